Context: an optimization exercise on an open-source flow, tuned for small area, a short achievable clock period and few clock cycles per item. The choices shown serve that exercise and are no tape-out recipe.
At most, simulation tests tie the RTL to the original design; equivalence was not proved.
Order is by start time. A run may have started before the one above it ended, and the first run may already hold edits.
Some runs may be left out. An edit can pass the tests and still lose a function that they never use.
Only the layout flow was run in runs 3 and 4; the RTL was not checked for function there.

File: design/flow/constraint.sdc
create_clock -name core_clock -period 6.0 [get_ports {clock}]
set_input_delay 1.2000 -clock core_clock [delete_from_list [all_inputs] [get_ports {clock}]]
set_output_delay 1.2000 -clock core_clock [all_outputs]
set_load 0.01 [all_outputs]
File: design/flow/design.v
package sli_pkg;
   localparam int ValueWidth = 32;
   localparam int CountWidth = 5;
   typedef enum logic [1:0] {
      ACT_INSERT = 2'd0,
      ACT_DELETE = 2'd1,
      ACT_LIST   = 2'd2,
      ACT_NONE   = 2'd3
   } action_type;
   typedef enum logic [1:0] {
      ST_OK       = 2'd0,
      ST_FULL     = 2'd1,
      ST_EMPTY    = 2'd2,
      ST_NOTFOUND = 2'd3
   } status_type;
endpackage
module sli_ram #(
   parameter int Width = 32,
   parameter int Depth = 16
) (
   input  logic                     clock,
   input  logic                     wr_en,
   input  logic [$clog2(Depth)-1:0] wr_addr,
   input  logic [Width-1:0]         wr_data,
   input  logic [$clog2(Depth)-1:0] rd_addr,
   output logic [Width-1:0]         rd_data
);
   logic [Width-1:0] mem [Depth];
   always_ff @(posedge clock) begin
      if (wr_en) begin
         mem[wr_addr] <= wr_data;
      end
      rd_data <= mem[rd_addr];
   end
endmodule
module sli_ctrl #(
   parameter int Capacity = 16
) (
   input  logic                           clock,
   input  logic                           reset,
   input  logic                           in_valid,
   output logic                           in_ready,
   input  logic [1:0]                     in_action,
   input  logic [sli_pkg::ValueWidth-1:0] in_value,
   output logic                           out_valid,
   input  logic                           out_ready,
   output logic [1:0]                     out_status,
   output logic [sli_pkg::ValueWidth-1:0] out_entry,
   output logic [sli_pkg::CountWidth-1:0] out_count,
   output logic                           out_last
);
   localparam int AW = $clog2(Capacity);
   localparam int NW = $clog2(Capacity + 1);
   localparam int VW = sli_pkg::ValueWidth;
   typedef enum logic [5:0] {
      S_IDLE  = 6'b000001,
      S_SCAN  = 6'b000010,   
      S_SHUP  = 6'b000100,   
      S_SHDN  = 6'b001000,   
      S_LIST  = 6'b010000,
      S_OUT   = 6'b100000
   } state_type;
   state_type         state_ff, state_in;
   logic [NW-1:0]     count_ff, count_in;
   logic [NW-1:0]     idx_ff, idx_in;       
   logic              rdv_ff, rdv_in;       
   logic [1:0]        act_ff, act_in;
   logic [VW-1:0]     val_ff, val_in;
   logic              ov_ff, ov_in;
   logic [1:0]        ost_ff, ost_in;
   logic [VW-1:0]     oent_ff, oent_in;
   logic              olast_ff, olast_in;
   logic              lent_ff, lent_in;     
   logic              wr_en;
   logic [AW-1:0]     wr_addr, rd_addr;
   logic [VW-1:0]     wr_data, rd_data;
   logic [NW-1:0]     prev;
   sli_ram #(.Width(VW), .Depth(Capacity)) u_ram (
      .clock, .wr_en, .wr_addr, .wr_data, .rd_addr, .rd_data
   );
   assign prev = idx_ff - NW'(1);
   assign in_ready = (state_ff == S_IDLE) && !ov_ff;
   assign out_valid = ov_ff;
   assign out_status = ost_ff;
   assign out_entry = lent_ff ? rd_data : oent_ff;
   assign out_count = sli_pkg::CountWidth'(count_ff);
   assign out_last = olast_ff;
   always_comb begin
      state_in = state_ff; count_in = count_ff; idx_in = idx_ff; rdv_in = 1'b0;
      act_in = act_ff; val_in = val_ff;
      ov_in = ov_ff; ost_in = ost_ff; oent_in = oent_ff; olast_in = olast_ff;
      lent_in = lent_ff;
      wr_en = 1'b0; wr_addr = AW'(0); wr_data = val_ff;
      rd_addr = AW'(idx_ff);
      if (ov_ff && out_ready) begin
         ov_in = 1'b0; lent_in = 1'b0;
      end
      case (state_ff)
         S_IDLE: begin
            if (in_valid && in_ready) begin
               act_in = in_action; val_in = in_value; idx_in = '0;
               ost_in = sli_pkg::ST_OK; oent_in = '0; olast_in = 1'b1;
               case (in_action)
                  sli_pkg::ACT_INSERT: begin
                     if (count_ff >= NW'(Capacity)) begin
                        ost_in = sli_pkg::ST_FULL; ov_in = 1'b1;
                     end else if (count_ff == '0) begin
                        state_in = S_SHUP;
                     end else begin
                        state_in = S_SCAN; rdv_in = 1'b1;
                        idx_in = NW'(1);
                     end
                  end
                  sli_pkg::ACT_DELETE: begin
                     if (count_ff == '0) begin
                        ost_in = sli_pkg::ST_EMPTY; ov_in = 1'b1;
                     end else begin
                        state_in = S_SCAN; rdv_in = 1'b1; idx_in = NW'(1);
                     end
                  end
                  sli_pkg::ACT_LIST: begin
                     if (count_ff == '0) begin
                        ost_in = sli_pkg::ST_EMPTY; ov_in = 1'b1;
                     end else begin
                        state_in = S_LIST;
                     end
                  end
                  default: ov_in = 1'b1;
               endcase
               rd_addr = AW'(0);
            end
         end
         S_SCAN: begin
            rd_addr = AW'(idx_ff);
            rdv_in = 1'b1;
            idx_in = idx_ff + NW'(1);
            if (act_ff == sli_pkg::ACT_INSERT) begin
               if ($signed(val_ff) <= $signed(rd_data)) begin
                  idx_in = prev; state_in = S_SHUP; rdv_in = 1'b0;
               end else if (idx_ff == count_ff) begin
                  idx_in = count_ff; state_in = S_SHUP; rdv_in = 1'b0;
               end
            end else begin
               if (val_ff == rd_data) begin
                  idx_in = prev; state_in = S_SHDN; rdv_in = 1'b0;
               end else if (idx_ff == count_ff) begin
                  ost_in = sli_pkg::ST_NOTFOUND; ov_in = 1'b1;
                  state_in = S_IDLE;
               end
            end
            if (state_in == S_SHUP) begin
               act_in = act_ff;
            end
         end
         S_SHUP: begin
            if (!rdv_ff) begin
               oent_in = VW'(count_ff);
               rd_addr = AW'(count_ff - NW'(1));
               rdv_in = 1'b1;
               if (count_ff == idx_ff) begin
                  wr_en = 1'b1; wr_addr = AW'(idx_ff); wr_data = val_ff;
                  count_in = count_ff + NW'(1); ov_in = 1'b1; state_in = S_IDLE;
                  rdv_in = 1'b0;
               end
            end else begin
               wr_en = 1'b1; wr_addr = AW'(oent_ff); wr_data = rd_data;
               oent_in = oent_ff - VW'(1);
               rd_addr = AW'(oent_ff - VW'(2));
               rdv_in = 1'b1;
               if (NW'(oent_ff) == idx_ff + NW'(1)) begin
                  rdv_in = 1'b0; state_in = S_OUT;
               end
            end
         end
         S_SHDN: begin
            if (!rdv_ff) begin
               rd_addr = AW'(idx_ff + NW'(1));
               rdv_in = 1'b1;
               if (idx_ff + NW'(1) >= count_ff) begin
                  count_in = count_ff - NW'(1); ov_in = 1'b1;
                  state_in = S_IDLE; rdv_in = 1'b0;
               end
            end else begin
               wr_en = 1'b1; wr_addr = AW'(idx_ff); wr_data = rd_data;
               idx_in = idx_ff + NW'(1);
               rd_addr = AW'(idx_ff + NW'(2));
               if (idx_ff + NW'(2) >= count_ff) begin
                  count_in = count_ff - NW'(1); ov_in = 1'b1;
                  state_in = S_IDLE; rdv_in = 1'b0;
               end else begin
                  rdv_in = 1'b1;
               end
            end
         end
         S_LIST: begin
            rd_addr = AW'(idx_ff);
            if (!ov_ff || out_ready) begin
               ov_in = 1'b1; lent_in = 1'b1; ost_in = sli_pkg::ST_OK;
               olast_in = (idx_ff + NW'(1) == count_ff);
               if (idx_ff + NW'(1) == count_ff) begin
                  state_in = S_IDLE;
               end else begin
                  idx_in = idx_ff + NW'(1);
               end
            end else begin
               rd_addr = AW'(prev);
            end
         end
         S_OUT: begin
            wr_en = 1'b1; wr_addr = AW'(idx_ff); wr_data = val_ff;
            count_in = count_ff + NW'(1); ov_in = 1'b1;
            oent_in = '0; state_in = S_IDLE;
         end
         default: state_in = S_IDLE;
      endcase
      if (state_ff != S_SHUP && state_in == S_SHUP) begin
         oent_in = '0;
      end
      if (state_ff == S_SHUP && state_in == S_IDLE) begin
         oent_in = '0;
      end
   end
   always_ff @(posedge clock) begin
      if (reset) begin
         state_ff <= S_IDLE; count_ff <= '0; ov_ff <= 1'b0; lent_ff <= 1'b0;
         rdv_ff <= 1'b0; idx_ff <= '0;
      end else begin
         state_ff <= state_in; count_ff <= count_in; ov_ff <= ov_in;
         lent_ff <= lent_in; rdv_ff <= rdv_in; idx_ff <= idx_in;
      end
      act_ff <= act_in; val_ff <= val_in; ost_ff <= ost_in;
      oent_ff <= oent_in; olast_ff <= olast_in;
   end
endmodule
module sorted_list_insert_delete #(
   parameter int CAPACITY = 16
) (
   input  logic        clock,
   input  logic        reset,
   input  logic        req_tvalid,
   output logic        req_tready,
   input  logic [39:0] req_tdata,    
   output logic        rsp_tvalid,
   input  logic        rsp_tready,
   output logic [39:0] rsp_tdata,    
   output logic        rsp_tlast
);
   logic [1:0]  st;
   logic [31:0] ent;
   logic [4:0]  cnt;
   sli_ctrl #(.Capacity(CAPACITY)) u_ctrl (
      .clock, .reset,
      .in_valid(req_tvalid), .in_ready(req_tready),
      .in_action(req_tdata[1:0]), .in_value(req_tdata[33:2]),
      .out_valid(rsp_tvalid), .out_ready(rsp_tready),
      .out_status(st), .out_entry(ent), .out_count(cnt), .out_last(rsp_tlast)
   );
   assign rsp_tdata = {1'b0, cnt, ent, st};
endmodule
File: design/flow/run.sh
#!/bin/bash
# synth_recipe.tcl (not shown) runs the flow's synth.tcl, then flattens the netlist and writes it again
# the make line also repeats each setting of config.mk as NAME=value (left out here)
make -C /OpenROAD-flow-scripts/flow DESIGN_CONFIG=/design/flow/config.mk WORK_HOME=/design/flow/orfs CLKGATE_MAP_FILE= SYNTH_SCRIPT=/design/flow/synth_recipe.tcl finish
File: design/flow/config.mk
export PLATFORM = sky130hd
export DESIGN_NAME = sorted_list_insert_delete
export DESIGN_NICKNAME = sorted_list_insert_delete
export VERILOG_FILES = /design/flow/design.v
export SDC_FILE = /design/flow/constraint.sdc
export NUM_CORES = 4
export LEC_CHECK = 0
export CAP_MARGIN = 20
export CORE_MARGIN = 2
export CORE_UTILIZATION = 40
export SLEW_MARGIN = 20
==> results of run 1 <==
per-layer routing:
| layer | part of all wire (%) | routed length (um) |
|---|---|---|
| met3 | 5.9 | 4600 |
| met2 | 49 | 38200 |
| met1 | 42 | 33000 |
| met4 | 3.2 | 2520 |
| met5 | 0 | 0 |
tightest hold or removal path, cell delays in order, from the launching register on:
cell     delay, ns
dfxtp_1       0.32
xnor2_1       0.15
a21oi_1       0.04
state kept, by name, summed over array words and instances (netlist names), 2 cells and up:
name and flops:
u_ctrl.ost_ff 2, u_ctrl.oent_ff 32, u_ctrl.count_ff 5, u_ctrl.state_ff 6
u_ctrl.u_ram.mem 512, u_ctrl.act_ff 2, u_ctrl.idx_ff 5, u_ctrl.u_ram.rd_data 32
u_ctrl.val_ff 32
worst min-delay path by stage:
stage                               endpoint  cells after the start          startpoint  slack [ns]
after global placement    u_ctrl.oent_ff[20]                      2  u_ctrl.oent_ff[20]        0.54
after CTS                 u_ctrl.oent_ff[20]                      2  u_ctrl.oent_ff[20]        0.56
after global routing      u_ctrl.oent_ff[31]                      2  u_ctrl.oent_ff[31]        0.59
final                     u_ctrl.oent_ff[20]                      2  u_ctrl.oent_ff[20]        0.56
after detailed placement  u_ctrl.oent_ff[20]                      2  u_ctrl.oent_ff[20]        0.55
after floorplan           u_ctrl.oent_ff[31]                      2  u_ctrl.oent_ff[31]        0.50
logic make-up (layout without fill, tap and decap cells):
logic type,after synthesis,after routing,synth area share [%]
compound gates,474,474,11.6
xor+xnor,52,52,1.65
fa+ha+maj,60,60,2.71
buf+inv,189,329,2.96
flops,632,632,65.7
mux,136,136,6.82
other cells,1,1,0.0136
simple gates,453,453,8.48
final cells by class:
cell class / count / area (um^2) / area share [%]
flip-flops and latches: 632 / 18100 / 56.9
multi-input cells: 1176 / 8860 / 27.8
clock buffers: 91 / 1820 / 5.70
repair buffers: 155 / 1420 / 4.47
well taps: 882 / 1100 / 3.46
clock inverters: 28 / 323 / 1.01
inverters: 55 / 206 / 0.648
cell usage in the layout, fill, tap and decap left out, types with 47 or more instances in the layout:
cell and instances:
o21ai_0 128, clkbuf_16 67, nor2_1 47, edfxtp_1 549
clkdlybuf4s50_1 79, dfxtp_1 82, mux2_2 96, buf_4 71
ha_1 59, o22ai_1 68, nand2_1 153, inv_1 54
a21oi_1 55, and3_1 65
per-stage QoR:
stage | cell area (um^2) | hold slack [ns] | instances
2_1_floorplan | 27600 | 0.503 | 1997
3_3_place_gp | 29700 | 0.542 | 2900
3_5_place_dp | 29700 | 0.552 | 2900
4_1_cts | 31900 | 0.562 | 3019
5_1_grt | 31900 | 0.593 | 3019
6_report | 31900 | 0.564 | 3019
==> results by group, run 1 <==
Run status
  – Outcome: timing/DRC/antenna clean

Synthesis
  – Async set-or-reset flop fraction in the synthesized netlist: 0%
  – Synth cell count leaders: edfxtp_1 (549), nand2_1 (154), o21ai_0 (135)
  – Main flop type after synthesis: edfxtp_1
  – Count leader, synth: edfxtp_1
  – Synthesized area: roughly 28000 um^2
  – Synth area leader: edfxtp_1
  – Post-synthesis sequential area ratio: around 66%
  – Area fraction of the dominant cell type after synthesis: 59.7%
  – Synth unique cells: 89
  – Mapped Nets: 2100
  – #FFs+latches synth: 632
  – Syn. warnings: 2
  – EDFF count, synth: 549
  – Synth Instances: 1997
  – Syn avg cell area: 13.8 um^2
  – Synth area leaders: edfxtp_1 (60%), dfxtp_1 (6.0%), mux2_2 (3.9%), ha_1 (2.7%), mux4_2 (2.6%)

STA
  – RSZ-0062 raised after global routing: no
  – Final Hold Fails: 0
  – Final Setup Violations: 0
  – Count of pins over their slew limit: 0
  – Fin crit share: 70.7%
  – Fmax: 236 MHz
  – Tmin final: 4.24 ns
  – Worst clock skew: approximately 0.022 ns
  – Final worst slack: approximately 1.8 ns
  – Setup tns final: 0 ns
  – Slew of the pin with the lowest slew margin: 1.09 ns
  – Slew margin rel.: 26.8%

Cells and area
  – Final nets: between 2000 and 2500
  – Final core occ: 46.6%
  – # diodes: 0
  – Syn-to-layout area delta: 15.5%
  – Share of cells above drive strength 1: 16.5%
  – Filler cells: approximately 6000

Setup path
  – Crit path required time: 6.21 ns
  – R2R depth: 11
  – CP Class: reg2reg
  – Setup crit end: u_ctrl.u_ram.mem[2][11]
  – CP most frequent cell: buf_4
  – Crit. Startpoint: u_ctrl.count_ff[1]
  – Worst Path Buf+Inv: 3
  – Critical path depth: 11
  – CP peak stage delay: about 0.62 ns
  – Critical Path Start Type: flop
  – CP cell instances: inv_1, ha_1, nor2b_1, nand4_1, buf_4, o31a_1, o21ai_0, a22oi_1, nand2b_1, nor2_4, buf_4
  – R2R Path Start: u_ctrl.count_ff[1]
  – Critical path data arrival time: around 4.5 ns
  – Worst path slowest cell: buf_4
  – Worst Path Max Fanout: 32
  – RR Endpoint: u_ctrl.u_ram.mem[2][11]
  – Worst path top cell family by delay: buffers and inverters
  – Internal reg-to-reg setup slack: roughly 1.8 ns
  – Crit path capture type: flop

Floorplan
  – Starting Density: between 40% and 50%
  – Die Y: ~270 um
  – Cell Rows: 96
  – # IOs: 87
  – Die ar.: roughly 71000 um^2
  – Core area: around 70000 um^2
  – Die X-Extent: 267 um

Clock network
  – CTS Sinks: about 630
  – H-tree depth: 3
  – CTS Buf Count: 66
  – Root Buffer: clkbuf_16
  – Hold-fix buffers, CTS: 0
  – CTS Buffer Depth: 3
  – TritonCTS clock tree: done
  – Clock transition at path regs: 0.06 ns
  – PostCTS Resize Cnt: 0
  – Clk latency of the worst-skew pair: 0.60 ns
  – Setup repair bufs after CTS: 0

Global routing
  – First-pass GRT wire length: 115 mm
  – Busiest metal layer after global routing: met2
  – Gr usage total: 21.9%
  – GRT overflow: 0
  – Initial antenna violation count: 0
  – Largest net degree at the start of global routing: between 60 and 70
  – GR Layer Usage met2: 36.4%
  – Global-route met3 utilization: 2.80%
  – Vias in the first global route: 17900
  – GR Util met1: approximately 29%

Routing
  – First DRT Iteration DRCs: approximately 2000
  – Detailed Route WL: 78.3 mm
  – DR vias: 18000
  – Wirelength per Cell: 25.9 um
  – Vias/cell: about 6
  – Routed Antenna Nets: 0
  – Drt pass-1 iters: 8
  – Residual DRC: 0

Placement
  – HPWL Detailed: roughly 46 mm
  – Gpl congestion: 0.924
  – Dpl ws: 1.28 ns
  – Buffers added on ports: 79

Run
  – Max Cap Viol: 0

Worst hold path
  – Worst hold path class: reg2reg
Testbench counts, summed over its fixed seeds: cycles 44,001, items 3,200.
Power of run 1 is not shown: the default activity estimate is doubtful for this run.
==> run 2, diff against run 1 <==
==> design/flow/design.v (replaced) <==
package sli_pkg;
   localparam int ValueWidth = 32;
   localparam int CountWidth = 5;
   typedef enum logic [1:0] {
      ACT_INSERT = 2'd0,
      ACT_DELETE = 2'd1,
      ACT_LIST   = 2'd2,
      ACT_NONE   = 2'd3
   } action_type;
   typedef enum logic [1:0] {
      ST_OK       = 2'd0,
      ST_FULL     = 2'd1,
      ST_EMPTY    = 2'd2,
      ST_NOTFOUND = 2'd3
   } status_type;
endpackage
module sli_ram #(
   parameter int Width = 32,
   parameter int Depth = 16
) (
   input  logic                     clock,
   input  logic                     wr_en,
   input  logic [$clog2(Depth)-1:0] wr_addr,
   input  logic [Width-1:0]         wr_data,
   input  logic [$clog2(Depth)-1:0] rd_addr,
   output logic [Width-1:0]         rd_data
);
   logic [Width-1:0] mem [Depth];
   always_ff @(posedge clock) begin
      if (wr_en) begin
         mem[wr_addr] <= wr_data;
      end
      rd_data <= mem[rd_addr];
   end
endmodule
module sli_ctrl #(
   parameter int Capacity = 16
) (
   input  logic                           clock,
   input  logic                           reset,
   input  logic                           in_valid,
   output logic                           in_ready,
   input  logic [1:0]                     in_action,
   input  logic [sli_pkg::ValueWidth-1:0] in_value,
   output logic                           out_valid,
   input  logic                           out_ready,
   output logic [1:0]                     out_status,
   output logic [sli_pkg::ValueWidth-1:0] out_entry,
   output logic [sli_pkg::CountWidth-1:0] out_count,
   output logic                           out_last
);
   localparam int NW = $clog2(Capacity + 1);
   localparam int VW = sli_pkg::ValueWidth;
   logic [VW-1:0]     ent_ff [Capacity];
   logic [NW-1:0]     count_ff;
   logic              iv_ff;
   logic [1:0]        iact_ff;
   logic [VW-1:0]     ival_ff;
   logic              ov_ff;
   logic [1:0]        ost_ff;
   logic [VW-1:0]     oent_ff;
   logic [NW-1:0]     ocnt_ff;
   logic              olast_ff;
   logic              lmode_ff;             
   logic [NW-1:0]     lrem_ff;              
   logic              exec, step, rot, ins, del;
   logic [Capacity-1:0] vld, lt, eq, top;
   logic              found, full, empty;
   logic [VW-1:0]     vbus;
   assign full  = (count_ff == NW'(Capacity));
   assign empty = (count_ff == '0);
   assign exec = iv_ff && (!ov_ff || (out_ready && olast_ff));
   assign step = ov_ff && lmode_ff && !olast_ff && out_ready;
   assign in_ready = !iv_ff || !ov_ff || (out_ready && olast_ff);
   always_comb begin
      for (int i = 0; i < Capacity; i++) begin
         vld[i] = (NW'(i) < count_ff);
         top[i] = (NW'(i) == count_ff - NW'(1));
         lt[i]  = vld[i] && ($signed(ent_ff[i]) < $signed(ival_ff));
         eq[i]  = vld[i] && (ent_ff[i] == ival_ff);
      end
   end
   assign found = |eq;
   assign ins = exec && (iact_ff == sli_pkg::ACT_INSERT) && !full;
   assign del = exec && (iact_ff == sli_pkg::ACT_DELETE) && found;
   assign rot = step || (exec && (iact_ff == sli_pkg::ACT_LIST) && !empty);
   assign vbus = rot ? ent_ff[0] : ival_ff;
   always_ff @(posedge clock) begin
      for (int i = 0; i < Capacity; i++) begin
         if (ins && !lt[i]) begin
            if (i == 0) ent_ff[i] <= vbus;
            else if (lt[(i+Capacity-1)%Capacity]) ent_ff[i] <= vbus;
            else ent_ff[i] <= ent_ff[(i+Capacity-1)%Capacity];
         end else if ((del && !lt[i]) || (rot && !top[i])) begin
            if (i < Capacity - 1) ent_ff[i] <= ent_ff[(i+1)%Capacity];
         end else if (rot) begin
            ent_ff[i] <= vbus;
         end
      end
   end
   always_ff @(posedge clock) begin
      if (reset) begin
         count_ff <= '0; iv_ff <= 1'b0; ov_ff <= 1'b0; lmode_ff <= 1'b0;
      end else begin
         if (in_valid && in_ready) iv_ff <= 1'b1;
         else if (exec) iv_ff <= 1'b0;
         if (ins) count_ff <= count_ff + NW'(1);
         if (del) count_ff <= count_ff - NW'(1);
         if (exec) begin
            ov_ff <= 1'b1;
            lmode_ff <= (iact_ff == sli_pkg::ACT_LIST) && !empty;
         end else if (ov_ff && out_ready && olast_ff) begin
            ov_ff <= 1'b0;
            lmode_ff <= 1'b0;
         end
      end
      if (in_valid && in_ready) begin
         iact_ff <= in_action; ival_ff <= in_value;
      end
      if (exec) begin
         ost_ff <= sli_pkg::ST_OK; oent_ff <= '0; olast_ff <= 1'b1;
         ocnt_ff <= count_ff;
         case (iact_ff)
            sli_pkg::ACT_INSERT: begin
               if (full) ost_ff <= sli_pkg::ST_FULL;
               else ocnt_ff <= count_ff + NW'(1);
            end
            sli_pkg::ACT_DELETE: begin
               if (empty) ost_ff <= sli_pkg::ST_EMPTY;
               else if (!found) ost_ff <= sli_pkg::ST_NOTFOUND;
               else ocnt_ff <= count_ff - NW'(1);
            end
            sli_pkg::ACT_LIST: begin
               if (empty) ost_ff <= sli_pkg::ST_EMPTY;
               else begin
                  oent_ff <= ent_ff[0];
                  olast_ff <= (count_ff == NW'(1));
                  lrem_ff <= count_ff - NW'(1);
               end
            end
            default: ;
         endcase
      end else if (step) begin
         oent_ff <= ent_ff[0];
         olast_ff <= (lrem_ff == NW'(1));
         lrem_ff <= lrem_ff - NW'(1);
      end
   end
   assign out_valid  = ov_ff;
   assign out_status = ost_ff;
   assign out_entry  = oent_ff;
   assign out_count  = sli_pkg::CountWidth'(ocnt_ff);
   assign out_last   = olast_ff;
endmodule
module sorted_list_insert_delete #(
   parameter int CAPACITY = 16
) (
   input  logic        clock,
   input  logic        reset,
   input  logic        req_tvalid,
   output logic        req_tready,
   input  logic [39:0] req_tdata,    
   output logic        rsp_tvalid,
   input  logic        rsp_tready,
   output logic [39:0] rsp_tdata,    
   output logic        rsp_tlast
);
   logic [1:0]  st;
   logic [31:0] ent;
   logic [4:0]  cnt;
   sli_ctrl #(.Capacity(CAPACITY)) u_ctrl (
      .clock, .reset,
      .in_valid(req_tvalid), .in_ready(req_tready),
      .in_action(req_tdata[1:0]), .in_value(req_tdata[33:2]),
      .out_valid(rsp_tvalid), .out_ready(rsp_tready),
      .out_status(st), .out_entry(ent), .out_count(cnt), .out_last(rsp_tlast)
   );
   assign rsp_tdata = {1'b0, cnt, ent, st};
endmodule
==> results by group, run 2 <==
Cells and area
  – Seq. cell area: 17900 um^2 (-1.3%)
  – Multi-input gate area: 22500 um^2 (+150%)
  – Share of cells above drive strength 1: 10.7% (-5.9 points)
  – Top reg by flops: u_ctrl.ent_ff
  – Final nets: 4541 (+110%)
  – Leading cell types in the layout, fill and taps excluded: edfxtp_1 (591), ha_1 (520), a21oi_1 (363)
  – Biggest regs: u_ctrl.ent_ff (512), u_ctrl.ival_ff (32), u_ctrl.oent_ff (32)
  – Filler cells: 9583 (+60%)
  – Most common cell after layout, fill and taps aside: edfxtp_1
  – # diodes: 0 (unchanged)
  – Max FFs per register: 512 (unchanged)
  – Syn-to-layout area delta: 12.9%

Global routing
  – Initial antenna violation count: 1 (+1)
  – GRT overflow: 0 (unchanged)
  – Gr usage total: 25.5% (+3.6 points)
  – Largest net degree at the start of global routing: 67 (+1.5%)
  – Vias in the first global route: 33400 (+87%)
  – First-pass GRT wire length: 209 mm (+81%)

Floorplan
  – Starting Density: 40.2% (-0.088 points)
  – Die Y: 326 um (+22%)
  – Cell Rows: 118 (+23%)
  – Die ar.: 107000 um^2 (+50%)
  – # IOs: 87 (unchanged)
  – Die X-Extent: 326 um (+22%)
  – Core area: 103000 um^2 (+51%)

STA
  – Fin crit share: 88.2% (+17 points)
  – Fmax: 189 MHz (-20%)
  – Worst clock skew: 0.0219 ns (+0.0000938 ns)
  – Slew margin rel.: 30.4% (+3.7 points)
  – Final Hold Fails: 0 (unchanged)
  – Tmin final: 5.29 ns (+1.05 ns)
  – Final Setup Violations: 0 (unchanged)
  – Count of pins over their slew limit: 0 (unchanged)
  – Slew of the pin with the lowest slew margin: 1.02 ns (-0.0693 ns)
  – Setup tns final: 0 ns (unchanged)
  – RSZ-0062 raised after global routing: no

Setup path
  – Crit path required time: 6.34 ns (+0.13 ns)
  – CP most frequent cell: buf_4
  – CP cell instances: inv_1, ha_1, nand4_1, nor4_1, buf_4, nand3_1, o2111ai_1, or4_1, a21oi_4, buf_4, nand2_1, buf_4, o22ai_1, a211oi_1
  – CP peak stage delay: 0.85 ns (+0.23 ns)
  – R2R Path Start: u_ctrl.ival_ff[29]
  – Crit. Startpoint: u_ctrl.ival_ff[29]
  – Worst Path Buf+Inv: 4 (+1)
  – CP Class: reg2reg
  – Worst path slowest cell: or4_1
  – Critical path data arrival time: 5.63 ns (+1.18 ns)
  – Crit path capture type: flop
  – Worst path top cell family by delay: simple AND/OR/NAND/NOR gates
  – Internal reg-to-reg setup slack: 0.71 ns (-1.05 ns)
  – Critical Path Start Type: flop
  – Worst Path Max Fanout: 31 (-3.1%)

Clock network
  – CTS Buffer Depth: 3 (unchanged)
  – Root Buffer: clkbuf_16
  – Hold-fix buffers, CTS: 0 (unchanged)
  – H-tree depth: 3 (unchanged)
  – PostCTS Resize Cnt: 0 (unchanged)
  – TritonCTS clock tree: done
  – Clk latency of the worst-skew pair: 0.63 ns (+0.03 ns)
  – Setup repair bufs after CTS: 0 (unchanged)
  – CTS Sinks: 599 (-5.2%)
  – CTS Buf Count: 72 (+9.1%)
  – Clock transition at path regs: 0.06 ns (about the same)

Synthesis
  – Syn avg cell area: 10.6 um^2 (-23%)
  – EDFF count, synth: 591 (+7.7%)
  – Syn. warnings: 2 (unchanged)
  – Async set-or-reset flop fraction in the synthesized netlist: 0% (unchanged)
  – Area fraction of the dominant cell type after synthesis: 42.7% (-17 points)
  – Post-synthesis sequential area ratio: 43.1% (-23 points)
  – Synth area leaders: edfxtp_1 (43%), ha_1 (16%), a221o_1 (4.7%), a21oi_1 (4.4%), a211oi_1 (2.3%)
  – #FFs+latches synth: 599 (-5.2%)
  – Synth cell count leaders: edfxtp_1 (591), ha_1 (520), a21oi_1 (366)
  – Synth unique cells: 93 (+4.5%)
  – Main flop type after synthesis: edfxtp_1
  – Mapped Nets: 4469 (+110%)
  – Synth area leader: edfxtp_1
  – Synth Instances: 3905 (+96%)
  – Count leader, synth: edfxtp_1
  – Synthesized area: 41600 um^2 (+51%)

Run status
  – Outcome: timing/DRC/antenna clean

Routing
  – Drt pass-1 iters: 6 (-2)
  – Detailed Route WL: 139 mm (+78%)
  – Wirelength per Cell: 25.8 um (-0.55%)
  – Vias/cell: 6.40 (+7.1%)
  – Residual DRC: 0 (unchanged)
  – DR vias: 34600 (+92%)
  – First DRT Iteration DRCs: 3358 (+66%)
  – Routed Antenna Nets: 0 (unchanged)

Placement
  – HPWL Detailed: 112 mm (+140%)
  – Buffers added on ports: 79 (unchanged)
  – Gpl congestion: 0.930 (+0.69%)

Worst hold path
  – Hold Startpoint: u_ctrl.lmode_ff
  – Worst hold path class: reg2reg

Run
  – Max Cap Viol: 0 (unchanged)
==> run 2: worst register-to-register path, stage by stage, from the launching register on <==
cell and delay, ns:
edfxtp_1 0.51, inv_1 0.62, ha_1 0.38, nand4_1 0.17
nor4_1 0.08, buf_4 0.17, nand3_1 0.24, o2111ai_1 0.26
or4_1 0.85, a21oi_4 0.76, buf_4 0.35, nand2_1 0.07
buf_4 0.26, o22ai_1 0.23, a211oi_1 0.08
==> run 2: through the flow <==
stage	setup slack [ns]	util, %	hold WS [ns]	cell area [um^2]	cells
2_1_floorplan	0.751	-	0.454	41600	3905
3_3_place_gp	0.990	43.2	0.483	44700	5281
3_5_place_dp	0.890	43.2	0.491	44700	5281
4_1_cts	0.871	45.4	0.501	46900	5405
5_1_grt	0.623	45.4	0.537	46900	5407
6_report	0.711	45.4	0.502	46900	5407
==> run 2: cell type report <==
cell class	count	share of cell area [%]
multi-input combinational	2949	48.0
sequential	599	38.2
timing repair buffer	243	4.52
clock buffer	93	4.05
tap	1380	3.68
inverter	112	0.896
clock inverter	31	0.682
==> run 2: per-layer routing <==
layer / track usage [%] / wire length [um] / up-vias
met5: 0 / 10 / -
met4: 9.54 / 5310 / 2
met3: 3.60 / 10700 / 249
met2: 41.6 / 64300 / 1474
met1: 34.4 / 59100 / 17100
li1: - / - / 15800
==> run 2: final timing paths <==
| kind | end | cells after the start |
|---|---|---|
| setup / recovery | u_ctrl.ent_ff[3][20] | 14 |
| hold reg to reg | u_ctrl.lmode_ff | 2 |
| setup reg to reg | u_ctrl.ent_ff[3][20] | 14 |
| hold / removal | u_ctrl.lmode_ff | 2 |
==> run 2: cell families after synthesis <==
group,after synthesis,synth area share [%]
fa+ha+maj,520,15.6
mux,128,3.29
flops,599,43.1
simple gates,900,10.5
compound gates,1385,23.6
other cells,1,0.00902
xor+xnor,15,0.316
buf+inv,357,3.55
Testbench counts for the RTL of run 2, summed over its fixed seeds: cycles 6,677, items 3,200.
Power of run 2 is not shown: the default activity estimate is doubtful for this run.
==> run 3, diff against run 2 <==
==> design/flow/design.v (replaced) <==
package sli_pkg;
   localparam int ValueWidth = 32;
   localparam int CountWidth = 5;
   typedef enum logic [1:0] {
      ACT_INSERT = 2'd0,
      ACT_DELETE = 2'd1,
      ACT_LIST   = 2'd2,
      ACT_NONE   = 2'd3
   } action_type;
   typedef enum logic [1:0] {
      ST_OK       = 2'd0,
      ST_FULL     = 2'd1,
      ST_EMPTY    = 2'd2,
      ST_NOTFOUND = 2'd3
   } status_type;
endpackage
module sli_ram #(
   parameter int Width = 32,
   parameter int Depth = 16
) (
   input  logic                     clock,
   input  logic                     wr_en,
   input  logic [$clog2(Depth)-1:0] wr_addr,
   input  logic [Width-1:0]         wr_data,
   input  logic [$clog2(Depth)-1:0] rd_addr,
   output logic [Width-1:0]         rd_data
);
   logic [Width-1:0] mem [Depth];
   always_ff @(posedge clock) begin
      if (wr_en) begin
         mem[wr_addr] <= wr_data;
      end
      rd_data <= mem[rd_addr];
   end
endmodule
module sli_ctrl #(
   parameter int Capacity = 16
) (
   input  logic                           clock,
   input  logic                           reset,
   input  logic                           in_valid,
   output logic                           in_ready,
   input  logic [1:0]                     in_action,
   input  logic [sli_pkg::ValueWidth-1:0] in_value,
   output logic                           out_valid,
   input  logic                           out_ready,
   output logic [1:0]                     out_status,
   output logic [sli_pkg::ValueWidth-1:0] out_entry,
   output logic [sli_pkg::CountWidth-1:0] out_count,
   output logic                           out_last
);
   localparam int NW = $clog2(Capacity + 1);
   localparam int VW = sli_pkg::ValueWidth;
   localparam int RW = 2 + VW + NW + 1;      
   logic [VW-1:0]     ent_ff [Capacity];
   logic [NW-1:0]     count_ff;
   logic              iv_ff;
   logic [1:0]        iact_ff;
   logic [VW-1:0]     ival_ff;
   logic              lact_ff;
   logic [NW-1:0]     lrem_ff;
   logic              qv0_ff, qv1_ff;
   logic [RW-1:0]     q0_ff, q1_ff;
   logic              exec, step, rot, ins, del, push, pop;
   logic [Capacity-1:0] vld, lt, eq, top;
   logic              found, full, empty;
   logic [VW-1:0]     vbus;
   logic [RW-1:0]     res;
   function automatic logic [1:0] cmp_lt_eq(input logic [VW-1:0] a, input logic [VW-1:0] b);
      logic [VW-1:0] ua, ub, g, p;
      ua = {~a[VW-1], a[VW-2:0]};
      ub = {~b[VW-1], b[VW-2:0]};
      g = ~ua & ub;
      p = ~(ua ^ ub);
      for (int l = 1; l < VW; l = l * 2) begin
         for (int k = 0; k < VW; k = k + 2 * l) begin
            g[k] = g[k+l] | (p[k+l] & g[k]);
            p[k] = p[k+l] & p[k];
         end
      end
      cmp_lt_eq = {g[0], p[0]};
   endfunction
   assign full  = (count_ff == NW'(Capacity));
   assign empty = (count_ff == '0);
   assign exec = iv_ff && !lact_ff && !qv1_ff;
   assign step = lact_ff && !qv1_ff;
   assign push = exec || step;
   assign pop  = qv0_ff && out_ready;
   assign in_ready = !iv_ff || (!lact_ff && !qv1_ff);
   always_comb begin
      for (int i = 0; i < Capacity; i++) begin
         logic [1:0] c;
         c = cmp_lt_eq(ent_ff[i], ival_ff);
         vld[i] = (NW'(i) < count_ff);
         top[i] = (NW'(i) == count_ff - NW'(1));
         lt[i]  = vld[i] && c[1];
         eq[i]  = vld[i] && c[0];
      end
   end
   assign found = |eq;
   assign ins = exec && (iact_ff == sli_pkg::ACT_INSERT) && !full;
   assign del = exec && (iact_ff == sli_pkg::ACT_DELETE) && found;
   assign rot = step || (exec && (iact_ff == sli_pkg::ACT_LIST) && !empty);
   assign vbus = rot ? ent_ff[0] : ival_ff;
   logic [Capacity-1:0] s_hold, s_dn, s_up, s_v;
   always_comb begin
      for (int i = 0; i < Capacity; i++) begin
         logic below_lt;
         below_lt = (i == 0) ? 1'b1 : lt[(i+Capacity-1)%Capacity];
         s_v[i]  = (ins && !lt[i] && below_lt) || (rot && top[i]);
         s_dn[i] = ins && !lt[i] && !below_lt;
         s_up[i] = ((del && !lt[i]) || (rot && !top[i])) && (i < Capacity - 1);
         s_hold[i] = !(s_v[i] || s_dn[i] || s_up[i]);
      end
   end
   always_ff @(posedge clock) begin
      for (int i = 0; i < Capacity; i++) begin
         ent_ff[i] <= ({VW{s_hold[i]}} & ent_ff[i])
                    | ({VW{s_dn[i]}} & ent_ff[(i+Capacity-1)%Capacity])
                    | ({VW{s_up[i]}} & ent_ff[(i+1)%Capacity])
                    | ({VW{s_v[i]}} & vbus);
      end
   end
   always_comb begin
      logic [1:0]    st;
      logic [NW-1:0] cn;
      logic          last;
      st = sli_pkg::ST_OK; cn = count_ff; last = 1'b1;
      if (step) begin
         last = (lrem_ff == NW'(1));
      end else begin
         case (iact_ff)
            sli_pkg::ACT_INSERT: begin
               if (full) st = sli_pkg::ST_FULL;
               else cn = count_ff + NW'(1);
            end
            sli_pkg::ACT_DELETE: begin
               if (empty) st = sli_pkg::ST_EMPTY;
               else if (!found) st = sli_pkg::ST_NOTFOUND;
               else cn = count_ff - NW'(1);
            end
            sli_pkg::ACT_LIST: begin
               if (empty) st = sli_pkg::ST_EMPTY;
               else last = (count_ff == NW'(1));
            end
            default: ;
         endcase
      end
      res = {last, cn, rot ? ent_ff[0] : VW'(0), st};
   end
   always_ff @(posedge clock) begin
      if (reset) begin
         count_ff <= '0; iv_ff <= 1'b0; lact_ff <= 1'b0;
         qv0_ff <= 1'b0; qv1_ff <= 1'b0;
      end else begin
         if (in_valid && in_ready) iv_ff <= 1'b1;
         else if (exec) iv_ff <= 1'b0;
         if (ins) count_ff <= count_ff + NW'(1);
         if (del) count_ff <= count_ff - NW'(1);
         if (exec) lact_ff <= (iact_ff == sli_pkg::ACT_LIST) && (count_ff > NW'(1));
         else if (step && lrem_ff == NW'(1)) lact_ff <= 1'b0;
         if (pop) begin
            qv0_ff <= qv1_ff || push;
            qv1_ff <= qv1_ff && push;
         end else if (!qv0_ff) begin
            qv0_ff <= push;
         end else if (push) begin
            qv1_ff <= 1'b1;
         end
      end
      if (in_valid && in_ready) begin
         iact_ff <= in_action; ival_ff <= in_value;
      end
      if (exec) lrem_ff <= count_ff - NW'(1);
      else if (step) lrem_ff <= lrem_ff - NW'(1);
      if (pop) begin
         q0_ff <= qv1_ff ? q1_ff : res;
         q1_ff <= res;
      end else if (!qv0_ff) begin
         q0_ff <= res;
      end else if (!qv1_ff) begin
         q1_ff <= res;
      end
   end
   assign out_valid  = qv0_ff;
   assign out_status = q0_ff[1:0];
   assign out_entry  = q0_ff[VW+1:2];
   assign out_count  = sli_pkg::CountWidth'(q0_ff[RW-2:VW+2]);
   assign out_last   = q0_ff[RW-1];
endmodule
module sorted_list_insert_delete #(
   parameter int CAPACITY = 16
) (
   input  logic        clock,
   input  logic        reset,
   input  logic        req_tvalid,
   output logic        req_tready,
   input  logic [39:0] req_tdata,    
   output logic        rsp_tvalid,
   input  logic        rsp_tready,
   output logic [39:0] rsp_tdata,    
   output logic        rsp_tlast
);
   logic [1:0]  st;
   logic [31:0] ent;
   logic [4:0]  cnt;
   sli_ctrl #(.Capacity(CAPACITY)) u_ctrl (
      .clock, .reset,
      .in_valid(req_tvalid), .in_ready(req_tready),
      .in_action(req_tdata[1:0]), .in_value(req_tdata[33:2]),
      .out_valid(rsp_tvalid), .out_ready(rsp_tready),
      .out_status(st), .out_entry(ent), .out_count(cnt), .out_last(rsp_tlast)
   );
   assign rsp_tdata = {1'b0, cnt, ent, st};
endmodule
--- a/design/flow/config.mk
+++ b/design/flow/config.mk
@@ -5,7 +5,9 @@
 export SDC_FILE = /design/flow/constraint.sdc
 export NUM_CORES = 4
 export LEC_CHECK = 0
+export ABC_CLOCK_PERIOD_IN_PS = 3000
 export CAP_MARGIN = 20
 export CORE_MARGIN = 2
 export CORE_UTILIZATION = 40
+export SETUP_SLACK_MARGIN = 3.0
 export SLEW_MARGIN = 20
==> results by group, run 3 <==
Synthesis
  – Main flop type after synthesis: dfxtp_1
  – Mapped Nets: 5582 (+25%)
  – Synth cell count leaders: nand2_1 (648), inv_1 (541), dfxtp_1 (521)
  – Synth area leaders: dfxtp_1 (25%), ha_1 (15%), edfxtp_1 (8.5%), a22oi_1 (6.5%), nand2_1 (5.8%)
  – Async set-or-reset flop fraction in the synthesized netlist: 0% (unchanged)
  – #FFs+latches synth: 640 (+6.8%)
  – Count leader, synth: nand2_1
  – Synth unique cells: 92 (-1.1%)
  – Area fraction of the dominant cell type after synthesis: 24.8% (-18 points)
  – Post-synthesis sequential area ratio: 33.3% (-9.8 points)
  – EDFF count, synth: 119 (-80%)
  – Syn avg cell area: 8.39 um^2 (-21%)
  – Syn. warnings: 2 (unchanged)
  – Synth area leader: dfxtp_1
  – Synth Instances: 5018 (+29%)
  – Synthesized area: 42100 um^2 (+1.2%)

Global routing
  – Initial antenna violation count: 3 (+2)
  – GRT overflow: 0 (unchanged)
  – First-pass GRT wire length: 246 mm (+18%)
  – Largest net degree at the start of global routing: 53 (-21%)
  – Gr usage total: 29.6% (+4.1 points)
  – Vias in the first global route: 39800 (+19%)

Clock network
  – Clk latency of the worst-skew pair: 0.68 ns (+0.05 ns)
  – CTS Buf Count: 79 (+9.7%)
  – CTS Sinks: 640 (+6.8%)
  – H-tree depth: 3 (unchanged)
  – TritonCTS clock tree: done
  – CTS Buffer Depth: 3 (unchanged)
  – Clock transition at path regs: 0.06 ns (about the same)
  – Root Buffer: clkbuf_16

Placement
  – Gpl congestion: 1.01 (+9.1%)
  – HPWL Detailed: 117 mm (+4.6%)
  – Placed cell area: 44800 um^2 (+0.22%)
  – Buffers added on ports: 79 (unchanged)
  – Dpl ws: 1.14 ns (+0.252 ns)

STA
  – Count of pins over their slew limit: 0 (unchanged)
  – Worst clock skew: 0.0331 ns (+0.0113 ns)
  – Tmin final: 3.86 ns (-1.43 ns)
  – Final Setup Violations: 0 (unchanged)
  – Final worst slack: 2.14 ns (+1.43 ns)
  – Slew of the pin with the lowest slew margin: 1.09 ns (+0.0688 ns)
  – Fmax: 259 MHz (+37%)
  – Fin crit share: 64.3% (-24 points)
  – Slew margin rel.: 27.3% (-3.1 points)
  – Hold Slack: 0.483 ns (-0.0184 ns)
  – Final Hold Fails: 0 (unchanged)
  – RSZ-0062 raised after global routing: yes
  – Setup tns final: 0 ns (unchanged)

Cells and area
  – Max FFs per register: 512 (unchanged)
  – Final Cell Area: 52000 um^2 (+11%)
  – Top reg by flops: u_ctrl.ent_ff
  – Syn-to-layout area delta: 23.5%
  – Leading cell types in the layout, fill and taps excluded: nand2_1 (639), inv_1 (539), dfxtp_1 (515)
  – Final nets: 5785 (+27%)
  – Most common cell after layout, fill and taps aside: nand2_1
  – Biggest regs: u_ctrl.ent_ff (512), u_ctrl.q0_ff (40), u_ctrl.q1_ff (40)
  – Share of cells above drive strength 1: 13.3% (+2.6 points)

Floorplan
  – Core area: 104000 um^2 (+0.57%)
  – Die X-Extent: 328 um (+0.61%)
  – Starting Density: 40.5% (+0.27 points)
  – Die ar.: 108000 um^2 (+1.2%)
  – Cell Rows: 118 (unchanged)
  – # IOs: 87 (unchanged)
  – Die Y: 328 um (+0.61%)

Routing
  – Wirelength per Cell: 25.1 um (-2.6%)
  – Drt pass-1 iters: 10 (+4)
  – First DRT Iteration DRCs: 4577 (+36%)
  – Detailed Route WL: 168 mm (+20%)
  – Routed Antenna Nets: 0 (unchanged)
  – Residual DRC: 0 (unchanged)
  – DR vias: 41500 (+20%)
  – Vias/cell: 6.23 (-2.7%)

Run
  – Max Cap Viol: 0 (unchanged)

Run status
  – Outcome: timing/DRC/antenna clean

Setup path
  – Crit path required time: 6.60 ns (+0.26 ns)
  – Worst Path Max Fanout: 18 (-42%)
  – Crit path capture type: flop
  – Critical path data arrival time: 4.46 ns (-1.17 ns)
  – R2R depth: 15 (+1)
  – Critical Path Start Type: flop
  – CP Class: reg2reg

Worst hold path
  – Worst Hold Path Cells: 2 (unchanged)
  – Worst hold path class: reg2reg
run 3: repair_timing:
| item | CTS | global route |
|---|---|---|
| setup buffers | 170 | 14 |
| gates resized for setup | 246 | 85 |
| pin swaps | 47 | 18 |
| hold buffers | 0 | 0 |
| cloned | 32 | 18 |
| setup endpoints to repair | 538 | 532 |
run 3: final cells by class:
class / count / area (um^2)
clock buffers: 111 / 2310
inverters: 543 / 2050
fillers: 9798 / 52000
flip-flops and latches: 640 / 14000
diodes: 5 / 12.5
multi-input cells: 3535 / 26300
repair buffers: 422 / 5120
clock inverters: 35 / 450
well taps: 1380 / 1730
run 3: metal layers:
layer,global-route usage [%],share of wire [%]
met5,0.577,0.055
met1,39.4,42
met4,14.5,6.1
met3,5.25,7.9
met2,46.2,44
run 3: cell families after synthesis:
kind of cell / synth area share, %
compound gates: 27.7
xor+xnor: 0.247
fa+ha+maj: 15.5
buf+inv: 7.93
flops: 33.3
mux: 0.149
other cells: 0.00891
simple gates: 15.3
run 3: through the flow:
step                      cells  util (%)
after floorplan            5018         -
after global placement     6286      43.1
after detailed placement   6286      43.1
after CTS                  6634      49.2
after global routing       6668      50.0
final                      6671      50.0
run 3: path summary, 6_finish.rpt:
| check | start | endpoint | slack (ns) |
|---|---|---|---|
| max | u_ctrl.ival_ff[31] | u_ctrl.ent_ff[7][29] | 2.14 |
| min | u_ctrl.ent_ff[2][8] | u_ctrl.ent_ff[3][8] | 0.48 |
| max reg2reg | u_ctrl.ival_ff[31] | u_ctrl.ent_ff[7][29] | 2.14 |
| min reg2reg | u_ctrl.ent_ff[2][8] | u_ctrl.ent_ff[3][8] | 0.48 |
run 3: critical path, cell delays in order (launching register included):
cell	delay, ns
edfxtp_1	0.43
clkinvlp_4	0.16
buf_12	0.17
buf_4	0.15
ha_1	0.29
nand4_1	0.22
nor4_2	0.09
nand4_1	0.27
o2111ai_2	0.18
or4_4	0.59
a21boi_4	0.42
buf_4	0.20
buf_8	0.16
clkbuf_16	0.22
a22oi_1	0.11
nand3_1	0.10
Power of run 3 is not shown: the default activity estimate is doubtful for this run.
==> run 4, diff against run 3 <==
--- a/design/flow/design.v
+++ b/design/flow/design.v
@@ -57,13 +57,17 @@
    logic              iv_ff;
    logic [1:0]        iact_ff;
    logic [VW-1:0]     ival_ff;
+   logic              cv_ff;
+   logic [1:0]        cact_ff;
+   logic [VW-1:0]     cval_ff;
+   logic [Capacity-1:0] clt_ff, ceq_ff;      
    logic              lact_ff;
    logic [NW-1:0]     lrem_ff;
    logic              qv0_ff, qv1_ff;
    logic [RW-1:0]     q0_ff, q1_ff;
-   logic              exec, step, rot, ins, del, push, pop;
-   logic [Capacity-1:0] vld, lt, eq, top;
-   logic              found, full, empty;
+   logic              exec, step, rot, ins, del, push, pop, cload;
+   logic [Capacity-1:0] vld, lt, eq, top, rlt, req;
+   logic              found, full, empty, vlt, veq;
    logic [VW-1:0]     vbus;
    logic [RW-1:0]     res;
    function automatic logic [1:0] cmp_lt_eq(input logic [VW-1:0] a, input logic [VW-1:0] b);
@@ -82,26 +86,29 @@
    endfunction
    assign full  = (count_ff == NW'(Capacity));
    assign empty = (count_ff == '0);
-   assign exec = iv_ff && !lact_ff && !qv1_ff;
-   assign step = lact_ff && !qv1_ff;
-   assign push = exec || step;
-   assign pop  = qv0_ff && out_ready;
-   assign in_ready = !iv_ff || (!lact_ff && !qv1_ff);
+   assign exec  = cv_ff && !lact_ff && !qv1_ff;
+   assign step  = lact_ff && !qv1_ff;
+   assign push  = exec || step;
+   assign pop   = qv0_ff && out_ready;
+   assign cload = iv_ff && (!cv_ff || exec);
+   assign in_ready = !iv_ff || !cv_ff || exec;
    always_comb begin
       for (int i = 0; i < Capacity; i++) begin
          logic [1:0] c;
-         c = cmp_lt_eq(ent_ff[i], ival_ff);
          vld[i] = (NW'(i) < count_ff);
          top[i] = (NW'(i) == count_ff - NW'(1));
-         lt[i]  = vld[i] && c[1];
-         eq[i]  = vld[i] && c[0];
+         lt[i]  = vld[i] && clt_ff[i];
+         eq[i]  = vld[i] && ceq_ff[i];
+         c = cmp_lt_eq(ent_ff[i], ival_ff);
+         rlt[i] = c[1];
+         req[i] = c[0];
       end
    end
    assign found = |eq;
-   assign ins = exec && (iact_ff == sli_pkg::ACT_INSERT) && !full;
-   assign del = exec && (iact_ff == sli_pkg::ACT_DELETE) && found;
-   assign rot = step || (exec && (iact_ff == sli_pkg::ACT_LIST) && !empty);
-   assign vbus = rot ? ent_ff[0] : ival_ff;
+   assign ins = exec && (cact_ff == sli_pkg::ACT_INSERT) && !full;
+   assign del = exec && (cact_ff == sli_pkg::ACT_DELETE) && found;
+   assign rot = step || (exec && (cact_ff == sli_pkg::ACT_LIST) && !empty);
+   assign vbus = rot ? ent_ff[0] : cval_ff;
    logic [Capacity-1:0] s_hold, s_dn, s_up, s_v;
    always_comb begin
       for (int i = 0; i < Capacity; i++) begin
@@ -119,6 +126,27 @@
                     | ({VW{s_dn[i]}} & ent_ff[(i+Capacity-1)%Capacity])
                     | ({VW{s_up[i]}} & ent_ff[(i+1)%Capacity])
                     | ({VW{s_v[i]}} & vbus);
+      end
+   end
+   logic [Capacity-1:0] src_lt, src_eq;
+   always_comb begin
+      logic [1:0] c;
+      c = cmp_lt_eq(cval_ff, ival_ff);
+      src_lt = cload ? rlt : clt_ff;
+      src_eq = cload ? req : ceq_ff;
+      vlt = rot ? src_lt[0] : c[1];
+      veq = rot ? src_eq[0] : c[0];
+   end
+   always_ff @(posedge clock) begin
+      for (int i = 0; i < Capacity; i++) begin
+         clt_ff[i] <= (s_hold[i] & src_lt[i])
+                    | (s_dn[i] & src_lt[(i+Capacity-1)%Capacity])
+                    | (s_up[i] & src_lt[(i+1)%Capacity])
+                    | (s_v[i] & vlt);
+         ceq_ff[i] <= (s_hold[i] & src_eq[i])
+                    | (s_dn[i] & src_eq[(i+Capacity-1)%Capacity])
+                    | (s_up[i] & src_eq[(i+1)%Capacity])
+                    | (s_v[i] & veq);
       end
    end
    always_comb begin
@@ -129,7 +157,7 @@
       if (step) begin
          last = (lrem_ff == NW'(1));
       end else begin
-         case (iact_ff)
+         case (cact_ff)
             sli_pkg::ACT_INSERT: begin
                if (full) st = sli_pkg::ST_FULL;
                else cn = count_ff + NW'(1);
@@ -150,14 +178,16 @@
    end
    always_ff @(posedge clock) begin
       if (reset) begin
-         count_ff <= '0; iv_ff <= 1'b0; lact_ff <= 1'b0;
+         count_ff <= '0; iv_ff <= 1'b0; cv_ff <= 1'b0; lact_ff <= 1'b0;
          qv0_ff <= 1'b0; qv1_ff <= 1'b0;
       end else begin
          if (in_valid && in_ready) iv_ff <= 1'b1;
-         else if (exec) iv_ff <= 1'b0;
+         else if (cload) iv_ff <= 1'b0;
+         if (cload) cv_ff <= 1'b1;
+         else if (exec) cv_ff <= 1'b0;
          if (ins) count_ff <= count_ff + NW'(1);
          if (del) count_ff <= count_ff - NW'(1);
-         if (exec) lact_ff <= (iact_ff == sli_pkg::ACT_LIST) && (count_ff > NW'(1));
+         if (exec) lact_ff <= (cact_ff == sli_pkg::ACT_LIST) && (count_ff > NW'(1));
          else if (step && lrem_ff == NW'(1)) lact_ff <= 1'b0;
          if (pop) begin
             qv0_ff <= qv1_ff || push;
@@ -170,6 +200,9 @@
       end
       if (in_valid && in_ready) begin
          iact_ff <= in_action; ival_ff <= in_value;
+      end
+      if (cload) begin
+         cact_ff <= iact_ff; cval_ff <= ival_ff;
       end
       if (exec) lrem_ff <= count_ff - NW'(1);
       else if (step) lrem_ff <= lrem_ff - NW'(1);
--- a/design/flow/config.mk
+++ b/design/flow/config.mk
@@ -5,9 +5,9 @@
 export SDC_FILE = /design/flow/constraint.sdc
 export NUM_CORES = 4
 export LEC_CHECK = 0
-export ABC_CLOCK_PERIOD_IN_PS = 3000
+export ABC_CLOCK_PERIOD_IN_PS = 2500
 export CAP_MARGIN = 20
 export CORE_MARGIN = 2
 export CORE_UTILIZATION = 40
-export SETUP_SLACK_MARGIN = 3.0
+export SETUP_SLACK_MARGIN = 3.5
 export SLEW_MARGIN = 20
==> results by group, run 4 <==
Run status
  – Outcome: timing/DRC/antenna clean

Synthesis
  – Mapped Nets: 5383 (-3.6%)
  – Post-synthesis sequential area ratio: 36.6% (+3.4 points)
  – Post-synthesis xor/xnor area fraction: 0.184% (-0.063 points)
  – Largest family of logic cells by synthesized area: compound AO/OA/AOI/OAI gates
  – Synth unique cells: 90 (-2.2%)
  – Main flop type after synthesis: dfxtp_1
  – Syn avg cell area: 8.95 um^2 (+6.7%)
  – Simple logic cell fraction of the synthesized area: 10.5% (-4.8 points)
  – #FFs+latches synth: 707 (+10%)
  – Synth Instances: 4787 (-4.6%)
  – EDFF count, synth: 153 (+29%)
  – Synthesized area: 42800 um^2 (+1.8%)
  – Synth area leaders: dfxtp_1 (26%), ha_1 (16%), edfxtp_1 (11%), o21ai_0 (7.2%), a222oi_1 (6.8%)
  – Async set-or-reset flop fraction in the synthesized netlist: 0% (unchanged)
  – Area fraction of the dominant cell type after synthesis: 25.9% (+1.1 points)
  – Syn. warnings: 2 (unchanged)
  – Count leader, synth: o21ai_0
  – Synth area leader: dfxtp_1
  – Post-synthesis adder-cell area fraction: 16.2% (+0.69 points)
  – Mux cell area share after synthesis: 0.205% (+0.056 points)
  – Synth cell count leaders: o21ai_0 (616), inv_1 (565), dfxtp_1 (554)
  – Compound-Gate Fraction of Synth Area: 29.0% (+1.3 points)

Cells and area
  – Share of cells above drive strength 1: 20.8% (+7.5 points)
  – Leading cell types in the layout, fill and taps excluded: inv_1 (559), dfxtp_1 (545), ha_1 (535)
  – Max FFs per register: 512 (unchanged)
  – Most common cell after layout, fill and taps aside: inv_1
  – Biggest regs: u_ctrl.ent_ff (512), u_ctrl.q0_ff (40), u_ctrl.q1_ff (40)
  – Syn-to-layout area delta: 32.9%
  – Top reg by flops: u_ctrl.ent_ff
  – Final nets: 5798 (+0.22%)
  – Final core occ: 53.4% (+3.4 points)

Clock network
  – CTS Buf Count: 84 (+6.3%)
  – CTS Buffer Depth: 3 (unchanged)
  – H-tree depth: 3 (unchanged)
  – Clk latency of the worst-skew pair: 0.69 ns (about the same)
  – CTS Sinks: 707 (+10%)
  – TritonCTS clock tree: done
  – Clock transition at path regs: 0.07 ns (about the same)
  – Hold-fix buffers, CTS: 0 (unchanged)
  – Root Buffer: clkbuf_16

Routing
  – Vias/cell: 6.74 (+8.2%)
  – WL met2: 83.4 mm (+14%)
  – Metal-1 WL: 72.9 mm (+2.7%)
  – Drt pass-1 iters: 14 (+4)
  – Max layer used: met4
  – Detail Route met3 WL: 25.3 mm (+91%)
  – First DRT Iteration DRCs: 8703 (+90%)
  – DR vias: 45000 (+8.2%)
  – Routed Antenna Nets: 0 (unchanged)
  – Detailed Route WL: 201 mm (+20%)
  – Residual DRC: 0 (unchanged)
  – Wirelength per Cell: 30.1 um (+20%)

Placement
  – Buffers added on ports: 79 (unchanged)
  – HPWL Detailed: 121 mm (+3.5%)
  – Gpl congestion: 0.992 (-2.3%)
  – Dpl ws: 2.00 ns (+0.854 ns)

Global routing
  – Gr usage total: 34.4% (+4.8 points)
  – Vias in the first global route: 42000 (+5.6%)
  – First-pass GRT wire length: 283 mm (+15%)
  – Largest net degree at the start of global routing: 41 (-23%)
  – GRT overflow: 0 (unchanged)
  – Initial antenna violation count: 6 (+3)

Run
  – Max Cap Viol: 0 (unchanged)

STA
  – RSZ-0062 raised after global routing: yes
  – Count of pins over their slew limit: 0 (unchanged)
  – Slew margin rel.: 36.7% (+9.4 points)
  – Worst clock skew: 0.0391 ns (+0.00599 ns)
  – Hold Slack: 0.473 ns (-0.0102 ns)
  – Slew of the pin with the lowest slew margin: 0.947 ns (-0.144 ns)
  – Tmin final: 3.29 ns (-0.569 ns)
  – Final Setup Violations: 0 (unchanged)
  – Fin crit share: 54.8% (-9.5 points)
  – Fmax: 304 MHz (+17%)
  – Final Hold Fails: 0 (unchanged)
  – Setup tns final: 0 ns (unchanged)
  – Final worst slack: 2.71 ns (+0.569 ns)

Setup path
  – Worst path slowest cell: dfxtp_4
  – CP Class: reg2reg
  – CP cell instances: buf_4, buf_4, o31a_1, nor2_2, nand2_1, nor2_1, o32ai_4, buf_12, a222oi_1, o21ai_1
  – Worst Path Max Fanout: 17 (-1)
  – CP peak stage delay: 0.41 ns (-0.18 ns)
  – Critical Path Start Type: flop
  – Crit path required time: 6.53 ns (-0.07 ns)
  – R2R Path Start: u_ctrl.count_ff[1]
  – CP most frequent cell: buf_4
  – Crit path capture type: flop
  – Critical path data arrival time: 3.82 ns (-0.64 ns)
  – Crit. Startpoint: u_ctrl.count_ff[1]

Worst hold path
  – Worst hold path class: reg2reg
  – Hold Startpoint: u_ctrl.iact_ff[0]

Floorplan
  – Cell Rows: 120 (+1.7%)
  – # IOs: 87 (unchanged)
  – Starting Density: 40.2% (-0.32 points)
  – Die Y: 331 um (+0.86%)
  – Die X-Extent: 331 um (+0.86%)
  – Core area: 107000 um^2 (+2.6%)
  – Die ar.: 110000 um^2 (+1.7%)
[run 4: changes by cell type in the layout (fill, tap and decap cells not counted), moves of 47 or more]
| cell | before | now |
|---|---|---|
| o21ai_1 | 11 | 286 |
| a222oi_1 | 96 | 293 |
| a22oi_1 | 322 | 3 |
| nand3_1 | 160 | 60 |
| buf_16 | 16 | 63 |
| buf_6 | 33 | 93 |
| nand2_1 | 639 | 376 |
| o211ai_1 | 105 | 21 |
| nor2_1 | 213 | 133 |
| o21ai_2 | 5 | 55 |
| a221o_1 | 69 | 204 |
[run 4: critical path: cells and delay by family (launching register included)]
kind / cells / cell delay (ns)
buffers and inverters: 3 / 0.53
DFF: 1 / 0.41
AOI/OAI and AO/OA: 4 / 1.09
and+or+nand+nor: 3 / 1.07
[run 4: worst paths after layout]
kind                                            end  slack (ns)  cells past startpoint
worst min-delay path              u_ctrl.cact_ff[0]        0.47                      0
worst max-delay path            u_ctrl.ent_ff[4][4]        2.71                     10
worst max register to register  u_ctrl.ent_ff[4][4]        2.71                     10
worst min register to register    u_ctrl.cact_ff[0]        0.47                      0
[run 4: metal layers]
layer	vias to the layer above	GRT usage, %
li1	19400	-
met1	21400	42.4
met2	3264	50.6
met3	922	9.87
met4	0	26.3
met5	-	0.521
[run 4: layout make-up]
type | count | area (um^2)
Fill cell | 9329 | 49700
Timing Repair Buffer | 562 | 7460
Inverter | 565 | 2150
Antenna cell | 2 | 5.00
Clock buffer | 122 | 2420
Timing Repair inverter | 1 | 7.51
Multi-Input combinational cell | 3281 | 27100
Clock inverter | 28 | 293
Tap cell | 1403 | 1760
Sequential cell | 707 | 15700
[run 4: timing repair]
| item | CTS | global route |
|---|---|---|
| setup buffers | 255 | 48 |
| gates cloned | 90 | 9 |
| setup endpoints to repair | 710 | 578 |
| gates resized for setup | 837 | 252 |
| pin swaps | 311 | 194 |
[run 4: kinds of logic (layout without fill, tap and decap cells)]
| logic type | after synthesis | after routing |
|---|---|---|
| adders and majority gates | 553 | 553 |
| buffers and inverters | 820 | 1278 |
| other | 1 | 3 |
| xor gates and xnor gates | 9 | 9 |
| AOI/OAI and AO/OA | 1735 | 1755 |
| muxes | 8 | 8 |
| and+or+nand+nor | 954 | 955 |
| DFF | 707 | 707 |
[run 4: stage by stage]
step | std cells | area [um^2]
after detailed placement | 6117 | 45800
after floorplan | 4787 | 43600
after CTS | 6612 | 55600
after global routing | 6669 | 56900
after global placement | 6114 | 45800
final | 6671 | 56900
Power of run 4 is not shown: the default activity estimate is doubtful for this run.
==> run 5, diff against run 4 <==
--- a/design/flow/design.v
+++ b/design/flow/design.v
@@ -54,60 +54,66 @@
    localparam int RW = 2 + VW + NW + 1;      
    logic [VW-1:0]     ent_ff [Capacity];
    logic [NW-1:0]     count_ff;
+   logic [Capacity-1:0] vld_ff;              
    logic              iv_ff;
    logic [1:0]        iact_ff;
    logic [VW-1:0]     ival_ff;
    logic              cv_ff;
    logic [1:0]        cact_ff;
    logic [VW-1:0]     cval_ff;
-   logic [Capacity-1:0] clt_ff, ceq_ff;      
+   logic [Capacity-1:0] clt_ff;              
+   logic              cins_ff, cdel_ff, crot_ff, cfound_ff;
+   logic              rdy_ff;
    logic              lact_ff;
    logic [NW-1:0]     lrem_ff;
    logic              qv0_ff, qv1_ff;
    logic [RW-1:0]     q0_ff, q1_ff;
    logic              exec, step, rot, ins, del, push, pop, cload;
-   logic [Capacity-1:0] vld, lt, eq, top, rlt, req;
-   logic              found, full, empty, vlt, veq;
+   logic [Capacity-1:0] vld, lt, top, rlt, req, nvld;
+   logic              full, empty, vlt, veq;
+   logic [NW-1:0]     ncount;
    logic [VW-1:0]     vbus;
    logic [RW-1:0]     res;
    function automatic logic [1:0] cmp_lt_eq(input logic [VW-1:0] a, input logic [VW-1:0] b);
-      logic [VW-1:0] ua, ub, g, p;
+      logic [VW-1:0] ua, ub, k, p;
       ua = {~a[VW-1], a[VW-2:0]};
       ub = {~b[VW-1], b[VW-2:0]};
-      g = ~ua & ub;
+      k = ua & ~ub;
       p = ~(ua ^ ub);
       for (int l = 1; l < VW; l = l * 2) begin
-         for (int k = 0; k < VW; k = k + 2 * l) begin
-            g[k] = g[k+l] | (p[k+l] & g[k]);
-            p[k] = p[k+l] & p[k];
+         for (int j = 0; j < VW; j = j + 2 * l) begin
+            k[j] = k[j+l] | (p[j+l] & k[j]);
+            p[j] = p[j+l] & p[j];
          end
       end
-      cmp_lt_eq = {g[0], p[0]};
+      cmp_lt_eq = {~k[0] & ~p[0], p[0]};
    endfunction
-   assign full  = (count_ff == NW'(Capacity));
-   assign empty = (count_ff == '0);
+   assign full  = vld_ff[Capacity-1];
+   assign empty = !vld_ff[0];
    assign exec  = cv_ff && !lact_ff && !qv1_ff;
    assign step  = lact_ff && !qv1_ff;
    assign push  = exec || step;
    assign pop   = qv0_ff && out_ready;
    assign cload = iv_ff && (!cv_ff || exec);
-   assign in_ready = !iv_ff || !cv_ff || exec;
+   assign in_ready = rdy_ff;
    always_comb begin
       for (int i = 0; i < Capacity; i++) begin
          logic [1:0] c;
-         vld[i] = (NW'(i) < count_ff);
-         top[i] = (NW'(i) == count_ff - NW'(1));
-         lt[i]  = vld[i] && clt_ff[i];
-         eq[i]  = vld[i] && ceq_ff[i];
+         vld[i] = vld_ff[i];
+         top[i] = vld_ff[i] && ((i == Capacity - 1) || !vld_ff[(i+1)%Capacity]);
+         lt[i]  = clt_ff[i];
          c = cmp_lt_eq(ent_ff[i], ival_ff);
          rlt[i] = c[1];
          req[i] = c[0];
       end
    end
-   assign found = |eq;
-   assign ins = exec && (cact_ff == sli_pkg::ACT_INSERT) && !full;
-   assign del = exec && (cact_ff == sli_pkg::ACT_DELETE) && found;
-   assign rot = step || (exec && (cact_ff == sli_pkg::ACT_LIST) && !empty);
+   assign ins = exec && cins_ff;
+   assign del = exec && cdel_ff;
+   assign rot = step || (exec && crot_ff);
+   assign ncount = ins ? count_ff + NW'(1) : del ? count_ff - NW'(1) : count_ff;
+   always_comb begin
+      nvld = ins ? {vld[Capacity-2:0], 1'b1} : del ? {1'b0, vld[Capacity-1:1]} : vld;
+   end
    assign vbus = rot ? ent_ff[0] : cval_ff;
    logic [Capacity-1:0] s_hold, s_dn, s_up, s_v;
    always_comb begin
@@ -133,21 +139,40 @@
       logic [1:0] c;
       c = cmp_lt_eq(cval_ff, ival_ff);
       src_lt = cload ? rlt : clt_ff;
-      src_eq = cload ? req : ceq_ff;
       vlt = rot ? src_lt[0] : c[1];
-      veq = rot ? src_eq[0] : c[0];
-   end
-   always_ff @(posedge clock) begin
-      for (int i = 0; i < Capacity; i++) begin
-         clt_ff[i] <= (s_hold[i] & src_lt[i])
-                    | (s_dn[i] & src_lt[(i+Capacity-1)%Capacity])
-                    | (s_up[i] & src_lt[(i+1)%Capacity])
-                    | (s_v[i] & vlt);
-         ceq_ff[i] <= (s_hold[i] & src_eq[i])
-                    | (s_dn[i] & src_eq[(i+Capacity-1)%Capacity])
-                    | (s_up[i] & src_eq[(i+1)%Capacity])
-                    | (s_v[i] & veq);
-      end
+      veq = rot ? req[0] : c[0];
+   end
+   logic [Capacity-1:0] mlt, meq;
+   always_comb begin
+      for (int i = 0; i < Capacity; i++) begin
+         mlt[i] = ((s_hold[i] & src_lt[i])
+                 | (s_dn[i] & src_lt[(i+Capacity-1)%Capacity])
+                 | (s_up[i] & src_lt[(i+1)%Capacity])
+                 | (s_v[i] & vlt)) & nvld[i];
+         meq[i] = ((s_hold[i] & req[i])
+                 | (s_dn[i] & req[(i+Capacity-1)%Capacity])
+                 | (s_up[i] & req[(i+1)%Capacity])
+                 | (s_v[i] & veq)) & nvld[i];
+      end
+   end
+   always_ff @(posedge clock) begin
+      clt_ff <= mlt;
+      if (cload) begin
+         cins_ff <= (iact_ff == sli_pkg::ACT_INSERT) && !nvld[Capacity-1];
+         cfound_ff <= |meq;
+         cdel_ff <= (iact_ff == sli_pkg::ACT_DELETE) && (|meq);
+         crot_ff <= (iact_ff == sli_pkg::ACT_LIST) && nvld[0];
+      end
+   end
+   logic niv, ncv, nlact, nqv1;
+   always_comb begin
+      niv = (in_valid && in_ready) || (iv_ff && !cload);
+      ncv = cload || (cv_ff && !exec);
+      if (exec) nlact = crot_ff && (count_ff > NW'(1));
+      else if (step && lrem_ff == NW'(1)) nlact = 1'b0;
+      else nlact = lact_ff;
+      if (pop) nqv1 = qv1_ff && push;
+      else nqv1 = qv1_ff || (qv0_ff && push);
    end
    always_comb begin
       logic [1:0]    st;
@@ -164,7 +189,7 @@
             end
             sli_pkg::ACT_DELETE: begin
                if (empty) st = sli_pkg::ST_EMPTY;
-               else if (!found) st = sli_pkg::ST_NOTFOUND;
+               else if (!cfound_ff) st = sli_pkg::ST_NOTFOUND;
                else cn = count_ff - NW'(1);
             end
             sli_pkg::ACT_LIST: begin
@@ -178,17 +203,18 @@
    end
    always_ff @(posedge clock) begin
       if (reset) begin
-         count_ff <= '0; iv_ff <= 1'b0; cv_ff <= 1'b0; lact_ff <= 1'b0;
-         qv0_ff <= 1'b0; qv1_ff <= 1'b0;
+         count_ff <= '0; vld_ff <= '0; iv_ff <= 1'b0; cv_ff <= 1'b0; lact_ff <= 1'b0;
+         qv0_ff <= 1'b0; qv1_ff <= 1'b0; rdy_ff <= 1'b1;
       end else begin
+         rdy_ff <= !niv || !ncv || (!nlact && !nqv1);
          if (in_valid && in_ready) iv_ff <= 1'b1;
          else if (cload) iv_ff <= 1'b0;
          if (cload) cv_ff <= 1'b1;
          else if (exec) cv_ff <= 1'b0;
+         vld_ff <= nvld;
          if (ins) count_ff <= count_ff + NW'(1);
          if (del) count_ff <= count_ff - NW'(1);
-         if (exec) lact_ff <= (cact_ff == sli_pkg::ACT_LIST) && (count_ff > NW'(1));
-         else if (step && lrem_ff == NW'(1)) lact_ff <= 1'b0;
+         lact_ff <= nlact;
          if (pop) begin
             qv0_ff <= qv1_ff || push;
             qv1_ff <= qv1_ff && push;
==> results by group, run 5 <==
Clock network
  – CTS Sinks: 712 (+0.71%)
  – TritonCTS clock tree: done
  – Clk latency of the worst-skew pair: 0.65 ns (-0.04 ns)
  – H-tree depth: 3 (unchanged)
  – Root Buffer: clkbuf_16
  – CTS Buf Count: 81 (-3.6%)
  – Clock transition at path regs: 0.06 ns (about the same)
  – CTS Buffer Depth: 3 (unchanged)

Floorplan
  – # IOs: 87 (unchanged)
  – Core area: 101000 um^2 (-4.8%)
  – Die ar.: 104000 um^2 (-4.8%)
  – Die Y: 323 um (-2.4%)
  – Starting Density: 40.2% (about the same)
  – Die X-Extent: 323 um (-2.4%)
  – Cell Rows: 117 (-2.5%)

Setup path
  – CP peak stage delay: 0.59 ns (+0.18 ns)
  – Worst Path Max Fanout: 9 (-8)
  – Crit path required time: 6.40 ns (-0.13 ns)
  – Worst path slowest cell: o41ai_4
  – R2R Path Start: u_ctrl.ival_ff[28]
  – Critical path data arrival time: 3.84 ns (+0.02 ns)
  – Worst Path Buf+Inv: 4 (+1)
  – Crit path capture type: flop
  – Critical Path Start Type: flop
  – Worst path top cell family by delay: simple AND/OR/NAND/NOR gates
  – CP most frequent cell: nand4_1
  – Crit. Startpoint: u_ctrl.ival_ff[28]
  – CP Class: reg2reg
  – CP cell instances: clkinvlp_4, buf_12, ha_1, nand4_1, nor3_4, nand4_1, buf_4, buf_8, a21oi_2, o41ai_4, o2111ai_2, or4_4, and3b_1

Global routing
  – GRT overflow: 0 (unchanged)
  – Initial antenna violation count: 1 (-5)
  – First-pass GRT wire length: 213 mm (-25%)
  – Largest net degree at the start of global routing: 46 (+12%)
  – Gr usage total: 25.7% (-8.7 points)
  – Vias in the first global route: 35500 (-16%)

Placement
  – Placed insts: 5542 (-9.4%)
  – Buffers added on ports: 79 (unchanged)
  – Placed cell area: 43600 um^2 (-4.9%)
  – Gpl congestion: 0.956 (-3.6%)
  – HPWL Detailed: 101 mm (-17%)

Synthesis
  – Mapped Nets: 4860 (-9.7%)
  – #FFs+latches synth: 712 (+0.71%)
  – Compound-Gate Fraction of Synth Area: 30.2% (+1.3 points)
  – Post-synthesis adder-cell area fraction: 16.9% (+0.73 points)
  – Synth Instances: 4267 (-11%)
  – Async set-or-reset flop fraction in the synthesized netlist: 0% (unchanged)
  – Area fraction of the dominant cell type after synthesis: 27.3% (+1.4 points)
  – Synthesized area: 40700 um^2 (-4.9%)
  – Synth unique cells: 78 (-13%)
  – Mux cell area share after synthesis: 0.276% (+0.072 points)
  – EDFF count, synth: 157 (+2.6%)
  – Synth area leader: dfxtp_1
  – Simple logic cell fraction of the synthesized area: 9.90% (-0.57 points)
  – Count leader, synth: o21ai_0
  – Largest family of logic cells by synthesized area: compound AO/OA/AOI/OAI gates
  – Syn. warnings: 2 (unchanged)
  – Main flop type after synthesis: dfxtp_1
  – Synth area leaders: dfxtp_1 (27%), ha_1 (17%), edfxtp_1 (12%), a222oi_1 (8.6%), o21ai_0 (7.5%)
  – Syn avg cell area: 9.55 um^2 (+6.7%)
  – Post-synthesis sequential area ratio: 38.8% (+2.2 points)
  – Post-synthesis xor/xnor area fraction: 0.236% (+0.052 points)
  – Synth cell count leaders: o21ai_0 (612), dfxtp_1 (555), ha_1 (549)

Routing
  – Vias/cell: 6.43 (-4.6%)
  – DR vias: 37500 (-17%)
  – Wirelength per Cell: 23.9 um (-21%)
  – Drt pass-1 iters: 10 (-4)
  – First DRT Iteration DRCs: 5499 (-37%)
  – Residual DRC: 0 (unchanged)
  – Detailed Route WL: 139 mm (-31%)
  – Routed Antenna Nets: 0 (unchanged)

Worst hold path
  – Worst hold path class: reg2reg
  – Hold Startpoint: u_ctrl.ival_ff[0]

STA
  – Slew margin rel.: 29.9% (-6.8 points)
  – Tmin final: 3.44 ns (+0.146 ns)
  – Count of pins over their slew limit: 0 (unchanged)
  – Setup tns final: 0 ns (unchanged)
  – Final Hold Fails: 0 (unchanged)
  – RSZ-0062 raised after global routing: yes
  – Fmax: 291 MHz (-4.2%)
  – Final Setup Violations: 0 (unchanged)
  – Worst clock skew: 0.0233 ns (-0.0158 ns)
  – Fin crit share: 57.3% (+2.4 points)
  – Slew of the pin with the lowest slew margin: 1.05 ns (+0.105 ns)

Cells and area
  – Most common cell after layout, fill and taps aside: o21ai_0
  – Filler cells: 9347 (+0.19%)
  – Biggest regs: u_ctrl.ent_ff (512), u_ctrl.q0_ff (40), u_ctrl.q1_ff (40)
  – Post-Layout Cell Count: 5826 (-13%)
  – Final nets: 4986 (-14%)
  – Multi-input gate area: 24700 um^2 (-8.8%)
  – Share of cells above drive strength 1: 14.3% (-6.4 points)
  – Syn-to-layout area delta: 20.1%
  – Top reg by flops: u_ctrl.ent_ff
  – Max FFs per register: 512 (unchanged)
  – Final Cell Area: 48900 um^2 (-14%)
  – Leading cell types in the layout, fill and taps excluded: o21ai_0 (608), dfxtp_1 (551), ha_1 (526)
  – Seq. cell area: 15800 um^2 (+0.77%)

Run status
  – Outcome: timing/DRC/antenna clean

Run
  – Max Cap Viol: 0 (unchanged)
[run 5: repair_timing]
action | in CTS | in global routing
setup buffers | 113 | 17
endpoints found under the hold margin | 0 | 0
cloned | 3 | 3
gates resized for setup | 314 | 43
pin swaps | 49 | 17
endpoints found under the setup margin | 631 | 302
hold buffers | 0 | 0
[run 5: stage by stage]
| step | setup WS, ns | hold slack (ns) | utilization (%) |
|---|---|---|---|
| 2_1_floorplan | 3.12 | 0.426 | - |
| 3_3_place_gp | 1.47 | 0.427 | 43.0 |
| 3_5_place_dp | 1.30 | 0.435 | 43.0 |
| 4_1_cts | 2.66 | 0.459 | 47.8 |
| 5_1_grt | 2.50 | 0.475 | 48.2 |
| 6_report | 2.56 | 0.454 | 48.2 |
[run 5: layout make-up]
type | instances | area share, %
Antenna cell | 1 | 0.00511
Clock buffer | 108 | 4.71
Clock inverter | 39 | 0.854
Inverter | 75 | 0.711
Multi-Input combinational cell | 3179 | 50.6
Sequential cell | 712 | 32.4
Tap cell | 1368 | 3.50
Timing Repair Buffer | 344 | 7.29
[run 5: worst paths after layout]
path,end,slack [ns],cells after the start
setup / recovery,u_ctrl.cdel_ff,2.56,13
hold / removal,u_ctrl.cval_ff[0],0.45,0
setup reg to reg,u_ctrl.cdel_ff,2.56,13
hold reg to reg,u_ctrl.cval_ff[0],0.45,0
[run 5: layer usage]
layer / wire, um / track usage (%) / share of wire (%)
met1: 59800 / 34.6 / 43
met2: 63400 / 41.5 / 46
met3: 10300 / 3.27 / 7.4
met4: 5560 / 10.6 / 4.0
met5: 0 / 0 / 0
[run 5: worst register-to-register path: stages, from the launching register on]
cell and delay, ns:
edfxtp_1 0.39, clkinvlp_4 0.13, buf_12 0.16, ha_1 0.27, nand4_1 0.18, nor3_4 0.08
nand4_1 0.12, buf_4 0.13, buf_8 0.15, a21oi_2 0.11, o41ai_4 0.60, o2111ai_2 0.19
or4_4 0.49, and3b_1 0.19
[run 5: cells by family (layout without fill, tap and decap cells)]
group	Yosys count	count (layout)
mux	11	11
simple gates	850	853
other cells	1	2
flops	712	712
compound gates	1753	1753
xor+xnor	11	11
buf+inv	379	566
fa+ha+maj	550	550
Testbench counts for the RTL of run 5, summed over its fixed seeds: cycles 6,685, items 3,200.
Power of run 5 is not shown: the default activity estimate is doubtful for this run.
==> run 6, diff against run 5 <==
--- a/design/flow/design.v
+++ b/design/flow/design.v
@@ -61,8 +61,9 @@
    logic              cv_ff;
    logic [1:0]        cact_ff;
    logic [VW-1:0]     cval_ff;
-   logic [Capacity-1:0] clt_ff;              
-   logic              cins_ff, cdel_ff, crot_ff, cfound_ff;
+   logic [Capacity-1:0] clt_ff, ceq_ff;      
+   logic              cins_ff, cdel_ff, crot_ff;   
+   logic              exec_ff, step_ff, cload_ff, ins_ff, delr_ff, rot_ff;
    logic              rdy_ff;
    logic              lact_ff;
    logic [NW-1:0]     lrem_ff;
@@ -70,7 +71,7 @@
    logic [RW-1:0]     q0_ff, q1_ff;
    logic              exec, step, rot, ins, del, push, pop, cload;
    logic [Capacity-1:0] vld, lt, top, rlt, req, nvld;
-   logic              full, empty, vlt, veq;
+   logic              full, empty, vlt, veq, found;
    logic [NW-1:0]     ncount;
    logic [VW-1:0]     vbus;
    logic [RW-1:0]     res;
@@ -90,11 +91,11 @@
    endfunction
    assign full  = vld_ff[Capacity-1];
    assign empty = !vld_ff[0];
-   assign exec  = cv_ff && !lact_ff && !qv1_ff;
-   assign step  = lact_ff && !qv1_ff;
+   assign exec  = exec_ff;
+   assign step  = step_ff;
    assign push  = exec || step;
    assign pop   = qv0_ff && out_ready;
-   assign cload = iv_ff && (!cv_ff || exec);
+   assign cload = cload_ff;
    assign in_ready = rdy_ff;
    always_comb begin
       for (int i = 0; i < Capacity; i++) begin
@@ -107,9 +108,10 @@
          req[i] = c[0];
       end
    end
-   assign ins = exec && cins_ff;
-   assign del = exec && cdel_ff;
-   assign rot = step || (exec && crot_ff);
+   assign found = |ceq_ff;
+   assign ins = ins_ff;
+   assign del = delr_ff && found;
+   assign rot = rot_ff;
    assign ncount = ins ? count_ff + NW'(1) : del ? count_ff - NW'(1) : count_ff;
    always_comb begin
       nvld = ins ? {vld[Capacity-2:0], 1'b1} : del ? {1'b0, vld[Capacity-1:1]} : vld;
@@ -139,8 +141,9 @@
       logic [1:0] c;
       c = cmp_lt_eq(cval_ff, ival_ff);
       src_lt = cload ? rlt : clt_ff;
+      src_eq = cload ? req : ceq_ff;
       vlt = rot ? src_lt[0] : c[1];
-      veq = rot ? req[0] : c[0];
+      veq = rot ? src_eq[0] : c[0];
    end
    logic [Capacity-1:0] mlt, meq;
    always_comb begin
@@ -149,23 +152,22 @@
                  | (s_dn[i] & src_lt[(i+Capacity-1)%Capacity])
                  | (s_up[i] & src_lt[(i+1)%Capacity])
                  | (s_v[i] & vlt)) & nvld[i];
-         meq[i] = ((s_hold[i] & req[i])
-                 | (s_dn[i] & req[(i+Capacity-1)%Capacity])
-                 | (s_up[i] & req[(i+1)%Capacity])
+         meq[i] = ((s_hold[i] & src_eq[i])
+                 | (s_dn[i] & src_eq[(i+Capacity-1)%Capacity])
+                 | (s_up[i] & src_eq[(i+1)%Capacity])
                  | (s_v[i] & veq)) & nvld[i];
       end
    end
    always_ff @(posedge clock) begin
       clt_ff <= mlt;
-      if (cload) begin
-         cins_ff <= (iact_ff == sli_pkg::ACT_INSERT) && !nvld[Capacity-1];
-         cfound_ff <= |meq;
-         cdel_ff <= (iact_ff == sli_pkg::ACT_DELETE) && (|meq);
-         crot_ff <= (iact_ff == sli_pkg::ACT_LIST) && nvld[0];
-      end
-   end
-   logic niv, ncv, nlact, nqv1;
-   always_comb begin
+      ceq_ff <= meq;
+      cins_ff <= ncins; cdel_ff <= ncdel; crot_ff <= ncrot;
+   end
+   logic niv, ncv, nlact, nqv1, ncins, ncdel, ncrot, nexec, nstep;
+   always_comb begin
+      ncins = cload ? (iact_ff == sli_pkg::ACT_INSERT) && !nvld[Capacity-1] : cins_ff;
+      ncdel = cload ? (iact_ff == sli_pkg::ACT_DELETE) : cdel_ff;
+      ncrot = cload ? (iact_ff == sli_pkg::ACT_LIST) && nvld[0] : crot_ff;
       niv = (in_valid && in_ready) || (iv_ff && !cload);
       ncv = cload || (cv_ff && !exec);
       if (exec) nlact = crot_ff && (count_ff > NW'(1));
@@ -173,6 +175,8 @@
       else nlact = lact_ff;
       if (pop) nqv1 = qv1_ff && push;
       else nqv1 = qv1_ff || (qv0_ff && push);
+      nexec = ncv && !nlact && !nqv1;
+      nstep = nlact && !nqv1;
    end
    always_comb begin
       logic [1:0]    st;
@@ -189,7 +193,7 @@
             end
             sli_pkg::ACT_DELETE: begin
                if (empty) st = sli_pkg::ST_EMPTY;
-               else if (!cfound_ff) st = sli_pkg::ST_NOTFOUND;
+               else if (!found) st = sli_pkg::ST_NOTFOUND;
                else cn = count_ff - NW'(1);
             end
             sli_pkg::ACT_LIST: begin
@@ -205,7 +209,15 @@
       if (reset) begin
          count_ff <= '0; vld_ff <= '0; iv_ff <= 1'b0; cv_ff <= 1'b0; lact_ff <= 1'b0;
          qv0_ff <= 1'b0; qv1_ff <= 1'b0; rdy_ff <= 1'b1;
+         exec_ff <= 1'b0; step_ff <= 1'b0; cload_ff <= 1'b0;
+         ins_ff <= 1'b0; delr_ff <= 1'b0; rot_ff <= 1'b0;
       end else begin
+         exec_ff <= nexec;
+         step_ff <= nstep;
+         cload_ff <= niv && (!ncv || nexec);
+         ins_ff <= nexec && ncins;
+         delr_ff <= nexec && ncdel;
+         rot_ff <= nstep || (nexec && ncrot);
          rdy_ff <= !niv || !ncv || (!nlact && !nqv1);
          if (in_valid && in_ready) iv_ff <= 1'b1;
          else if (cload) iv_ff <= 1'b0;
--- a/design/flow/config.mk
+++ b/design/flow/config.mk
@@ -5,7 +5,6 @@
 export SDC_FILE = /design/flow/constraint.sdc
 export NUM_CORES = 4
 export LEC_CHECK = 0
-export ABC_CLOCK_PERIOD_IN_PS = 2500
 export CAP_MARGIN = 20
 export CORE_MARGIN = 2
 export CORE_UTILIZATION = 40
==> results by group, run 6 <==
Run status
  – Outcome: timing/DRC/antenna clean

Routing
  – Residual DRC: 0 (unchanged)
  – WL met2: 72.5 mm (+14%)
  – Detail Route met3 WL: 18.7 mm (+82%)
  – First DRT Iteration DRCs: 7939 (+44%)
  – DR vias: 41600 (+11%)
  – Metal-1 WL: 68.0 mm (+14%)
  – Drt pass-1 iters: 13 (+3)
  – Detailed Route WL: 168 mm (+21%)
  – Max layer used: met4
  – Wirelength per Cell: 26.3 um (+10%)
  – Routed Antenna Nets: 0 (unchanged)
  – Vias/cell: 6.49 (+0.85%)

Placement
  – Buffers added on ports: 79 (unchanged)
  – HPWL Detailed: 116 mm (+15%)
  – Gpl congestion: 0.952 (-0.40%)

STA
  – Worst clock skew: 0.0204 ns (-0.00287 ns)
  – Fin crit share: 48.2% (-9.0 points)
  – RSZ-0062 raised after global routing: yes
  – Count of pins over their slew limit: 0 (unchanged)
  – Setup tns final: 0 ns (unchanged)
  – Slew margin rel.: 29.2% (-0.70 points)
  – Slew of the pin with the lowest slew margin: 1.06 ns (+0.00645 ns)
  – Final Hold Fails: 0 (unchanged)
  – Final Setup Violations: 0 (unchanged)
  – Tmin final: 2.89 ns (-0.542 ns)
  – Fmax: 345 MHz (+19%)

Synthesis
  – Synth Instances: 4762 (+12%)
  – Main flop type after synthesis: dfxtp_1
  – Synth area leader: dfxtp_1
  – Synth area leaders: dfxtp_1 (27%), ha_1 (16%), edfxtp_1 (11%), a222oi_1 (11%), nand2_1 (11%)
  – Count leader, synth: nand2_1
  – Mapped Nets: 5355 (+10%)
  – Syn avg cell area: 8.93 um^2 (-6.5%)
  – Synthesized area: 42500 um^2 (+4.3%)
  – Area fraction of the dominant cell type after synthesis: 27.3% (+0.050 points)
  – Synth unique cells: 86 (+10%)
  – #FFs+latches synth: 733 (+2.9%)
  – Post-synthesis sequential area ratio: 38.1% (-0.71 points)
  – Synth cell count leaders: nand2_1 (1198), dfxtp_1 (580), ha_1 (549)
  – EDFF count, synth: 153 (-2.5%)
  – Async set-or-reset flop fraction in the synthesized netlist: 0% (unchanged)
  – Syn. warnings: 2 (unchanged)

Cells and area
  – # diodes: 0 (-1)
  – Filler cells: 9708 (+3.9%)
  – Final nets: 5549 (+11%)
  – Final core occ: 48.9% (+0.71 points)
  – Max FFs per register: 512 (unchanged)
  – Syn-to-layout area delta: 21.2%
  – Most common cell after layout, fill and taps aside: nand2_1
  – Multi-input gate area: 26300 um^2 (+6.5%)
  – Share of cells above drive strength 1: 14.6% (+0.22 points)
  – Biggest regs: u_ctrl.ent_ff (512), u_ctrl.q0_ff (40), u_ctrl.q1_ff (40)
  – Leading cell types in the layout, fill and taps excluded: nand2_1 (1196), dfxtp_1 (576), ha_1 (515)
  – Seq. cell area: 16200 um^2 (+2.4%)
  – Top reg by flops: u_ctrl.ent_ff

Floorplan
  – # IOs: 87 (unchanged)
  – Die ar.: 109000 um^2 (+4.3%)
  – Die X-Extent: 330 um (+2.1%)
  – Starting Density: 40.4% (+0.21 points)
  – Cell Rows: 119 (+1.7%)
  – Core area: 105000 um^2 (+3.8%)
  – Die Y: 330 um (+2.1%)

Clock network
  – TritonCTS clock tree: done
  – Root Buffer: clkbuf_16
  – CTS Buffer Depth: 3 (unchanged)
  – Clock transition at path regs: 0.06 ns (about the same)
  – H-tree depth: 3 (unchanged)
  – Hold-fix buffers, CTS: 0 (unchanged)
  – CTS Sinks: 733 (+2.9%)
  – Clk latency of the worst-skew pair: 0.66 ns (about the same)
  – CTS Buf Count: 83 (+2.5%)

Setup path
  – Critical path depth: 10 (-3)
  – Worst path slowest cell: o21ai_0
  – Internal reg-to-reg setup slack: 3.11 ns (+0.54 ns)
  – Setup crit end: u_ctrl.clt_ff[13]
  – Critical path data arrival time: 3.42 ns (-0.42 ns)
  – Critical Path Start Type: flop
  – R2R Path Start: u_ctrl.ival_ff[1]
  – Worst Path Max Fanout: 5 (-4)
  – CP peak stage delay: 0.42 ns (-0.17 ns)
  – RR Endpoint: u_ctrl.clt_ff[13]
  – Worst Path Buf+Inv: 2 (-2)
  – Crit path capture type: flop
  – CP Class: reg2reg
  – Crit. Startpoint: u_ctrl.ival_ff[1]
  – Crit path required time: 6.53 ns (+0.13 ns)
  – CP cell instances: clkinvlp_4, buf_12, ha_1, a21oi_1, o21ai_0, nor4b_1, o31a_1, o31ai_2, a222oi_1, a21oi_1
  – R2R depth: 10 (-3)
  – Worst path top cell family by delay: compound AO/OA/AOI/OAI gates
  – CP most frequent cell: a21oi_1

Global routing
  – First-pass GRT wire length: 248 mm (+17%)
  – Initial antenna violation count: 1 (unchanged)
  – Largest net degree at the start of global routing: 69 (+50%)
  – GRT overflow: 0 (unchanged)
  – Vias in the first global route: 38700 (+9.0%)
  – Gr usage total: 29.8% (+4.2 points)

Worst hold path
  – Hold Startpoint: u_ctrl.ival_ff[9]
  – Worst hold path class: reg2reg

Run
  – Max Cap Viol: 0 (unchanged)
## run 6: changes by cell type after synthesis, moves of 69 or more
cell,delta
o21ai_0,-388
clkbuf_1,-72
a21o_1,-80
inv_1,+69
a222oi_1,+100
a221o_1,-90
nand2_1,+921
## run 6: per-layer routing
layer	global-route usage, %	up-vias
met4	15.7	0
met2	45.3	2614
met3	4.50	420
li1	-	18700
met1	40.9	19800
met5	0	-
## run 6: area by class of cell
cell class / count / area share [%]
timing repair buffer: 398 / 7.58
clock buffer: 119 / 4.69
multi-input combinational: 3594 / 51.1
inverter: 146 / 1.20
clock inverter: 32 / 0.558
tap: 1391 / 3.38
sequential: 733 / 31.5
## run 6: worst min-delay path by stage
stage               depth (start not counted)            endpoint
CTS                                         0   u_ctrl.cval_ff[9]
global placement                            0  u_ctrl.cval_ff[21]
floorplan                                   0   u_ctrl.cval_ff[0]
global route                                0   u_ctrl.cval_ff[9]
finish                                      0   u_ctrl.cval_ff[9]
detailed placement                          0  u_ctrl.cval_ff[26]
## run 6: kinds of logic after synthesis
kind of cell | share of synthesized area [%]
adders and majority gates | 16.2
and+or+nand+nor | 17.2
buffers and inverters | 4.59
DFF | 38.1
muxes | 0.150
other | 0.00882
AOI/OAI and AO/OA | 23.5
xor gates and xnor gates | 0.309
## run 6: what timing repair did
action	CTS	global route
resized for setup	423	42
pin swaps	152	34
gates cloned	4	4
setup endpoints to repair	605	276
setup buffers	151	20
## run 6: through the flow
| step | hold slack (ns) | cell area [um^2] | setup slack (ns) | cells |
|---|---|---|---|---|
| global route | 0.459 | 51500 | 3.03 | 6413 |
| finish | 0.450 | 51500 | 3.11 | 6413 |
| CTS | 0.452 | 51100 | 3.14 | 6388 |
| detailed placement | 0.434 | 45000 | 2.05 | 6082 |
| global placement | 0.428 | 45000 | 1.99 | 6080 |
| floorplan | 0.426 | 42500 | 3.48 | 4762 |
Testbench counts for the RTL of run 6, summed over its fixed seeds: cycles 6,685, items 3,200.
Power of run 6 is not shown: the default activity estimate is doubtful for this run.
==> run 7, diff against run 6 <==
--- a/design/flow/config.mk
+++ b/design/flow/config.mk
@@ -7,6 +7,6 @@
 export LEC_CHECK = 0
 export CAP_MARGIN = 20
 export CORE_MARGIN = 2
-export CORE_UTILIZATION = 40
+export CORE_UTILIZATION = 60
 export SETUP_SLACK_MARGIN = 3.5
 export SLEW_MARGIN = 20
==> results by group, run 7 <==
Cells and area
  – Final nets: 5532 (-0.31%)
  – Final core occ: 72.6% (+24 points)
  – Leading cell types in the layout, fill and taps excluded: nand2_1 (1195), dfxtp_1 (575), ha_1 (528)
  – Syn-to-layout area delta: 19.6%
  – Max FFs per register: 512 (unchanged)
  – Biggest regs: u_ctrl.ent_ff (512), u_ctrl.q0_ff (40), u_ctrl.q1_ff (40)
  – # diodes: 0 (unchanged)
  – Share of cells above drive strength 1: 14.4% (-0.14 points)
  – Top reg by flops: u_ctrl.ent_ff
  – Most common cell after layout, fill and taps aside: nand2_1

Clock network
  – Clk latency of the worst-skew pair: 0.65 ns (about the same)
  – CTS Buffer Depth: 3 (unchanged)
  – TritonCTS clock tree: done
  – H-tree depth: 3 (unchanged)
  – Root Buffer: clkbuf_16
  – Hold-fix buffers, CTS: 0 (unchanged)
  – CTS Sinks: 733 (unchanged)
  – Clock transition at path regs: 0.07 ns (about the same)
  – CTS Buf Count: 82 (-1.2%)

STA
  – RSZ-0062 raised after global routing: yes
  – Count of pins over their slew limit: 0 (unchanged)
  – Fmax: 324 MHz (-6.3%)
  – Setup tns final: 0 ns (unchanged)
  – Worst clock skew: 0.0305 ns (+0.0101 ns)
  – Slew margin rel.: 26.9% (-2.3 points)
  – Slew of the pin with the lowest slew margin: 1.10 ns (+0.0383 ns)
  – Fin crit share: 51.5% (+3.3 points)
  – Final Setup Violations: 0 (unchanged)
  – Tmin final: 3.09 ns (+0.196 ns)
  – Final Hold Fails: 0 (unchanged)

Synthesis
  – Syn avg cell area: 8.93 um^2 (unchanged)
  – Area fraction of the dominant cell type after synthesis: 27.3% (unchanged)
  – #FFs+latches synth: 733 (unchanged)
  – Synth cell count leaders: nand2_1 (1198), dfxtp_1 (580), ha_1 (549)
  – Async set-or-reset flop fraction in the synthesized netlist: 0% (unchanged)
  – Synth area leader: dfxtp_1
  – Main flop type after synthesis: dfxtp_1
  – Count leader, synth: nand2_1
  – EDFF count, synth: 153 (unchanged)
  – Synth Instances: 4762 (unchanged)
  – Mapped Nets: 5355 (unchanged)
  – Post-synthesis sequential area ratio: 38.1% (unchanged)
  – Synth area leaders: dfxtp_1 (27%), ha_1 (16%), edfxtp_1 (11%), a222oi_1 (11%), nand2_1 (11%)
  – Syn. warnings: 2 (unchanged)
  – Synth unique cells: 86 (unchanged)
  – Synthesized area: 42500 um^2 (unchanged)

Routing
  – Vias/cell: 7.09 (+9.3%)
  – Wirelength per Cell: 27.4 um (+4.4%)
  – DR vias: 42100 (+1.3%)
  – Routed Antenna Nets: 0 (unchanged)
  – First DRT Iteration DRCs: 8476 (+6.8%)
  – Drt pass-1 iters: 12 (-1)
  – Residual DRC: 0 (unchanged)
  – Detailed Route WL: 163 mm (-3.3%)

Placement
  – Gpl congestion: 0.972 (+2.1%)
  – HPWL Detailed: 109 mm (-5.6%)
  – Buffers added on ports: 79 (unchanged)

Floorplan
  – Cell Rows: 97 (-18%)
  – Starting Density: 60.7% (+20 points)
  – Die Y: 270 um (-18%)
  – Die X-Extent: 270 um (-18%)
  – # IOs: 87 (unchanged)
  – Die ar.: 73000 um^2 (-33%)
  – Core area: 70000 um^2 (-33%)

Run status
  – Outcome: timing/DRC/antenna clean

Setup path
  – Worst Path Max Fanout: 8 (+3)
  – CP Class: reg2reg
  – Critical Path Start Type: flop
  – Critical path data arrival time: 3.61 ns (+0.19 ns)
  – Worst path top cell family by delay: buffers and inverters
  – Worst path slowest cell: edfxtp_1
  – CP peak stage delay: 0.42 ns (about the same)
  – Crit path capture type: flop
  – CP cell instances: clkinvlp_4, buf_6, ha_4, nand4_1, nor4_4, o31ai_2, a311oi_2, nor3_2, buf_4, buf_12, o21ai_2, a31oi_1
  – Crit path required time: 6.52 ns (about the same)
  – Worst Path Buf+Inv: 4 (+2)

Global routing
  – Initial antenna violation count: 0 (-1)
  – First-pass GRT wire length: 233 mm (-6.1%)
  – Largest net degree at the start of global routing: 72 (+4.3%)
  – Vias in the first global route: 37900 (-2.1%)
  – GRT overflow: 0 (unchanged)
  – Gr usage total: 41.1% (+11 points)

Worst hold path
  – Worst hold path class: reg2reg

Run
  – Max Cap Viol: 0 (unchanged)
==> run 7: cell counts after synthesis <==
Identical to the previous run, type by type.
==> run 7: final timing paths <==
| check | endpoint | depth (start not counted) | slack, ns | startpoint |
|---|---|---|---|---|
| max reg2reg | u_ctrl.clt_ff[9] | 12 | 2.91 | u_ctrl.ival_ff[12] |
| min reg2reg | u_ctrl.cval_ff[30] | 0 | 0.45 | u_ctrl.ival_ff[30] |
| max | u_ctrl.clt_ff[9] | 12 | 2.91 | u_ctrl.ival_ff[12] |
| min | u_ctrl.cval_ff[30] | 0 | 0.45 | u_ctrl.ival_ff[30] |
==> run 7: timing repair <==
action	4_1_cts	5_1_grt
setup endpoints to repair	615	341
cloned	6	24
resized for setup	277	143
pin swaps	57	104
setup buffers	98	52
==> run 7: through the flow <==
stage	instance area [um^2]	hold slack, ns	worst slack [ns]	instances
3_5_place_dp	44400	0.434	1.94	5614
4_1_cts	49300	0.448	3.10	5866
2_1_floorplan	42500	0.426	3.48	4762
3_3_place_gp	44300	0.430	1.99	5613
6_report	50900	0.450	2.91	5943
5_1_grt	50900	0.449	2.91	5943
==> run 7: layer usage <==
layer  share of wire, %  routed length (um)  up-vias  track usage, %
met5                  0                   0        -               0
met4                5.3                8560        0            16.2
met3                 14               22600      513            9.11
met2                 43               69500     3082            60.9
met1                 38               62200    19800            58.0
li1                   -                   -    18700               -
==> run 7: final cells by class <==
type / count / area, um^2
Tap cell: 940 / 1180
Multi-Input combinational cell: 3610 / 26300
Inverter: 146 / 632
Clock buffer: 114 / 2410
Sequential cell: 733 / 16200
Clock inverter: 34 / 455
Fill cell: 5257 / 19200
Timing Repair Buffer: 366 / 3650
==> run 7: logic make-up after synthesis <==
family                     share of synthesized area (%)
adders and majority gates                           16.2
and+or+nand+nor                                     17.2
xor gates and xnor gates                           0.309
other                                            0.00882
DFF                                                 38.1
muxes                                              0.150
AOI/OAI and AO/OA                                   23.5
buffers and inverters                               4.59
Power of run 7 is not shown: the default activity estimate is doubtful for this run.
==> run 8, diff against run 7 <==
--- a/design/flow/design.v
+++ b/design/flow/design.v
@@ -57,11 +57,11 @@
    logic [Capacity-1:0] vld_ff;              
    logic              iv_ff;
    logic [1:0]        iact_ff;
-   logic [VW-1:0]     ival_ff;
+   logic [VW-1:0]     ivaln_ff;           
    logic              cv_ff;
    logic [1:0]        cact_ff;
    logic [VW-1:0]     cval_ff;
-   logic [Capacity-1:0] clt_ff, ceq_ff;      
+   logic [Capacity-1:0] cc_ff [4];
    logic              cins_ff, cdel_ff, crot_ff;   
    logic              exec_ff, step_ff, cload_ff, ins_ff, delr_ff, rot_ff;
    logic              rdy_ff;
@@ -70,24 +70,31 @@
    logic              qv0_ff, qv1_ff;
    logic [RW-1:0]     q0_ff, q1_ff;
    logic              exec, step, rot, ins, del, push, pop, cload;
-   logic [Capacity-1:0] vld, lt, top, rlt, req, nvld;
-   logic              full, empty, vlt, veq, found;
+   logic [Capacity-1:0] vld, lt, top, nvld;
+   logic [Capacity-1:0] rc [4];
+   logic [3:0]        vc;
+   logic              full, empty, found;
    logic [NW-1:0]     ncount;
    logic [VW-1:0]     vbus;
    logic [RW-1:0]     res;
-   function automatic logic [1:0] cmp_lt_eq(input logic [VW-1:0] a, input logic [VW-1:0] b);
-      logic [VW-1:0] ua, ub, k, p;
-      ua = {~a[VW-1], a[VW-2:0]};
-      ub = {~b[VW-1], b[VW-2:0]};
-      k = ua & ~ub;
-      p = ~(ua ^ ub);
-      for (int l = 1; l < VW; l = l * 2) begin
-         for (int j = 0; j < VW; j = j + 2 * l) begin
+   localparam int HW = VW / 2;
+   function automatic logic [1:0] cmp_half(input logic [HW-1:0] a, input logic [HW-1:0] bn);
+      logic [HW-1:0] k, p;
+      k = a & bn;
+      p = a ^ bn;
+      for (int l = 1; l < HW; l = l * 2) begin
+         for (int j = 0; j < HW; j = j + 2 * l) begin
             k[j] = k[j+l] | (p[j+l] & k[j]);
             p[j] = p[j+l] & p[j];
          end
       end
-      cmp_lt_eq = {~k[0] & ~p[0], p[0]};
+      cmp_half = {~k[0] & ~p[0], p[0]};
+   endfunction
+   function automatic logic [3:0] cmp_split(input logic [VW-1:0] a, input logic [VW-1:0] bn);
+      logic [VW-1:0] ua, ubn;
+      ua  = {~a[VW-1], a[VW-2:0]};
+      ubn = {~bn[VW-1], bn[VW-2:0]};
+      cmp_split = {cmp_half(ua[VW-1:HW], ubn[VW-1:HW]), cmp_half(ua[HW-1:0], ubn[HW-1:0])};
    endfunction
    assign full  = vld_ff[Capacity-1];
    assign empty = !vld_ff[0];
@@ -99,16 +106,15 @@
    assign in_ready = rdy_ff;
    always_comb begin
       for (int i = 0; i < Capacity; i++) begin
-         logic [1:0] c;
+         logic [3:0] c;
          vld[i] = vld_ff[i];
          top[i] = vld_ff[i] && ((i == Capacity - 1) || !vld_ff[(i+1)%Capacity]);
-         lt[i]  = clt_ff[i];
-         c = cmp_lt_eq(ent_ff[i], ival_ff);
-         rlt[i] = c[1];
-         req[i] = c[0];
-      end
-   end
-   assign found = |ceq_ff;
+         lt[i]  = cc_ff[0][i] || (cc_ff[1][i] && cc_ff[2][i]);
+         c = cmp_split(ent_ff[i], ivaln_ff);
+         for (int f = 0; f < 4; f++) rc[f][i] = c[3-f];
+      end
+   end
+   assign found = |(cc_ff[1] & cc_ff[3]);
    assign ins = ins_ff;
    assign del = delr_ff && found;
    assign rot = rot_ff;
@@ -136,31 +142,26 @@
                     | ({VW{s_v[i]}} & vbus);
       end
    end
-   logic [Capacity-1:0] src_lt, src_eq;
-   always_comb begin
-      logic [1:0] c;
-      c = cmp_lt_eq(cval_ff, ival_ff);
-      src_lt = cload ? rlt : clt_ff;
-      src_eq = cload ? req : ceq_ff;
-      vlt = rot ? src_lt[0] : c[1];
-      veq = rot ? src_eq[0] : c[0];
-   end
-   logic [Capacity-1:0] mlt, meq;
-   always_comb begin
-      for (int i = 0; i < Capacity; i++) begin
-         mlt[i] = ((s_hold[i] & src_lt[i])
-                 | (s_dn[i] & src_lt[(i+Capacity-1)%Capacity])
-                 | (s_up[i] & src_lt[(i+1)%Capacity])
-                 | (s_v[i] & vlt)) & nvld[i];
-         meq[i] = ((s_hold[i] & src_eq[i])
-                 | (s_dn[i] & src_eq[(i+Capacity-1)%Capacity])
-                 | (s_up[i] & src_eq[(i+1)%Capacity])
-                 | (s_v[i] & veq)) & nvld[i];
-      end
-   end
-   always_ff @(posedge clock) begin
-      clt_ff <= mlt;
-      ceq_ff <= meq;
+   logic [Capacity-1:0] src [4];
+   logic [Capacity-1:0] mc [4];
+   always_comb begin
+      logic [3:0] c;
+      c = cmp_split(cval_ff, ivaln_ff);
+      for (int f = 0; f < 4; f++) begin
+         src[f] = cload ? rc[f] : cc_ff[f];
+         vc[f] = rot ? src[f][0] : c[3-f];
+         for (int i = 0; i < Capacity; i++) begin
+            mc[f][i] = (s_hold[i] & src[f][i])
+                     | (s_dn[i] & src[f][(i+Capacity-1)%Capacity])
+                     | (s_up[i] & src[f][(i+1)%Capacity])
+                     | (s_v[i] & vc[f]);
+         end
+      end
+      mc[0] = mc[0] & nvld;
+      mc[1] = mc[1] & nvld;
+   end
+   always_ff @(posedge clock) begin
+      for (int f = 0; f < 4; f++) cc_ff[f] <= mc[f];
       cins_ff <= ncins; cdel_ff <= ncdel; crot_ff <= ncrot;
    end
    logic niv, ncv, nlact, nqv1, ncins, ncdel, ncrot, nexec, nstep;
@@ -204,6 +205,10 @@
          endcase
       end
       res = {last, cn, rot ? ent_ff[0] : VW'(0), st};
+   end
+   always_ff @(posedge clock) begin
+      ivaln_ff <= ({VW{in_valid && in_ready}} & ~in_value)
+                | ({VW{!(in_valid && in_ready)}} & ivaln_ff);
    end
    always_ff @(posedge clock) begin
       if (reset) begin
@@ -237,10 +242,10 @@
          end
       end
       if (in_valid && in_ready) begin
-         iact_ff <= in_action; ival_ff <= in_value;
+         iact_ff <= in_action;
       end
       if (cload) begin
-         cact_ff <= iact_ff; cval_ff <= ival_ff;
+         cact_ff <= iact_ff; cval_ff <= ~ivaln_ff;
       end
       if (exec) lrem_ff <= count_ff - NW'(1);
       else if (step) lrem_ff <= lrem_ff - NW'(1);
--- a/design/flow/config.mk
+++ b/design/flow/config.mk
@@ -7,6 +7,6 @@
 export LEC_CHECK = 0
 export CAP_MARGIN = 20
 export CORE_MARGIN = 2
-export CORE_UTILIZATION = 60
+export CORE_UTILIZATION = 40
 export SETUP_SLACK_MARGIN = 3.5
 export SLEW_MARGIN = 20
==> results by group, run 8 <==
Synthesis
  – Synth area leader: dfxtp_1
  – Synth Instances: 4944 (+3.8%)
  – Main flop type after synthesis: dfxtp_1
  – Area fraction of the dominant cell type after synthesis: 27.5% (+0.21 points)
  – Mapped Nets: 5537 (+3.4%)
  – Synth area leaders: dfxtp_1 (28%), ha_1 (15%), a221o_1 (10%), edfxtp_1 (10%), o21ai_0 (7.5%)
  – Syn avg cell area: 9.00 um^2 (+0.85%)
  – Post-synthesis sequential area ratio: 37.9% (-0.27 points)
  – #FFs+latches synth: 765 (+4.4%)
  – EDFF count, synth: 153 (unchanged)
  – Count leader, synth: nand2_1
  – Synth unique cells: 71 (-17%)
  – Syn. warnings: 6 (+4)
  – Async set-or-reset flop fraction in the synthesized netlist: 0% (unchanged)
  – Synthesized area: 44500 um^2 (+4.7%)
  – Synth cell count leaders: nand2_1 (684), o21ai_0 (664), dfxtp_1 (612)

Setup path
  – Critical path data arrival time: 3.39 ns (-0.22 ns)
  – Worst Path Max Fanout: 15 (+7)
  – CP peak stage delay: 0.46 ns (+0.04 ns)
  – Worst path slowest cell: a32oi_1
  – CP cell instances: buf_12, buf_4, ha_1, nand4_1, nor3_1, o2111ai_1, a32oi_1, o22ai_1, a221oi_2, nor2_1
  – Crit path capture type: flop
  – Crit path required time: 6.55 ns (+0.03 ns)
  – Worst Path Buf+Inv: 2 (-2)
  – CP Class: reg2reg
  – Critical Path Start Type: flop
  – Worst path top cell family by delay: compound AO/OA/AOI/OAI gates

Cells and area
  – Biggest regs: u_ctrl.ent_ff (512), u_ctrl.cc_ff (64)
  – Syn-to-layout area delta: 19.5%
  – Leading cell types in the layout, fill and taps excluded: nand2_1 (677), o21ai_0 (657), dfxtp_1 (596)
  – Filler cells: 10500 (+100%)
  – Max FFs per register: 512 (unchanged)
  – Share of cells above drive strength 1: 12.7% (-1.7 points)
  – Multi-input gate area: 27400 um^2 (+4.1%)
  – Final nets: 5645 (+2.0%)
  – Seq. cell area: 16900 um^2 (+4.1%)
  – Most common cell after layout, fill and taps aside: nand2_1
  – Top reg by flops: u_ctrl.ent_ff

Floorplan
  – # IOs: 87 (unchanged)
  – Die Y: 338 um (+25%)
  – Die X-Extent: 338 um (+25%)
  – Core area: 111000 um^2 (+58%)
  – Starting Density: 40.3% (-20 points)
  – Die ar.: 114000 um^2 (+56%)
  – Cell Rows: 122 (+26%)

STA
  – RSZ-0062 raised after global routing: yes
  – Fmax: 352 MHz (+8.9%)
  – Fin crit share: 47.3% (-4.2 points)
  – Count of pins over their slew limit: 0 (unchanged)
  – Final Setup Violations: 0 (unchanged)
  – Slew margin rel.: 36.9% (+10 points)
  – Slew of the pin with the lowest slew margin: 0.946 ns (-0.150 ns)
  – Final Hold Fails: 0 (unchanged)
  – Tmin final: 2.84 ns (-0.253 ns)
  – Setup tns final: 0 ns (unchanged)
  – Worst clock skew: 0.0234 ns (-0.00710 ns)

Clock network
  – Clk latency of the worst-skew pair: 0.67 ns (+0.02 ns)
  – Root Buffer: clkbuf_16
  – TritonCTS clock tree: done
  – CTS Buffer Depth: 3 (unchanged)
  – Clock transition at path regs: 0.06 ns (about the same)
  – CTS Buf Count: 89 (+8.5%)
  – CTS Sinks: 765 (+4.4%)
  – H-tree depth: 3 (unchanged)

Routing
  – Detailed Route WL: 147 mm (-10%)
  – Residual DRC: 0 (unchanged)
  – First DRT Iteration DRCs: 4169 (-51%)
  – Routed Antenna Nets: 0 (unchanged)
  – DR vias: 40500 (-3.8%)
  – Vias/cell: 6.13 (-14%)
  – Drt pass-1 iters: 6 (-6)
  – Wirelength per Cell: 22.2 um (-19%)

Global routing
  – Gr usage total: 24.6% (-16 points)
  – GRT overflow: 0 (unchanged)
  – Vias in the first global route: 38600 (+1.9%)
  – First-pass GRT wire length: 225 mm (-3.7%)
  – Largest net degree at the start of global routing: 70 (-2.8%)
  – Initial antenna violation count: 1 (+1)

Placement
  – Buffers added on ports: 79 (unchanged)
  – HPWL Detailed: 107 mm (-1.6%)
  – Gpl congestion: 0.915 (-5.8%)

Worst hold path
  – Worst hold path class: reg2reg

Run status
  – Outcome: timing/DRC/antenna clean

Run
  – Max Cap Viol: 0 (unchanged)
==> run 8: changes by cell type after synthesis, sizes merged, moves of 41 or more <==
| cell | before | now |
|---|---|---|
| a222oi | 452 | 0 |
| o22ai | 14 | 63 |
| a22oi | 47 | 88 |
| a221o | 40 | 459 |
| o21ai | 247 | 693 |
| nand2 | 1199 | 684 |
==> run 8: area by class of cell <==
| type | count | share of cell area (%) |
|---|---|---|
| Antenna cell | 1 | 0.00471 |
| Clock buffer | 139 | 5.13 |
| Timing Repair Buffer | 329 | 6.72 |
| Inverter | 141 | 1.04 |
| Tap cell | 1488 | 3.50 |
| Sequential cell | 765 | 31.7 |
| Multi-Input combinational cell | 3726 | 51.5 |
| Clock inverter | 21 | 0.388 |
==> run 8: cells by family after synthesis <==
group / share of synthesized area [%]
compound gates: 29.4
simple gates: 12.8
flops: 37.9
fa+ha+maj: 15.4
buf+inv: 4.10
xor+xnor: 0.295
mux: 0.115
other cells: 0.00843
==> run 8: final timing paths <==
check | start | end | slack (ns) | depth (start not counted)
worst min register to register | u_ctrl.cins_ff | u_ctrl.cins_ff | 0.45 | 2
worst max-delay path | flop | u_ctrl.cc_ff[0][4] | 3.16 | 10
worst min-delay path | u_ctrl.cins_ff | u_ctrl.cins_ff | 0.45 | 2
worst max register to register | flop | u_ctrl.cc_ff[0][4] | 3.16 | 10
==> run 8: per-layer routing <==
metal,wire (um),vias up,track usage (%)
met3,8660,221,2.20
li1,-,19400,-
met5,0,-,0
met1,69600,19600,36.0
met2,64700,1364,38.9
met4,3670,0,6.34
==> run 8: stage by stage <==
stage                     area, um^2  cells  hold WS (ns)  utilization, %  setup slack [ns]
after floorplan                44600   4944         0.415               -              3.43
after global placement         46800   6304         0.429            42.4              2.44
after detailed placement       46900   6306         0.433            42.4              2.36
after CTS                      51900   6561         0.449            46.9              3.17
after global routing           53200   6609         0.482            48.1              3.04
final                          53200   6610         0.449            48.1              3.16
==> run 8: tightest hold or removal path, stage by stage, from the launching register on <==
cell and delay (ns):
dfxtp_1 0.31, nand2_1 0.06, nand2_1 0.05
==> run 8: timing repair <==
action / 4_1_cts / 5_1_grt
hold buffers: 0 / 0
gates cloned: 9 / 10
endpoints found under the setup margin: 674 / 598
resized for setup: 276 / 180
hold endpoints to repair: 0 / 0
pin swaps: 48 / 138
setup buffers: 86 / 38
Testbench counts for the RTL of run 8, summed over its fixed seeds: cycles 6,685, items 3,200.
Power of run 8 is not shown: the default activity estimate is doubtful for this run.
==> run 9, diff against run 8 <==
--- a/design/flow/config.mk
+++ b/design/flow/config.mk
@@ -10,3 +10,4 @@
 export CORE_UTILIZATION = 40
 export SETUP_SLACK_MARGIN = 3.5
 export SLEW_MARGIN = 20
+export TNS_END_PERCENT = 30
==> results by group, run 9 <==
Run status
  – Outcome: timing/DRC/antenna clean

Routing
  – Vias/cell: 6.13 (about the same)
  – Residual DRC: 0 (unchanged)
  – Drt pass-1 iters: 6 (unchanged)
  – DR vias: 40600 (+0.13%)
  – Routed Antenna Nets: 0 (unchanged)
  – Wirelength per Cell: 22.6 um (+2.0%)
  – First DRT Iteration DRCs: 4021 (-3.6%)
  – Detailed Route WL: 150 mm (+2.2%)

Placement
  – Gpl congestion: 0.910 (-0.63%)
  – HPWL Detailed: 107 mm (about the same)
  – Buffers added on ports: 79 (unchanged)
  – Placed insts: 6303 (-0.048%)

Cells and area
  – Max FFs per register: 512 (unchanged)
  – Post-Layout Cell Count: 6619 (+0.14%)
  – Biggest regs: u_ctrl.ent_ff (512), u_ctrl.cc_ff (64)
  – Share of cells above drive strength 1: 13.4% (+0.64 points)
  – Final nets: 5649 (+0.071%)
  – Most common cell after layout, fill and taps aside: nand2_1
  – Top reg by flops: u_ctrl.ent_ff
  – Final core occ: 48.6% (+0.51 points)
  – Filler cells: 10500 (+0.019%)
  – Leading cell types in the layout, fill and taps excluded: nand2_1 (679), o21ai_0 (656), dfxtp_1 (596)
  – Syn-to-layout area delta: 20.8%

Synthesis
  – Synth area leaders: dfxtp_1 (28%), ha_1 (15%), a221o_1 (10%), edfxtp_1 (10%), o21ai_0 (7.5%)
  – Synthesized area: 44500 um^2 (unchanged)
  – Syn. warnings: 6 (unchanged)
  – Area fraction of the dominant cell type after synthesis: 27.5% (unchanged)
  – Mapped Nets: 5537 (unchanged)
  – Post-synthesis sequential area ratio: 37.9% (unchanged)
  – #FFs+latches synth: 765 (unchanged)
  – Syn avg cell area: 9.00 um^2 (unchanged)
  – Main flop type after synthesis: dfxtp_1
  – EDFF count, synth: 153 (unchanged)
  – Synth cell count leaders: nand2_1 (684), o21ai_0 (664), dfxtp_1 (612)
  – Synth unique cells: 71 (unchanged)
  – Synth area leader: dfxtp_1
  – Count leader, synth: nand2_1
  – Synth Instances: 4944 (unchanged)
  – Async set-or-reset flop fraction in the synthesized netlist: 0% (unchanged)

STA
  – Count of pins over their slew limit: 0 (unchanged)
  – Slew of the pin with the lowest slew margin: 1.05 ns (+0.108 ns)
  – Fin crit share: 45.8% (-1.5 points)
  – Final Setup Violations: 0 (unchanged)
  – RSZ-0062 raised after global routing: yes
  – Worst clock skew: 0.0166 ns (-0.00686 ns)
  – Final Hold Fails: 0 (unchanged)
  – Slew margin rel.: 29.7% (-7.2 points)
  – Setup tns final: 0 ns (unchanged)
  – Tmin final: 2.75 ns (-0.0884 ns)
  – Fmax: 364 MHz (+3.2%)

Global routing
  – GRT overflow: 0 (unchanged)
  – First-pass GRT wire length: 222 mm (-1.3%)
  – Vias in the first global route: 38400 (-0.55%)
  – Largest net degree at the start of global routing: 70 (unchanged)
  – Gr usage total: 24.3% (-0.32 points)
  – Initial antenna violation count: 2 (+1)

Worst hold path
  – WHS Endpoint: u_ctrl.cins_ff
  – Worst Hold Path Cells: 2 (unchanged)
  – Worst hold path class: reg2reg
  – Hold Startpoint: u_ctrl.cins_ff

Setup path
  – Worst Path Buf+Inv: 2 (unchanged)
  – Crit path capture type: flop
  – RR Endpoint: u_ctrl.cc_ff[0][1]
  – CP peak stage delay: 0.48 ns (+0.02 ns)
  – Critical path data arrival time: 3.28 ns (-0.11 ns)
  – CP cell instances: buf_6, ha_4, nand4_1, nor4_2, o211ai_1, a32oi_4, o22ai_4, buf_12, a2111oi_4, nor2_1
  – R2R depth: 10 (unchanged)
  – Crit path required time: 6.53 ns (-0.02 ns)
  – Worst path top cell family by delay: compound AO/OA/AOI/OAI gates
  – Worst Path Max Fanout: 8 (-7)
  – Worst path slowest cell: edfxtp_1
  – CP Class: reg2reg
  – Internal reg-to-reg setup slack: 3.25 ns (+0.09 ns)
  – Critical Path Start Type: flop

Clock network
  – CTS Buffer Depth: 3 (unchanged)
  – CTS Buf Count: 89 (unchanged)
  – H-tree depth: 3 (unchanged)
  – TritonCTS clock tree: done
  – Root Buffer: clkbuf_16
  – Clock transition at path regs: 0.06 ns (about the same)
  – CTS Sinks: 765 (unchanged)
  – Hold-fix buffers, CTS: 0 (unchanged)
  – Clk latency of the worst-skew pair: 0.66 ns (about the same)

Floorplan
  – Die ar.: 114000 um^2 (unchanged)
  – # IOs: 87 (unchanged)
  – Starting Density: 40.3% (unchanged)
  – Cell Rows: 122 (unchanged)
  – Die X-Extent: 338 um (unchanged)
  – Core area: 111000 um^2 (unchanged)
  – Die Y: 338 um (unchanged)

Run
  – Max Cap Viol: 0 (unchanged)
run 9: cell counts after synthesis:
Identical to the previous run, type by type.
run 9: per-stage QoR:
step	hold WS [ns]	cell area [um^2]	setup WS (ns)
floorplan	0.415	44600	3.43
global placement	0.430	46800	2.31
detailed placement	0.431	46900	2.39
CTS	0.446	51100	3.18
global route	0.473	53700	3.17
finish	0.448	53700	3.25
run 9: cell type report:
cell class	count	area, um^2	share of cell area, %
Tap cell	1488	1860	3.46
Sequential cell	765	16900	31.4
Inverter	141	548	1.02
Clock buffer	142	2670	4.97
Clock inverter	22	214	0.398
Antenna cell	2	5.00	0.00931
Multi-Input combinational cell	3727	27800	51.7
Timing Repair Buffer	332	3780	7.04
run 9: worst max-delay path by stage:
| stage | cells after the start | end | slack (ns) | from |
|---|---|---|---|---|
| floorplan | 9 | u_ctrl.cc_ff[3][4] | 3.43 | flop |
| global placement | 6 | u_ctrl.ent_ff[0][22] | 2.31 | u_ctrl.delr_ff |
| detailed placement | 6 | u_ctrl.ent_ff[10][23] | 2.39 | u_ctrl.delr_ff |
| CTS | 12 | u_ctrl.cc_ff[0][12] | 3.18 | flop |
| global route | 10 | u_ctrl.cc_ff[0][1] | 3.17 | flop |
| finish | 10 | u_ctrl.cc_ff[0][1] | 3.25 | flop |
run 9: timing repair:
item / CTS / global route
pin swaps: 28 / 160
endpoints found under the setup margin: 734 / 606
setup buffers: 63 / 63
cloned: 6 / 17
resized for setup: 128 / 313
run 9: cells by family (layout without fill, tap and decap cells):
kind of cell	Yosys count	count (layout)	synth area share [%]
AO/OA/AOI/OAI	1884	1889	29.4
XOR/XNOR	15	15	0.295
adder cells (fa/ha/maj)	549	549	15.4
buffers and inverters	457	637	4.10
flip-flops	765	765	37.9
multiplexers	5	5	0.115
other	1	3	0.00843
AND/OR/NAND/NOR	1268	1268	12.8
run 9: tightest hold or removal path, cell delays in order, from the launching register on:
cell and delay (ns):
dfxtp_1 0.30, nand2_1 0.06, nand2_1 0.06
run 9: layer usage:
| layer | part of all wire (%) | global-route usage [%] | up-vias |
|---|---|---|---|
| li1 | - | - | 19400 |
| met1 | 47 | 35.1 | 19500 |
| met2 | 44 | 38.5 | 1421 |
| met3 | 6.5 | 2.85 | 220 |
| met4 | 2.5 | 5.83 | 2 |
| met5 | 0.0087 | 0 | - |
Power of run 9 is not shown: the default activity estimate is doubtful for this run.
==> run 10, diff against run 9 <==
--- a/design/flow/design.v
+++ b/design/flow/design.v
@@ -61,63 +61,59 @@
    logic              cv_ff;
    logic [1:0]        cact_ff;
    logic [VW-1:0]     cval_ff;
-   logic [Capacity-1:0] cc_ff [4];
+   logic [Capacity-1:0] clt_ff, ceq_ff;      
    logic              cins_ff, cdel_ff, crot_ff;   
    logic              exec_ff, step_ff, cload_ff, ins_ff, delr_ff, rot_ff;
    logic              rdy_ff;
    logic              lact_ff;
    logic [NW-1:0]     lrem_ff;
    logic              qv0_ff, qv1_ff;
-   logic [RW-1:0]     q0_ff, q1_ff;
-   logic              exec, step, rot, ins, del, push, pop, cload;
-   logic [Capacity-1:0] vld, lt, top, nvld;
-   logic [Capacity-1:0] rc [4];
-   logic [3:0]        vc;
-   logic              full, empty, found;
+   logic [RW-1:0]     q0_ff;
+   logic [RW-VW-1:0]  q1_ff;                 
+   logic              exec, step, rot, ins, del, push, pop, cload, lok;
+   logic [Capacity-1:0] vld, lt, top, rlt, req, nvld;
+   logic              full, empty, vlt, veq, found;
    logic [NW-1:0]     ncount;
    logic [VW-1:0]     vbus;
    logic [RW-1:0]     res;
-   localparam int HW = VW / 2;
-   function automatic logic [1:0] cmp_half(input logic [HW-1:0] a, input logic [HW-1:0] bn);
-      logic [HW-1:0] k, p;
-      k = a & bn;
-      p = a ^ bn;
-      for (int l = 1; l < HW; l = l * 2) begin
-         for (int j = 0; j < HW; j = j + 2 * l) begin
+   function automatic logic [1:0] cmp_lt_eq(input logic [VW-1:0] a, input logic [VW-1:0] bn);
+      logic [VW-1:0] ua, ubn, k, p;
+      ua  = {~a[VW-1], a[VW-2:0]};
+      ubn = {~bn[VW-1], bn[VW-2:0]};
+      k = ua & ubn;
+      p = ua ^ ubn;
+      for (int l = 1; l < VW; l = l * 2) begin
+         for (int j = 0; j < VW; j = j + 2 * l) begin
             k[j] = k[j+l] | (p[j+l] & k[j]);
             p[j] = p[j+l] & p[j];
          end
       end
-      cmp_half = {~k[0] & ~p[0], p[0]};
-   endfunction
-   function automatic logic [3:0] cmp_split(input logic [VW-1:0] a, input logic [VW-1:0] bn);
-      logic [VW-1:0] ua, ubn;
-      ua  = {~a[VW-1], a[VW-2:0]};
-      ubn = {~bn[VW-1], bn[VW-2:0]};
-      cmp_split = {cmp_half(ua[VW-1:HW], ubn[VW-1:HW]), cmp_half(ua[HW-1:0], ubn[HW-1:0])};
+      cmp_lt_eq = {~k[0] & ~p[0], p[0]};
    endfunction
    assign full  = vld_ff[Capacity-1];
    assign empty = !vld_ff[0];
-   assign exec  = exec_ff;
-   assign step  = step_ff;
+   assign pop   = qv0_ff && out_ready;
+   assign lok   = !qv0_ff || out_ready;
+   assign exec  = exec_ff && (!crot_ff || lok);
+   assign step  = step_ff && lok;
    assign push  = exec || step;
-   assign pop   = qv0_ff && out_ready;
    assign cload = cload_ff;
    assign in_ready = rdy_ff;
    always_comb begin
       for (int i = 0; i < Capacity; i++) begin
-         logic [3:0] c;
+         logic [1:0] c;
          vld[i] = vld_ff[i];
          top[i] = vld_ff[i] && ((i == Capacity - 1) || !vld_ff[(i+1)%Capacity]);
-         lt[i]  = cc_ff[0][i] || (cc_ff[1][i] && cc_ff[2][i]);
-         c = cmp_split(ent_ff[i], ivaln_ff);
-         for (int f = 0; f < 4; f++) rc[f][i] = c[3-f];
-      end
-   end
-   assign found = |(cc_ff[1] & cc_ff[3]);
+         lt[i]  = clt_ff[i];
+         c = cmp_lt_eq(ent_ff[i], ivaln_ff);
+         rlt[i] = c[1];
+         req[i] = c[0];
+      end
+   end
+   assign found = |ceq_ff;
    assign ins = ins_ff;
    assign del = delr_ff && found;
-   assign rot = rot_ff;
+   assign rot = rot_ff && lok;
    assign ncount = ins ? count_ff + NW'(1) : del ? count_ff - NW'(1) : count_ff;
    always_comb begin
       nvld = ins ? {vld[Capacity-2:0], 1'b1} : del ? {1'b0, vld[Capacity-1:1]} : vld;
@@ -142,26 +138,31 @@
                     | ({VW{s_v[i]}} & vbus);
       end
    end
-   logic [Capacity-1:0] src [4];
-   logic [Capacity-1:0] mc [4];
-   always_comb begin
-      logic [3:0] c;
-      c = cmp_split(cval_ff, ivaln_ff);
-      for (int f = 0; f < 4; f++) begin
-         src[f] = cload ? rc[f] : cc_ff[f];
-         vc[f] = rot ? src[f][0] : c[3-f];
-         for (int i = 0; i < Capacity; i++) begin
-            mc[f][i] = (s_hold[i] & src[f][i])
-                     | (s_dn[i] & src[f][(i+Capacity-1)%Capacity])
-                     | (s_up[i] & src[f][(i+1)%Capacity])
-                     | (s_v[i] & vc[f]);
-         end
-      end
-      mc[0] = mc[0] & nvld;
-      mc[1] = mc[1] & nvld;
-   end
-   always_ff @(posedge clock) begin
-      for (int f = 0; f < 4; f++) cc_ff[f] <= mc[f];
+   logic [Capacity-1:0] src_lt, src_eq;
+   always_comb begin
+      logic [1:0] c;
+      c = cmp_lt_eq(cval_ff, ivaln_ff);
+      src_lt = cload ? rlt : clt_ff;
+      src_eq = cload ? req : ceq_ff;
+      vlt = rot ? src_lt[0] : c[1];
+      veq = rot ? src_eq[0] : c[0];
+   end
+   logic [Capacity-1:0] mlt, meq;
+   always_comb begin
+      for (int i = 0; i < Capacity; i++) begin
+         mlt[i] = ((s_hold[i] & src_lt[i])
+                 | (s_dn[i] & src_lt[(i+Capacity-1)%Capacity])
+                 | (s_up[i] & src_lt[(i+1)%Capacity])
+                 | (s_v[i] & vlt)) & nvld[i];
+         meq[i] = ((s_hold[i] & src_eq[i])
+                 | (s_dn[i] & src_eq[(i+Capacity-1)%Capacity])
+                 | (s_up[i] & src_eq[(i+1)%Capacity])
+                 | (s_v[i] & veq)) & nvld[i];
+      end
+   end
+   always_ff @(posedge clock) begin
+      clt_ff <= mlt;
+      ceq_ff <= meq;
       cins_ff <= ncins; cdel_ff <= ncdel; crot_ff <= ncrot;
    end
    logic niv, ncv, nlact, nqv1, ncins, ncdel, ncrot, nexec, nstep;
@@ -207,10 +208,6 @@
       res = {last, cn, rot ? ent_ff[0] : VW'(0), st};
    end
    always_ff @(posedge clock) begin
-      ivaln_ff <= ({VW{in_valid && in_ready}} & ~in_value)
-                | ({VW{!(in_valid && in_ready)}} & ivaln_ff);
-   end
-   always_ff @(posedge clock) begin
       if (reset) begin
          count_ff <= '0; vld_ff <= '0; iv_ff <= 1'b0; cv_ff <= 1'b0; lact_ff <= 1'b0;
          qv0_ff <= 1'b0; qv1_ff <= 1'b0; rdy_ff <= 1'b1;
@@ -218,12 +215,12 @@
          ins_ff <= 1'b0; delr_ff <= 1'b0; rot_ff <= 1'b0;
       end else begin
          exec_ff <= nexec;
+         cload_ff <= niv && (!ncv || (nexec && !ncrot));
          step_ff <= nstep;
-         cload_ff <= niv && (!ncv || nexec);
          ins_ff <= nexec && ncins;
          delr_ff <= nexec && ncdel;
          rot_ff <= nstep || (nexec && ncrot);
-         rdy_ff <= !niv || !ncv || (!nlact && !nqv1);
+         rdy_ff <= !niv || !ncv || (nexec && !ncrot);
          if (in_valid && in_ready) iv_ff <= 1'b1;
          else if (cload) iv_ff <= 1'b0;
          if (cload) cv_ff <= 1'b1;
@@ -242,7 +239,7 @@
          end
       end
       if (in_valid && in_ready) begin
-         iact_ff <= in_action;
+         iact_ff <= in_action; ivaln_ff <= ~in_value;
       end
       if (cload) begin
          cact_ff <= iact_ff; cval_ff <= ~ivaln_ff;
@@ -250,12 +247,12 @@
       if (exec) lrem_ff <= count_ff - NW'(1);
       else if (step) lrem_ff <= lrem_ff - NW'(1);
       if (pop) begin
-         q0_ff <= qv1_ff ? q1_ff : res;
-         q1_ff <= res;
+         q0_ff <= qv1_ff ? {q1_ff[RW-VW-1:2], VW'(0), q1_ff[1:0]} : res;
+         q1_ff <= {res[RW-1:VW+2], res[1:0]};
       end else if (!qv0_ff) begin
          q0_ff <= res;
       end else if (!qv1_ff) begin
-         q1_ff <= res;
+         q1_ff <= {res[RW-1:VW+2], res[1:0]};
       end
    end
    assign out_valid  = qv0_ff;
==> results by group, run 10 <==
Synthesis
  – Synth Instances: 4646 (-6.0%)
  – Synth area leaders: dfxtp_1 (28%), ha_1 (17%), a222oi_1 (11%), nand2_1 (11%), edfxtp_1 (8.8%)
  – Synthesized area: 41500 um^2 (-6.8%)
  – Area fraction of the dominant cell type after synthesis: 28.0% (+0.45 points)
  – #FFs+latches synth: 701 (-8.4%)
  – Synth area leader: dfxtp_1
  – Synth unique cells: 88 (+24%)
  – Syn avg cell area: 8.93 um^2 (-0.77%)
  – Async set-or-reset flop fraction in the synthesized netlist: 0% (unchanged)
  – EDFF count, synth: 121 (-21%)
  – Mapped Nets: 5239 (-5.4%)
  – Post-synthesis sequential area ratio: 36.7% (-1.1 points)
  – Count leader, synth: nand2_1
  – Synth cell count leaders: nand2_1 (1167), dfxtp_1 (580), ha_1 (549)
  – Syn. warnings: 2 (-4)
  – Main flop type after synthesis: dfxtp_1

STA
  – Fmax: 344 MHz (-5.5%)
  – Slew margin rel.: 18.0% (-12 points)
  – Fin crit share: 48.5% (+2.7 points)
  – Final Hold Fails: 0 (unchanged)
  – Final Setup Violations: 0 (unchanged)
  – Setup tns final: 0 ns (unchanged)
  – Count of pins over their slew limit: 0 (unchanged)
  – Slew of the pin with the lowest slew margin: 1.23 ns (+0.175 ns)
  – RSZ-0062 raised after global routing: yes
  – Worst clock skew: 0.0313 ns (+0.0147 ns)
  – Tmin final: 2.91 ns (+0.159 ns)

Floorplan
  – Cell Rows: 118 (-3.3%)
  – Die Y: 326 um (-3.4%)
  – Core area: 103000 um^2 (-6.6%)
  – # IOs: 87 (unchanged)
  – Die X-Extent: 326 um (-3.4%)
  – Die ar.: 106000 um^2 (-6.7%)
  – Starting Density: 40.2% (-0.059 points)

Cells and area
  – Final Cell Area: 50800 um^2 (-5.5%)
  – Leading cell types in the layout, fill and taps excluded: nand2_1 (1131), dfxtp_1 (576), ha_1 (529)
  – Syn-to-layout area delta: 22.4%
  – Biggest regs: u_ctrl.ent_ff (512), u_ctrl.q0_ff (40)
  – Final nets: 5453 (-3.5%)
  – Share of cells above drive strength 1: 15.2% (+1.9 points)
  – Post-Layout Cell Count: 6304 (-4.8%)
  – Most common cell after layout, fill and taps aside: nand2_1
  – Filler cells: 9440 (-10%)
  – Max FFs per register: 512 (unchanged)
  – # diodes: 0 (-2)
  – Top reg by flops: u_ctrl.ent_ff

Global routing
  – Gr usage total: 29.7% (+5.4 points)
  – GRT overflow: 0 (unchanged)
  – First-pass GRT wire length: 244 mm (+10%)
  – Initial antenna violation count: 0 (-2)
  – Largest net degree at the start of global routing: 55 (-21%)
  – Vias in the first global route: 37300 (-2.6%)

Routing
  – First DRT Iteration DRCs: 7693 (+91%)
  – Residual DRC: 0 (unchanged)
  – Detailed Route WL: 168 mm (+12%)
  – DR vias: 41000 (+1.0%)
  – Drt pass-1 iters: 14 (+8)
  – Routed Antenna Nets: 0 (unchanged)
  – Wirelength per Cell: 26.7 um (+18%)
  – Vias/cell: 6.50 (+6.1%)

Placement
  – HPWL Detailed: 114 mm (+6.5%)
  – Gpl congestion: 0.932 (+2.5%)
  – Buffers added on ports: 79 (unchanged)
  – Placed cell area: 43700 um^2 (-6.7%)
  – Placed insts: 5930 (-5.9%)

Worst hold path
  – Hold Startpoint: u_ctrl.cins_ff
  – Worst Hold Path Cells: 2 (unchanged)
  – Worst hold path class: reg2reg
  – WHS Endpoint: u_ctrl.cins_ff

Clock network
  – TritonCTS clock tree: done
  – H-tree depth: 3 (unchanged)
  – CTS Sinks: 701 (-8.4%)
  – Root Buffer: clkbuf_16
  – CTS Buffer Depth: 3 (unchanged)
  – Clock transition at path regs: 0.06 ns (about the same)
  – Hold-fix buffers, CTS: 0 (unchanged)
  – CTS Buf Count: 81 (-9.0%)
  – Clk latency of the worst-skew pair: 0.66 ns (about the same)

Setup path
  – Crit path required time: 6.53 ns (about the same)
  – Critical path data arrival time: 3.44 ns (+0.16 ns)
  – R2R Path Start: u_ctrl.ivaln_ff[10]
  – Crit path capture type: flop
  – Critical Path Start Type: flop
  – CP Class: reg2reg
  – Internal reg-to-reg setup slack: 3.09 ns (-0.16 ns)
  – R2R depth: 12 (+2)
  – Worst Path Max Fanout: 3 (-5)
  – RR Endpoint: u_ctrl.clt_ff[7]

Run status
  – Outcome: timing/DRC/antenna clean

Run
  – Max Cap Viol: 0 (unchanged)
run 10: cell count changes in the layout (fill, tap and decap cells not counted), moves of 52 or more:
| cell | change |
|---|---|
| o22ai_1 | -52 |
| a22oi_1 | -58 |
| a221o_1 | -389 |
| nand2_1 | +452 |
| a222oi_1 | +450 |
| buf_4 | +71 |
| o21ai_0 | -575 |
run 10: worst max-delay path by stage:
stage | start | endpoint
finish | u_ctrl.ivaln_ff[10] | u_ctrl.clt_ff[7]
CTS | u_ctrl.ivaln_ff[10] | u_ctrl.clt_ff[7]
global placement | rsp_tready | u_ctrl.clt_ff[13]
floorplan | rsp_tready | u_ctrl.ent_ff[10][23]
global route | u_ctrl.ivaln_ff[10] | u_ctrl.clt_ff[7]
detailed placement | rsp_tready | u_ctrl.clt_ff[12]
run 10: layout make-up:
cell class	instances	area [um^2]	share of cell area, %
repair buffers	406	4350	8.57
flip-flops and latches	701	15300	30.0
inverters	134	505	0.995
multi-input cells	3536	26300	51.8
clock inverters	17	126	0.249
clock buffers	130	2520	4.96
well taps	1380	1730	3.40
run 10: through the flow:
step | util, % | setup slack (ns) | hold slack (ns)
floorplan | - | 3.04 | 0.415
global placement | 42.4 | 1.45 | 0.424
detailed placement | 42.4 | 1.42 | 0.439
CTS | 47.8 | 3.18 | 0.455
global route | 49.2 | 3.07 | 0.494
finish | 49.2 | 3.09 | 0.452
run 10: worst max-delay path, stage by stage, from the launching register on:
cell	delay [ns]
edfxtp_1	0.56
buf_6	0.23
buf_12	0.14
ha_4	0.26
nand4_1	0.14
nor4_2	0.28
buf_4	0.19
nand2_2	0.06
o211ai_1	0.29
a2111oi_2	0.16
buf_4	0.21
a22oi_2	0.18
a31oi_1	0.10
run 10: logic make-up (layout without fill, tap and decap cells):
kind of cell	after synthesis	in the layout	share of synthesized area [%]
simple gates	1749	1762	18.1
mux	53	53	1.30
fa+ha+maj	549	549	16.6
flops	701	701	36.7
compound gates	1157	1159	22.5
xor+xnor	12	12	0.253
other cells	1	1	0.00904
buf+inv	424	687	4.51
run 10: timing repair:
| item | CTS | global route |
|---|---|---|
| pin swaps | 121 | 81 |
| setup buffers | 130 | 64 |
| gates cloned | 19 | 14 |
| gates resized for setup | 283 | 165 |
| setup endpoints to repair | 667 | 481 |
| endpoints found under the hold margin | 0 | 0 |
run 10: metal layers:
layer  routed length, um  track usage, %  share of wire [%]  up-vias
met3               19000            5.21                 11      402
met4                9290            13.9                5.5        0
met1               68100            41.2                 40    19600
met2               71800            44.9                 43     2598
met5                   0               0                  0        -
li1                    -               -                  -    18400
Testbench counts for the RTL of run 10, summed over its fixed seeds: cycles 6,685, items 3,200.
Power of run 10 is not shown: the default activity estimate is doubtful for this run.
==> run 11, diff against run 10 <==
--- a/design/flow/design.v
+++ b/design/flow/design.v
@@ -61,7 +61,7 @@
    logic              cv_ff;
    logic [1:0]        cact_ff;
    logic [VW-1:0]     cval_ff;
-   logic [Capacity-1:0] clt_ff, ceq_ff;      
+   logic [Capacity-1:0] cc_ff [4];
    logic              cins_ff, cdel_ff, crot_ff;   
    logic              exec_ff, step_ff, cload_ff, ins_ff, delr_ff, rot_ff;
    logic              rdy_ff;
@@ -71,24 +71,31 @@
    logic [RW-1:0]     q0_ff;
    logic [RW-VW-1:0]  q1_ff;                 
    logic              exec, step, rot, ins, del, push, pop, cload, lok;
-   logic [Capacity-1:0] vld, lt, top, rlt, req, nvld;
-   logic              full, empty, vlt, veq, found;
+   logic [Capacity-1:0] vld, lt, top, nvld;
+   logic [Capacity-1:0] rc [4];
+   logic [3:0]        vc;
+   logic              full, empty, found;
    logic [NW-1:0]     ncount;
    logic [VW-1:0]     vbus;
    logic [RW-1:0]     res;
-   function automatic logic [1:0] cmp_lt_eq(input logic [VW-1:0] a, input logic [VW-1:0] bn);
-      logic [VW-1:0] ua, ubn, k, p;
-      ua  = {~a[VW-1], a[VW-2:0]};
-      ubn = {~bn[VW-1], bn[VW-2:0]};
-      k = ua & ubn;
-      p = ua ^ ubn;
-      for (int l = 1; l < VW; l = l * 2) begin
-         for (int j = 0; j < VW; j = j + 2 * l) begin
+   localparam int HW = VW / 2;
+   function automatic logic [1:0] cmp_half(input logic [HW-1:0] a, input logic [HW-1:0] bn);
+      logic [HW-1:0] k, p;
+      k = a & bn;
+      p = a ^ bn;
+      for (int l = 1; l < HW; l = l * 2) begin
+         for (int j = 0; j < HW; j = j + 2 * l) begin
             k[j] = k[j+l] | (p[j+l] & k[j]);
             p[j] = p[j+l] & p[j];
          end
       end
-      cmp_lt_eq = {~k[0] & ~p[0], p[0]};
+      cmp_half = {~k[0] & ~p[0], p[0]};
+   endfunction
+   function automatic logic [3:0] cmp_split(input logic [VW-1:0] a, input logic [VW-1:0] bn);
+      logic [VW-1:0] ua, ubn;
+      ua  = {~a[VW-1], a[VW-2:0]};
+      ubn = {~bn[VW-1], bn[VW-2:0]};
+      cmp_split = {cmp_half(ua[VW-1:HW], ubn[VW-1:HW]), cmp_half(ua[HW-1:0], ubn[HW-1:0])};
    endfunction
    assign full  = vld_ff[Capacity-1];
    assign empty = !vld_ff[0];
@@ -101,16 +108,15 @@
    assign in_ready = rdy_ff;
    always_comb begin
       for (int i = 0; i < Capacity; i++) begin
-         logic [1:0] c;
+         logic [3:0] c;
          vld[i] = vld_ff[i];
          top[i] = vld_ff[i] && ((i == Capacity - 1) || !vld_ff[(i+1)%Capacity]);
-         lt[i]  = clt_ff[i];
-         c = cmp_lt_eq(ent_ff[i], ivaln_ff);
-         rlt[i] = c[1];
-         req[i] = c[0];
-      end
-   end
-   assign found = |ceq_ff;
+         lt[i]  = cc_ff[0][i] || (cc_ff[1][i] && cc_ff[2][i]);
+         c = cmp_split(ent_ff[i], ivaln_ff);
+         for (int f = 0; f < 4; f++) rc[f][i] = c[3-f];
+      end
+   end
+   assign found = |(cc_ff[1] & cc_ff[3]);
    assign ins = ins_ff;
    assign del = delr_ff && found;
    assign rot = rot_ff && lok;
@@ -138,31 +144,26 @@
                     | ({VW{s_v[i]}} & vbus);
       end
    end
-   logic [Capacity-1:0] src_lt, src_eq;
-   always_comb begin
-      logic [1:0] c;
-      c = cmp_lt_eq(cval_ff, ivaln_ff);
-      src_lt = cload ? rlt : clt_ff;
-      src_eq = cload ? req : ceq_ff;
-      vlt = rot ? src_lt[0] : c[1];
-      veq = rot ? src_eq[0] : c[0];
-   end
-   logic [Capacity-1:0] mlt, meq;
-   always_comb begin
-      for (int i = 0; i < Capacity; i++) begin
-         mlt[i] = ((s_hold[i] & src_lt[i])
-                 | (s_dn[i] & src_lt[(i+Capacity-1)%Capacity])
-                 | (s_up[i] & src_lt[(i+1)%Capacity])
-                 | (s_v[i] & vlt)) & nvld[i];
-         meq[i] = ((s_hold[i] & src_eq[i])
-                 | (s_dn[i] & src_eq[(i+Capacity-1)%Capacity])
-                 | (s_up[i] & src_eq[(i+1)%Capacity])
-                 | (s_v[i] & veq)) & nvld[i];
-      end
-   end
-   always_ff @(posedge clock) begin
-      clt_ff <= mlt;
-      ceq_ff <= meq;
+   logic [Capacity-1:0] src [4];
+   logic [Capacity-1:0] mc [4];
+   always_comb begin
+      logic [3:0] c;
+      c = cmp_split(cval_ff, ivaln_ff);
+      for (int f = 0; f < 4; f++) begin
+         src[f] = cload ? rc[f] : cc_ff[f];
+         vc[f] = rot ? src[f][0] : c[3-f];
+         for (int i = 0; i < Capacity; i++) begin
+            mc[f][i] = (s_hold[i] & src[f][i])
+                     | (s_dn[i] & src[f][(i+Capacity-1)%Capacity])
+                     | (s_up[i] & src[f][(i+1)%Capacity])
+                     | (s_v[i] & vc[f]);
+         end
+      end
+      mc[0] = mc[0] & nvld;
+      mc[1] = mc[1] & nvld;
+   end
+   always_ff @(posedge clock) begin
+      for (int f = 0; f < 4; f++) cc_ff[f] <= mc[f];
       cins_ff <= ncins; cdel_ff <= ncdel; crot_ff <= ncrot;
    end
    logic niv, ncv, nlact, nqv1, ncins, ncdel, ncrot, nexec, nstep;
==> results by group, run 11 <==
Synthesis
  – Count leader, synth: nand2_1
  – Syn. warnings: 6 (+4)
  – Post-synthesis sequential area ratio: 37.2% (+0.47 points)
  – Syn avg cell area: 8.88 um^2 (-0.60%)
  – Synth area leader: dfxtp_1
  – Synth unique cells: 79 (-10%)
  – Synthesized area: 42700 um^2 (+2.9%)
  – Mapped Nets: 5402 (+3.1%)
  – Area fraction of the dominant cell type after synthesis: 28.7% (+0.72 points)
  – EDFF count, synth: 121 (unchanged)
  – #FFs+latches synth: 733 (+4.6%)
  – Synth Instances: 4809 (+3.5%)
  – Synth area leaders: dfxtp_1 (29%), ha_1 (16%), a222oi_1 (11%), nand2_1 (10%), edfxtp_1 (8.5%)
  – Main flop type after synthesis: dfxtp_1
  – Async set-or-reset flop fraction in the synthesized netlist: 0% (unchanged)
  – Synth cell count leaders: nand2_1 (1170), dfxtp_1 (612), ha_1 (549)

Worst hold path
  – Worst hold path class: reg2reg

STA
  – Final Hold Fails: 0 (unchanged)
  – Worst clock skew: 0.0422 ns (+0.0109 ns)
  – Setup tns final: 0 ns (unchanged)
  – Fmax: 346 MHz (+0.71%)
  – Final worst slack: 3.11 ns (+0.0204 ns)
  – RSZ-0062 raised after global routing: yes
  – Slew margin rel.: 17.6% (-0.37 points)
  – Fin crit share: 48.1% (-0.34 points)
  – Count of pins over their slew limit: 0 (unchanged)
  – Final Setup Violations: 0 (unchanged)
  – Slew of the pin with the lowest slew margin: 1.24 ns (+0.00682 ns)
  – Tmin final: 2.89 ns (-0.0204 ns)

Global routing
  – Vias in the first global route: 38600 (+3.3%)
  – Gr usage total: 26.8% (-2.9 points)
  – First-pass GRT wire length: 230 mm (-5.6%)
  – GRT overflow: 0 (unchanged)
  – Initial antenna violation count: 7 (+7)
  – Largest net degree at the start of global routing: 55 (unchanged)

Floorplan
  – Cell Rows: 119 (+0.85%)
  – Starting Density: 40.4% (+0.23 points)
  – # IOs: 87 (unchanged)
  – Die X-Extent: 331 um (+1.4%)
  – Die ar.: 109000 um^2 (+2.9%)
  – Core area: 106000 um^2 (+2.3%)
  – Die Y: 331 um (+1.4%)

Clock network
  – H-tree depth: 3 (unchanged)
  – CTS Buffer Depth: 3 (unchanged)
  – Clock transition at path regs: 0.07 ns (about the same)
  – Hold-fix buffers, CTS: 0 (unchanged)
  – Root Buffer: clkbuf_16
  – Clk latency of the worst-skew pair: 0.69 ns (+0.03 ns)
  – CTS Sinks: 733 (+4.6%)
  – TritonCTS clock tree: done
  – CTS Buf Count: 85 (+4.9%)

Cells and area
  – Share of cells above drive strength 1: 16.1% (+0.90 points)
  – Biggest regs: u_ctrl.ent_ff (512), u_ctrl.cc_ff (64), u_ctrl.q0_ff (40)
  – Final core occ: 50.5% (+1.3 points)
  – Leading cell types in the layout, fill and taps excluded: nand2_1 (1114), dfxtp_1 (598), ha_1 (521)
  – Most common cell after layout, fill and taps aside: nand2_1
  – Top reg by flops: u_ctrl.ent_ff
  – Final nets: 5633 (+3.3%)
  – Final Cell Area: 53400 um^2 (+5.0%)
  – Max FFs per register: 512 (unchanged)
  – Syn-to-layout area delta: 25.0%

Routing
  – Residual DRC: 0 (unchanged)
  – Drt pass-1 iters: 10 (-4)
  – Routed Antenna Nets: 0 (unchanged)
  – First DRT Iteration DRCs: 6570 (-15%)
  – Vias/cell: 6.37 (-2.0%)
  – Detailed Route WL: 161 mm (-4.0%)
  – Wirelength per Cell: 24.8 um (-7.0%)
  – DR vias: 41400 (+1.0%)

Placement
  – Buffers added on ports: 79 (unchanged)
  – Placed cell area: 45000 um^2 (+3.0%)
  – Dpl ws: 1.68 ns (+0.261 ns)
  – HPWL Detailed: 105 mm (-7.8%)
  – Gpl congestion: 0.907 (-2.7%)

Setup path
  – CP Class: reg2reg
  – Worst Path Max Fanout: 7 (+4)
  – Crit path required time: 6.54 ns (about the same)
  – Critical path data arrival time: 3.43 ns (about the same)
  – Critical Path Start Type: flop
  – Crit path capture type: flop

Run status
  – Outcome: timing/DRC/antenna clean

Run
  – Max Cap Viol: 0 (unchanged)
[run 11: changes by cell type in the layout (fill, tap and decap cells not counted), sizes merged, moves of 27 or more]
cell    previous run  this run
a221oi            33         3
a22oi             15        66
nor2             212       157
o21a              11        46
o22ai             24        51
a222oi           450       485
dfxtp            580       612
a221o             70        13
mux2i             45         4
o21ai            119       180
[run 11: final cells by class]
type                            instances  area (um^2)
Antenna cell                            1         2.50
Clock buffer                          129         2530
Fill cell                            9537        52200
Sequential cell                       733        15900
Tap cell                             1391         1740
Timing Repair Buffer                  401         4600
Inverter                              146          557
Clock inverter                         27          304
Multi-Input combinational cell       3673        27700
[run 11: through the flow]
stage / hold WS, ns / cells
after floorplan: 0.424 / 4809
after global placement: 0.437 / 6077
after detailed placement: 0.449 / 6077
after CTS: 0.461 / 6414
after global routing: 0.489 / 6500
final: 0.458 / 6501
[run 11: timing repair]
action	CTS	global route
setup buffers	152	54
endpoints found under the setup margin	664	614
pin swaps	106	194
gates resized for setup	330	237
cloned	29	32
[run 11: metal layers]
| metal | up-vias | share of wire, % | routed length [um] | global-route usage [%] |
|---|---|---|---|---|
| li1 | 19200 | - | - | - |
| met2 | 2069 | 45 | 72500 | 43.0 |
| met4 | 0 | 5.2 | 8310 | 9.61 |
| met5 | - | 0 | 0 | 0 |
| met3 | 454 | 8.5 | 13700 | 3.92 |
| met1 | 19700 | 41 | 66900 | 36.6 |
[run 11: critical path: stages (launching register included)]
cell and delay (ns):
edfxtp_1 0.50, buf_4 0.18, buf_6 0.11, ha_4 0.25
nand4_1 0.23, nor3_2 0.27, a2111o_2 0.35, nand3_4 0.27
a221oi_2 0.39, a21oi_1 0.17
[run 11: cells by family (layout without fill, tap and decap cells)]
| family | Yosys count | in the layout | share of synthesized area (%) |
|---|---|---|---|
| other | 1 | 2 | 0.00878 |
| adders and majority gates | 549 | 549 | 16.1 |
| and+or+nand+nor | 1714 | 1726 | 17.2 |
| muxes | 12 | 12 | 0.305 |
| buffers and inverters | 441 | 703 | 4.45 |
| xor gates and xnor gates | 14 | 14 | 0.287 |
| DFF | 733 | 733 | 37.2 |
| AOI/OAI and AO/OA | 1345 | 1371 | 24.4 |
[run 11: path summary, 6_finish.rpt]
kind                                          start                 end  slack (ns)  depth (start not counted)
worst max-delay path            u_ctrl.ivaln_ff[29]  u_ctrl.cc_ff[0][1]        3.11                          9
worst min-delay path                 u_ctrl.cdel_ff      u_ctrl.cdel_ff        0.46                          1
worst max register to register  u_ctrl.ivaln_ff[29]  u_ctrl.cc_ff[0][1]        3.11                          9
worst min register to register       u_ctrl.cdel_ff      u_ctrl.cdel_ff        0.46                          1
Testbench counts for the RTL of run 11, summed over its fixed seeds: cycles 6,685, items 3,200.
Power of run 11 is not shown: the default activity estimate is doubtful for this run.
==> run 12, diff against run 11 <==
--- a/design/flow/design.v
+++ b/design/flow/design.v
@@ -61,7 +61,7 @@
    logic              cv_ff;
    logic [1:0]        cact_ff;
    logic [VW-1:0]     cval_ff;
-   logic [Capacity-1:0] cc_ff [4];
+   logic [Capacity-1:0] clt_ff, ceq_ff;      
    logic              cins_ff, cdel_ff, crot_ff;   
    logic              exec_ff, step_ff, cload_ff, ins_ff, delr_ff, rot_ff;
    logic              rdy_ff;
@@ -71,31 +71,25 @@
    logic [RW-1:0]     q0_ff;
    logic [RW-VW-1:0]  q1_ff;                 
    logic              exec, step, rot, ins, del, push, pop, cload, lok;
-   logic [Capacity-1:0] vld, lt, top, nvld;
-   logic [Capacity-1:0] rc [4];
-   logic [3:0]        vc;
+   logic [Capacity-1:0] vld, lt, top, rlt, req, nvld;
    logic              full, empty, found;
+   logic [1:0]        vc_ff;                  
    logic [NW-1:0]     ncount;
    logic [VW-1:0]     vbus;
    logic [RW-1:0]     res;
-   localparam int HW = VW / 2;
-   function automatic logic [1:0] cmp_half(input logic [HW-1:0] a, input logic [HW-1:0] bn);
-      logic [HW-1:0] k, p;
-      k = a & bn;
-      p = a ^ bn;
-      for (int l = 1; l < HW; l = l * 2) begin
-         for (int j = 0; j < HW; j = j + 2 * l) begin
+   function automatic logic [1:0] cmp_lt_eq(input logic [VW-1:0] a, input logic [VW-1:0] bn);
+      logic [VW-1:0] ua, ubn, k, p;
+      ua  = {~a[VW-1], a[VW-2:0]};
+      ubn = {~bn[VW-1], bn[VW-2:0]};
+      k = ua & ubn;
+      p = ua ^ ubn;
+      for (int l = 1; l < VW; l = l * 2) begin
+         for (int j = 0; j < VW; j = j + 2 * l) begin
             k[j] = k[j+l] | (p[j+l] & k[j]);
             p[j] = p[j+l] & p[j];
          end
       end
-      cmp_half = {~k[0] & ~p[0], p[0]};
-   endfunction
-   function automatic logic [3:0] cmp_split(input logic [VW-1:0] a, input logic [VW-1:0] bn);
-      logic [VW-1:0] ua, ubn;
-      ua  = {~a[VW-1], a[VW-2:0]};
-      ubn = {~bn[VW-1], bn[VW-2:0]};
-      cmp_split = {cmp_half(ua[VW-1:HW], ubn[VW-1:HW]), cmp_half(ua[HW-1:0], ubn[HW-1:0])};
+      cmp_lt_eq = {~k[0] & ~p[0], p[0]};
    endfunction
    assign full  = vld_ff[Capacity-1];
    assign empty = !vld_ff[0];
@@ -108,15 +102,16 @@
    assign in_ready = rdy_ff;
    always_comb begin
       for (int i = 0; i < Capacity; i++) begin
-         logic [3:0] c;
+         logic [1:0] c;
          vld[i] = vld_ff[i];
          top[i] = vld_ff[i] && ((i == Capacity - 1) || !vld_ff[(i+1)%Capacity]);
-         lt[i]  = cc_ff[0][i] || (cc_ff[1][i] && cc_ff[2][i]);
-         c = cmp_split(ent_ff[i], ivaln_ff);
-         for (int f = 0; f < 4; f++) rc[f][i] = c[3-f];
-      end
-   end
-   assign found = |(cc_ff[1] & cc_ff[3]);
+         lt[i]  = clt_ff[i];
+         c = cmp_lt_eq(ent_ff[i], ivaln_ff);
+         rlt[i] = c[1];
+         req[i] = c[0];
+      end
+   end
+   assign found = |ceq_ff;
    assign ins = ins_ff;
    assign del = delr_ff && found;
    assign rot = rot_ff && lok;
@@ -125,12 +120,14 @@
       nvld = ins ? {vld[Capacity-2:0], 1'b1} : del ? {1'b0, vld[Capacity-1:1]} : vld;
    end
    assign vbus = rot ? ent_ff[0] : cval_ff;
-   logic [Capacity-1:0] s_hold, s_dn, s_up, s_v;
+   logic [Capacity-1:0] s_hold, s_dn, s_up, s_v, s_vi, s_vr;
    always_comb begin
       for (int i = 0; i < Capacity; i++) begin
          logic below_lt;
          below_lt = (i == 0) ? 1'b1 : lt[(i+Capacity-1)%Capacity];
-         s_v[i]  = (ins && !lt[i] && below_lt) || (rot && top[i]);
+         s_vi[i] = ins && !lt[i] && below_lt;
+         s_vr[i] = rot && top[i];
+         s_v[i]  = s_vi[i] || s_vr[i];
          s_dn[i] = ins && !lt[i] && !below_lt;
          s_up[i] = ((del && !lt[i]) || (rot && !top[i])) && (i < Capacity - 1);
          s_hold[i] = !(s_v[i] || s_dn[i] || s_up[i]);
@@ -144,26 +141,29 @@
                     | ({VW{s_v[i]}} & vbus);
       end
    end
-   logic [Capacity-1:0] src [4];
-   logic [Capacity-1:0] mc [4];
-   always_comb begin
-      logic [3:0] c;
-      c = cmp_split(cval_ff, ivaln_ff);
-      for (int f = 0; f < 4; f++) begin
-         src[f] = cload ? rc[f] : cc_ff[f];
-         vc[f] = rot ? src[f][0] : c[3-f];
-         for (int i = 0; i < Capacity; i++) begin
-            mc[f][i] = (s_hold[i] & src[f][i])
-                     | (s_dn[i] & src[f][(i+Capacity-1)%Capacity])
-                     | (s_up[i] & src[f][(i+1)%Capacity])
-                     | (s_v[i] & vc[f]);
-         end
-      end
-      mc[0] = mc[0] & nvld;
-      mc[1] = mc[1] & nvld;
-   end
-   always_ff @(posedge clock) begin
-      for (int f = 0; f < 4; f++) cc_ff[f] <= mc[f];
+   logic [Capacity-1:0] src_lt, src_eq;
+   always_comb begin
+      src_lt = cload ? rlt : clt_ff;
+      src_eq = cload ? req : ceq_ff;
+   end
+   logic [Capacity-1:0] mlt, meq;
+   always_comb begin
+      for (int i = 0; i < Capacity; i++) begin
+         mlt[i] = ((s_hold[i] & src_lt[i])
+                 | (s_dn[i] & src_lt[(i+Capacity-1)%Capacity])
+                 | (s_up[i] & src_lt[(i+1)%Capacity])
+                 | (s_vi[i] & vc_ff[1])
+                 | (s_vr[i] & src_lt[0])) & nvld[i];
+         meq[i] = ((s_hold[i] & src_eq[i])
+                 | (s_dn[i] & src_eq[(i+Capacity-1)%Capacity])
+                 | (s_up[i] & src_eq[(i+1)%Capacity])
+                 | (s_vi[i] & vc_ff[0])
+                 | (s_vr[i] & src_eq[0])) & nvld[i];
+      end
+   end
+   always_ff @(posedge clock) begin
+      clt_ff <= mlt;
+      ceq_ff <= meq;
       cins_ff <= ncins; cdel_ff <= ncdel; crot_ff <= ncrot;
    end
    logic niv, ncv, nlact, nqv1, ncins, ncdel, ncrot, nexec, nstep;
@@ -241,6 +241,7 @@
       end
       if (in_valid && in_ready) begin
          iact_ff <= in_action; ivaln_ff <= ~in_value;
+         vc_ff <= cmp_lt_eq(cload ? ~ivaln_ff : cval_ff, ~in_value);
       end
       if (cload) begin
          cact_ff <= iact_ff; cval_ff <= ~ivaln_ff;
==> results by group, run 12 <==
Synthesis
  – Async set-or-reset flop fraction in the synthesized netlist: 0% (unchanged)
  – #FFs+latches synth: 703 (-4.1%)
  – Main flop type after synthesis: dfxtp_1
  – Synth unique cells: 74 (-6.3%)
  – Syn avg cell area: 8.70 um^2 (-2.0%)
  – EDFF count, synth: 91 (-25%)
  – Synthesized area: 41300 um^2 (-3.2%)
  – Mapped Nets: 5343 (-1.1%)
  – Syn. warnings: 2 (-4)
  – Synth Instances: 4750 (-1.2%)
  – Synth cell count leaders: nand2_1 (1217), dfxtp_1 (612), ha_1 (549)
  – Count leader, synth: nand2_1
  – Synth area leader: dfxtp_1
  – Synth area leaders: dfxtp_1 (30%), ha_1 (17%), nand2_1 (11%), a222oi_1 (11%), edfxtp_1 (6.6%)
  – Area fraction of the dominant cell type after synthesis: 29.6% (+0.94 points)
  – Post-synthesis sequential area ratio: 36.2% (-0.96 points)

Floorplan
  – Die Y: 326 um (-1.6%)
  – Cell Rows: 117 (-1.7%)
  – Core area: 102000 um^2 (-3.2%)
  – # IOs: 87 (unchanged)
  – Die ar.: 106000 um^2 (-3.1%)
  – Starting Density: 40.5% (about the same)
  – Die X-Extent: 326 um (-1.6%)

Routing
  – Detailed Route WL: 187 mm (+16%)
  – First DRT Iteration DRCs: 8251 (+26%)
  – Drt pass-1 iters: 13 (+3)
  – Routed Antenna Nets: 0 (unchanged)
  – Wirelength per Cell: 29.2 um (+18%)
  – Residual DRC: 0 (unchanged)
  – DR vias: 42500 (+2.6%)
  – Vias/cell: 6.66 (+4.5%)

Global routing
  – GRT overflow: 0 (unchanged)
  – Global-route met3 utilization: 8.20% (+4.3 points)
  – Vias in the first global route: 38300 (-0.62%)
  – Initial antenna violation count: 3 (-4)
  – First-pass GRT wire length: 261 mm (+13%)
  – Gr usage total: 32.6% (+5.8 points)
  – GR Util met1: 42.9% (+6.3 points)
  – Largest net degree at the start of global routing: 49 (-11%)
  – GR Layer Usage met2: 48.3% (+5.3 points)
  – Busiest metal layer after global routing: met2

Cells and area
  – Syn-to-layout area delta: 24.9% (about the same)
  – Final core occ: 50.5% (about the same)
  – Leading cell types in the layout, fill and taps excluded: nand2_1 (1153), dfxtp_1 (609), ha_1 (509)
  – Final nets: 5544 (-1.6%)
  – Top reg by flops: u_ctrl.ent_ff
  – Most common cell after layout, fill and taps aside: nand2_1
  – Max FFs per register: 512 (unchanged)
  – Filler cells: 9382 (-1.6%)
  – Biggest regs: u_ctrl.ent_ff (512), u_ctrl.q0_ff (40)
  – Share of cells above drive strength 1: 16.9% (+0.82 points)

Setup path
  – CP peak stage delay: 0.55 ns (+0.05 ns)
  – Crit. Startpoint: u_ctrl.ivaln_ff[27]
  – R2R depth: 12 (+3)
  – Critical path depth: 12 (+3)
  – Crit path required time: 6.57 ns (+0.03 ns)
  – Worst Path Max Fanout: 17 (+10)
  – CP cell instances: buf_6, ha_1, nand4_1, and4bb_4, nand3_4, o211ai_1, a211oi_4, buf_4, a21oi_4, buf_6, o221ai_1, a32o_1
  – Crit path capture type: flop
  – Critical Path Start Type: flop
  – RR Endpoint: u_ctrl.clt_ff[10]
  – R2R Path Start: u_ctrl.ivaln_ff[27]
  – CP most frequent cell: buf_6
  – Worst Path Buf+Inv: 3 (+1)
  – Worst path slowest cell: and4bb_4
  – Critical path data arrival time: 3.77 ns (+0.34 ns)
  – CP Class: reg2reg
  – Worst path top cell family by delay: simple AND/OR/NAND/NOR gates
  – Internal reg-to-reg setup slack: 2.80 ns (-0.31 ns)
  – Setup crit end: u_ctrl.clt_ff[10]

Placement
  – Dpl ws: 1.61 ns (-0.0650 ns)
  – Gpl congestion: 1.02 (+12%)
  – HPWL Detailed: 117 mm (+11%)
  – Buffers added on ports: 79 (unchanged)

STA
  – Final Hold Fails: 0 (unchanged)
  – Fmax: 313 MHz (-9.7%)
  – RSZ-0062 raised after global routing: yes
  – Setup tns final: 0 ns (unchanged)
  – Worst clock skew: 0.0246 ns (-0.0176 ns)
  – Fin crit share: 53.3% (+5.1 points)
  – Slew of the pin with the lowest slew margin: 1.10 ns (-0.132 ns)
  – Final Setup Violations: 0 (unchanged)
  – Slew margin rel.: 26.1% (+8.5 points)
  – Count of pins over their slew limit: 0 (unchanged)
  – Final worst slack: 2.80 ns (-0.309 ns)
  – Tmin final: 3.20 ns (+0.309 ns)

Clock network
  – H-tree depth: 3 (unchanged)
  – CTS Buf Count: 83 (-2.4%)
  – Clk latency of the worst-skew pair: 0.69 ns (about the same)
  – CTS Sinks: 703 (-4.1%)
  – CTS Buffer Depth: 3 (unchanged)
  – Clock transition at path regs: 0.06 ns (about the same)
  – Hold-fix buffers, CTS: 0 (unchanged)
  – TritonCTS clock tree: done
  – Root Buffer: clkbuf_16

Worst hold path
  – Worst hold path class: reg2reg

Run
  – Max Cap Viol: 0 (unchanged)

Run status
  – Outcome: timing/DRC/antenna clean
[run 12: cell types whose count changed after synthesis, sizes merged, moves of 24 or more]
cell and delta:
a22oi -24, nand2 +47, o21ai -27, nor2b +30, mux2i +34, edfxtp -30, nor2 +57, clkbuf -25
nand3 -39, inv -50, buf +41, a21o +53, a222oi -34
[run 12: cell type report]
cell class	instances	area, um^2	area share, %
tap	1368	1710	3.31
timing repair inverter	1	7.51	0.0145
timing repair buffer	421	4520	8.76
multi-input combinational	3646	27400	53.0
clock buffer	119	2380	4.62
sequential	703	15000	29.0
inverter	95	374	0.724
antenna	1	2.50	0.00485
clock inverter	31	277	0.535
[run 12: stage by stage]
step / area (um^2) / std cells / hold slack (ns)
floorplan: 42500 / 4750 / 0.424
global placement: 43700 / 5987 / 0.442
detailed placement: 43700 / 5987 / 0.459
CTS: 49500 / 6298 / 0.479
global route: 51600 / 6384 / 0.498
finish: 51600 / 6385 / 0.480
[run 12: how the worst min path moves through the flow]
stage,start,endpoint,slack [ns],depth (start not counted)
after floorplan,u_ctrl.cdel_ff,u_ctrl.cdel_ff,0.42,1
after CTS,u_ctrl.cdel_ff,u_ctrl.cdel_ff,0.48,1
final,u_ctrl.ent_ff[10][29],u_ctrl.ent_ff[10][29],0.48,2
after detailed placement,u_ctrl.cdel_ff,u_ctrl.cdel_ff,0.46,1
after global placement,u_ctrl.cdel_ff,u_ctrl.cdel_ff,0.44,1
after global routing,u_ctrl.ent_ff[12][2],u_ctrl.ent_ff[12][2],0.50,2
[run 12: timing repair]
action | in CTS | in global routing
pin swaps | 107 | 132
resized for setup | 325 | 258
cloned | 7 | 15
endpoints found under the setup margin | 658 | 595
setup buffers | 154 | 71
[run 12: metal layers]
metal,wire length [um],vias up
met4,13100,6
met1,71400,20200
li1,-,18600
met3,24800,631
met2,77200,3067
met5,80,-
[run 12: worst min-delay path, delay by kind of cell, from the launching register on]
family	cells	cell delay, ns
flip-flops	1	0.33
AND/OR/NAND/NOR	2	0.10
[run 12: cell families (layout without fill, tap and decap cells)]
family	after synthesis	after routing	synth area share [%]
other cells	1	2	0.00907
compound gates	1251	1253	23.3
xor+xnor	13	13	0.275
buf+inv	406	667	4.03
flops	703	703	36.2
mux	47	47	1.17
fa+ha+maj	549	549	16.6
simple gates	1780	1783	18.3
Testbench counts for the RTL of run 12, summed over its fixed seeds: cycles 6,685, items 3,200.
Power of run 12 is not shown: the default activity estimate is doubtful for this run.
==> run 13, diff against run 12 <==
==> design/flow/design.v: back to that of run 10 <==
--- a/design/flow/config.mk
+++ b/design/flow/config.mk
@@ -8,6 +8,8 @@
 export CAP_MARGIN = 20
 export CORE_MARGIN = 2
 export CORE_UTILIZATION = 40
+export CTS_CLUSTER_DIAMETER = 100
+export CTS_CLUSTER_SIZE = 20
 export SETUP_SLACK_MARGIN = 3.5
 export SLEW_MARGIN = 20
 export TNS_END_PERCENT = 30
==> results by group, run 13 <==
STA
  – Slew of the pin with the lowest slew margin: 1.26 ns (+0.158 ns)
  – Final Setup Violations: 0 (unchanged)
  – Slew margin rel.: 15.8% (-10 points)
  – Hold Slack: 0.465 ns (-0.0152 ns)
  – Final worst slack: 3.07 ns (+0.263 ns)
  – Setup tns final: 0 ns (unchanged)
  – RSZ-0062 raised after global routing: yes
  – Count of pins over their slew limit: 0 (unchanged)
  – Fmax: 341 MHz (+9.0%)
  – Worst clock skew: 0.0231 ns (-0.00156 ns)
  – Final Hold Fails: 0 (unchanged)
  – Fin crit share: 48.9% (-4.4 points)
  – Tmin final: 2.93 ns (-0.263 ns)

Setup path
  – CP cell instances: buf_12, buf_12, ha_4, nand4_1, nor2_4, nand4_1, or4_4, o21ai_4, buf_12, nand2_2, a31oi_1
  – Critical path data arrival time: 3.51 ns (-0.26 ns)
  – CP most frequent cell: buf_12
  – R2R Path Start: u_ctrl.ivaln_ff[24]
  – Critical Path Start Type: flop
  – CP peak stage delay: 0.51 ns (-0.04 ns)
  – Worst Path Max Fanout: 8 (-9)
  – Worst path top cell family by delay: simple AND/OR/NAND/NOR gates
  – CP Class: reg2reg
  – Crit path capture type: flop
  – Internal reg-to-reg setup slack: 3.07 ns (+0.26 ns)
  – Worst path slowest cell: or4_4
  – Worst Path Buf+Inv: 3 (unchanged)
  – RR Endpoint: u_ctrl.ceq_ff[14]
  – R2R depth: 11 (-1)
  – Crit path required time: 6.57 ns (about the same)

Routing
  – Wirelength per Cell: 27.1 um (-7.3%)
  – Vias/cell: 6.54 (-1.8%)
  – Routed Antenna Nets: 0 (unchanged)
  – Detailed Route WL: 169 mm (-9.5%)
  – Residual DRC: 0 (unchanged)
  – DR vias: 40800 (-4.1%)
  – First DRT Iteration DRCs: 7689 (-6.8%)
  – Drt pass-1 iters: 17 (+4)

Placement
  – Dpl ws: 1.42 ns (-0.196 ns)
  – HPWL Detailed: 114 mm (-2.7%)
  – Placed cell area: 43700 um^2 (unchanged)
  – Buffers added on ports: 79 (unchanged)
  – Gpl congestion: 0.932 (-8.5%)

Floorplan
  – Die X-Extent: 326 um (+0.18%)
  – Core area: 103000 um^2 (+1.0%)
  – Cell Rows: 118 (+0.85%)
  – Starting Density: 40.2% (-0.25 points)
  – Die Y: 326 um (+0.18%)
  – Die ar.: 106000 um^2 (+0.37%)
  – # IOs: 87 (unchanged)

Clock network
  – TritonCTS clock tree: done
  – Hold-fix buffers, CTS: 0 (unchanged)
  – CTS Buf Count: 41 (-51%)
  – CTS Sinks: 701 (-0.28%)
  – Clk latency of the worst-skew pair: 0.65 ns (-0.04 ns)
  – Root Buffer: clkbuf_16
  – CTS Buffer Depth: 3 (unchanged)
  – H-tree depth: 2 (-1)
  – Clock transition at path regs: 0.09 ns (+0.03 ns)

Synthesis
  – Syn. warnings: 2 (unchanged)
  – #FFs+latches synth: 701 (-0.28%)
  – Synth area leaders: dfxtp_1 (28%), ha_1 (17%), a222oi_1 (11%), nand2_1 (11%), edfxtp_1 (8.8%)
  – Synth Instances: 4646 (-2.2%)
  – Synth cell count leaders: nand2_1 (1167), dfxtp_1 (580), ha_1 (549)
  – Syn avg cell area: 8.93 um^2 (+2.6%)
  – Area fraction of the dominant cell type after synthesis: 28.0% (-1.7 points)
  – Post-synthesis sequential area ratio: 36.7% (+0.49 points)
  – Count leader, synth: nand2_1
  – Mapped Nets: 5239 (-1.9%)
  – EDFF count, synth: 121 (+33%)
  – Main flop type after synthesis: dfxtp_1
  – Synth unique cells: 88 (+19%)
  – Async set-or-reset flop fraction in the synthesized netlist: 0% (unchanged)
  – Synth area leader: dfxtp_1
  – Synthesized area: 41500 um^2 (+0.37%)

Cells and area
  – Max FFs per register: 512 (unchanged)
  – Share of cells above drive strength 1: 14.6% (-2.4 points)
  – Top reg by flops: u_ctrl.ent_ff
  – Syn-to-layout area delta: 19.5%
  – Leading cell types in the layout, fill and taps excluded: nand2_1 (1120), dfxtp_1 (575), ha_1 (530)
  – Most common cell after layout, fill and taps aside: nand2_1
  – Final Cell Area: 49600 um^2 (-4.0%)
  – Final nets: 5428 (-2.1%)
  – # diodes: 0 (-1)
  – Biggest regs: u_ctrl.ent_ff (512), u_ctrl.q0_ff (40)

Run status
  – Outcome: timing/DRC/antenna clean

Global routing
  – Gr usage total: 29.5% (-3.1 points)
  – First-pass GRT wire length: 242 mm (-7.4%)
  – Vias in the first global route: 36800 (-3.9%)
  – Initial antenna violation count: 0 (-3)
  – GRT overflow: 0 (unchanged)
  – Largest net degree at the start of global routing: 55 (+12%)

Run
  – Max Cap Viol: 0 (unchanged)

Worst hold path
  – Worst hold path class: reg2reg
  – Hold Startpoint: u_ctrl.cdel_ff
  – Worst Hold Path Cells: 1 (-1)
  – WHS Endpoint: u_ctrl.cdel_ff
run 13: worst max path at each step:
stage | from | endpoint | slack, ns | depth (start not counted)
after floorplan | rsp_tready | u_ctrl.ent_ff[10][23] | 3.04 | 9
after global placement | rsp_tready | u_ctrl.clt_ff[13] | 1.45 | 9
after detailed placement | rsp_tready | u_ctrl.clt_ff[12] | 1.42 | 9
after CTS | u_ctrl.ivaln_ff[10] | u_ctrl.clt_ff[7] | 3.19 | 12
after global routing | u_ctrl.ivaln_ff[25] | u_ctrl.ceq_ff[8] | 3.05 | 11
final | u_ctrl.ivaln_ff[24] | u_ctrl.ceq_ff[14] | 3.07 | 11
run 13: kinds of logic after synthesis:
group           share of synthesized area [%]
fa+ha+maj                                16.6
buf+inv                                  4.51
compound gates                           22.5
xor+xnor                                0.253
simple gates                             18.1
flops                                    36.7
other cells                           0.00904
mux                                      1.30
run 13: area by class of cell:
cell class / instances / area (um^2)
Clock buffer: 58 / 1140
Timing Repair Buffer: 415 / 4390
Clock inverter: 4 / 33.8
Inverter: 134 / 505
Fill cell: 9561 / 53600
Sequential cell: 701 / 15300
Tap cell: 1380 / 1730
Multi-Input combinational cell: 3542 / 26500
run 13: worst reg2reg max path, delay by kind of cell (launching register included):
kind                       cells  cell delay (ns)
buffers and inverters          3             0.53
AOI/OAI and AO/OA              2             0.32
adders and majority gates      1             0.26
DFF                            1             0.43
and+or+nand+nor                5             1.33
run 13: routing by layer:
metal / GRT usage (%) / vias up / routed length [um]
li1: - / 18300 / -
met1: 41.0 / 19400 / 68400
met2: 44.5 / 2610 / 71400
met3: 4.41 / 418 / 19200
met4: 14.5 / 0 / 9850
met5: 0 / - / 0
run 13: repair_timing:
action | 4_1_cts | 5_1_grt
pin swaps | 93 | 117
endpoints found under the setup margin | 667 | 543
setup buffers | 131 | 73
endpoints found under the hold margin | 0 | 0
gates cloned | 18 | 20
resized for setup | 249 | 236
run 13: metrics by stage:
step | util (%) | instances
after CTS | 46.1 | 6141
after global routing | 48.0 | 6234
final | 48.0 | 6234
after floorplan | - | 4646
after detailed placement | 42.4 | 5930
after global placement | 42.4 | 5930
Testbench counts for the RTL of run 13, summed over its fixed seeds: cycles 6,685, items 3,200.
Power of run 13 is not shown: the default activity estimate is doubtful for this run.
==> run 14, diff against run 13 <==
--- a/design/flow/config.mk
+++ b/design/flow/config.mk
@@ -8,8 +8,5 @@
 export CAP_MARGIN = 20
 export CORE_MARGIN = 2
 export CORE_UTILIZATION = 40
-export CTS_CLUSTER_DIAMETER = 100
-export CTS_CLUSTER_SIZE = 20
-export SETUP_SLACK_MARGIN = 3.5
+export SETUP_SLACK_MARGIN = 3.25
 export SLEW_MARGIN = 20
-export TNS_END_PERCENT = 30
==> results by group, run 14 <==
Run status
  – Outcome: timing/DRC/antenna clean

Synthesis
  – Synthesized area: 41500 um^2 (unchanged)
  – Syn avg cell area: 8.93 um^2 (unchanged)
  – Syn. warnings: 2 (unchanged)
  – Mapped Nets: 5239 (unchanged)
  – Area fraction of the dominant cell type after synthesis: 28.0% (unchanged)
  – Synth Instances: 4646 (unchanged)
  – Synth area leader: dfxtp_1
  – Post-synthesis sequential area ratio: 36.7% (unchanged)
  – EDFF count, synth: 121 (unchanged)
  – Async set-or-reset flop fraction in the synthesized netlist: 0% (unchanged)
  – #FFs+latches synth: 701 (unchanged)
  – Synth area leaders: dfxtp_1 (28%), ha_1 (17%), a222oi_1 (11%), nand2_1 (11%), edfxtp_1 (8.8%)
  – Synth cell count leaders: nand2_1 (1167), dfxtp_1 (580), ha_1 (549)
  – Main flop type after synthesis: dfxtp_1
  – Synth unique cells: 88 (unchanged)
  – Count leader, synth: nand2_1

Floorplan
  – Starting Density: 40.2% (unchanged)
  – Core area: 103000 um^2 (unchanged)
  – Die Y: 326 um (unchanged)
  – Die X-Extent: 326 um (unchanged)
  – Die ar.: 106000 um^2 (unchanged)
  – # IOs: 87 (unchanged)
  – Cell Rows: 118 (unchanged)

STA
  – Worst clock skew: 0.0260 ns (+0.00293 ns)
  – Count of pins over their slew limit: 0 (unchanged)
  – Fin crit share: 49.8% (+0.87 points)
  – Fmax: 335 MHz (-1.8%)
  – Setup tns final: 0 ns (unchanged)
  – Final Setup Violations: 0 (unchanged)
  – Slew of the pin with the lowest slew margin: 1.22 ns (-0.0378 ns)
  – Slew margin rel.: 18.1% (+2.3 points)
  – Tmin final: 2.99 ns (+0.0524 ns)
  – Final Hold Fails: 0 (unchanged)
  – RSZ-0062 raised after global routing: yes

Global routing
  – Vias in the first global route: 37300 (+1.3%)
  – GRT overflow: 0 (unchanged)
  – Largest net degree at the start of global routing: 46 (-16%)
  – First-pass GRT wire length: 240 mm (-0.72%)
  – Initial antenna violation count: 0 (unchanged)
  – Gr usage total: 29.2% (-0.25 points)

Clock network
  – Clk latency of the worst-skew pair: 0.66 ns (about the same)
  – Root Buffer: clkbuf_16
  – CTS Sinks: 701 (unchanged)
  – Clock transition at path regs: 0.06 ns (-0.03 ns)
  – TritonCTS clock tree: done
  – Hold-fix buffers, CTS: 0 (unchanged)
  – H-tree depth: 3 (+1)
  – CTS Buf Count: 82 (+100%)
  – CTS Buffer Depth: 3 (unchanged)

Placement
  – Placed insts: 5933 (+0.051%)
  – HPWL Detailed: 113 mm (-1.5%)
  – Gpl congestion: 0.906 (-2.9%)
  – Buffers added on ports: 79 (unchanged)

Routing
  – First DRT Iteration DRCs: 7248 (-5.7%)
  – Drt pass-1 iters: 13 (-4)
  – Max layer used: met4
  – Detailed Route WL: 164 mm (-3.0%)
  – Detail Route met3 WL: 17.3 mm (-10%)
  – Vias/cell: 6.43 (-1.6%)
  – Metal-1 WL: 68.0 mm (-0.55%)
  – DR vias: 40500 (-0.74%)
  – Routed Antenna Nets: 0 (unchanged)
  – Residual DRC: 0 (unchanged)
  – WL met2: 71.0 mm (-0.58%)
  – Wirelength per Cell: 26.1 um (-3.8%)

Cells and area
  – Filler cells: 9463 (-1.0%)
  – Final nets: 5438 (+0.18%)
  – Top reg by flops: u_ctrl.ent_ff
  – Post-Layout Cell Count: 6290 (+0.90%)
  – Leading cell types in the layout, fill and taps excluded: nand2_1 (1125), dfxtp_1 (577), ha_1 (518)
  – # diodes: 0 (unchanged)
  – Share of cells above drive strength 1: 15.4% (+0.81 points)
  – Biggest regs: u_ctrl.ent_ff (512), u_ctrl.q0_ff (40)
  – Max FFs per register: 512 (unchanged)
  – Most common cell after layout, fill and taps aside: nand2_1
  – Syn-to-layout area delta: 21.7%

Setup path
  – R2R depth: 11 (unchanged)
  – Crit path required time: 6.53 ns (-0.04 ns)
  – Internal reg-to-reg setup slack: 3.01 ns (-0.05 ns)
  – Critical Path Start Type: flop
  – RR Endpoint: u_ctrl.clt_ff[8]
  – Critical path data arrival time: 3.51 ns (about the same)
  – R2R Path Start: u_ctrl.ivaln_ff[13]
  – Crit path capture type: flop
  – CP Class: reg2reg
  – Worst Path Max Fanout: 8 (unchanged)

Run
  – Max Cap Viol: 0 (unchanged)

Worst hold path
  – Worst Hold Path Cells: 2 (+1)
  – Hold Startpoint: u_ctrl.cins_ff
  – WHS Endpoint: u_ctrl.cins_ff
  – Worst hold path class: reg2reg
[run 14: cell type report]
class                           instances  area [um^2]  area share, %
Tap cell                             1380         1730           3.42
Sequential cell                       701        15300           30.2
Clock buffer                          121         2450           4.85
Inverter                              134          503          0.996
Clock inverter                         28          295          0.585
Timing Repair Buffer                  392         3860           7.64
Multi-Input combinational cell       3534        26400           52.3
[run 14: critical path, stage by stage (launching register included)]
cell	delay (ns)
edfxtp_1	0.37
buf_6	0.16
buf_12	0.15
buf_12	0.14
ha_4	0.26
nand4_1	0.18
nor4_4	0.48
a211oi_2	0.14
nor3_2	0.35
o32ai_4	0.15
a222oi_1	0.36
a21oi_1	0.10
[run 14: what timing repair did]
item,CTS,global route
cloned,15,7
resized for setup,260,143
pin swaps,67,113
setup buffers,116,70
setup endpoints to repair,643,403
[run 14: cells by family (layout without fill, tap and decap cells)]
family | after synthesis | in the layout | share of synthesized area (%)
muxes | 53 | 53 | 1.30
buffers and inverters | 424 | 675 | 4.51
xor gates and xnor gates | 12 | 12 | 0.253
and+or+nand+nor | 1749 | 1759 | 18.1
other | 1 | 1 | 0.00904
adders and majority gates | 549 | 549 | 16.6
DFF | 701 | 701 | 36.7
AOI/OAI and AO/OA | 1157 | 1160 | 22.5
[run 14: per-layer routing]
layer,vias up,GRT usage [%]
li1,18400,-
met4,0,14.0
met2,2293,44.4
met1,19400,40.2
met5,-,0
met3,345,4.98
[run 14: worst max path at each step]
stage                                   start  cells past startpoint              endpoint
after floorplan                    rsp_tready                      9  u_ctrl.ent_ff[8][23]
after global placement             rsp_tready                      9     u_ctrl.clt_ff[11]
after detailed placement           rsp_tready                      9     u_ctrl.clt_ff[11]
after CTS                 u_ctrl.ivaln_ff[30]                      9      u_ctrl.clt_ff[8]
after global routing      u_ctrl.ivaln_ff[13]                     11      u_ctrl.clt_ff[8]
final                     u_ctrl.ivaln_ff[13]                     11      u_ctrl.clt_ff[8]
[run 14: through the flow]
step	area, um^2	utilization (%)	hold slack [ns]	worst slack, ns
floorplan	42000	-	0.415	3.04
global placement	43800	42.4	0.427	1.31
detailed placement	43800	42.4	0.431	1.31
CTS	49000	47.4	0.445	3.07
global route	50500	48.9	0.460	2.95
finish	50500	48.9	0.446	3.01
Power of run 14 is not shown: the default activity estimate is doubtful for this run.
==> run 15, diff against run 14 <==
--- a/design/flow/config.mk
+++ b/design/flow/config.mk
@@ -8,5 +8,8 @@
 export CAP_MARGIN = 20
 export CORE_MARGIN = 2
 export CORE_UTILIZATION = 40
-export SETUP_SLACK_MARGIN = 3.25
+export CTS_CLUSTER_DIAMETER = 100
+export CTS_CLUSTER_SIZE = 24
+export SETUP_SLACK_MARGIN = 3.5
 export SLEW_MARGIN = 20
+export TNS_END_PERCENT = 30
==> results by group, run 15 <==
Run status
  – Outcome: timing/DRC/antenna clean

Clock network
  – CTS Sinks: 701 (unchanged)
  – Clock transition at path regs: 0.10 ns (+0.04 ns)
  – CTS Buffer Depth: 3 (unchanged)
  – H-tree depth: 2 (-1)
  – Clk latency of the worst-skew pair: 0.64 ns (-0.02 ns)
  – Hold-fix buffers, CTS: 0 (unchanged)
  – CTS Buf Count: 36 (-56%)
  – Root Buffer: clkbuf_16
  – TritonCTS clock tree: done

Setup path
  – Internal reg-to-reg setup slack: 3.05 ns (+0.04 ns)
  – R2R Path Start: u_ctrl.ivaln_ff[27]
  – Setup crit end: u_ctrl.clt_ff[8]
  – Crit path capture type: flop
  – Worst Path Max Fanout: 5 (-3)
  – Crit path required time: 6.51 ns (-0.02 ns)
  – Critical path data arrival time: 3.46 ns (-0.05 ns)
  – CP Class: reg2reg
  – Critical Path Start Type: flop
  – R2R depth: 11 (unchanged)
  – Crit. Startpoint: u_ctrl.ivaln_ff[27]
  – RR Endpoint: u_ctrl.clt_ff[8]

STA
  – RSZ-0062 raised after global routing: yes
  – Final worst slack: 3.05 ns (+0.0362 ns)
  – Final Hold Fails: 0 (unchanged)
  – Slew margin rel.: 16.7% (-1.5 points)
  – Worst clock skew: 0.0337 ns (+0.00772 ns)
  – Final Setup Violations: 0 (unchanged)
  – Fin crit share: 49.2% (-0.60 points)
  – Tmin final: 2.95 ns (-0.0362 ns)
  – Fmax: 339 MHz (+1.2%)
  – Setup tns final: 0 ns (unchanged)
  – Slew of the pin with the lowest slew margin: 1.25 ns (+0.0252 ns)
  – Count of pins over their slew limit: 0 (unchanged)

Cells and area
  – Most common cell after layout, fill and taps aside: nand2_1
  – Filler cells: 9634 (+1.8%)
  – Max FFs per register: 512 (unchanged)
  – Share of cells above drive strength 1: 14.0% (-1.4 points)
  – Post-Layout Cell Count: 6187 (-1.6%)
  – Final nets: 5383 (-1.0%)
  – # diodes: 0 (unchanged)
  – Seq. cell area: 15300 um^2 (about the same)
  – Syn-to-layout area delta: 18.2%
  – Biggest regs: u_ctrl.ent_ff (512), u_ctrl.q0_ff (40)
  – Top reg by flops: u_ctrl.ent_ff
  – Multi-input gate area: 26500 um^2 (+0.39%)
  – Leading cell types in the layout, fill and taps excluded: nand2_1 (1122), dfxtp_1 (574), ha_1 (530)

Placement
  – Dpl ws: 1.42 ns (+0.108 ns)
  – Placed insts: 5930 (-0.051%)
  – Gpl congestion: 0.932 (+2.9%)
  – Buffers added on ports: 79 (unchanged)
  – HPWL Detailed: 114 mm (+1.5%)

Floorplan
  – Die Y: 326 um (unchanged)
  – Die X-Extent: 326 um (unchanged)
  – Starting Density: 40.2% (unchanged)
  – # IOs: 87 (unchanged)
  – Core area: 103000 um^2 (unchanged)
  – Cell Rows: 118 (unchanged)
  – Die ar.: 106000 um^2 (unchanged)

Synthesis
  – Synth unique cells: 88 (unchanged)
  – Async set-or-reset flop fraction in the synthesized netlist: 0% (unchanged)
  – Main flop type after synthesis: dfxtp_1
  – Synth cell count leaders: nand2_1 (1167), dfxtp_1 (580), ha_1 (549)
  – Synthesized area: 41500 um^2 (unchanged)
  – Area fraction of the dominant cell type after synthesis: 28.0% (unchanged)
  – EDFF count, synth: 121 (unchanged)
  – Mapped Nets: 5239 (unchanged)
  – Syn avg cell area: 8.93 um^2 (unchanged)
  – Post-synthesis sequential area ratio: 36.7% (unchanged)
  – #FFs+latches synth: 701 (unchanged)
  – Synth Instances: 4646 (unchanged)
  – Count leader, synth: nand2_1
  – Synth area leader: dfxtp_1
  – Synth area leaders: dfxtp_1 (28%), ha_1 (17%), a222oi_1 (11%), nand2_1 (11%), edfxtp_1 (8.8%)
  – Syn. warnings: 2 (unchanged)

Routing
  – Drt pass-1 iters: 13 (unchanged)
  – Vias/cell: 6.52 (+1.3%)
  – Detailed Route WL: 165 mm (+0.47%)
  – Residual DRC: 0 (unchanged)
  – DR vias: 40300 (-0.34%)
  – Wirelength per Cell: 26.6 um (+2.1%)
  – First DRT Iteration DRCs: 7504 (+3.5%)
  – Routed Antenna Nets: 0 (unchanged)

Global routing
  – First-pass GRT wire length: 242 mm (+0.92%)
  – GRT overflow: 0 (unchanged)
  – Initial antenna violation count: 0 (unchanged)
  – Largest net degree at the start of global routing: 55 (+20%)
  – Vias in the first global route: 36700 (-1.5%)
  – Gr usage total: 29.5% (+0.29 points)

Run
  – Max Cap Viol: 0 (unchanged)

Worst hold path
  – Worst hold path class: reg2reg
  – Hold Startpoint: u_ctrl.cins_ff
==> run 15: cell counts after synthesis <==
Identical to the previous run, type by type.
==> run 15: per-stage QoR <==
step	area [um^2]	hold slack, ns	utilization [%]
after floorplan	41900	0.415	-
after global placement	43700	0.424	42.4
after detailed placement	43700	0.439	42.4
after CTS	47700	0.463	46.2
after global routing	49100	0.493	47.5
final	49100	0.465	47.5
==> run 15: repair_timing <==
item | in CTS | in global routing
setup endpoints to repair | 667 | 564
pin swaps | 105 | 104
resized for setup | 281 | 194
setup buffers | 134 | 43
cloned | 19 | 6
==> run 15: final cells by class <==
type | count | share of cell area, %
inverters | 134 | 1.03
clock buffers | 49 | 2.06
well taps | 1380 | 3.52
clock inverters | 6 | 0.0969
flip-flops and latches | 701 | 31.1
multi-input cells | 3537 | 54.0
repair buffers | 380 | 8.17
==> run 15: worst max-delay path, stage by stage, from the launching register on <==
cell,delay [ns]
edfxtp_1,0.43
buf_6,0.15
buf_12,0.14
ha_4,0.27
nand4_1,0.19
or4_4,0.67
nor2_1,0.13
o31a_1,0.16
buf_6,0.14
nor4_2,0.05
a222oi_1,0.38
a21oi_1,0.10
==> run 15: kinds of logic after synthesis <==
group           synth area share [%]
compound gates                  22.5
xor+xnor                       0.253
fa+ha+maj                       16.6
buf+inv                         4.51
flops                           36.7
mux                             1.30
other cells                  0.00904
simple gates                    18.1
==> run 15: worst min-delay path by stage <==
stage | depth (start not counted) | endpoint
global placement | 2 | u_ctrl.cins_ff
finish | 2 | u_ctrl.cins_ff
detailed placement | 2 | u_ctrl.cins_ff
CTS | 2 | u_ctrl.cins_ff
global route | 2 | u_ctrl.cins_ff
floorplan | 2 | u_ctrl.cins_ff
==> run 15: routing by layer <==
metal	global-route usage, %	vias up	wire (um)	part of all wire, %
li1	-	18200	-	-
met1	41.1	19300	67900	41
met2	44.4	2435	70400	43
met3	4.73	360	17300	11
met4	14.0	0	8990	5.5
met5	0	-	0	0
Power of run 15 is not shown: the default activity estimate is doubtful for this run.
==> run 16, diff against run 15 <==
==> design/flow/design.v: back to that of run 8 <==
--- a/design/flow/config.mk
+++ b/design/flow/config.mk
@@ -9,7 +9,7 @@
 export CORE_MARGIN = 2
 export CORE_UTILIZATION = 40
 export CTS_CLUSTER_DIAMETER = 100
-export CTS_CLUSTER_SIZE = 24
+export CTS_CLUSTER_SIZE = 20
 export SETUP_SLACK_MARGIN = 3.5
 export SLEW_MARGIN = 20
 export TNS_END_PERCENT = 30
==> results by group, run 16 <==
Worst hold path
  – Worst Hold Path Cells: 2 (unchanged)
  – WHS Endpoint: u_ctrl.cins_ff
  – Hold Startpoint: u_ctrl.cins_ff
  – Worst hold path class: reg2reg

Cells and area
  – Top reg by flops: u_ctrl.ent_ff
  – Max FFs per register: 512 (unchanged)
  – Syn-to-layout area delta: 15.2%
  – Share of cells above drive strength 1: 10.7% (-3.3 points)
  – Leading cell types in the layout, fill and taps excluded: nand2_1 (679), o21ai_0 (657), dfxtp_1 (596)
  – Biggest regs: u_ctrl.ent_ff (512), u_ctrl.cc_ff (64)
  – Most common cell after layout, fill and taps aside: nand2_1
  – Final nets: 5584 (+3.7%)
  – Final Cell Area: 51300 um^2 (+4.5%)

Global routing
  – Initial antenna violation count: 3 (+3)
  – First-pass GRT wire length: 219 mm (-9.7%)
  – GRT overflow: 0 (unchanged)
  – Largest net degree at the start of global routing: 70 (+27%)
  – Gr usage total: 24.0% (-5.5 points)
  – Vias in the first global route: 37600 (+2.4%)

Clock network
  – CTS Buffer Depth: 3 (unchanged)
  – TritonCTS clock tree: done
  – Clock transition at path regs: 0.09 ns (about the same)
  – H-tree depth: 2 (unchanged)
  – Clk latency of the worst-skew pair: 0.66 ns (+0.02 ns)
  – Root Buffer: clkbuf_16
  – CTS Sinks: 765 (+9.1%)
  – CTS Buf Count: 45 (+25%)

Setup path
  – Critical path data arrival time: 3.36 ns (-0.10 ns)
  – Crit path required time: 6.59 ns (+0.08 ns)
  – Worst path slowest cell: edfxtp_1
  – CP Class: reg2reg
  – Internal reg-to-reg setup slack: 3.23 ns (+0.18 ns)
  – R2R depth: 11 (unchanged)
  – Critical Path Start Type: flop
  – RR Endpoint: u_ctrl.cc_ff[0][14]
  – Critical path depth: 11 (unchanged)
  – CP cell instances: buf_12, ha_1, nand4_1, nor2_1, a2111oi_1, o21ai_1, o22ai_4, clkbuf_16, buf_8, nand2_2, a31oi_1
  – CP peak stage delay: 0.47 ns (-0.20 ns)
  – Worst Path Buf+Inv: 3 (unchanged)
  – Crit path capture type: flop
  – Worst path top cell family by delay: compound AO/OA/AOI/OAI gates
  – Worst Path Max Fanout: 5 (unchanged)

STA
  – Fin crit share: 46.2% (-3.0 points)
  – Fmax: 361 MHz (+6.4%)
  – Final Hold Fails: 0 (unchanged)
  – Tmin final: 2.77 ns (-0.178 ns)
  – RSZ-0062 raised after global routing: yes
  – Count of pins over their slew limit: 0 (unchanged)
  – Slew of the pin with the lowest slew margin: 1.03 ns (-0.223 ns)
  – Setup tns final: 0 ns (unchanged)
  – Slew margin rel.: 31.6% (+15 points)
  – Hold Slack: 0.453 ns (-0.0115 ns)
  – Final Setup Violations: 0 (unchanged)
  – Final worst slack: 3.23 ns (+0.178 ns)
  – Worst clock skew: 0.0454 ns (+0.0117 ns)

Routing
  – DR vias: 39800 (-1.3%)
  – First DRT Iteration DRCs: 4045 (-46%)
  – Vias/cell: 6.12 (-6.0%)
  – Wirelength per Cell: 22.0 um (-17%)
  – Residual DRC: 0 (unchanged)
  – Detailed Route WL: 143 mm (-13%)
  – Routed Antenna Nets: 0 (unchanged)
  – Drt pass-1 iters: 9 (-4)

Floorplan
  – Die X-Extent: 338 um (+3.5%)
  – Core area: 111000 um^2 (+7.1%)
  – Die ar.: 114000 um^2 (+7.2%)
  – Die Y: 338 um (+3.5%)
  – Starting Density: 40.3% (+0.059 points)
  – Cell Rows: 122 (+3.4%)
  – # IOs: 87 (unchanged)

Placement
  – Dpl ws: 2.39 ns (+0.974 ns)
  – Gpl congestion: 0.910 (-2.4%)
  – Buffers added on ports: 79 (unchanged)
  – Placed cell area: 46900 um^2 (+7.1%)
  – HPWL Detailed: 107 mm (-6.1%)

Synthesis
  – Async set-or-reset flop fraction in the synthesized netlist: 0% (unchanged)
  – Area fraction of the dominant cell type after synthesis: 27.5% (-0.45 points)
  – Count leader, synth: nand2_1
  – Mapped Nets: 5537 (+5.7%)
  – Synthesized area: 44500 um^2 (+7.2%)
  – Syn avg cell area: 9.00 um^2 (+0.78%)
  – Syn. warnings: 6 (+4)
  – Post-synthesis sequential area ratio: 37.9% (+1.1 points)
  – Synth area leaders: dfxtp_1 (28%), ha_1 (15%), a221o_1 (10%), edfxtp_1 (10%), o21ai_0 (7.5%)
  – Main flop type after synthesis: dfxtp_1
  – Synth area leader: dfxtp_1
  – Synth Instances: 4944 (+6.4%)
  – #FFs+latches synth: 765 (+9.1%)
  – Synth cell count leaders: nand2_1 (684), o21ai_0 (664), dfxtp_1 (612)
  – EDFF count, synth: 153 (+26%)
  – Synth unique cells: 71 (-19%)

Run status
  – Outcome: timing/DRC/antenna clean

Run
  – Max Cap Viol: 0 (unchanged)
==> run 16: cell types whose count changed after synthesis, moves of 49 or more <==
cell / delta
o21ai_0: +564
nand2_1: -483
a222oi_1: -450
a221o_1: +389
clkbuf_1: +89
a22oi_1: +74
buf_2: -61
o22ai_1: +49
==> run 16: logic make-up (layout without fill, tap and decap cells) <==
| family | count (synthesis) | in the layout | share of synthesized area, % |
|---|---|---|---|
| AO/OA/AOI/OAI | 1884 | 1887 | 29.4 |
| buffers and inverters | 457 | 521 | 4.10 |
| flip-flops | 765 | 765 | 37.9 |
| multiplexers | 5 | 5 | 0.115 |
| XOR/XNOR | 15 | 15 | 0.295 |
| other | 1 | 2 | 0.00843 |
| adder cells (fa/ha/maj) | 549 | 549 | 15.4 |
| AND/OR/NAND/NOR | 1268 | 1268 | 12.8 |
==> run 16: cell type report <==
class	count	area, um^2
Fill cell	10700	59200
Multi-Input combinational cell	3725	27300
Sequential cell	765	16900
Timing Repair Buffer	313	3360
Tap cell	1488	1860
Clock buffer	62	1200
Inverter	141	549
Clock inverter	5	88.8
Antenna cell	1	2.50
==> run 16: per-stage QoR <==
| stage | std cells | util, % |
|---|---|---|
| 4_1_cts | 6444 | 44.9 |
| 3_5_place_dp | 6303 | 42.4 |
| 6_report | 6500 | 46.4 |
| 3_3_place_gp | 6303 | 42.4 |
| 2_1_floorplan | 4944 | - |
| 5_1_grt | 6499 | 46.4 |
==> run 16: timing repair <==
item | in CTS | in global routing
hold buffers | 0 | 0
cloned | 6 | 5
setup buffers | 68 | 49
hold endpoints to repair | 0 | 0
gates resized for setup | 148 | 211
endpoints found under the setup margin | 735 | 598
pin swaps | 46 | 96
==> run 16: per-layer routing <==
| metal | GRT usage, % | share of wire, % | vias to the layer above |
|---|---|---|---|
| li1 | - | - | 19200 |
| met1 | 35.1 | 48 | 19100 |
| met2 | 38.0 | 44 | 1282 |
| met3 | 2.05 | 5.7 | 165 |
| met4 | 5.71 | 2.0 | 0 |
| met5 | 0 | 0 | - |
==> run 16: worst min-delay path: cells and delay by family (launching register included) <==
family / cells / cell delay, ns
flops: 1 / 0.32
simple gates: 2 / 0.12
==> run 16: worst max path at each step <==
stage                              start                     to  slack [ns]
after detailed placement  u_ctrl.delr_ff  u_ctrl.ent_ff[10][23]        2.39
after global routing                flop    u_ctrl.cc_ff[0][14]        3.06
after global placement    u_ctrl.delr_ff   u_ctrl.ent_ff[0][22]        2.31
final                               flop    u_ctrl.cc_ff[0][14]        3.23
after floorplan                     flop     u_ctrl.cc_ff[3][4]        3.43
after CTS                           flop     u_ctrl.cc_ff[0][8]        3.23
Testbench counts for the RTL of run 16, summed over its fixed seeds: cycles 6,685, items 3,200.
Power of run 16 is not shown: the default activity estimate is doubtful for this run.
==> run 17, diff against run 16 <==
==> design/flow/design.v: back to that of run 11 <==
==> results by group, run 17 <==
Global routing
  – Gr usage total: 26.2% (+2.2 points)
  – Initial antenna violation count: 6 (+3)
  – First-pass GRT wire length: 226 mm (+3.2%)
  – Vias in the first global route: 37900 (+0.68%)
  – Largest net degree at the start of global routing: 55 (-21%)
  – GRT overflow: 0 (unchanged)

STA
  – Final Setup Violations: 0 (unchanged)
  – Fin crit share: 47.8% (+1.6 points)
  – Count of pins over their slew limit: 0 (unchanged)
  – Worst clock skew: 0.0445 ns (-0.000930 ns)
  – Fmax: 349 MHz (-3.3%)
  – RSZ-0062 raised after global routing: yes
  – Final Hold Fails: 0 (unchanged)
  – Slew of the pin with the lowest slew margin: 1.23 ns (+0.202 ns)
  – Slew margin rel.: 18.1% (-13 points)
  – Setup tns final: 0 ns (unchanged)
  – Tmin final: 2.87 ns (+0.0960 ns)

Setup path
  – Crit path capture type: flop
  – Critical path data arrival time: 3.39 ns (+0.03 ns)
  – Crit path required time: 6.52 ns (-0.07 ns)
  – CP Class: reg2reg
  – R2R depth: 11 (unchanged)
  – Worst Path Max Fanout: 7 (+2)
  – Critical Path Start Type: flop

Synthesis
  – Synth Instances: 4809 (-2.7%)
  – Count leader, synth: nand2_1
  – Synth area leaders: dfxtp_1 (29%), ha_1 (16%), a222oi_1 (11%), nand2_1 (10%), edfxtp_1 (8.5%)
  – Synth area leader: dfxtp_1
  – EDFF count, synth: 121 (-21%)
  – Post-synthesis sequential area ratio: 37.2% (-0.65 points)
  – Synth unique cells: 79 (+11%)
  – Synthesized area: 42700 um^2 (-4.1%)
  – #FFs+latches synth: 733 (-4.2%)
  – Main flop type after synthesis: dfxtp_1
  – Synth cell count leaders: nand2_1 (1170), dfxtp_1 (612), ha_1 (549)
  – Syn avg cell area: 8.88 um^2 (-1.4%)
  – Async set-or-reset flop fraction in the synthesized netlist: 0% (unchanged)
  – Syn. warnings: 6 (unchanged)
  – Mapped Nets: 5402 (-2.4%)
  – Area fraction of the dominant cell type after synthesis: 28.7% (+1.2 points)

Clock network
  – CTS Sinks: 733 (-4.2%)
  – Hold-fix buffers, CTS: 0 (unchanged)
  – Root Buffer: clkbuf_16
  – CTS Buffer Depth: 3 (unchanged)
  – Clock transition at path regs: 0.09 ns (about the same)
  – TritonCTS clock tree: done
  – H-tree depth: 2 (unchanged)
  – CTS Buf Count: 43 (-4.4%)
  – Clk latency of the worst-skew pair: 0.64 ns (-0.02 ns)

Floorplan
  – # IOs: 87 (unchanged)
  – Die ar.: 109000 um^2 (-4.0%)
  – Die X-Extent: 331 um (-2.0%)
  – Die Y: 331 um (-2.0%)
  – Cell Rows: 119 (-2.5%)
  – Core area: 106000 um^2 (-4.5%)
  – Starting Density: 40.4% (+0.17 points)

Cells and area
  – Seq. cell area: 15900 um^2 (-5.7%)
  – # diodes: 0 (-1)
  – Leading cell types in the layout, fill and taps excluded: nand2_1 (1097), dfxtp_1 (594), ha_1 (525)
  – Most common cell after layout, fill and taps aside: nand2_1
  – Filler cells: 9744 (-8.9%)
  – Final nets: 5589 (+0.090%)
  – Max FFs per register: 512 (unchanged)
  – Top reg by flops: u_ctrl.ent_ff
  – Biggest regs: u_ctrl.ent_ff (512), u_ctrl.cc_ff (64), u_ctrl.q0_ff (40)
  – Share of cells above drive strength 1: 14.8% (+4.1 points)
  – Multi-input gate area: 27700 um^2 (+1.3%)
  – Syn-to-layout area delta: 20.6%

Routing
  – First DRT Iteration DRCs: 6565 (+62%)
  – Residual DRC: 0 (unchanged)
  – Drt pass-1 iters: 9 (unchanged)
  – Detailed Route WL: 161 mm (+13%)
  – Routed Antenna Nets: 0 (unchanged)
  – Vias/cell: 6.40 (+4.5%)
  – DR vias: 41000 (+3.0%)
  – Wirelength per Cell: 25.2 um (+15%)

Worst hold path
  – Worst hold path class: reg2reg
  – Worst Hold Path Cells: 1 (-1)

Run
  – Max Cap Viol: 0 (unchanged)

Run status
  – Outcome: timing/DRC/antenna clean

Placement
  – HPWL Detailed: 105 mm (-1.8%)
  – Gpl congestion: 0.907 (-0.27%)
  – Buffers added on ports: 79 (unchanged)
==> run 17: critical path: stages, from the launching register on <==
cell	delay, ns
edfxtp_1	0.46
buf_12	0.19
ha_4	0.27
nand4_1	0.17
nor4_4	0.47
nand2_1	0.13
nand4_1	0.15
buf_6	0.14
buf_12	0.11
nand3_4	0.21
a221oi_2	0.34
a21oi_1	0.11
==> run 17: kinds of logic (layout without fill, tap and decap cells) <==
family                   after synthesis  after routing  share of synthesized area (%)
other                                  1              1                        0.00878
AO/OA/AOI/OAI                       1345           1372                           24.4
XOR/XNOR                              14             14                          0.287
AND/OR/NAND/NOR                     1714           1733                           17.2
flip-flops                           733            733                           37.2
buffers and inverters                441            598                           4.45
adder cells (fa/ha/maj)              549            549                           16.1
multiplexers                          12             12                          0.305
==> run 17: path summary, 6_finish.rpt <==
path	start	to	slack [ns]
worst max register to register	u_ctrl.ivaln_ff[26]	u_ctrl.cc_ff[0][1]	3.13
worst min-delay path	u_ctrl.cdel_ff	u_ctrl.cdel_ff	0.47
worst min register to register	u_ctrl.cdel_ff	u_ctrl.cdel_ff	0.47
worst max-delay path	u_ctrl.ivaln_ff[26]	u_ctrl.cc_ff[0][1]	3.13
==> run 17: through the flow <==
step	hold slack (ns)	setup WS, ns	instance area (um^2)	cells	utilization (%)
after detailed placement	0.449	1.68	45000	6077	42.7
after floorplan	0.424	3.10	43300	4809	-
after global routing	0.496	3.10	51500	6403	48.8
after CTS	0.468	3.11	49500	6317	46.9
after global placement	0.437	1.73	45000	6077	42.7
final	0.466	3.13	51500	6403	48.8
==> run 17: what timing repair did <==
item	in CTS	in global routing
gates cloned	25	40
setup buffers	154	46
gates resized for setup	285	259
pin swaps	104	177
endpoints found under the setup margin	667	634
==> run 17: routing by layer <==
| metal | wire length, um | track usage [%] |
|---|---|---|
| met1 | 68000 | 36.3 |
| met2 | 72200 | 42.2 |
| met3 | 14500 | 2.96 |
| met4 | 6650 | 8.81 |
| met5 | 32 | 0 |
==> run 17: area by class of cell <==
type	instances	area share [%]
clock inverter	5	0.0802
timing repair buffer	391	8.56
multi-input combinational	3681	53.8
clock buffer	56	2.20
sequential	733	30.9
inverter	146	1.08
tap	1391	3.38
Testbench counts for the RTL of run 17, summed over its fixed seeds: cycles 6,685, items 3,200.
Power of run 17 is not shown: the default activity estimate is doubtful for this run.

## what the ideal ports hide
In the flow no input, the clock included, has a driving cell. The finished layouts below were timed again as built, in two steps.
Step 1, drivers: a clkbuf_16 drives clock and a buf_2 each remaining input, both assumed.
Step 2 times the ports against the registers' clock, not the clock port: input delays grow and output delays shrink by t, the midpoint of the rising clock arrivals with the driver on.
Slacks: ideal / step 1 / step 2; pairs: ideal / step 1.
run | t (ns) | setup slack, ns | clock arrival spread, ns | worst slew at a driven data input, ns | pins driven straight from the clock port
run 1 | 0.651 | 1.758 / 1.758 / 1.295 | 0.023 / 0.023 | 0.05 | 1
run 2 | 0.694 | 0.711 / 0.711 / 0.711 | 0.021 / 0.022 | 0.05 | 1
run 3 | 0.736 | 2.140 / 2.140 / 2.140 | 0.034 / 0.034 | 0.05 | 1
run 4 | 0.741 | 2.710 / 2.710 / 2.710 | 0.040 / 0.040 | 0.04 | 1
run 5 | 0.708 | 2.564 / 2.564 / 2.564 | 0.024 / 0.024 | 0.10 | 1
run 6 | 0.726 | 3.105 / 3.105 / 2.922 | 0.024 / 0.024 | 0.05 | 1
run 7 | 0.708 | 2.909 / 2.909 / 2.909 | 0.031 / 0.031 | 0.05 | 1
run 8 | 0.722 | 3.162 / 3.162 / 2.926 | 0.026 / 0.025 | 0.04 | 1
run 9 | 0.729 | 3.251 / 3.232 / 2.919 | 0.018 / 0.018 | 0.04 | 1
run 10 | 0.714 | 3.092 / 3.092 / 2.690 | 0.032 / 0.032 | 0.08 | 1
run 11 | 0.737 | 3.112 / 3.112 / 2.510 | 0.043 / 0.042 | 0.06 | 1
run 12 | 0.754 | 2.803 / 2.803 / 2.591 | 0.027 / 0.028 | 0.06 | 1
run 13 | 0.705 | 3.066 / 3.066 / 2.728 | 0.024 / 0.024 | 0.08 | 1
run 14 | 0.720 | 3.014 / 3.014 / 2.589 | 0.026 / 0.026 | 0.05 | 1
run 15 | 0.700 | 3.050 / 3.050 / 2.694 | 0.034 / 0.034 | 0.09 | 1
run 16 | 0.714 | 3.228 / 3.228 / 2.925 | 0.047 / 0.047 | 0.04 | 1
run 17 | 0.686 | 3.132 / 3.132 / 2.572 | 0.048 / 0.048 | 0.07 | 1
After both steps every run listed still meets setup and hold. The setup slack of run 11, which loses most, moves by 0.000 ns with the drivers and by -0.602 ns with both steps.
